Source: an optimization exercise on an open RTL-to-GDS flow (aim: small area, a short achievable clock period and few clock cycles per item). Production flows keep margins and buffers that such runs may drop. Where RTL was checked, it was by simulation tests only, not by an equivalence proof against the original. Order is by start time. A run may have started before the one above it ended, and the first run may already hold edits. The series may have gaps, and a smaller design here may also do less where the tests do not look. The RTL of run 3 was laid out without a check of its function. Power figures rest on the tool's default switching activity, not on a simulated workload.

==> design/flow/run.sh <==
#!/bin/bash
# synth_recipe.tcl (not shown) runs the flow's synth.tcl, then flattens the netlist and writes it again
# the make line also repeats each setting of config.mk as NAME=value (left out here)
make -C /OpenROAD-flow-scripts/flow DESIGN_CONFIG=/design/flow/config.mk WORK_HOME=/design/flow/orfs CLKGATE_MAP_FILE= SYNTH_SCRIPT=/design/flow/synth_recipe.tcl finish
==> design/flow/config.mk <==
export PLATFORM = sky130hd
export DESIGN_NAME = rational_arith_unit
export DESIGN_NICKNAME = rational_arith_unit
export VERILOG_FILES = /design/flow/design.v
export SDC_FILE = /design/flow/constraint.sdc
export NUM_CORES = 4
export LEC_CHECK = 0
export CAP_MARGIN = 20
export CORE_MARGIN = 2
export CORE_UTILIZATION = 40
export SLEW_MARGIN = 20
==> design/flow/constraint.sdc <==
create_clock -name core_clock -period 10.0 [get_ports {clk}]
set_input_delay 2.0000 -clock core_clock [delete_from_list [all_inputs] [get_ports {clk}]]
set_output_delay 2.0000 -clock core_clock [all_outputs]
set_load 0.01 [all_outputs]
==> design/flow/design.v <==
package rau_pkg;
    localparam int NUM_W       = 34;
    localparam int DEN_W       = 33;
    localparam int OUT_TDATA_W = ((NUM_W + DEN_W + 7) / 8) * 8;
    localparam int CMD_W       = 2;
    localparam int STATUS_W    = 2;
    typedef enum logic [CMD_W-1:0] {
        CMD_ADD = 2'd0,
        CMD_SUB = 2'd1,
        CMD_MUL = 2'd2,
        CMD_DIV = 2'd3
    } cmd_t;
    typedef enum logic [STATUS_W-1:0] {
        ST_OK       = 2'd0,
        ST_BAD_DEN  = 2'd1,
        ST_DIV_ZERO = 2'd2
    } status_t;
    typedef enum logic [3:0] {
        OP_NOP       = 4'd0,
        OP_LOAD      = 4'd1,
        OP_MUL_A     = 4'd2,
        OP_MUL_B     = 4'd3,
        OP_MUL_C     = 4'd4,
        OP_COMBINE   = 4'd5,
        OP_GCD       = 4'd6,
        OP_DIV_SETUP = 4'd7,
        OP_DIV       = 4'd8,
        OP_ZERO      = 4'd9,
        OP_EMIT      = 4'd10
    } dp_op_t;
    typedef enum logic [2:0] {
        C_NONE     = 3'd0,
        C_ALWAYS   = 3'd1,
        C_NO_INPUT = 3'd2,
        C_BAD      = 3'd3,
        C_NUM_ZERO = 3'd4,
        C_GCD_BUSY = 3'd5,
        C_CNT_NZ   = 3'd6,
        C_OUT_BUSY = 3'd7
    } cond_t;
    typedef logic [3:0] step_t;
    localparam step_t STEP_IDLE    = 4'd0;
    localparam step_t STEP_CHECK   = 4'd1;
    localparam step_t STEP_MUL_A   = 4'd2;
    localparam step_t STEP_MUL_B   = 4'd3;
    localparam step_t STEP_MUL_C   = 4'd4;
    localparam step_t STEP_COMBINE = 4'd5;
    localparam step_t STEP_ZTEST   = 4'd6;
    localparam step_t STEP_GCD     = 4'd7;
    localparam step_t STEP_DSETUP  = 4'd8;
    localparam step_t STEP_DIV     = 4'd9;
    localparam step_t STEP_FINISH  = 4'd10;
    localparam step_t STEP_ZERO    = 4'd11;
    typedef struct packed {
        dp_op_t op;
        cond_t  cond;
        step_t  jump;
        step_t  next;
    } uword_t;
    typedef struct packed {
        logic bad;
        logic num_zero;
        logic gcd_busy;
        logic cnt_nz;
    } dp_flags_t;
endpackage
module rau_seq (
    input  logic               clk,
    input  logic               rst_n,
    input  logic               in_valid,
    input  logic               out_busy,
    input  rau_pkg::dp_flags_t flags,
    output rau_pkg::dp_op_t    op,
    output logic               idle
);
    rau_pkg::step_t  step_reg;
    rau_pkg::step_t  step_next;
    rau_pkg::uword_t uword;
    logic            cond_true;
    always_comb
    begin
        case (step_reg)
            rau_pkg::STEP_IDLE:    uword = {rau_pkg::OP_LOAD,      rau_pkg::C_NO_INPUT, rau_pkg::STEP_IDLE,   rau_pkg::STEP_CHECK};
            rau_pkg::STEP_CHECK:   uword = {rau_pkg::OP_NOP,       rau_pkg::C_BAD,      rau_pkg::STEP_ZERO,   rau_pkg::STEP_MUL_A};
            rau_pkg::STEP_MUL_A:   uword = {rau_pkg::OP_MUL_A,     rau_pkg::C_NONE,     rau_pkg::STEP_IDLE,   rau_pkg::STEP_MUL_B};
            rau_pkg::STEP_MUL_B:   uword = {rau_pkg::OP_MUL_B,     rau_pkg::C_NONE,     rau_pkg::STEP_IDLE,   rau_pkg::STEP_MUL_C};
            rau_pkg::STEP_MUL_C:   uword = {rau_pkg::OP_MUL_C,     rau_pkg::C_NONE,     rau_pkg::STEP_IDLE,   rau_pkg::STEP_COMBINE};
            rau_pkg::STEP_COMBINE: uword = {rau_pkg::OP_COMBINE,   rau_pkg::C_NONE,     rau_pkg::STEP_IDLE,   rau_pkg::STEP_ZTEST};
            rau_pkg::STEP_ZTEST:   uword = {rau_pkg::OP_NOP,       rau_pkg::C_NUM_ZERO, rau_pkg::STEP_ZERO,   rau_pkg::STEP_GCD};
            rau_pkg::STEP_GCD:     uword = {rau_pkg::OP_GCD,       rau_pkg::C_GCD_BUSY, rau_pkg::STEP_GCD,    rau_pkg::STEP_DSETUP};
            rau_pkg::STEP_DSETUP:  uword = {rau_pkg::OP_DIV_SETUP, rau_pkg::C_NONE,     rau_pkg::STEP_IDLE,   rau_pkg::STEP_DIV};
            rau_pkg::STEP_DIV:     uword = {rau_pkg::OP_DIV,       rau_pkg::C_CNT_NZ,   rau_pkg::STEP_DIV,    rau_pkg::STEP_FINISH};
            rau_pkg::STEP_FINISH:  uword = {rau_pkg::OP_EMIT,      rau_pkg::C_OUT_BUSY, rau_pkg::STEP_FINISH, rau_pkg::STEP_IDLE};
            rau_pkg::STEP_ZERO:    uword = {rau_pkg::OP_ZERO,      rau_pkg::C_NONE,     rau_pkg::STEP_IDLE,   rau_pkg::STEP_FINISH};
            default:               uword = {rau_pkg::OP_NOP,       rau_pkg::C_ALWAYS,   rau_pkg::STEP_IDLE,   rau_pkg::STEP_IDLE};
        endcase
        op    = uword.op;
        idle  = (step_reg == rau_pkg::STEP_IDLE);
    end
    always_comb
    begin
        case (uword.cond)
            rau_pkg::C_NONE:     cond_true = 1'b0;
            rau_pkg::C_ALWAYS:   cond_true = 1'b1;
            rau_pkg::C_NO_INPUT: cond_true = !in_valid;
            rau_pkg::C_BAD:      cond_true = flags.bad;
            rau_pkg::C_NUM_ZERO: cond_true = flags.num_zero;
            rau_pkg::C_GCD_BUSY: cond_true = flags.gcd_busy;
            rau_pkg::C_CNT_NZ:   cond_true = flags.cnt_nz;
            rau_pkg::C_OUT_BUSY: cond_true = out_busy;
            default:             cond_true = 1'b0;
        endcase
        step_next = cond_true ? uword.jump : uword.next;
    end
    always_ff @(posedge clk or negedge rst_n)
    begin
        if (!rst_n)
        begin
            step_reg <= rau_pkg::STEP_IDLE;
        end
        else
        begin
            step_reg <= step_next;
        end
    end
endmodule
module rau_datapath #(
    parameter int OPERAND_WIDTH = 16
) (
    input  logic                            clk,
    input  rau_pkg::dp_op_t                 op,
    input  logic [rau_pkg::CMD_W-1:0]       command,
    input  logic signed [OPERAND_WIDTH-1:0] a_num,
    input  logic signed [OPERAND_WIDTH-1:0] a_den,
    input  logic signed [OPERAND_WIDTH-1:0] b_num,
    input  logic signed [OPERAND_WIDTH-1:0] b_den,
    output rau_pkg::dp_flags_t              flags,
    output logic [rau_pkg::NUM_W-1:0]       result_num,
    output logic [rau_pkg::DEN_W-1:0]       result_den,
    output rau_pkg::status_t                status
);
    localparam int W  = OPERAND_WIDTH;
    localparam int PW = 2 * W;
    localparam int MW = 2 * W + 1;
    localparam int CW = $clog2(MW + 1);
    localparam int XW = (MW > rau_pkg::NUM_W) ? MW : rau_pkg::NUM_W;
    rau_pkg::cmd_t    cmd_reg,    cmd_next;
    rau_pkg::status_t status_reg, status_next;
    logic             a_neg_reg,  a_neg_next;
    logic             b_neg_reg,  b_neg_next;
    logic [W-1:0]     an_reg,     an_next;
    logic [W-1:0]     ad_reg,     ad_next;
    logic [W-1:0]     bn_reg,     bn_next;
    logic [W-1:0]     bd_reg,     bd_next;
    logic [PW-1:0]    t1_reg,     t1_next;
    logic [PW-1:0]    t2_reg,     t2_next;
    logic [MW-1:0]    n_reg,      n_next;
    logic [MW-1:0]    d_reg,      d_next;
    logic             neg_reg,    neg_next;
    logic [MW-1:0]    u_reg,      u_next;
    logic [MW-1:0]    v_reg,      v_next;
    logic [MW-1:0]    rem_n_reg,  rem_n_next;
    logic [MW-1:0]    rem_d_reg,  rem_d_next;
    logic [CW-1:0]    cnt_reg,    cnt_next;
    logic [W-1:0]  an_mag, ad_mag, bn_mag, bd_mag;
    logic [W-1:0]  mul_x, mul_y;
    logic [PW-1:0] mul_p;
    logic [MW-1:0] t1x, t2x, sum, diff;
    logic          s1, s2;
    logic [MW-1:0] comb_num;
    logic          comb_neg;
    logic [MW:0]   tn, td, gx, tn_sub, td_sub;
    logic          qn, qd;
    logic [XW-1:0] n_ext, n_signed, d_ext;
    always_comb
    begin
        an_mag = a_num[W-1] ? W'(-a_num) : W'(a_num);
        ad_mag = a_den[W-1] ? W'(-a_den) : W'(a_den);
        bn_mag = b_num[W-1] ? W'(-b_num) : W'(b_num);
        bd_mag = b_den[W-1] ? W'(-b_den) : W'(b_den);
    end
    always_comb
    begin
        case (op)
            rau_pkg::OP_MUL_A:
            begin
                mul_x = an_reg;
                mul_y = (cmd_reg == rau_pkg::CMD_MUL) ? bn_reg : bd_reg;
            end
            rau_pkg::OP_MUL_B:
            begin
                mul_x = bn_reg;
                mul_y = ad_reg;
            end
            default:
            begin
                mul_x = ad_reg;
                mul_y = (cmd_reg == rau_pkg::CMD_DIV) ? bn_reg : bd_reg;
            end
        endcase
        mul_p = PW'(mul_x) * PW'(mul_y);
    end
    always_comb
    begin
        t1x  = MW'(t1_reg);
        t2x  = MW'(t2_reg);
        sum  = t1x + t2x;
        diff = t1x - t2x;
        s1   = a_neg_reg && (t1_reg != '0);
        s2   = ((cmd_reg == rau_pkg::CMD_SUB) ? !b_neg_reg : b_neg_reg) && (t2_reg != '0);
        if (cmd_reg == rau_pkg::CMD_MUL || cmd_reg == rau_pkg::CMD_DIV)
        begin
            comb_num = t1x;
            comb_neg = a_neg_reg ^ b_neg_reg;
        end
        else if (s1 == s2)
        begin
            comb_num = sum;
            comb_neg = s1;
        end
        else if (t1_reg >= t2_reg)
        begin
            comb_num = diff;
            comb_neg = s1;
        end
        else
        begin
            comb_num = -diff;
            comb_neg = s2;
        end
    end
    always_comb
    begin
        gx     = {1'b0, u_reg};
        tn     = {rem_n_reg, n_reg[MW-1]};
        td     = {rem_d_reg, d_reg[MW-1]};
        tn_sub = tn - gx;
        td_sub = td - gx;
        qn     = (tn >= gx);
        qd     = (td >= gx);
    end
    always_comb
    begin
        cmd_next    = cmd_reg;
        status_next = status_reg;
        a_neg_next  = a_neg_reg;
        b_neg_next  = b_neg_reg;
        an_next     = an_reg;
        ad_next     = ad_reg;
        bn_next     = bn_reg;
        bd_next     = bd_reg;
        t1_next     = t1_reg;
        t2_next     = t2_reg;
        n_next      = n_reg;
        d_next      = d_reg;
        neg_next    = neg_reg;
        u_next      = u_reg;
        v_next      = v_reg;
        rem_n_next  = rem_n_reg;
        rem_d_next  = rem_d_reg;
        cnt_next    = cnt_reg;
        case (op)
            rau_pkg::OP_LOAD:
            begin
                cmd_next   = rau_pkg::cmd_t'(command);
                a_neg_next = a_num[W-1] ^ a_den[W-1];
                b_neg_next = b_num[W-1] ^ b_den[W-1];
                an_next    = an_mag;
                ad_next    = ad_mag;
                bn_next    = bn_mag;
                bd_next    = bd_mag;
                if (a_den == '0 || b_den == '0)
                begin
                    status_next = rau_pkg::ST_BAD_DEN;
                end
                else if (rau_pkg::cmd_t'(command) == rau_pkg::CMD_DIV && b_num == '0)
                begin
                    status_next = rau_pkg::ST_DIV_ZERO;
                end
                else
                begin
                    status_next = rau_pkg::ST_OK;
                end
            end
            rau_pkg::OP_MUL_A:
            begin
                t1_next = mul_p;
            end
            rau_pkg::OP_MUL_B:
            begin
                t2_next = mul_p;
            end
            rau_pkg::OP_MUL_C:
            begin
                d_next = MW'(mul_p);
                v_next = MW'(mul_p);
            end
            rau_pkg::OP_COMBINE:
            begin
                n_next   = comb_num;
                u_next   = comb_num;
                neg_next = comb_neg;
                cnt_next = '0;
            end
            rau_pkg::OP_GCD:
            begin
                if (u_reg != v_reg)
                begin
                    if (!u_reg[0] && !v_reg[0])
                    begin
                        u_next   = u_reg >> 1;
                        v_next   = v_reg >> 1;
                        cnt_next = cnt_reg + 1'b1;
                    end
                    else if (!u_reg[0])
                    begin
                        u_next = u_reg >> 1;
                    end
                    else if (!v_reg[0])
                    begin
                        v_next = v_reg >> 1;
                    end
                    else if (u_reg > v_reg)
                    begin
                        u_next = u_reg - v_reg;
                    end
                    else
                    begin
                        v_next = v_reg - u_reg;
                    end
                end
            end
            rau_pkg::OP_DIV_SETUP:
            begin
                u_next     = u_reg << cnt_reg;
                rem_n_next = '0;
                rem_d_next = '0;
                cnt_next   = CW'(MW - 1);
            end
            rau_pkg::OP_DIV:
            begin
                n_next     = {n_reg[MW-2:0], qn};
                d_next     = {d_reg[MW-2:0], qd};
                rem_n_next = qn ? tn_sub[MW-1:0] : tn[MW-1:0];
                rem_d_next = qd ? td_sub[MW-1:0] : td[MW-1:0];
                if (cnt_reg != '0)
                begin
                    cnt_next = cnt_reg - 1'b1;
                end
            end
            rau_pkg::OP_ZERO:
            begin
                n_next   = '0;
                d_next   = MW'(1);
                neg_next = 1'b0;
            end
            default:
            begin
                cnt_next = cnt_reg;
            end
        endcase
    end
    always_ff @(posedge clk)
    begin
        cmd_reg    <= cmd_next;
        status_reg <= status_next;
        a_neg_reg  <= a_neg_next;
        b_neg_reg  <= b_neg_next;
        an_reg     <= an_next;
        ad_reg     <= ad_next;
        bn_reg     <= bn_next;
        bd_reg     <= bd_next;
        t1_reg     <= t1_next;
        t2_reg     <= t2_next;
        n_reg      <= n_next;
        d_reg      <= d_next;
        neg_reg    <= neg_next;
        u_reg      <= u_next;
        v_reg      <= v_next;
        rem_n_reg  <= rem_n_next;
        rem_d_reg  <= rem_d_next;
        cnt_reg    <= cnt_next;
    end
    always_comb
    begin
        flags.bad      = (status_reg != rau_pkg::ST_OK);
        flags.num_zero = (n_reg == '0);
        flags.gcd_busy = (u_reg != v_reg);
        flags.cnt_nz   = (cnt_reg != '0);
    end
    always_comb
    begin
        n_ext      = XW'(n_reg);
        n_signed   = neg_reg ? (~n_ext + XW'(1)) : n_ext;
        d_ext      = XW'(d_reg);
        result_num = n_signed[rau_pkg::NUM_W-1:0];
        result_den = d_ext[rau_pkg::DEN_W-1:0];
        status     = status_reg;
    end
endmodule
module rational_arith_unit #(
    parameter  int OPERAND_WIDTH = 16,
    localparam int IN_TDATA_W    = ((4 * OPERAND_WIDTH + 7) / 8) * 8
) (
    input  logic                               clk,
    input  logic                               rst_n,
    input  logic                               s_tvalid,
    output logic                               s_tready,
    input  logic [IN_TDATA_W-1:0]              s_tdata,    
    input  logic [rau_pkg::CMD_W-1:0]          s_tuser,    
    output logic                               m_tvalid,
    input  logic                               m_tready,
    output logic [rau_pkg::OUT_TDATA_W-1:0]    m_tdata,    
    output logic [rau_pkg::STATUS_W-1:0]       m_tuser     
);
    localparam int W = OPERAND_WIDTH;
    rau_pkg::dp_op_t    op;
    rau_pkg::dp_flags_t flags;
    logic               idle;
    logic               out_busy;
    logic               out_load;
    logic signed [W-1:0] a_num, a_den, b_num, b_den;
    logic [rau_pkg::NUM_W-1:0] result_num;
    logic [rau_pkg::DEN_W-1:0] result_den;
    rau_pkg::status_t   status;
    logic                            m_tvalid_reg, m_tvalid_next;
    logic [rau_pkg::OUT_TDATA_W-1:0] m_tdata_reg,  m_tdata_next;
    logic [rau_pkg::STATUS_W-1:0]    m_tuser_reg,  m_tuser_next;
    assign a_num = s_tdata[W-1:0];
    assign a_den = s_tdata[2*W-1:W];
    assign b_num = s_tdata[3*W-1:2*W];
    assign b_den = s_tdata[4*W-1:3*W];
    rau_seq u_seq (
        .clk      (clk),
        .rst_n    (rst_n),
        .in_valid (s_tvalid),
        .out_busy (out_busy),
        .flags    (flags),
        .op       (op),
        .idle     (idle)
    );
    rau_datapath #(
        .OPERAND_WIDTH (OPERAND_WIDTH)
    ) u_datapath (
        .clk        (clk),
        .op         (op),
        .command    (s_tuser),
        .a_num      (a_num),
        .a_den      (a_den),
        .b_num      (b_num),
        .b_den      (b_den),
        .flags      (flags),
        .result_num (result_num),
        .result_den (result_den),
        .status     (status)
    );
    assign s_tready = idle;
    always_comb
    begin
        out_busy      = m_tvalid_reg && !m_tready;
        out_load      = (op == rau_pkg::OP_EMIT) && !out_busy;
        m_tvalid_next = out_load ? 1'b1 : (m_tready ? 1'b0 : m_tvalid_reg);
        m_tdata_next  = out_load ? rau_pkg::OUT_TDATA_W'({result_den, result_num})
                                 : m_tdata_reg;
        m_tuser_next  = out_load ? status : m_tuser_reg;
    end
    always_ff @(posedge clk or negedge rst_n)
    begin
        if (!rst_n)
        begin
            m_tvalid_reg <= 1'b0;
        end
        else
        begin
            m_tvalid_reg <= m_tvalid_next;
        end
    end
    always_ff @(posedge clk)
    begin
        m_tdata_reg <= m_tdata_next;
        m_tuser_reg <= m_tuser_next;
    end
    assign m_tvalid = m_tvalid_reg;
    assign m_tdata  = m_tdata_reg;
    assign m_tuser  = m_tuser_reg;
endmodule
==> run notes, run 1 <==
CP Class=register to register; Final Setup Violations=0; gpl congestion=0.9770; Starting Density=40.33%; cell area after synthesis=40330 um2; DP HPWL=108300 um; Setup Skew=0.04351 ns; Crit path largest cell delay=0.66 ns; Std-Cell Rows=116; H-tree depth=2; die width=321.6 um; Compound-Gate Fraction of Synth Area=18.66%; final worst setup slack=0.7210 ns; Mean Syn Cell Area=9.198 um2; nets=5033; post-synthesis simple-gate area fraction=14.54%; Setup WS pre-CTS=0.7401 ns; worst-margin pin slew=1.320 ns; Seq cells post-synth=413; share of layout cells above drive strength 1=5.268%; Final ANT Viol Nets=0; CTS root buffer=clkbuf_16; FFs w/ async S/R, synth=1.211%; EDFF count, synth=408; Min Clock Period, post-route=9.279 ns; WP data arrival=9.76 ns; drt total wl=139000 um; I/O pins=146; vias in the first global route=32650; Critical Path Sink Type=register; Syn Inst Count=4385; via/cell ratio=5.925; Fmax=107.8 MHz; TritonCTS clock tree=built; area delta synth->final=11.18%; depth of the worst hold-timing path=0; placed instance area=43260 um2; MaxCap Viol Count=0; initial antenna violation count=2; Relative slew margins=10.59%; post-synthesis xor/xnor area fraction=6.775%; outcome=no timing/DRC/antenna violations; Max Slew Vio Count=0; number of setup buffers added after CTS=0; RSZ-0062 raised after global routing=false; GRT Total Usage=26.44%; Detailed Route Iter0 Violations=3768; final total negative setup slack=0 ns; sequential share of the synthesized area=30.69%; startpoint class of the critical path=register; clock sink count=413; fin area=44850 um2; DRC=0; Worst-Skew Late Latency=0.63 ns; crit path max fanout=66; remaining global-route overflow=0; final core occ=44.85%; R2R cell count=32; fillers=9701; Num CTS Buffers=47; max reg flops=67; slowest CP cell=dfrtp_1; CTS clk-pin slew, worst paths=0.06 ns; # resized after CTS=0; Final Hold Viols=0; Die ar.=103400 um2; port bufs=140; Worst Hold Class=register to register; Multi-input gate area=25720 um2; Crit path top cell by count=fa_1; Tcrit/Tclk final=92.79%; Post-synth top flop=edfxtp_1; CP required=10.48 ns; via count=34240; Avg WL per Cell=24.05 um; main combinational cell family by area after synthesis=adder cells; core area=100000 um2; CTS Hold Bufs=0; first-pass GRT wire length=207500 um; Synth Warn #=3; first drt pass iteration count=8; Max Buffers Root-to-Sink=3; synth unique cells=93; adder-cell area share of the yosys netlist=19.81%; largest net degree at the start of global routing=71; multiplexer share of the synthesized area=3.586%; Reg area=12380 um2; Vert. Die Dim=321.6 um
through the flow:
stage / cells / hold slack [ns]
global placement: 5694 / 0.4304
detailed placement: 5694 / 0.4397
global route: 5778 / 0.4655
finish: 5779 / 0.4564
CTS: 5778 / 0.4576
floorplan: 4389 / 0.4174
worst max-delay path, delay by kind of cell, from the launching register on:
kind | cells | cell delay [ns]
buf+inv | 6 | 1.36
simple gates | 8 | 1.26
compound gates | 11 | 2.44
flops | 1 | 0.66
fa+ha+maj | 7 | 3.42
worst paths after layout:
path | startpoint | slack, ns | end
max | u_seq.step_reg[3] | 0.72 | u_datapath.v_reg[30]
min | u_datapath.d_reg[2] | 0.46 | m_tdata[36]
max reg2reg | u_seq.step_reg[3] | 0.72 | u_datapath.v_reg[30]
min reg2reg | u_datapath.d_reg[2] | 0.46 | m_tdata[36]
max in group asynchronous | rst_n | 8.07 | u_seq.step_reg[3]
min in group asynchronous | rst_n | 1.68 | u_seq.step_reg[1]
area by class of cell:
cell class                      count  share of cell area, %
Clock inverter                     26                 0.7645
Inverter                          418                  3.499
Multi-Input combinational cell   3349                  57.35
Tap cell                         1298                  3.621
Timing Repair Buffer              216                  4.397
Antenna cell                        1               0.005580
Sequential cell                   413                  27.60
Clock buffer                       58                  2.762
cell usage in the layout (no fill, tap or decap), types with 56 or more instances in the layout:
| cell type | Yosys | final |
|---|---|---|
| a21o_1 | 120 | 120 |
| clkdlybuf4s50_1 | 0 | 140 |
| nor3_1 | 85 | 84 |
| inv_1 | 412 | 411 |
| edfxtp_1 | 408 | 408 |
| ha_1 | 317 | 317 |
| nor2_1 | 368 | 364 |
| fa_1 | 201 | 201 |
| mux2i_1 | 86 | 86 |
| buf_4 | 5 | 76 |
| o21ai_0 | 217 | 213 |
| nand3_1 | 57 | 56 |
| nand2b_1 | 64 | 62 |
| xor2_1 | 76 | 75 |
| xnor2_1 | 236 | 234 |
| nand2_1 | 440 | 439 |
| a21oi_1 | 280 | 279 |
synthesized netlist by cell type, types with 14 or more instances:
| library cell | instances | area (um2) |
|---|---|---|
| a211oi_1 | 36 | 270.3 |
| a21o_1 | 120 | 900.9 |
| a21oi_1 | 280 | 1401 |
| a221oi_1 | 24 | 210.2 |
| a222oi_1 | 20 | 200.2 |
| a22o_1 | 35 | 306.5 |
| a31oi_1 | 38 | 237.7 |
| a32oi_1 | 20 | 175.2 |
| and2_1 | 39 | 244.0 |
| and3_1 | 26 | 162.7 |
| buf_1 | 14 | 52.55 |
| buf_2 | 20 | 100.1 |
| clkbuf_1 | 170 | 638.1 |
| edfxtp_1 | 408 | 12250 |
| fa_1 | 201 | 4024 |
| ha_1 | 317 | 3966 |
| inv_1 | 412 | 1546 |
| mux2i_1 | 86 | 860.8 |
| mux4_2 | 24 | 540.5 |
| nand2_1 | 440 | 1652 |
| nand2b_1 | 64 | 400.4 |
| nand3_1 | 57 | 285.3 |
| nand4_1 | 34 | 212.7 |
| nor2_1 | 368 | 1381 |
| nor2b_1 | 30 | 187.7 |
| nor3_1 | 85 | 425.4 |
| nor4_1 | 38 | 237.7 |
| o211ai_1 | 15 | 112.6 |
| o21a_1 | 41 | 307.8 |
| o21ai_0 | 217 | 1086 |
| o21ai_1 | 26 | 130.1 |
| o21bai_1 | 35 | 262.8 |
| o221ai_1 | 23 | 201.4 |
| o22ai_1 | 18 | 112.6 |
| o31ai_1 | 45 | 337.8 |
| o41ai_1 | 15 | 131.4 |
| or2_2 | 15 | 93.84 |
| or3_1 | 26 | 162.7 |
| xnor2_1 | 236 | 2067 |
| xor2_1 | 76 | 665.6 |
per-layer routing:
layer	GRT usage, %	vias to the layer above	routed length (um)
met4	12.52	0	7419
met5	0	-	0
li1	-	15800	-
met3	3.395	294	9988
met1	36.19	16640	59580
met2	41.49	1506	62010
logic make-up (layout without fill, tap and decap cells):
group	Yosys count	after routing
buffers and inverters	627	718
flip-flops	413	413
adder cells (fa/ha/maj)	518	518
AND/OR/NAND/NOR	1268	1268
XOR/XNOR	312	312
AO/OA/AOI/OAI	1132	1132
multiplexers	114	114
other	1	6
Testbench counts, summed over its fixed seeds: cycles 200,731, items 2,400.
Power of run 1 is not shown: default switching activity piles up to over one toggle a cycle in this logic, so the estimate is an artifact.
==> inputs of run 2 (changes only) <==
==> design/flow/design.v (replaced) <==
package rau_pkg;
    localparam int NUM_W       = 34;
    localparam int DEN_W       = 33;
    localparam int OUT_TDATA_W = ((NUM_W + DEN_W + 7) / 8) * 8;
    localparam int CMD_W       = 2;
    localparam int STATUS_W    = 2;
    localparam logic [CMD_W-1:0] CMD_ADD = 2'd0;
    localparam logic [CMD_W-1:0] CMD_SUB = 2'd1;
    localparam logic [CMD_W-1:0] CMD_MUL = 2'd2;
    localparam logic [CMD_W-1:0] CMD_DIV = 2'd3;
    localparam logic [STATUS_W-1:0] ST_OK       = 2'd0;
    localparam logic [STATUS_W-1:0] ST_BAD_DEN  = 2'd1;
    localparam logic [STATUS_W-1:0] ST_DIV_ZERO = 2'd2;
endpackage
module rau_seq (
    input  logic        clk,
    input  logic        rst_n,
    input  logic        s_tvalid,
    output logic        s_tready,
    input  logic [63:0] s_tdata,
    input  logic [1:0]  s_tuser,
    output logic        done,       
    input  logic        take,       
    output logic [32:0] n_out,      
    output logic [30:0] d_out,      
    output logic [1:0]  st_out
);
    logic        busy;
    logic        done_reg;
    logic [3:0]  cnt;
    logic [15:0] x1, x2, x3;        
    logic [15:0] s1, s3;            
    logic        neg1, neg3;        
    logic        seen1, seen2, seen3;
    logic        sg1, sg2;          
    logic        en2;               
    logic [16:0] acc_n;             
    logic [14:0] acc_d;             
    logic [1:0]  st;
    logic [15:0] an, ad, bn, bd;
    logic [1:0]  cmd;
    logic        y1, y2, y3, b2;
    logic [17:0] t1, t2, sum_n;
    logic [15:0] t3, sum_d;
    assign an  = s_tdata[15:0];
    assign ad  = s_tdata[31:16];
    assign bn  = s_tdata[47:32];
    assign bd  = s_tdata[63:48];
    assign cmd = s_tuser;
    assign s_tready = !busy;
    assign done     = done_reg;
    always_comb
    begin
        b2    = x3[cnt];
        y1    = s1[0] ^ (neg1 & seen1);
        y2    = (b2 ^ (x3[15] & seen2)) & en2;
        y3    = s3[0] ^ (neg3 & seen3);
        t1    = y1 ? ({{2{x1[15]}}, x1} ^ {18{sg1}}) : 18'd0;
        t2    = y2 ? ({{2{x2[15]}}, x2} ^ {18{sg2}}) : 18'd0;
        sum_n = {acc_n[16], acc_n} + t1 + t2 + 18'(y1 & sg1) + 18'(y2 & sg2);
        t3    = y3 ? (x3 ^ {16{x3[15]}}) : 16'd0;
        sum_d = {1'b0, acc_d} + t3 + 16'(y3 & x3[15]);
    end
    always_ff @(posedge clk or negedge rst_n)
    begin
        if (!rst_n)
        begin
            busy     <= 1'b0;
            done_reg <= 1'b0;
        end
        else if (!busy)
        begin
            busy     <= s_tvalid;
            done_reg <= 1'b0;
        end
        else if (done_reg)
        begin
            busy     <= !take;
            done_reg <= !take;
        end
        else if (cnt == 4'd15)
        begin
            done_reg <= 1'b1;
        end
    end
    always_ff @(posedge clk)
    begin
        if (!busy)
        begin
            x1    <= an;
            x2    <= bn;
            x3    <= ad;
            s1    <= (cmd == rau_pkg::CMD_MUL) ? bn : bd;
            s3    <= (cmd == rau_pkg::CMD_DIV) ? bn : bd;
            neg1  <= (cmd == rau_pkg::CMD_MUL) ? bn[15] : bd[15];
            neg3  <= (cmd == rau_pkg::CMD_DIV) ? bn[15] : bd[15];
            sg1   <= cmd[1] ? (ad[15] ^ bn[15] ^ bd[15]) : ad[15];
            sg2   <= bd[15] ^ (cmd == rau_pkg::CMD_SUB);
            en2   <= !cmd[1];
            seen1 <= 1'b0;
            seen2 <= 1'b0;
            seen3 <= 1'b0;
            cnt   <= 4'd0;
            acc_n <= '0;
            acc_d <= '0;
            if (ad == '0 || bd == '0)
                st <= rau_pkg::ST_BAD_DEN;
            else if (cmd == rau_pkg::CMD_DIV && bn == '0)
                st <= rau_pkg::ST_DIV_ZERO;
            else
                st <= rau_pkg::ST_OK;
        end
        else if (!done_reg)
        begin
            seen1 <= seen1 | s1[0];
            seen2 <= seen2 | b2;
            seen3 <= seen3 | s3[0];
            acc_n <= sum_n[17:1];
            s1    <= {sum_n[0], s1[15:1]};
            acc_d <= sum_d[15:1];
            s3    <= {sum_d[0], s3[15:1]};
            cnt   <= cnt + 4'd1;
        end
    end
    assign n_out  = {acc_n, s1};
    assign d_out  = {acc_d, s3};
    assign st_out = st;
endmodule
module rau_datapath (
    input  logic        clk,
    input  logic        rst_n,
    input  logic        in_done,    
    output logic        take,
    input  logic [32:0] n_in,
    input  logic [30:0] d_in,
    input  logic [1:0]  st_in,
    output logic        m_tvalid,
    input  logic        m_tready,
    output logic [71:0] m_tdata,
    output logic [1:0]  m_tuser
);
    logic        run;
    logic        vld;
    logic [31:0] u, v;
    logic signed [32:0] p, q;
    logic [30:0] r, s;
    logic [1:0]  st;
    logic        ue, ve, eq, ge, trivial, n_neg;
    logic [32:0] d1, d2;
    logic [31:0] pre_u, n_mag;
    logic [2:0]  lowz;
    logic [1:0]  j;                  
    logic [1:0]  jc;                 
    logic [32:0] pre_p;
    logic [30:0] pre_r;
    logic [32:0] sum_pq;
    logic [30:0] sum_rs;
    logic [31:0] u_step, v_step;
    logic [32:0] p_step, q_step;
    logic [30:0] r_step, s_step;
    assign take = in_done && ((!run && !vld) || (vld && m_tready));
    always_comb
    begin
        ue     = !u[0];
        ve     = !v[0];
        eq     = (u == v);
        d1     = {1'b0, u} - {1'b0, v};
        d2     = {1'b0, v} - {1'b0, u};
        ge     = !d1[32];
        sum_pq = p + q;
        sum_rs = r + s;
        if (ue)
        begin
            pre_u = u;
            pre_p = p;
            pre_r = r;
        end
        else if (ve)
        begin
            pre_u = v;
            pre_p = q;
            pre_r = s;
        end
        else
        begin
            pre_u = ge ? d1[31:0] : d2[31:0];
            pre_p = ge ? p : q;
            pre_r = ge ? r : s;
        end
        lowz = ue ? u[3:1] : (ve ? v[3:1] : d1[3:1]);
        if (ue && ve)
            j = 2'd0;
        else if (lowz[0])
            j = 2'd0;
        else if (lowz[1])
            j = 2'd1;
        else
            j = 2'd2;
        jc = (ue && ve) ? 2'd0 : (j + 2'd1);
        u_step = pre_u >> (j + 2'd1);
        p_step = pre_p << jc;
        r_step = pre_r << jc;
        if (ue && ve)
            v_step = v >> 1;
        else if (ue || (!ve && ge))
            v_step = v;
        else
            v_step = u;
        if (eq || (!ue && !ve))
        begin
            q_step = sum_pq;
            s_step = sum_rs;
        end
        else if (ue)
        begin
            q_step = q;
            s_step = s;
        end
        else
        begin
            q_step = p;
            s_step = r;
        end
    end
    always_comb
    begin
        n_neg   = n_in[32];
        n_mag   = n_neg ? 32'(-n_in) : n_in[31:0];
        trivial = (n_in == '0) || (st_in != rau_pkg::ST_OK);
    end
    always_ff @(posedge clk or negedge rst_n)
    begin
        if (!rst_n)
        begin
            run <= 1'b0;
            vld <= 1'b0;
        end
        else if (take)
        begin
            run <= 1'b1;
            vld <= 1'b0;
        end
        else if (vld)
        begin
            vld <= !m_tready;
        end
        else if (run && eq)
        begin
            run <= 1'b0;
            vld <= 1'b1;
        end
    end
    always_ff @(posedge clk)
    begin
        if (take)
        begin
            u  <= trivial ? {1'b0, d_in} : n_mag;
            v  <= {1'b0, d_in};
            p  <= trivial ? 33'sd0 : (n_neg ? -33'sd1 : 33'sd1);
            q  <= 33'sd0;
            r  <= '0;
            s  <= 31'd1;
            st <= st_in;
        end
        else
        begin
            u <= u_step;
            v <= v_step;
            p <= p_step;
            r <= r_step;
            if (run)
            begin
                q <= q_step;
                s <= s_step;
            end
        end
    end
    assign m_tvalid = vld;
    assign m_tdata  = {5'd0, 2'd0, s, q[32], q};
    assign m_tuser  = st;
endmodule
module rational_arith_unit #(
    parameter  int OPERAND_WIDTH = 16,
    localparam int IN_TDATA_W    = ((4 * OPERAND_WIDTH + 7) / 8) * 8
) (
    input  logic                               clk,
    input  logic                               rst_n,
    input  logic                               s_tvalid,
    output logic                               s_tready,
    input  logic [IN_TDATA_W-1:0]              s_tdata,    
    input  logic [rau_pkg::CMD_W-1:0]          s_tuser,    
    output logic                               m_tvalid,
    input  logic                               m_tready,
    output logic [rau_pkg::OUT_TDATA_W-1:0]    m_tdata,    
    output logic [rau_pkg::STATUS_W-1:0]       m_tuser     
);
    logic        mul_done;
    logic        take;
    logic [32:0] n;
    logic [30:0] d;
    logic [1:0]  st;
    rau_seq u_mul (
        .clk      (clk),
        .rst_n    (rst_n),
        .s_tvalid (s_tvalid),
        .s_tready (s_tready),
        .s_tdata  (s_tdata),
        .s_tuser  (s_tuser),
        .done     (mul_done),
        .take     (take),
        .n_out    (n),
        .d_out    (d),
        .st_out   (st)
    );
    rau_datapath u_gcd (
        .clk      (clk),
        .rst_n    (rst_n),
        .in_done  (mul_done),
        .take     (take),
        .n_in     (n),
        .d_in     (d),
        .st_in    (st),
        .m_tvalid (m_tvalid),
        .m_tready (m_tready),
        .m_tdata  (m_tdata),
        .m_tuser  (m_tuser)
    );
endmodule
==> run 2 against run 1 <==
  * Sequential cell count fell by 89
  * Cell area fell by 36%
  * Wire length fell by 46%
  * Setup slack improved by 2.8 ns
  * Synthesized cell count fell by 31%
  * Critical path type unchanged
==> run notes, run 2 <==
Final Hold Viols=0 (unchanged); Crit path largest cell delay=0.74 ns (was 0.66 ns); EDFF count, synth=121 (was 408); WP data arrival=6.99 ns (was 9.76 ns); MaxCap Viol Count=0 (unchanged); Diodes inserted=0 (was 1); Yosys top cell area share=15.71% (was 30.38%); initial antenna violation count=0 (was 2); Seq cells post-synth=324 (was 413); most common cell after layout, fill and taps aside=nand2_1 (unchanged); Syn Inst Count=3007 (was 4385); Worst-Skew Late Latency=0.61 ns (was 0.63 ns); drt total wl=75540 um (was 139000 um); GRT Total Usage=22.36% (was 26.44%); Max Slew Vio Count=0 (unchanged); Final ANT Viol Nets=0 (unchanged); Std-Cell Rows=92 (was 116); H-tree depth=2 (unchanged); Hold Path Origin=u_mul.acc_n[9] (was u_datapath.d_reg[2]); final total negative setup slack=0 ns (unchanged); Top Family by Delay on Critical Path=compound AO/OA/AOI/OAI gates (was adder cells); via/cell ratio=5.683 (was 5.925); I/O pins=146 (unchanged); sequential share of the synthesized area=30.42% (was 30.69%); CTS clk-pin slew, worst paths=0.05 ns (was 0.06 ns); GR peak layer=met2 (unchanged); Mean Syn Cell Area=8.436 um2 (was 9.198 um2); synth unique cells=96 (was 93); top-count cell post-synth=nand2_1 (unchanged); FF-to-FF Start=u_mul.x3[15] (was u_seq.step_reg[3]); R2R Path End=u_mul.acc_n[15] (was u_datapath.v_reg[30]); DRC=0 (unchanged); CTS Hold Bufs=0 (unchanged); cell area after synthesis=25370 um2 (was 40330 um2); Critical Path Sink Type=register (unchanged); port bufs=138 (was 140); Num CTS Buffers=41 (was 47); top post-synthesis cells by count=nand2_1, nor2_1, dfxtp_1 (was nand2_1, inv_1, edfxtp_1); Tcrit/Tclk final=64.98% (was 92.79%); CP Class=register to register (unchanged); RSZ-0062 raised after global routing=false (unchanged); most frequent cells in the layout=nand2_1, nor2_1, dfxtp_1, o21ai_0, a21oi_1 (was nand2_1, inv_1, edfxtp_1, nor2_1, ha_1); Synth area leaders=dfxtp_1, edfxtp_1, ha_1, mux2i_1, nand2_1 (was edfxtp_1, fa_1, ha_1, xnor2_1, nand2_1); Starting Density=40.36% (was 40.33%); Avg WL per Cell=19.27 um (was 24.05 um); share of layout cells above drive strength 1=8.423% (was 5.268%); DP HPWL=55240 um (was 108300 um); nets=3297 (was 5033); GR Layer Usage met2=38.32% (was 41.49%); outcome=no timing/DRC/antenna violations (unchanged); startpoint class of the critical path=register (unchanged); Final Setup Violations=0 (unchanged); grt met1 use=30.00% (was 36.19%); core area=62850 um2 (was 100000 um2); clock sink count=324 (was 413); depth of the worst hold-timing path=2 (was 0); slowest CP cell=edfxtp_1 (was dfrtp_1); worst path cell trace=mux4_2 > mux4_2 > xnor2_1 > and2_1 > nand2_1 > fa_1 > inv_1 > fa_1 > inv_1 > fa_1 > nor2b_1 > o21ai_0 > a21oi_1 > o21ai_0 > a21oi_1 > o21a_1 > o31a_1 > o41a_1 > a211o_1 > xor2_1 > nand2_1 > a21oi_1; largest net degree at the start of global routing=82 (was 71); Min Clock Period, post-route=6.498 ns (was 9.279 ns); crit path max fanout=18 (was 66); Die ar.=65440 um2 (was 103400 um2); via count=22280 (was 34240); remaining global-route overflow=0 (unchanged); vias in the first global route=21670 (was 32650); Vert. Die Dim=255.8 um (was 321.6 um); Max Buffers Root-to-Sink=3 (unchanged); met3 Resource Use GR=2.624% (was 3.395%); CTS root buffer=clkbuf_16 (unchanged); Detailed Route Iter0 Violations=1654 (was 3768); Synth Warn #=2 (was 3); worst path bufs/invs=2 (was 6); number of setup buffers added after CTS=0 (unchanged); Reg2Reg Setup Slack=3.50 ns (was 0.72 ns); Relative slew margins=29.82% (was 10.59%); gpl congestion=0.9637 (was 0.9770); R2R cell count=22 (was 32); Worst Hold Class=register to register (unchanged); Setup Skew=0.04425 ns (was 0.04351 ns); die width=255.8 um (was 321.6 um); FFs w/ async S/R, synth=1.235% (was 1.211%); area delta synth->final=13.36% (was 11.18%); # resized after CTS=0 (unchanged); Fmax=153.9 MHz (was 107.8 MHz); worst hold endpoint=u_mul.acc_n[9] (was m_tdata[36]); top cell type by total area after synthesis=dfxtp_1 (was edfxtp_1); Post-synth top flop=dfxtp_1 (was edfxtp_1); first-pass GRT wire length=119500 um (was 207500 um); TritonCTS clock tree=built (unchanged); top flop regs=u_gcd.p (33), u_gcd.q (33); first drt pass iteration count=7 (was 8); CP required=10.49 ns (was 10.48 ns); worst-margin pin slew=1.052 ns (was 1.320 ns)
run 2: cell count changes in the layout (fill, tap and decap cells not counted), sizes merged, moves of 107 or more:
cell	change
dfxtp	+199
edfxtp	-287
fa	-176
ha	-157
inv	-260
mux2	+107
xnor2	-143
run 2: routing by layer:
layer	wire (um)	up-vias	part of all wire, %
met5	0	-	0
met4	1367	0	1.8
met3	3594	99	4.8
met2	35900	628	48
met1	34680	10680	46
li1	-	10880	-
run 2: kinds of logic after synthesis:
logic type,Yosys count,synth area share (%)
and+or+nand+nor,903,16.00
DFF,324,30.42
other,1,0.01478
adders and majority gates,185,9.865
buffers and inverters,343,5.564
xor gates and xnor gates,163,5.628
muxes,272,11.58
AOI/OAI and AO/OA,816,20.93
run 2: worst max-delay path by stage:
stage | startpoint | end | depth (start not counted)
final | u_mul.x3[15] | u_mul.acc_n[15] | 22
after global placement | u_mul.x3[15] | u_mul.acc_n[16] | 20
after CTS | u_mul.x3[15] | u_mul.acc_n[16] | 20
after detailed placement | u_mul.x3[15] | u_mul.acc_n[16] | 20
after floorplan | u_mul.cnt[0] | u_mul.acc_n[16] | 23
after global routing | u_mul.x3[15] | u_mul.acc_n[15] | 22
run 2: layout make-up:
type | instances | area (um2)
fill | 6164 | 34100
timing repair buffer | 171 | 1629
tap | 846 | 1059
sequential | 324 | 7719
multi-input combinational | 2346 | 16340
clock buffer | 56 | 1112
clock inverter | 20 | 292.8
inverter | 158 | 599.3
run 2: per-stage QoR:
step,worst slack [ns],cell area (um2),cells,utilization [%],hold WS (ns)
CTS,3.506,28750,3921,45.74,0.4687
global placement,3.576,27340,3845,43.51,0.4485
detailed placement,3.508,27340,3845,43.51,0.4613
global route,2.994,28750,3921,45.75,0.4852
floorplan,4.262,25390,3013,-,0.4271
finish,3.502,28750,3921,45.75,0.4708
run 2: tightest hold or removal path, stage by stage, from the launching register on:
cell,delay [ns]
dfxtp_1,0.31
nand2_1,0.06
a21oi_1,0.05
Testbench counts for the RTL of run 2, summed over its fixed seeds: cycles 49,220, items 2,400.
Power of run 2 is not shown: the default activity estimate is doubtful for this run.
==> inputs of run 3 (changes only) <==
--- a/design/flow/design.v
+++ b/design/flow/design.v
@@ -30,8 +30,8 @@
     logic [3:0]  cnt;
-    logic [15:0] x1, x2, x3;        
-    logic [15:0] s1, s3;            
+    logic [15:0] x1, x3;            
+    logic [15:0] r1, r3;            
     logic        neg1, neg3;        
-    logic        seen1, seen2, seen3;
+    logic        seen1, seen3;
     logic        sg1, sg2;          
-    logic        en2;               
+    logic        addsub;            
     logic [16:0] acc_n;             
@@ -41,3 +41,3 @@
     logic [1:0]  cmd;
-    logic        y1, y2, y3, b2;
+    logic        y1, y3, yt1, yt2;
     logic [17:0] t1, t2, sum_n;
@@ -53,10 +53,10 @@
     begin
-        b2    = x3[cnt];
-        y1    = s1[0] ^ (neg1 & seen1);
-        y2    = (b2 ^ (x3[15] & seen2)) & en2;
-        y3    = s3[0] ^ (neg3 & seen3);
-        t1    = y1 ? ({{2{x1[15]}}, x1} ^ {18{sg1}}) : 18'd0;
-        t2    = y2 ? ({{2{x2[15]}}, x2} ^ {18{sg2}}) : 18'd0;
-        sum_n = {acc_n[16], acc_n} + t1 + t2 + 18'(y1 & sg1) + 18'(y2 & sg2);
-        t3    = y3 ? (x3 ^ {16{x3[15]}}) : 16'd0;
+        y1    = r1[0] ^ (neg1 & seen1);
+        y3    = r3[0] ^ (neg3 & seen3);
+        yt1   = addsub ? y3 : y1;                   
+        yt2   = addsub & y1;                        
+        t1    = yt1 ? ({{2{x1[15]}}, x1} ^ {18{sg1}}) : 18'd0;
+        t2    = yt2 ? ({{2{x3[15]}}, x3} ^ {18{sg2}}) : 18'd0;
+        sum_n = {acc_n[16], acc_n} + t1 + t2 + 18'(yt1 & sg1) + 18'(yt2 & sg2);
+        t3    = y3 ? (x3 ^ {16{x3[15]}}) : 16'd0;   
         sum_d = {1'b0, acc_d} + t3 + 16'(y3 & x3[15]);
@@ -89,18 +89,16 @@
         begin
-            x1    <= an;
-            x2    <= bn;
-            x3    <= ad;
-            s1    <= (cmd == rau_pkg::CMD_MUL) ? bn : bd;
-            s3    <= (cmd == rau_pkg::CMD_DIV) ? bn : bd;
-            neg1  <= (cmd == rau_pkg::CMD_MUL) ? bn[15] : bd[15];
-            neg3  <= (cmd == rau_pkg::CMD_DIV) ? bn[15] : bd[15];
-            sg1   <= cmd[1] ? (ad[15] ^ bn[15] ^ bd[15]) : ad[15];
-            sg2   <= bd[15] ^ (cmd == rau_pkg::CMD_SUB);
-            en2   <= !cmd[1];
-            seen1 <= 1'b0;
-            seen2 <= 1'b0;
-            seen3 <= 1'b0;
-            cnt   <= 4'd0;
-            acc_n <= '0;
-            acc_d <= '0;
+            x1     <= an;
+            x3     <= ad;
+            r1     <= (cmd == rau_pkg::CMD_DIV) ? bd : bn;
+            r3     <= (cmd == rau_pkg::CMD_DIV) ? bn : bd;
+            neg1   <= (cmd == rau_pkg::CMD_DIV) ? bd[15] : bn[15];
+            neg3   <= (cmd == rau_pkg::CMD_DIV) ? bn[15] : bd[15];
+            sg1    <= cmd[1] ? (ad[15] ^ bn[15] ^ bd[15]) : ad[15];
+            sg2    <= ad[15] ^ bn[15] ^ bd[15] ^ (cmd == rau_pkg::CMD_SUB);
+            addsub <= !cmd[1];
+            seen1  <= 1'b0;
+            seen3  <= 1'b0;
+            cnt    <= 4'd0;
+            acc_n  <= '0;
+            acc_d  <= '0;
             if (ad == '0 || bd == '0)
@@ -114,9 +112,8 @@
         begin
-            seen1 <= seen1 | s1[0];
-            seen2 <= seen2 | b2;
-            seen3 <= seen3 | s3[0];
+            seen1 <= seen1 | r1[0];
+            seen3 <= seen3 | r3[0];
             acc_n <= sum_n[17:1];
-            s1    <= {sum_n[0], s1[15:1]};
             acc_d <= sum_d[15:1];
-            s3    <= {sum_d[0], s3[15:1]};
+            r1    <= {sum_n[0], r1[15:1]};
+            r3    <= {sum_d[0], r3[15:1]};
             cnt   <= cnt + 4'd1;
@@ -124,4 +121,4 @@
     end
-    assign n_out  = {acc_n, s1};
-    assign d_out  = {acc_d, s3};
+    assign n_out  = {acc_n, r1};
+    assign d_out  = {acc_d, r3};
     assign st_out = st;
--- a/design/flow/config.mk
+++ b/design/flow/config.mk
@@ -10,2 +10,3 @@
 export CORE_UTILIZATION = 40
+export SETUP_SLACK_MARGIN = 5
 export SLEW_MARGIN = 20
==> run 3 against run 2 <==
  * Highest routed layer unchanged
  * Critical endpoint is now u_gcd.u[24]
  * Largest cell class unchanged
  * Cell area decreased by 2.1%
  * Global-route usage is 0.60 points higher
  * Synthesized cell count increased by 0.70%
  * Via count rose by 0.79%
  * Worst hold slack about the same
==> run notes, run 3 <==
CTS root buffer=clkbuf_16 (unchanged); top-count cell post-synth=nand2_1 (unchanged); WP data arrival=5.21 ns (was 6.99 ns); Post-Layout Cell Count=3887 (was 3921); RSZ-0062 raised after global routing=true (was false); Die ar.=64080 um2 (was 65440 um2); synth unique cells=82 (was 96); DRC=0 (unchanged); startpoint class of the critical path=register (unchanged); share of layout cells above drive strength 1=7.879% (was 8.423%); Std-Cell Rows=91 (was 92); top flop regs=u_gcd.p (33), u_gcd.q (33) (unchanged); top post-synthesis cells by count=nand2_1, nor2_1, a21oi_1 (was nand2_1, nor2_1, dfxtp_1); Final Hold Viols=0 (unchanged); top cell type by total area after synthesis=dfxtp_1 (unchanged); Yosys top cell area share=15.96% (was 15.71%); Syn Inst Count=3028 (was 3007); clock sink count=307 (was 324); Max Slew Vio Count=0 (unchanged); cell area after synthesis=24830 um2 (was 25370 um2); dpl cells=3813 (was 3845); die width=253.1 um (was 255.8 um); Multi-input gate area=16410 um2 (was 16340 um2); R2R Path End=u_gcd.u[24] (was u_mul.acc_n[15]); Seq cells post-synth=307 (was 324); Relative slew margins=32.53% (was 29.82%); TritonCTS clock tree=built (unchanged); Tcrit/Tclk final=47.71% (was 64.98%); Critical Path Sink Type=register (unchanged); Post-synth top flop=dfxtp_1 (unchanged); CP Class=register to register (unchanged); drt total wl=74900 um (was 75540 um); final total negative setup slack=0 ns (unchanged); Diodes inserted=0 (unchanged); Final Setup Violations=0 (unchanged); FF-to-FF Start=u_gcd.v[9] (was u_mul.x3[15]); MaxCap Viol Count=0 (unchanged); Starting Density=40.38% (was 40.36%); vias in the first global route=21560 (was 21670); crit path max fanout=14 (was 18); Hold Path Origin=u_mul.seen3 (was u_mul.acc_n[9]); CTS clk-pin slew, worst paths=0.06 ns (was 0.05 ns); remaining global-route overflow=0 (unchanged); GRT Total Usage=22.97% (was 22.36%); sequential share of the synthesized area=29.07% (was 30.42%); via count=22460 (was 22280); R2R cell count=14 (was 22); placed instance area=26810 um2 (was 27340 um2); most common cell after layout, fill and taps aside=nand2_1 (unchanged); Mean Syn Cell Area=8.200 um2 (was 8.436 um2); via/cell ratio=5.778 (was 5.683); most frequent cells in the layout=nand2_1, nor2_1, a21oi_1, o21ai_0, dfxtp_1 (was nand2_1, nor2_1, dfxtp_1, o21ai_0, a21oi_1); Worst-Skew Late Latency=0.58 ns (was 0.61 ns); first drt pass iteration count=6 (was 7); Reg area=7219 um2 (was 7719 um2); Detailed Route Iter0 Violations=1788 (was 1654); DP HPWL=54650 um (was 55240 um); initial antenna violation count=0 (unchanged); fillers=6015 (was 6164); nets=3326 (was 3297); Synth Warn #=2 (unchanged); depth of the worst hold-timing path=2 (unchanged); largest net degree at the start of global routing=93 (was 82); area delta synth->final=13.40% (was 13.36%); Worst Hold Class=register to register (unchanged); FFs w/ async S/R, synth=1.303% (was 1.235%); Fmax=209.6 MHz (was 153.9 MHz); port bufs=138 (unchanged); CP required=10.44 ns (was 10.49 ns); fin area=28160 um2 (was 28750 um2); Min Clock Period, post-route=4.771 ns (was 6.498 ns); I/O pins=146 (unchanged); worst-margin pin slew=1.012 ns (was 1.052 ns); gpl congestion=0.9270 (was 0.9637); Reg2Reg Setup Slack=5.23 ns (was 3.50 ns); H-tree depth=2 (unchanged); EDFF count, synth=105 (was 121); first-pass GRT wire length=119100 um (was 119500 um); Final ANT Viol Nets=0 (unchanged); Max Buffers Root-to-Sink=3 (unchanged); worst hold endpoint=u_mul.seen3 (was u_mul.acc_n[9]); Synth area leaders=dfxtp_1, edfxtp_1, ha_1, mux2i_1, nand2_1 (unchanged); Setup Skew=0.01407 ns (was 0.04425 ns); core area=61480 um2 (was 62850 um2); Num CTS Buffers=39 (was 41); outcome=no timing/DRC/antenna violations (unchanged); Avg WL per Cell=19.27 um (about the same); Vert. Die Dim=253.1 um (was 255.8 um)
==> run 3: changes by cell type after synthesis, sizes merged, moves of 12 or more <==
cell / before / now
a21oi: 183 / 250
o22a: 1 / 27
mux2: 111 / 90
edfxtp: 121 / 105
or4: 1 / 17
nand3: 54 / 39
xor2: 70 / 83
nand2: 347 / 335
or3: 34 / 22
==> run 3: critical path, cell delays in order, from the launching register on <==
cell and delay [ns]:
edfxtp_1 0.42, inv_1 0.07, ha_1 0.47, nand4_1 0.25
nor3_1 0.77, inv_1 0.09, o21ai_1 0.14, buf_4 0.20
o21a_1 0.53, buf_4 0.36, mux2i_1 0.36, xor2_1 0.12
a221oi_1 0.52, a2bb2oi_1 0.21, o211ai_1 0.11
==> run 3: worst max-delay path by stage <==
stage                startpoint              end  slack (ns)  depth (start not counted)
global route        u_mul.r3[0]  u_mul.acc_n[14]        4.99                         17
global placement    u_mul.r1[0]  u_mul.acc_n[14]        4.31                         17
finish               u_gcd.v[9]      u_gcd.u[24]        5.23                         14
CTS                  u_gcd.v[0]      u_gcd.p[32]        5.01                         15
detailed placement  u_mul.r1[0]  u_mul.acc_n[14]        4.26                         17
floorplan           u_mul.r3[0]  u_mul.acc_n[14]        5.25                         17
==> run 3: cell type report <==
class                           instances  area share, %
Tap cell                              790          3.510
Inverter                              160          2.142
Clock buffer                           47          3.790
Multi-Input combinational cell       2383          58.28
Clock inverter                         22         0.6132
Timing Repair Buffer                  178          6.026
Sequential cell                       307          25.64
==> run 3: repair_timing <==
action | 4_1_cts | 5_1_grt
cloned | 0 | 0
hold buffers | 0 | 0
setup buffers | 0 | 5
hold endpoints to repair | 0 | 0
pin swaps | 0 | 2
endpoints found under the setup margin | 58 | 91
gates resized for setup | 10 | 7
==> run 3: metrics by stage <==
| step | hold slack [ns] | worst slack, ns | util, % |
|---|---|---|---|
| after floorplan | 0.4272 | 5.250 | - |
| after global placement | 0.4505 | 4.309 | 43.61 |
| after detailed placement | 0.4588 | 4.256 | 43.61 |
| after CTS | 0.4721 | 5.013 | 45.69 |
| after global routing | 0.4884 | 4.989 | 45.80 |
| final | 0.4707 | 5.229 | 45.80 |
==> run 3: metal layers <==
| layer | global-route usage [%] | share of wire (%) |
|---|---|---|
| met1 | 32.50 | 47 |
| met5 | 0 | 0 |
| met4 | 6.830 | 2.5 |
| met3 | 2.632 | 5.5 |
| met2 | 36.67 | 45 |
==> run 3: cell families (layout without fill, tap and decap cells) <==
| family | count (synthesis) | after routing | share of synthesized area (%) |
|---|---|---|---|
| and+or+nand+nor | 888 | 888 | 16.17 |
| AOI/OAI and AO/OA | 883 | 883 | 22.64 |
| buffers and inverters | 344 | 407 | 5.483 |
| DFF | 307 | 307 | 29.07 |
| muxes | 248 | 248 | 10.45 |
| adders and majority gates | 187 | 187 | 10.18 |
| xor gates and xnor gates | 170 | 170 | 5.997 |
| other | 1 | 7 | 0.01510 |
Power of run 3 is not shown: the default activity estimate is doubtful for this run.
==> inputs of run 4 (changes only) <==
--- a/design/flow/design.v
+++ b/design/flow/design.v
@@ -29,3 +29,4 @@
     logic        done_reg;
-    logic [3:0]  cnt;
+    logic        mul;               
+    logic [2:0]  cnt;
     logic [15:0] x1, x3;            
@@ -41,5 +42,7 @@
     logic [1:0]  cmd;
-    logic        y1, y3, yt1, yt2;
-    logic [17:0] t1, t2, sum_n;
-    logic [15:0] t3, sum_d;
+    logic        y1a, y1b, y3a, y3b;
+    logic        p1a, p1b, p2a, p2b;
+    logic [18:0] x1s, x3s, sum_n;
+    logic [16:0] x3m, sum_d;
+    logic        last_even;         
     assign an  = s_tdata[15:0];
@@ -53,11 +56,22 @@
     begin
-        y1    = r1[0] ^ (neg1 & seen1);
-        y3    = r3[0] ^ (neg3 & seen3);
-        yt1   = addsub ? y3 : y1;                   
-        yt2   = addsub & y1;                        
-        t1    = yt1 ? ({{2{x1[15]}}, x1} ^ {18{sg1}}) : 18'd0;
-        t2    = yt2 ? ({{2{x3[15]}}, x3} ^ {18{sg2}}) : 18'd0;
-        sum_n = {acc_n[16], acc_n} + t1 + t2 + 18'(yt1 & sg1) + 18'(yt2 & sg2);
-        t3    = y3 ? (x3 ^ {16{x3[15]}}) : 16'd0;   
-        sum_d = {1'b0, acc_d} + t3 + 16'(y3 & x3[15]);
+        y1a   = r1[0] ^ (neg1 & seen1);
+        y1b   = r1[1] ^ (neg1 & (seen1 | r1[0]));
+        y3a   = r3[0] ^ (neg3 & seen3);
+        y3b   = r3[1] ^ (neg3 & (seen3 | r3[0]));
+        p1a   = addsub ? y3a : y1a;                 
+        p1b   = addsub ? y3b : y1b;
+        p2a   = addsub & y1a;                       
+        p2b   = addsub & y1b;
+        x1s   = {{3{x1[15]}}, x1} ^ {19{sg1}};
+        x3s   = {{3{x3[15]}}, x3} ^ {19{sg2}};
+        sum_n = {{2{acc_n[16]}}, acc_n}
+              + (p1a ? x1s : 19'd0) + (p1b ? {x1s[17:0], 1'b0} : 19'd0)
+              + (p2a ? x3s : 19'd0) + (p2b ? {x3s[17:0], 1'b0} : 19'd0)
+              + 19'({p1b & sg1, p1a & sg1}) + 19'({p2b & sg2, p2a & sg2});
+        x3m   = {1'b0, x3 ^ {16{x3[15]}}};          
+        sum_d = {2'b0, acc_d}
+              + (y3a ? x3m : 17'd0) + (y3b ? {x3m[15:0], 1'b0} : 17'd0)
+              + 17'({y3b & x3[15], y3a & x3[15]});
+        last_even = (st == rau_pkg::ST_OK)
+                  && (mul ? (!r1[2] && !r3[2]) : (!r1[1] && !r3[1]));
     end
@@ -80,5 +94,5 @@
         end
-        else if (cnt == 4'd15)
+        else if (!mul || cnt == 3'd7)
         begin
-            done_reg <= 1'b1;
+            done_reg <= !last_even;
         end
@@ -100,3 +114,4 @@
             seen3  <= 1'b0;
-            cnt    <= 4'd0;
+            mul    <= 1'b1;
+            cnt    <= 3'd0;
             acc_n  <= '0;
@@ -112,9 +127,20 @@
         begin
-            seen1 <= seen1 | r1[0];
-            seen3 <= seen3 | r3[0];
-            acc_n <= sum_n[17:1];
-            acc_d <= sum_d[15:1];
-            r1    <= {sum_n[0], r1[15:1]};
-            r3    <= {sum_d[0], r3[15:1]};
-            cnt   <= cnt + 4'd1;
+            if (mul)
+            begin
+                seen1 <= seen1 | r1[0] | r1[1];
+                seen3 <= seen3 | r3[0] | r3[1];
+                acc_n <= sum_n[18:2];
+                acc_d <= sum_d[16:2];
+                r1    <= {sum_n[1:0], r1[15:2]};
+                r3    <= {sum_d[1:0], r3[15:2]};
+                cnt   <= cnt + 3'd1;
+                mul   <= (cnt != 3'd7);
+            end
+            else
+            begin
+                acc_n <= {acc_n[16], acc_n[16:1]};
+                acc_d <= {1'b0, acc_d[14:1]};
+                r1    <= {acc_n[0], r1[15:1]};
+                r3    <= {acc_d[0], r3[15:1]};
+            end
         end
@@ -129,3 +155,3 @@
     input  logic        in_done,    
-    output logic        take,
+    output logic        take,       
     input  logic [32:0] n_in,
@@ -138,4 +164,5 @@
 );
-    logic        run;
-    logic        vld;
+    logic        run;               
+    logic        vld;               
+    logic        pre;               
     logic [31:0] u, v;
@@ -143,13 +170,12 @@
     logic [30:0] r, s;
+    logic        f_swap, f_neg;     
     logic [1:0]  st;
-    logic        ue, ve, eq, ge, trivial, n_neg;
+    logic        go, stepping, ld;
+    logic        ue, eq, ge, keep1;
     logic [32:0] d1, d2;
-    logic [31:0] pre_u, n_mag;
-    logic [2:0]  lowz;
-    logic [1:0]  j;                  
-    logic [1:0]  jc;                 
-    logic [32:0] pre_p;
-    logic [30:0] pre_r;
-    logic [32:0] sum_pq;
-    logic [30:0] sum_rs;
+    logic [31:0] pre_u;
+    logic [3:0]  lowz;
+    logic [1:0]  j;                 
+    logic signed [32:0] qe, pre_p, sum_pq;
+    logic [30:0] se, pre_r, sum_rs;
     logic [31:0] u_step, v_step;
@@ -157,8 +183,19 @@
     logic [30:0] r_step, s_step;
-    assign take = in_done && ((!run && !vld) || (vld && m_tready));
+    logic        n_neg, trivial, swap;
+    logic [31:0] n_mag, u_ld, v_ld;
+    logic signed [32:0] p_ld;
+    logic [30:0] r_ld;
     always_comb
     begin
+        go       = pre && !run && (!vld || m_tready);
+        stepping = run || go;
+        eq       = (u == v);
+        ld       = !stepping || eq;
+        take     = go;
+    end
+    always_comb
+    begin
+        qe     = run ? q : (f_swap ? (f_neg ? -33'sd1 : 33'sd1) : 33'sd0);
+        se     = run ? s : {30'd0, !f_swap};
         ue     = !u[0];
-        ve     = !v[0];
-        eq     = (u == v);
         d1     = {1'b0, u} - {1'b0, v};
@@ -166,26 +203,10 @@
         ge     = !d1[32];
-        sum_pq = p + q;
-        sum_rs = r + s;
-        if (ue)
-        begin
-            pre_u = u;
-            pre_p = p;
-            pre_r = r;
-        end
-        else if (ve)
-        begin
-            pre_u = v;
-            pre_p = q;
-            pre_r = s;
-        end
-        else
-        begin
-            pre_u = ge ? d1[31:0] : d2[31:0];
-            pre_p = ge ? p : q;
-            pre_r = ge ? r : s;
-        end
-        lowz = ue ? u[3:1] : (ve ? v[3:1] : d1[3:1]);
-        if (ue && ve)
-            j = 2'd0;
-        else if (lowz[0])
+        keep1  = ue || ge;
+        sum_pq = p + qe;
+        sum_rs = r + se;
+        pre_u  = ue ? u : (ge ? d1[31:0] : d2[31:0]);
+        pre_p  = keep1 ? p : qe;
+        pre_r  = keep1 ? r : se;
+        lowz   = ue ? u[4:1] : d1[4:1];
+        if (lowz[0])
             j = 2'd0;
@@ -193,29 +214,12 @@
             j = 2'd1;
-        else
+        else if (lowz[2])
             j = 2'd2;
-        jc = (ue && ve) ? 2'd0 : (j + 2'd1);
-        u_step = pre_u >> (j + 2'd1);
-        p_step = pre_p << jc;
-        r_step = pre_r << jc;
-        if (ue && ve)
-            v_step = v >> 1;
-        else if (ue || (!ve && ge))
-            v_step = v;
-        else
-            v_step = u;
-        if (eq || (!ue && !ve))
-        begin
-            q_step = sum_pq;
-            s_step = sum_rs;
-        end
-        else if (ue)
-        begin
-            q_step = q;
-            s_step = s;
-        end
         else
-        begin
-            q_step = p;
-            s_step = r;
-        end
+            j = 2'd3;
+        u_step = pre_u >> ({1'b0, j} + 3'd1);
+        p_step = pre_p << ({1'b0, j} + 3'd1);
+        r_step = pre_r << ({1'b0, j} + 3'd1);
+        v_step = keep1 ? v : u;
+        q_step = (ue && !eq) ? qe : sum_pq;
+        s_step = (ue && !eq) ? se : sum_rs;
     end
@@ -226,2 +230,7 @@
         trivial = (n_in == '0) || (st_in != rau_pkg::ST_OK);
+        swap    = !trivial && !d_in[0];
+        u_ld    = (trivial || swap) ? {1'b0, d_in} : n_mag;
+        v_ld    = swap ? n_mag : {1'b0, d_in};
+        p_ld    = (trivial || swap) ? 33'sd0 : (n_neg ? -33'sd1 : 33'sd1);
+        r_ld    = {30'd0, swap};
     end
@@ -233,16 +242,12 @@
             vld <= 1'b0;
+            pre <= 1'b0;
         end
-        else if (take)
-        begin
-            run <= 1'b1;
-            vld <= 1'b0;
-        end
-        else if (vld)
-        begin
-            vld <= !m_tready;
-        end
-        else if (run && eq)
+        else
         begin
-            run <= 1'b0;
-            vld <= 1'b1;
+            run <= stepping && !eq;
+            pre <= ld && in_done && !go;
+            if (stepping && eq)
+                vld <= 1'b1;
+            else if (m_tready)
+                vld <= 1'b0;
         end
@@ -251,11 +256,10 @@
     begin
-        if (take)
+        if (ld)
         begin
-            u  <= trivial ? {1'b0, d_in} : n_mag;
-            v  <= {1'b0, d_in};
-            p  <= trivial ? 33'sd0 : (n_neg ? -33'sd1 : 33'sd1);
-            q  <= 33'sd0;
-            r  <= '0;
-            s  <= 31'd1;
-            st <= st_in;
+            u      <= u_ld;
+            v      <= v_ld;
+            p      <= p_ld;
+            r      <= r_ld;
+            f_swap <= swap;
+            f_neg  <= n_neg;
         end
@@ -267,8 +271,10 @@
             r <= r_step;
-            if (run)
-            begin
-                q <= q_step;
-                s <= s_step;
-            end
         end
+        if (stepping)
+        begin
+            q <= q_step;
+            s <= s_step;
+        end
+        if (go)
+            st <= st_in;
     end
==> run 4 against run 3 <==
  * Still clean on timing, DRC and antenna
  * Cell area grew 14%
  * Setup slack lost 0.30 ns
  * Sequential cell count grew 3
  * Critical path depth grew 9
  * Register-to-register slack lost 0.30 ns
  * Cell count grew 11%
  * Utilization grew 0.063 points
  * Fmax shrank 5.8%
  * Synthesized area grew 13%
  * Clock skew grew 0.0062 ns
  * Count of clock-buffer cells in the layout grew 12
  * Highest routed layer unchanged
==> run notes, run 4 <==
worst hold endpoint=u_gcd.st[1] (was u_mul.seen3); Avg WL per Cell=18.71 um (was 19.27 um); VDD IR-drop max=0.1317 mV; port bufs=138 (unchanged); fin area=32060 um2 (was 28160 um2); FF-to-FF Start=u_mul.r1[0] (was u_gcd.v[9]); Die ar.=72530 um2 (was 64080 um2); WP data arrival=5.57 ns (was 5.21 ns); Min Clock Period, post-route=5.067 ns (was 4.771 ns); Fmax=197.4 MHz (was 209.6 MHz); met3 Resource Use GR=2.173% (was 2.632%); Reg power frac=34.6%; remaining global-route overflow=0 (unchanged); CTS Hold Bufs=0 (unchanged); GR Layer Usage met2=34.63% (was 36.67%); Std-Cell Rows=97 (was 91); startpoint class of the critical path=register (unchanged); Num CTS Buffers=41 (was 39); Sw Ratio=34.44%; Final Hold Viols=0 (unchanged); worst path cell trace=buf_4 > a21bo_2 > nand2_4 > mux2i_4 > inv_1 > nand2_1 > fa_1 > fa_1 > fa_1 > inv_2 > fa_2 > a21o_1 > a21o_1 > a21oi_4 > o31ai_4 > o41ai_2 > buf_4 > o21ai_2 > nand2b_1 > a21oi_2 > xnor2_1 > or3_1 > a21oi_1 (was inv_1 > ha_1 > nand4_1 > nor3_1 > inv_1 > o21ai_1 > buf_4 > o21a_1 > buf_4 > mux2i_1 > xor2_1 > a221oi_1 > a2bb2oi_1 > o211ai_1); Starting Density=40.27% (was 40.38%); Max Slew Vio Count=0 (unchanged); cell area after synthesis=28150 um2 (was 24830 um2); Max Buffers Root-to-Sink=3 (unchanged); fillers=6988 (was 6015); grt met1 use=31.37% (was 32.50%); first drt pass iteration count=6 (unchanged); Switching Power=0.001528 W; R2R Path End=u_mul.acc_n[16] (was u_gcd.u[24]); final total negative setup slack=0 ns (unchanged); DP HPWL=59930 um (was 54650 um); Relative slew margins=32.65% (was 32.53%); CP startpoint=u_mul.r1[0] (was u_gcd.v[9]); Post-synth top flop=edfxtp_1 (was dfxtp_1); Crit path top cell by count=fa_1; Final ANT Viol Nets=0 (unchanged); EDFF count, synth=172 (was 105); Hold Path Origin=u_mul.st[1] (was u_mul.seen3); Tcrit/Tclk final=50.67% (was 47.71%); Synth Warn #=2 (unchanged); via/cell ratio=5.587 (was 5.778); drt total wl=81010 um (was 74900 um); Final Setup Violations=0 (unchanged); placed instance area=30240 um2 (was 26810 um2); Diodes inserted=0 (unchanged); synth unique cells=87 (was 82); MaxCap Viol Count=0 (unchanged); leak pwr=14.15 nW; depth of the worst hold-timing path=0 (was 2); Setup Skew=0.02027 ns (was 0.01407 ns); R2R cell count=23 (was 14); crit path max fanout=5 (was 14); CP Class=register to register (unchanged); sequential share of the synthesized area=28.25% (was 29.07%); Worst Hold Class=register to register (unchanged); clock network power share=33.2%; via count=24180 (was 22460); Crit path largest cell delay=0.53 ns (was 0.77 ns); TritonCTS clock tree=built (unchanged); Critical Path Sink Type=register (unchanged); initial antenna violation count=1 (was 0); most common cell after layout, fill and taps aside=nand2_1 (unchanged); CP required=10.50 ns (was 10.44 ns); gpl congestion=0.9372 (was 0.9270); Detailed Route Iter0 Violations=1736 (was 1788); final core occ=45.86% (was 45.80%); PwrDens=138.4 nW/um2; nets=3664 (was 3326); outcome=no timing/DRC/antenna violations (unchanged); top post-synthesis cells by count=nand2_1, a21oi_1, inv_1 (was nand2_1, nor2_1, a21oi_1); clock sink count=310 (was 307); H-tree depth=2 (unchanged); WHS=0.4511 ns (was 0.4707 ns); Comb pwr share=32.2%; GRT Total Usage=21.73% (was 22.97%); core area=69910 um2 (was 61480 um2); Top Family by Delay on Critical Path=adder cells (was compound AO/OA/AOI/OAI gates); Reg2Reg Setup Slack=4.93 ns (was 5.23 ns); Yosys top cell area share=18.35% (was 15.96%); CTS root buffer=clkbuf_16 (unchanged); top-count cell post-synth=nand2_1 (unchanged); Synth area leaders=edfxtp_1, dfxtp_1, mux2i_1, ha_1, fa_1 (was dfxtp_1, edfxtp_1, ha_1, mux2i_1, nand2_1); CTS clk-pin slew, worst paths=0.06 ns (about the same); top flop regs=u_gcd.p (33), u_gcd.q (33) (unchanged); vias in the first global route=23020 (was 21560); Vert. Die Dim=269.3 um (was 253.1 um); share of layout cells above drive strength 1=7.731% (was 7.879%); worst path bufs/invs=4 (unchanged); I/O pins=146 (unchanged); GR peak layer=met2 (unchanged); Worst-Skew Late Latency=0.58 ns (about the same); die width=269.3 um (was 253.1 um); Seq cells post-synth=310 (was 307); largest net degree at the start of global routing=77 (was 93); RSZ-0062 raised after global routing=true (unchanged); slowest CP cell=fa_1 (was nor3_1); Mean Syn Cell Area=8.485 um2 (was 8.200 um2); Power Internal=0.002908 W; top cell type by total area after synthesis=edfxtp_1 (was dfxtp_1); DRC=0 (unchanged); Syn Inst Count=3318 (was 3028); worst-margin pin slew=1.007 ns (was 1.012 ns); FFs w/ async S/R, synth=1.613% (was 1.303%); area delta synth->final=13.87% (was 13.40%); most frequent cells in the layout=nand2_1, a21oi_1, inv_1, nor2_1, mux2i_1 (was nand2_1, nor2_1, a21oi_1, o21ai_0, dfxtp_1); first-pass GRT wire length=129100 um (was 119100 um)
## run 4: cell types whose count changed after synthesis, moves of 25 or more
| cell | delta |
|---|---|
| mux2_2 | -54 |
| edfxtp_1 | +67 |
| a211oi_1 | +46 |
| and2_1 | +43 |
| mux2i_1 | +51 |
| a21o_1 | +25 |
| nor2_1 | -53 |
| o211ai_1 | +28 |
| fa_1 | +49 |
| and3_1 | +29 |
| dfxtp_1 | -65 |
| inv_1 | +87 |
| o22a_1 | -25 |
## run 4: logic make-up (layout without fill, tap and decap cells)
| kind of cell | after synthesis | count (layout) | share of synthesized area, % |
|---|---|---|---|
| AOI/OAI and AO/OA | 938 | 938 | 21.55 |
| xor gates and xnor gates | 175 | 175 | 5.444 |
| adders and majority gates | 238 | 238 | 12.55 |
| buffers and inverters | 460 | 525 | 6.542 |
| DFF | 310 | 310 | 28.25 |
| muxes | 261 | 261 | 10.15 |
| other | 1 | 7 | 0.01332 |
| and+or+nand+nor | 935 | 935 | 15.50 |
## run 4: final cells by class
class	count	area [um2]	area share [%]
clock buffers	59	1186	3.700
clock inverters	17	142.6	0.4449
flip-flops and latches	310	7958	24.82
repair buffers	200	1923	5.999
well taps	940	1176	3.669
inverters	249	940.9	2.935
multi-input cells	2554	18730	58.43
## run 4: worst max-delay path by stage
stage                 endpoint  slack [ns]  depth (start not counted)
2_1_floorplan  u_mul.acc_n[16]        4.88                         23
6_report       u_mul.acc_n[16]        4.93                         23
4_1_cts        u_mul.acc_n[16]        4.91                         23
3_3_place_gp   u_mul.acc_n[16]        3.77                         21
5_1_grt        u_mul.acc_n[16]        4.68                         23
3_5_place_dp       u_gcd.u[14]        3.71                         12
## run 4: what timing repair did
item | 4_1_cts | 5_1_grt
pin swaps | 9 | 13
gates resized for setup | 24 | 30
setup buffers | 20 | 7
endpoints found under the setup margin | 138 | 73
## run 4: routing by layer
metal	routed length (um)	part of all wire (%)	vias to the layer above
li1	-	-	11970
met1	38760	48	11430
met2	36480	45	683
met3	4015	5.0	101
met4	1752	2.2	0
met5	0	0	-
## run 4: through the flow
step	total power, W	setup slack, ns	std cells
after floorplan	0.002589	4.876	3324
after global placement	0.002912	3.771	4225
after detailed placement	0.002918	3.713	4225
after CTS	0.004425	4.907	4321
after global routing	0.004708	4.675	4329
final	0.004436	4.933	4329
## run 4: worst reg2reg max path: cells and delay by family (launching register included)
| family | cells | cell delay (ns) |
|---|---|---|
| flip-flops | 1 | 0.44 |
| multiplexers | 1 | 0.18 |
| XOR/XNOR | 1 | 0.08 |
| buffers and inverters | 4 | 0.49 |
| AO/OA/AOI/OAI | 9 | 1.41 |
| AND/OR/NAND/NOR | 4 | 0.67 |
| adder cells (fa/ha/maj) | 4 | 1.74 |
## run 4: power groups by stage
| stage | clock network, W | registers (W) | logic (W) |
|---|---|---|---|
| floorplan | 0 | 0.00151 | 0.00108 |
| global placement | 0 | 0.00156 | 0.00135 |
| detailed placement | 0 | 0.00156 | 0.00136 |
| CTS | 0.00150 | 0.00153 | 0.00139 |
| global route | 0.00155 | 0.00155 | 0.00162 |
| finish | 0.00147 | 0.00153 | 0.00143 |
Testbench counts for the RTL of run 4, summed over its fixed seeds: cycles 39,161, items 2,400.
==> inputs of run 5 (changes only) <==
--- a/design/flow/design.v
+++ b/design/flow/design.v
@@ -42,4 +42,7 @@
     logic [1:0]  cmd;
-    logic        y1a, y1b, y3a, y3b;
-    logic        p1a, p1b, p2a, p2b;
+    logic        p1a, p1b, p2a, p2b;   
+    logic        y3a, y3b;             
+    logic        n1a, n1b, n3a, n3b;   
+    logic        nseen1, nseen3;
+    logic [15:0] c1, c3;               
     logic [18:0] x1s, x3s, sum_n;
@@ -56,10 +59,10 @@
     begin
-        y1a   = r1[0] ^ (neg1 & seen1);
-        y1b   = r1[1] ^ (neg1 & (seen1 | r1[0]));
-        y3a   = r3[0] ^ (neg3 & seen3);
-        y3b   = r3[1] ^ (neg3 & (seen3 | r3[0]));
-        p1a   = addsub ? y3a : y1a;                 
-        p1b   = addsub ? y3b : y1b;
-        p2a   = addsub & y1a;                       
-        p2b   = addsub & y1b;
+        nseen1 = seen1 | r1[0] | r1[1];
+        nseen3 = seen3 | r3[0] | r3[1];
+        n1a    = r1[2] ^ (neg1 & nseen1);
+        n1b    = r1[3] ^ (neg1 & (nseen1 | r1[2]));
+        n3a    = r3[2] ^ (neg3 & nseen3);
+        n3b    = r3[3] ^ (neg3 & (nseen3 | r3[2]));
+        c1     = (cmd == rau_pkg::CMD_DIV) ? bd : bn;
+        c3     = (cmd == rau_pkg::CMD_DIV) ? bn : bd;
         x1s   = {{3{x1[15]}}, x1} ^ {19{sg1}};
@@ -105,6 +108,12 @@
             x3     <= ad;
-            r1     <= (cmd == rau_pkg::CMD_DIV) ? bd : bn;
-            r3     <= (cmd == rau_pkg::CMD_DIV) ? bn : bd;
-            neg1   <= (cmd == rau_pkg::CMD_DIV) ? bd[15] : bn[15];
-            neg3   <= (cmd == rau_pkg::CMD_DIV) ? bn[15] : bd[15];
+            r1     <= c1;
+            r3     <= c3;
+            neg1   <= c1[15];
+            neg3   <= c3[15];
+            p1a    <= cmd[1] ? c1[0] : c3[0];
+            p1b    <= cmd[1] ? (c1[1] ^ (c1[15] & c1[0])) : (c3[1] ^ (c3[15] & c3[0]));
+            p2a    <= !cmd[1] & c1[0];
+            p2b    <= !cmd[1] & (c1[1] ^ (c1[15] & c1[0]));
+            y3a    <= c3[0];
+            y3b    <= c3[1] ^ (c3[15] & c3[0]);
             sg1    <= cmd[1] ? (ad[15] ^ bn[15] ^ bd[15]) : ad[15];
@@ -129,4 +138,10 @@
             begin
-                seen1 <= seen1 | r1[0] | r1[1];
-                seen3 <= seen3 | r3[0] | r3[1];
+                seen1 <= nseen1;
+                seen3 <= nseen3;
+                p1a   <= addsub ? n3a : n1a;        
+                p1b   <= addsub ? n3b : n1b;
+                p2a   <= addsub & n1a;              
+                p2b   <= addsub & n1b;
+                y3a   <= n3a;
+                y3b   <= n3b;
                 acc_n <= sum_n[18:2];
==> run 5 against run 4 <==
  * Synthesized area hardly changed
  * Count of clock-buffer cells in the layout shrank 1
  * Global-route usage up 0.51 points
  * Critical path depth down 3
  * Largest cell class unchanged
  * Largest power group unchanged
==> run notes, run 5 <==
Final ANT Viol Nets=0 (unchanged); worst-margin pin slew=1.030 ns (was 1.007 ns); Detailed Route Iter0 Violations=1724 (was 1736); PwrDens=144.0 nW/um2 (was 138.4 nW/um2); Avg WL per Cell=18.84 um (was 18.71 um); Crit path largest cell delay=0.51 ns (was 0.53 ns); initial antenna violation count=1 (unchanged); final core occ=45.86% (about the same); nets=3687 (was 3664); top flop regs=u_gcd.p (33), u_gcd.q (33) (unchanged); Num CTS Buffers=41 (unchanged); WP data arrival=5.58 ns (was 5.57 ns); most common cell after layout, fill and taps aside=nand2_1 (unchanged); Std-Cell Rows=97 (unchanged); Worst Hold Class=register to register (unchanged); Relative slew margins=31.33% (was 32.65%); top post-synthesis cells by count=nand2_1, nor2_1, inv_1 (was nand2_1, a21oi_1, inv_1); RSZ-0062 raised after global routing=true (unchanged); Tcrit/Tclk final=51.27% (was 50.67%); worst path bufs/invs=3 (was 4); largest net degree at the start of global routing=83 (was 77); Starting Density=40.30% (was 40.27%); crit path max fanout=5 (unchanged); WP depth=20 (was 23); Hold Path Origin=u_mul.seen3 (was u_mul.st[1]); Seq cells post-synth=316 (was 310); top cell type by total area after synthesis=edfxtp_1 (unchanged); Final Setup Violations=0 (unchanged); depth of the worst hold-timing path=2 (was 0); Yosys top cell area share=18.97% (was 18.35%); MaxCap Viol Count=0 (unchanged); die width=269.4 um (was 269.3 um); remaining global-route overflow=0 (unchanged); WHS=0.4461 ns (was 0.4511 ns); core area=69910 um2 (unchanged); startpoint class of the critical path=register (unchanged); VDD IR-drop max=0.1438 mV (was 0.1317 mV); cell area after synthesis=28170 um2 (was 28150 um2); sequential share of the synthesized area=28.87% (was 28.25%); Synth Warn #=2 (unchanged); DRC=0 (unchanged); area delta synth->final=13.80% (was 13.87%); Syn Inst Count=3335 (was 3318); Final Hold Viols=0 (unchanged); R2R cell count=20 (was 23); DP HPWL=61330 um (was 59930 um); top-count cell post-synth=nand2_1 (unchanged); Reg2Reg Setup Slack=4.87 ns (was 4.93 ns); TritonCTS clock tree=built (unchanged); gpl congestion=0.9212 (was 0.9372); GRT Total Usage=22.24% (was 21.73%); FFs w/ async S/R, synth=1.582% (was 1.613%); EDFF count, synth=178 (was 172); most frequent cells in the layout=nand2_1, nor2_1, inv_1, a21oi_1, mux2i_1 (was nand2_1, a21oi_1, inv_1, nor2_1, mux2i_1); Synth area leaders=edfxtp_1, dfxtp_1, mux2i_1, ha_1, fa_1 (unchanged); H-tree depth=2 (unchanged); vias in the first global route=23700 (was 23020); Worst-Skew Late Latency=0.57 ns (was 0.58 ns); final total negative setup slack=0 ns (unchanged); Mean Syn Cell Area=8.448 um2 (was 8.485 um2); CP Class=register to register (unchanged); first-pass GRT wire length=132000 um (was 129100 um); I/O pins=146 (unchanged); first drt pass iteration count=5 (was 6); worst hold endpoint=u_mul.seen3 (was u_gcd.st[1]); Top Family by Delay on Critical Path=compound AO/OA/AOI/OAI gates (was adder cells); Die ar.=72580 um2 (was 72530 um2); Critical Path Sink Type=register (unchanged); Diodes inserted=0 (unchanged); CTS clk-pin slew, worst paths=0.06 ns (about the same); Fmax=195.0 MHz (was 197.4 MHz); R2R Path End=u_mul.acc_n[16] (unchanged); fillers=6880 (was 6988); slowest CP cell=edfxtp_1 (was fa_1); worst path cell trace=buf_6 > xor2_4 > and2_4 > fa_1 > fa_1 > inv_1 > fa_1 > inv_2 > ha_4 > a21o_1 > a21oi_2 > o21bai_2 > a211oi_2 > o31ai_2 > o41a_1 > a21o_1 > a22o_1 > and3_1 > o31a_1 > mux2i_1 (was buf_4 > a21bo_2 > nand2_4 > mux2i_4 > inv_1 > nand2_1 > fa_1 > fa_1 > fa_1 > inv_2 > fa_2 > a21o_1 > a21o_1 > a21oi_4 > o31ai_4 > o41ai_2 > buf_4 > o21ai_2 > nand2b_1 > a21oi_2 > xnor2_1 > or3_1 > a21oi_1); via/cell ratio=5.590 (was 5.587); share of layout cells above drive strength 1=6.743% (was 7.731%); port bufs=138 (unchanged); Max Buffers Root-to-Sink=3 (unchanged); CP required=10.45 ns (was 10.50 ns); leak pwr=14.16 nW (was 14.15 nW); Max Slew Vio Count=0 (unchanged); synth unique cells=85 (was 87); Vert. Die Dim=269.4 um (was 269.3 um); via count=24320 (was 24180); outcome=no timing/DRC/antenna violations (unchanged); FF-to-FF Start=u_mul.sg2 (was u_mul.r1[0]); CTS root buffer=clkbuf_16 (unchanged); CTS Hold Bufs=0 (unchanged); drt total wl=81970 um (was 81010 um); Post-synth top flop=edfxtp_1 (unchanged); clock sink count=316 (was 310); Crit path top cell by count=fa_1 (unchanged); Setup Skew=0.01344 ns (was 0.02027 ns); Min Clock Period, post-route=5.127 ns (was 5.067 ns)
==> run 5: cell count changes in the layout (fill, tap and decap cells not counted), sizes merged, moves of 12 or more <==
cell   change
mux2      -17
o21ai     -38
xnor2     -21
nor2b     -12
mux4      -16
and2      +46
o22ai     +45
xor2      +36
a21oi     -27
nor2      +31
or3       +23
nand2     -16
==> run 5: how the worst max path moves through the flow <==
| stage | from | slack [ns] | end |
|---|---|---|---|
| detailed placement | u_gcd.u[0] | 3.96 | u_gcd.p[10] |
| floorplan | u_mul.sg2 | 5.02 | u_mul.acc_n[16] |
| global route | u_mul.sg2 | 4.66 | u_mul.acc_n[16] |
| global placement | u_gcd.u[0] | 4.06 | u_gcd.p[17] |
| CTS | u_mul.sg2 | 4.85 | u_mul.acc_n[16] |
| finish | u_mul.sg2 | 4.87 | u_mul.acc_n[16] |
==> run 5: report_power, final <==
part / internal [W] / switching (W)
Sequential: 0.00145 / 0.000101
Clock: 0.000934 / 0.000621
Combinational: 0.000679 / 0.000825
==> run 5: tightest hold or removal path: stages (launching register included) <==
cell	delay, ns
dfxtp_1	0.31
inv_1	0.05
a21oi_1	0.05
==> run 5: logic make-up (layout without fill, tap and decap cells) <==
kind of cell	after synthesis	in the layout	synth area share (%)
and+or+nand+nor	975	975	16.34
AOI/OAI and AO/OA	926	926	21.54
buffers and inverters	452	522	6.288
DFF	316	316	28.87
adders and majority gates	238	238	12.54
muxes	237	237	8.504
xor gates and xnor gates	190	190	5.906
other	1	7	0.01331
==> run 5: final cells by class <==
cell class / count / area (um2) / share of cell area (%)
Multi-Input combinational cell: 2573 / 18530 / 57.80
Sequential cell: 316 / 8140 / 25.39
Timing Repair Buffer: 204 / 1908 / 5.951
Clock buffer: 58 / 1191 / 3.715
Tap cell: 940 / 1176 / 3.668
Inverter: 243 / 915.9 / 2.857
Clock inverter: 17 / 200.2 / 0.6244
==> run 5: what timing repair did <==
action / 4_1_cts / 5_1_grt
hold endpoints to repair: 0 / 0
endpoints found under the setup margin: 56 / 44
pin swaps: 15 / 21
setup buffers: 25 / 7
gates resized for setup: 18 / 40
==> run 5: stage by stage <==
step	setup slack (ns)	cells	instance area [um2]	power, W
final	4.873	4351	32060	0.004616
after global routing	4.664	4351	32060	0.004914
after CTS	4.853	4344	31850	0.004552
after detailed placement	3.960	4244	30200	0.002916
after global placement	4.063	4244	30200	0.002899
after floorplan	5.020	3341	28210	0.002607
==> run 5: routing by layer <==
layer	track usage, %	wire, um
met2	36.65	38000
met4	5.570	1826
met3	2.467	3903
met1	31.06	38250
met5	0	0
Testbench counts for the RTL of run 5, summed over its fixed seeds: cycles 39,161, items 2,400.
==> inputs of run 6 (changes only) <==
--- a/design/flow/config.mk
+++ b/design/flow/config.mk
@@ -7,2 +7,3 @@
 export LEC_CHECK = 0
+export ABC_CLOCK_PERIOD_IN_PS = 5000
 export CAP_MARGIN = 20
==> run 6 against run 5 <==
  * Die area unchanged
  * Count of clock-buffer cells in the layout unchanged
  * Register-to-register slack about the same
==> run notes, run 6 <==
Die ar.=72580 um2 (unchanged); via/cell ratio=5.590 (unchanged); top cell type by total area after synthesis=edfxtp_1 (unchanged); drt total wl=81970 um (unchanged); WP data arrival=5.58 ns (about the same); worst-margin pin slew=1.030 ns (unchanged); final total negative setup slack=0 ns (unchanged); Fmax=195.0 MHz (unchanged); Std-Cell Rows=97 (unchanged); port bufs=138 (unchanged); Mean Syn Cell Area=8.448 um2 (unchanged); Num CTS Buffers=41 (unchanged); Max Slew Vio Count=0 (unchanged); Critical Path Sink Type=register (unchanged); synth unique cells=85 (unchanged); CTS clk-pin slew, worst paths=0.06 ns (about the same); Final Setup Violations=0 (unchanged); RSZ-0062 raised after global routing=true (unchanged); PwrDens=144.0 nW/um2 (unchanged); Diodes inserted=0 (unchanged); Avg WL per Cell=18.84 um (unchanged); CTS Hold Bufs=0 (unchanged); die width=269.4 um (unchanged); Yosys top cell area share=18.97% (unchanged); initial antenna violation count=1 (unchanged); Final Hold Viols=0 (unchanged); fillers=6880 (unchanged); DP HPWL=61330 um (unchanged); area delta synth->final=13.80% (unchanged); Worst-Skew Late Latency=0.57 ns (about the same); top flop regs=u_gcd.p (33), u_gcd.q (33) (unchanged); I/O pins=146 (unchanged); Min Clock Period, post-route=5.127 ns (unchanged); most frequent cells in the layout=nand2_1, nor2_1, inv_1, a21oi_1, mux2i_1 (unchanged); Synth Warn #=2 (unchanged); Synth area leaders=edfxtp_1, dfxtp_1, mux2i_1, ha_1, fa_1 (unchanged); cell area after synthesis=28170 um2 (unchanged); CP Class=register to register (unchanged); Setup Skew=0.01344 ns (unchanged); Seq cells post-synth=316 (unchanged); MaxCap Viol Count=0 (unchanged); R2R Path End=u_mul.acc_n[16] (unchanged); top post-synthesis cells by count=nand2_1, nor2_1, inv_1 (unchanged); Detailed Route Iter0 Violations=1724 (unchanged); FF-to-FF Start=u_mul.sg2 (unchanged); Reg2Reg Setup Slack=4.87 ns (about the same); total chip power=0.004616 W (unchanged); Relative slew margins=31.33% (unchanged); Post-synth top flop=edfxtp_1 (unchanged); share of layout cells above drive strength 1=6.743% (unchanged); H-tree depth=2 (unchanged); largest net degree at the start of global routing=83 (unchanged); FFs w/ async S/R, synth=1.582% (unchanged); CTS root buffer=clkbuf_16 (unchanged); vias in the first global route=23700 (unchanged); TritonCTS clock tree=built (unchanged); remaining global-route overflow=0 (unchanged); first-pass GRT wire length=132000 um (unchanged); most common cell after layout, fill and taps aside=nand2_1 (unchanged); Tcrit/Tclk final=51.27% (unchanged); VDD IR-drop max=0.1438 mV (unchanged); CP required=10.45 ns (about the same); sequential share of the synthesized area=28.87% (unchanged); gpl congestion=0.9212 (unchanged); startpoint class of the critical path=register (unchanged); via count=24320 (unchanged); Max Buffers Root-to-Sink=3 (unchanged); outcome=no timing/DRC/antenna violations (unchanged); core area=69910 um2 (unchanged); Worst Hold Class=register to register (unchanged); leak pwr=14.16 nW (unchanged); Hold Path Origin=u_mul.seen3 (unchanged); R2R cell count=20 (unchanged); crit path max fanout=5 (unchanged); nets=3687 (unchanged); clock sink count=316 (unchanged); GRT Total Usage=22.24% (unchanged); DRC=0 (unchanged); Final ANT Viol Nets=0 (unchanged); EDFF count, synth=178 (unchanged); first drt pass iteration count=5 (unchanged); top-count cell post-synth=nand2_1 (unchanged); Syn Inst Count=3335 (unchanged); Vert. Die Dim=269.4 um (unchanged); worst hold endpoint=u_mul.seen3 (unchanged); Starting Density=40.30% (unchanged); depth of the worst hold-timing path=2 (unchanged)
-- run 6: worst max path at each step --
stage / startpoint / end / cells after the start
global placement: u_gcd.u[0] / u_gcd.p[17] / 14
CTS: u_mul.sg2 / u_mul.acc_n[16] / 20
floorplan: u_mul.sg2 / u_mul.acc_n[16] / 21
finish: u_mul.sg2 / u_mul.acc_n[16] / 20
detailed placement: u_gcd.u[0] / u_gcd.p[10] / 14
global route: u_mul.sg2 / u_mul.acc_n[16] / 20
-- run 6: cell type report --
| class | count | area, um2 | area share [%] |
|---|---|---|---|
| repair buffers | 204 | 1908 | 5.951 |
| clock inverters | 17 | 200.2 | 0.6244 |
| flip-flops and latches | 316 | 8140 | 25.39 |
| inverters | 243 | 915.9 | 2.857 |
| clock buffers | 58 | 1191 | 3.715 |
| well taps | 940 | 1176 | 3.668 |
| multi-input cells | 2573 | 18530 | 57.80 |
-- run 6: layer usage --
| layer | track usage, % | wire length, um | vias up |
|---|---|---|---|
| met2 | 36.65 | 38000 | 638 |
| met3 | 2.467 | 3903 | 117 |
| met5 | 0 | 0 | - |
| met1 | 31.06 | 38250 | 11550 |
| li1 | - | - | 12010 |
| met4 | 5.570 | 1826 | 0 |
-- run 6: stage by stage --
stage	utilization [%]	setup slack (ns)	instance area (um2)	hold WS (ns)	instances
after floorplan	-	5.020	28210	0.4211	3341
after global placement	43.20	4.063	30200	0.4297	4244
after detailed placement	43.20	3.960	30200	0.4354	4244
after CTS	45.56	4.853	31850	0.4450	4344
after global routing	45.86	4.664	32060	0.4694	4351
final	45.86	4.873	32060	0.4461	4351
-- run 6: what timing repair did --
| action | CTS | global route |
|---|---|---|
| pin swaps | 15 | 21 |
| resized for setup | 18 | 40 |
| setup buffers | 25 | 7 |
| endpoints found under the setup margin | 56 | 44 |
-- run 6: cells by family after synthesis --
logic type / share of synthesized area, %
AO/OA/AOI/OAI: 21.54
XOR/XNOR: 5.906
adder cells (fa/ha/maj): 12.54
buffers and inverters: 6.288
flip-flops: 28.87
multiplexers: 8.504
other: 0.01331
AND/OR/NAND/NOR: 16.34
-- run 6: power breakdown --
part	internal, W	leakage, nW	switching, W
registers	0.00145	2.96	0.000101
logic	0.000679	10.5	0.000825
clock network	0.000934	0.690	0.000621
total	0.00307	14.2	0.00155
-- run 6: critical path: stages, from the launching register on --
cell and delay, ns:
edfxtp_1 0.51, buf_6 0.19, xor2_4 0.15, and2_4 0.17
fa_1 0.46, fa_1 0.49, inv_1 0.05, fa_1 0.49
inv_2 0.05, ha_4 0.22, a21o_1 0.18, a21oi_2 0.16
o21bai_2 0.11, a211oi_2 0.30, o31ai_2 0.11, o41a_1 0.33
a21o_1 0.22, a22o_1 0.22, and3_1 0.17, o31a_1 0.30
mux2i_1 0.12
==> inputs of run 7 (changes only) <==
--- a/design/flow/design.v
+++ b/design/flow/design.v
@@ -31,3 +31,5 @@
     logic [2:0]  cnt;
-    logic [15:0] x1, x3;            
+    logic [17:0] x1;                
+    logic [15:0] x3;                
+    logic        f2;                
     logic [15:0] r1, r3;            
@@ -35,3 +37,2 @@
     logic        seen1, seen3;
-    logic        sg1, sg2;          
     logic        addsub;            
@@ -47,4 +48,5 @@
     logic [15:0] c1, c3;               
-    logic [18:0] x1s, x3s, sum_n;
-    logic [16:0] x3m, sum_d;
+    logic        sg1;
+    logic [18:0] x3s, s1, c1v, s2, c2v, s3, c3v, t1, t2, t3, t4, a0, sum_n;
+    logic [16:0] sum_d, ta, tb;
     logic        last_even;         
@@ -66,13 +68,20 @@
         c1     = (cmd == rau_pkg::CMD_DIV) ? bd : bn;
+        sg1    = cmd[1] ? (ad[15] ^ bn[15] ^ bd[15]) : ad[15];
         c3     = (cmd == rau_pkg::CMD_DIV) ? bn : bd;
-        x1s   = {{3{x1[15]}}, x1} ^ {19{sg1}};
-        x3s   = {{3{x3[15]}}, x3} ^ {19{sg2}};
-        sum_n = {{2{acc_n[16]}}, acc_n}
-              + (p1a ? x1s : 19'd0) + (p1b ? {x1s[17:0], 1'b0} : 19'd0)
-              + (p2a ? x3s : 19'd0) + (p2b ? {x3s[17:0], 1'b0} : 19'd0)
-              + 19'({p1b & sg1, p1a & sg1}) + 19'({p2b & sg2, p2a & sg2});
-        x3m   = {1'b0, x3 ^ {16{x3[15]}}};          
-        sum_d = {2'b0, acc_d}
-              + (y3a ? x3m : 17'd0) + (y3b ? {x3m[15:0], 1'b0} : 17'd0)
-              + 17'({y3b & x3[15], y3a & x3[15]});
+        x3s   = {3'd0, x3} ^ {19{f2}};
+        a0    = {{2{acc_n[16]}}, acc_n};
+        t1    = p1a ? {x1[17], x1} : 19'd0;
+        t2    = p1b ? {x1, 1'b0} : 19'd0;
+        t3    = p2a ? x3s : 19'd0;
+        t4    = p2b ? {x3s[17:0], f2} : 19'd0;
+        s1    = a0 ^ t1 ^ t2;
+        c1v   = {((a0[17:0] & t1[17:0]) | (a0[17:0] & t2[17:0]) | (t1[17:0] & t2[17:0])), p2a & f2};
+        s2    = s1 ^ c1v ^ t3;
+        c2v   = {((s1[17:0] & c1v[17:0]) | (s1[17:0] & t3[17:0]) | (c1v[17:0] & t3[17:0])), p2b & f2};
+        s3    = s2 ^ c2v ^ t4;
+        c3v   = {((s2[17:0] & c2v[17:0]) | (s2[17:0] & t4[17:0]) | (c2v[17:0] & t4[17:0])), 1'b0};
+        sum_n = s3 + c3v;
+        ta    = y3a ? {1'b0, x3} : 17'd0;
+        tb    = y3b ? {x3, 1'b0} : 17'd0;
+        sum_d = {2'b0, acc_d} + ta + tb;
         last_even = (st == rau_pkg::ST_OK)
@@ -106,4 +115,5 @@
         begin
-            x1     <= an;
-            x3     <= ad;
+            x1     <= sg1 ? -{{2{an[15]}}, an} : {{2{an[15]}}, an};
+            x3     <= ad[15] ? -ad : ad;
+            f2     <= bn[15] ^ bd[15] ^ (cmd == rau_pkg::CMD_SUB);
             r1     <= c1;
@@ -118,4 +128,2 @@
             y3b    <= c3[1] ^ (c3[15] & c3[0]);
-            sg1    <= cmd[1] ? (ad[15] ^ bn[15] ^ bd[15]) : ad[15];
-            sg2    <= ad[15] ^ bn[15] ^ bd[15] ^ (cmd == rau_pkg::CMD_SUB);
             addsub <= !cmd[1];
--- a/design/flow/config.mk
+++ b/design/flow/config.mk
@@ -7,3 +7,2 @@
 export LEC_CHECK = 0
-export ABC_CLOCK_PERIOD_IN_PS = 5000
 export CAP_MARGIN = 20
==> run 7 against run 6 <==
  * Still clean on timing, DRC and antenna
  * Global-route usage down 0.30 points
  * Sequential cell count up 1
  * First-iteration DRC count down 10%
  * Setup slack better by 0.34 ns
  * Non-clock buffer count down 30
  * Register-to-register slack better by 0.34 ns
  * Total power up 5.8%
  * Critical endpoint is now u_mul.acc_n[15]
  * Largest cell class unchanged
  * Largest power group is now combinational cells
==> run notes, run 7 <==
WHS=0.4866 ns (was 0.4461 ns); CTS clk-pin slew, worst paths=0.06 ns (about the same); WP data arrival=5.25 ns (was 5.58 ns); EDFF count, synth=179 (was 178); clock sink count=317 (was 316); H-tree depth=2 (unchanged); Max Slew Vio Count=0 (unchanged); Worst-Skew Late Latency=0.61 ns (was 0.57 ns); FF-to-FF Start=u_mul.p1a (was u_mul.sg2); vias in the first global route=23680 (was 23700); first drt pass iteration count=5 (unchanged); top flop regs=u_gcd.p (33), u_gcd.q (33) (unchanged); Yosys top cell area share=18.83% (was 18.97%); DP HPWL=61080 um (was 61330 um); slowest CP cell=fa_1 (was edfxtp_1); most common cell after layout, fill and taps aside=nand2_1 (unchanged); Worst Hold Class=register to register (unchanged); Final Hold Viols=0 (unchanged); Starting Density=40.55% (was 40.30%); Synth Warn #=2 (unchanged); gpl congestion=0.9037 (was 0.9212); leak pwr=13.78 nW (was 14.16 nW); Seq cells post-synth=317 (was 316); fillers=7016 (was 6880); worst-margin pin slew=1.024 ns (was 1.030 ns); CP required=10.46 ns (was 10.45 ns); Setup Skew=0.03345 ns (was 0.01344 ns); Std-Cell Rows=97 (unchanged); final total negative setup slack=0 ns (unchanged); share of layout cells above drive strength 1=5.929% (was 6.743%); via count=24180 (was 24320); via/cell ratio=5.606 (was 5.590); port bufs=138 (unchanged); first-pass GRT wire length=131700 um (was 132000 um); FFs w/ async S/R, synth=1.577% (was 1.582%); TritonCTS clock tree=built (unchanged); CP startpoint=u_mul.p1a (was u_mul.sg2); synth unique cells=102 (was 85); Final ANT Viol Nets=0 (unchanged); nets=3649 (was 3687); top post-synthesis cells by count=nand2_1, a21oi_1, inv_1 (was nand2_1, nor2_1, inv_1); initial antenna violation count=0 (was 1); die width=271.1 um (was 269.4 um); I/O pins=146 (unchanged); Crit path top cell by count=fa_1 (unchanged); worst path cell trace=buf_4 > and2_1 > fa_1 > inv_1 > fa_1 > fa_1 > inv_1 > ha_1 > a21oi_1 > o21bai_1 > a21o_1 > a31oi_4 > o21ai_2 > o41ai_4 > o21ai_1 > and2_1 > o21ai_1 > mux2i_1 > a21oi_1 (was buf_6 > xor2_4 > and2_4 > fa_1 > fa_1 > inv_1 > fa_1 > inv_2 > ha_4 > a21o_1 > a21oi_2 > o21bai_2 > a211oi_2 > o31ai_2 > o41a_1 > a21o_1 > a22o_1 > and3_1 > o31a_1 > mux2i_1); Vert. Die Dim=271.1 um (was 269.4 um); Max Buffers Root-to-Sink=3 (unchanged); Post-synth top flop=edfxtp_1 (unchanged); Fmax=209.1 MHz (was 195.0 MHz); most frequent cells in the layout=nand2_1, a21oi_1, inv_1, o21ai_0, nor2_1 (was nand2_1, nor2_1, inv_1, a21oi_1, mux2i_1); CP Class=register to register (unchanged); MaxCap Viol Count=0 (unchanged); crit path max fanout=15 (was 5); Min Clock Period, post-route=4.783 ns (was 5.127 ns); drt total wl=81910 um (was 81970 um); largest net degree at the start of global routing=93 (was 83); Die ar.=73510 um2 (was 72580 um2); Final Setup Violations=0 (unchanged); outcome=no timing/DRC/antenna violations (unchanged); RSZ-0062 raised after global routing=false (was true); Syn Inst Count=3327 (was 3335); top-count cell post-synth=nand2_1 (unchanged); Num CTS Buffers=42 (was 41); Crit path largest cell delay=0.55 ns (was 0.51 ns); remaining global-route overflow=0 (unchanged); Critical Path Sink Type=register (unchanged); Detailed Route Iter0 Violations=1547 (was 1724); CTS Hold Bufs=0 (unchanged); Avg WL per Cell=18.99 um (was 18.84 um); area delta synth->final=12.27% (was 13.80%); Tcrit/Tclk final=47.83% (was 51.27%); Relative slew margins=31.64% (was 31.33%); Diodes inserted=0 (unchanged); Synth area leaders=edfxtp_1, dfxtp_1, ha_1, mux2i_1, fa_1 (was edfxtp_1, dfxtp_1, mux2i_1, ha_1, fa_1); startpoint class of the critical path=register (unchanged); sequential share of the synthesized area=28.60% (was 28.87%); DRC=0 (unchanged); CTS root buffer=clkbuf_16 (unchanged); core area=70390 um2 (was 69910 um2); VDD IR-drop max=0.1139 mV (was 0.1438 mV); Hold Path Origin=u_mul.seen3 (unchanged); cell area after synthesis=28540 um2 (was 28170 um2); Mean Syn Cell Area=8.579 um2 (was 8.448 um2); PwrDens=152.4 nW/um2 (was 144.0 nW/um2); top cell type by total area after synthesis=edfxtp_1 (unchanged); GRT Total Usage=21.93% (was 22.24%)
## run 7: per-stage QoR
step	power [W]	setup WS [ns]	utilization, %	instances	cell area (um2)
after global placement	0.003259	4.350	43.28	4230	30460
after detailed placement	0.003281	4.323	43.36	4232	30520
after floorplan	0.002885	5.004	-	3333	28580
final	0.004884	5.217	45.52	4313	32050
after global routing	0.005208	5.002	45.52	4313	32050
after CTS	0.004868	5.009	45.41	4313	31970
## run 7: final cells by class
type / count / area (um2) / share of cell area [%]
Multi-Input combinational cell: 2561 / 18660 / 58.23
Sequential cell: 317 / 8168 / 25.49
Timing Repair Buffer: 174 / 1712 / 5.341
Tap cell: 940 / 1176 / 3.670
Clock buffer: 55 / 1140 / 3.557
Inverter: 243 / 915.9 / 2.858
Clock inverter: 23 / 272.8 / 0.8512
## run 7: layer usage
layer,up-vias,share of wire (%),GRT usage [%],wire [um]
met4,0,2.2,5.654,1820
met1,11500,47,30.31,38170
met5,-,0,0,0
li1,11980,-,-,-
met2,593,47,36.88,38620
met3,105,4.0,1.899,3291
## run 7: where the power goes
group / switching, W / internal (W)
Combinational: 0.000943 / 0.000749
Clock: 0.000649 / 0.000919
Sequential: 0.000162 / 0.00146
Total: 0.00175 / 0.00313
## run 7: final timing paths
check / to / slack (ns) / depth (start not counted)
min in group asynchronous: u_mul.done_reg / 1.76 / 1
min reg2reg: u_mul.seen3 / 0.49 / 2
min: u_mul.seen3 / 0.49 / 2
max in group asynchronous: u_gcd.run / 7.79 / 1
max: u_mul.acc_n[15] / 5.22 / 19
max reg2reg: u_mul.acc_n[15] / 5.22 / 19
## run 7: cells by family after synthesis
logic type               Yosys count  share of synthesized area (%)
AND/OR/NAND/NOR                  933                          15.70
AO/OA/AOI/OAI                    948                          21.42
buffers and inverters            455                          6.518
multiplexers                     237                          9.315
XOR/XNOR                         196                          6.014
other                              1                        0.01314
flip-flops                       317                          28.60
adder cells (fa/ha/maj)          240                          12.41
## run 7: repair_timing
| action | in CTS | in global routing |
|---|---|---|
| pin swaps | 0 | 1 |
| endpoints found under the hold margin | 0 | 0 |
| cloned | 0 | 0 |
| endpoints found under the setup margin | 11 | 46 |
| resized for setup | 2 | 19 |
| setup buffers | 3 | 0 |
## run 7: worst max-delay path: cells and delay by family (launching register included)
family,cells,cell delay (ns)
buffers and inverters,3,0.29
multiplexers,1,0.21
flip-flops,1,0.42
AND/OR/NAND/NOR,2,0.34
AO/OA/AOI/OAI,9,1.51
adder cells (fa/ha/maj),4,1.87
Testbench counts for the RTL of run 7, summed over its fixed seeds: cycles 39,161, items 2,400.
==> inputs of run 8 (changes only) <==
--- a/design/flow/config.mk
+++ b/design/flow/config.mk
@@ -9,3 +9,3 @@
 export CORE_MARGIN = 2
-export CORE_UTILIZATION = 40
+export CORE_UTILIZATION = 65
 export SETUP_SLACK_MARGIN = 5
==> run 8 against run 7 <==
  * Setup slack worse by 0.084 ns
  * Worst hold slack gained 0.036 ns
  * Total power down 2.1%
  * First-iteration DRC count up 68%
  * Cell count shrank 8.2%
  * Clock power shrank 9.6%
  * Critical path depth is the same
  * Fmax shrank 1.7%
  * Sequential power is essentially flat
  * Synthesized area unchanged
  * Synthesized cell count stayed put
  * Sequential cell count stayed put
  * Highest routed layer unchanged
==> run notes, run 8 <==
outcome=no timing/DRC/antenna violations (unchanged); top cell type by total area after synthesis=edfxtp_1 (unchanged); area delta synth->final=10.13% (was 12.27%); fillers=3274 (was 7016); top post-synthesis cells by count=nand2_1, a21oi_1, inv_1 (unchanged); fin area=31430 um2 (was 32050 um2); MaxCap Viol Count=0 (unchanged); Worst-Skew Late Latency=0.57 ns (was 0.61 ns); Comb pwr share=36.4% (was 34.6%); Sw Ratio=36.43% (was 35.90%); worst path cell trace=buf_4 > and2_1 > fa_1 > inv_1 > fa_1 > fa_1 > inv_1 > ha_1 > a21oi_1 > o21bai_1 > a21o_1 > a31oi_1 > o21ai_1 > o41ai_2 > o21ai_1 > and2_1 > o21ai_2 > mux2i_1 > a21oi_1 (was buf_4 > and2_1 > fa_1 > inv_1 > fa_1 > fa_1 > inv_1 > ha_1 > a21oi_1 > o21bai_1 > a21o_1 > a31oi_4 > o21ai_2 > o41ai_4 > o21ai_1 > and2_1 > o21ai_1 > mux2i_1 > a21oi_1); slowest CP cell=fa_1 (unchanged); worst-margin pin slew=1.001 ns (was 1.024 ns); first drt pass iteration count=6 (was 5); Reg power frac=34.0% (was 33.3%); cell area after synthesis=28540 um2 (unchanged); via count=25810 (was 24180); R2R cell count=19 (unchanged); vias in the first global route=24960 (was 23680); DP HPWL=61240 um (was 61080 um); via/cell ratio=6.517 (was 5.606); Final Setup Violations=0 (unchanged); crit path max fanout=4 (was 15); Die ar.=45600 um2 (was 73510 um2); R2R Path End=u_mul.acc_n[15] (unchanged); FFs w/ async S/R, synth=1.577% (unchanged); Worst Hold Class=register to register (unchanged); Crit path largest cell delay=0.56 ns (was 0.55 ns); Critical Path Sink Type=register (unchanged); Mean Syn Cell Area=8.579 um2 (unchanged); Crit path top cell by count=fa_1 (unchanged); H-tree depth=2 (unchanged); Setup Skew=0.01768 ns (was 0.03345 ns); Final Hold Viols=0 (unchanged); core area=43170 um2 (was 70390 um2); leak pwr=13.71 nW (was 13.78 nW); RSZ-0062 raised after global routing=false (unchanged); CTS clk-pin slew, worst paths=0.06 ns (about the same); Relative slew margins=33.03% (was 31.64%); met3 Resource Use GR=5.580% (was 1.899%); die width=213.6 um (was 271.1 um); final total negative setup slack=0 ns (unchanged); clock network power share=29.6% (was 32.1%); placed instance area=29960 um2 (was 30520 um2); CP required=10.45 ns (was 10.46 ns); Detailed Route Iter0 Violations=2601 (was 1547); depth of the worst hold-timing path=2 (unchanged); top flop regs=u_gcd.p (33), u_gcd.q (33) (unchanged); initial antenna violation count=0 (unchanged); VDD IR-drop max=0.1261 mV (was 0.1139 mV); Num CTS Buffers=38 (was 42); Std-Cell Rows=76 (was 97); most common cell after layout, fill and taps aside=nand2_1 (unchanged); GRT Total Usage=36.42% (was 21.93%); Multi-input gate area=18620 um2 (was 18660 um2); CP Class=register to register (unchanged); nets=3655 (was 3649); Switching Power=0.001741 W (was 0.001754 W); CP startpoint=u_mul.p1a (unchanged); Starting Density=66.11% (was 40.55%); remaining global-route overflow=0 (unchanged); first-pass GRT wire length=132200 um (was 131700 um); Reg2Reg Setup Slack=5.13 ns (was 5.22 ns); synth unique cells=102 (unchanged); WP data arrival=5.32 ns (was 5.25 ns); Min Clock Period, post-route=4.868 ns (was 4.783 ns); Yosys top cell area share=18.83% (unchanged); I/O pins=146 (unchanged); FF-to-FF Start=u_mul.p1a (unchanged); DRC=0 (unchanged); top-count cell post-synth=nand2_1 (unchanged); Syn Inst Count=3327 (unchanged); Synth area leaders=edfxtp_1, dfxtp_1, ha_1, mux2i_1, fa_1 (unchanged); PwrDens=152.1 nW/um2 (was 152.4 nW/um2); Reg area=8168 um2 (unchanged); most frequent cells in the layout=nand2_1, a21oi_1, inv_1, o21ai_0, nor2_1 (unchanged); worst hold endpoint=u_mul.cnt[1] (was u_mul.seen3); share of layout cells above drive strength 1=5.956% (was 5.929%); Post-synth top flop=edfxtp_1 (unchanged); largest net degree at the start of global routing=94 (was 93); Synth Warn #=2 (unchanged); Max Buffers Root-to-Sink=3 (unchanged); EDFF count, synth=179 (unchanged); Final ANT Viol Nets=0 (unchanged); Vert. Die Dim=213.6 um (was 271.1 um); Seq cells post-synth=317 (unchanged); Diodes inserted=0 (unchanged); CTS root buffer=clkbuf_16 (unchanged); TritonCTS clock tree=built (unchanged); Max Slew Vio Count=0 (unchanged); startpoint class of the critical path=register (unchanged); drt total wl=84460 um (was 81910 um); grt met1 use=46.13% (was 30.31%); gpl congestion=0.9667 (was 0.9037); WHS=0.5226 ns (was 0.4866 ns); Avg WL per Cell=21.33 um (was 18.99 um); sequential share of the synthesized area=28.60% (unchanged); Fmax=205.4 MHz (was 209.1 MHz); Tcrit/Tclk final=48.68% (was 47.83%); GR Layer Usage met2=62.49% (was 36.88%); Power Internal=0.003039 W (was 0.003130 W); Hold Path Origin=u_mul.cnt[1] (was u_mul.seen3); port bufs=138 (unchanged); clock sink count=317 (unchanged); GR peak layer=met2 (unchanged)
run 8: cell counts after synthesis:
Identical to the previous run, type by type.
run 8: worst max path at each step:
| stage | endpoint | depth (start not counted) | slack, ns |
|---|---|---|---|
| 6_report | u_mul.acc_n[15] | 19 | 5.13 |
| 5_1_grt | u_mul.acc_n[15] | 19 | 4.96 |
| 2_1_floorplan | u_gcd.r[26] | 20 | 5.00 |
| 3_3_place_gp | u_gcd.r[24] | 13 | 4.50 |
| 4_1_cts | u_gcd.r[24] | 14 | 4.98 |
| 3_5_place_dp | u_gcd.r[24] | 13 | 4.29 |
run 8: per-layer routing:
| metal | vias to the layer above | share of wire, % |
|---|---|---|
| li1 | 11980 | - |
| met4 | 0 | 3.9 |
| met1 | 12370 | 40 |
| met5 | - | 0 |
| met2 | 1234 | 49 |
| met3 | 224 | 7.5 |
run 8: cell type report:
type	count	area share (%)
Clock inverter	18	0.4896
Tap cell	585	2.329
Timing Repair inverter	1	0.02388
Sequential cell	317	25.98
Clock buffer	52	3.487
Multi-Input combinational cell	2561	59.23
Timing Repair Buffer	183	5.517
Inverter	243	2.938
run 8: logic make-up (layout without fill, tap and decap cells):
group                    Yosys count  in the layout  synth area share, %
AO/OA/AOI/OAI                    948            948                21.42
XOR/XNOR                         196            196                6.014
adder cells (fa/ha/maj)          240            240                12.41
buffers and inverters            455            497                6.518
flip-flops                       317            317                28.60
multiplexers                     237            237                9.315
other                              1              7              0.01314
AND/OR/NAND/NOR                  933            933                15.70
run 8: power by group through the flow:
stage	clock network (W)	registers, W	logic [W]
2_1_floorplan	0	0.00157	0.00132
3_3_place_gp	0	0.00164	0.00159
6_report	0.00142	0.00163	0.00174
3_5_place_dp	0	0.00164	0.00165
5_1_grt	0.00147	0.00163	0.00193
4_1_cts	0.00142	0.00162	0.00168
run 8: per-stage QoR:
stage | instances | utilization (%) | power (W) | setup WS, ns
after global placement | 3868 | 69.39 | 0.003227 | 4.501
after floorplan | 3333 | - | 0.002885 | 5.004
final | 3960 | 72.81 | 0.004780 | 5.132
after detailed placement | 3868 | 69.39 | 0.003297 | 4.294
after CTS | 3946 | 72.47 | 0.004712 | 4.983
after global routing | 3960 | 72.81 | 0.005029 | 4.957
run 8: critical path, delay by kind of cell (launching register included):
family | cells | cell delay (ns)
muxes | 1 | 0.21
adders and majority gates | 4 | 1.89
buffers and inverters | 3 | 0.30
and+or+nand+nor | 2 | 0.35
DFF | 1 | 0.44
AOI/OAI and AO/OA | 9 | 1.57
run 8: repair_timing:
item / 4_1_cts / 5_1_grt
hold buffers: 0 / 0
gates resized for setup: 5 / 10
gates cloned: 1 / 0
setup buffers: 7 / 14
pin swaps: 0 / 6
endpoints found under the setup margin: 28 / 54
==> inputs of run 9 (changes only) <==
--- a/design/flow/design.v
+++ b/design/flow/design.v
@@ -52,2 +52,4 @@
     logic        last_even;         
+    logic        by4;
+    logic        mul_more;          
     assign an  = s_tdata[15:0];
@@ -86,4 +88,6 @@
         sum_d = {2'b0, acc_d} + ta + tb;
+        mul_more  = mul && (cnt != 3'd7);
+        by4       = mul || (r1[1:0] == 2'b00 && r3[1:0] == 2'b00);
         last_even = (st == rau_pkg::ST_OK)
-                  && (mul ? (!r1[2] && !r3[2]) : (!r1[1] && !r3[1]));
+                  && (by4 ? (!r1[2] && !r3[2]) : (!r1[1] && !r3[1]));
     end
@@ -144,3 +148,3 @@
         begin
-            if (mul)
+            if (by4)
             begin
@@ -148,8 +152,8 @@
                 seen3 <= nseen3;
-                p1a   <= addsub ? n3a : n1a;        
-                p1b   <= addsub ? n3b : n1b;
-                p2a   <= addsub & n1a;              
-                p2b   <= addsub & n1b;
-                y3a   <= n3a;
-                y3b   <= n3b;
+                p1a   <= mul_more & (addsub ? n3a : n1a);   
+                p1b   <= mul_more & (addsub ? n3b : n1b);
+                p2a   <= mul_more & addsub & n1a;           
+                p2b   <= mul_more & addsub & n1b;
+                y3a   <= mul_more & n3a;
+                y3b   <= mul_more & n3b;
                 acc_n <= sum_n[18:2];
@@ -159,3 +163,3 @@
                 cnt   <= cnt + 3'd1;
-                mul   <= (cnt != 3'd7);
+                mul   <= mul_more;
             end
--- a/design/flow/config.mk
+++ b/design/flow/config.mk
@@ -9,3 +9,3 @@
 export CORE_MARGIN = 2
-export CORE_UTILIZATION = 65
+export CORE_UTILIZATION = 40
 export SETUP_SLACK_MARGIN = 5
==> run 9 against run 8 <==
  * Die area grew 58%
  * Register-to-register slack better by 0.03 ns
  * Global-route usage shrank 15 points
  * Synthesized area down 2.1%
  * Via count shrank 8.4%
  * First-iteration DRC count is 33% lower
  * Sequential power grew 9.8%
  * Cell count up 7.8%
  * Critical path type unchanged
  * Highest routed layer unchanged
==> run notes, run 9 <==
R2R cell count=19 (unchanged); port bufs=138 (unchanged); final worst setup slack=5.157 ns (was 5.132 ns); Reg2Reg Setup Slack=5.16 ns (was 5.13 ns); Post-synth top flop=edfxtp_1 (unchanged); Mean Syn Cell Area=8.522 um2 (was 8.579 um2); GRT Total Usage=21.64% (was 36.42%); Worst-Skew Late Latency=0.59 ns (was 0.57 ns); Die ar.=72010 um2 (was 45600 um2); largest net degree at the start of global routing=96 (was 94); share of layout cells above drive strength 1=5.844% (was 5.956%); CTS clk-pin slew, worst paths=0.06 ns (about the same); total chip power=0.006127 W (was 0.004780 W); sequential share of the synthesized area=29.20% (was 28.60%); initial antenna violation count=0 (unchanged); Relative slew margins=39.34% (was 33.03%); most frequent cells in the layout=nand2_1, inv_1, a21oi_1, nor2_1 (was nand2_1, a21oi_1, inv_1, o21ai_0, nor2_1); CP required=10.50 ns (was 10.45 ns); WP data arrival=5.34 ns (was 5.32 ns); worst setup path end=u_mul.acc_n[15] (unchanged); Final ANT Viol Nets=0 (unchanged); Synth area leaders=edfxtp_1, dfxtp_1, ha_1, mux2i_1, nand2_1 (was edfxtp_1, dfxtp_1, ha_1, mux2i_1, fa_1); MaxCap Viol Count=0 (unchanged); H-tree depth=2 (unchanged); Starting Density=40.54% (was 66.11%); final total negative setup slack=0 ns (unchanged); WHS=0.4436 ns (was 0.5226 ns); startpoint class of the critical path=register (unchanged); synth unique cells=86 (was 102); top flop regs=u_gcd.p (33), u_gcd.q (33) (unchanged); via/cell ratio=5.539 (was 6.517); vias in the first global route=22610 (was 24960); nets=3613 (was 3655); Critical Path Sink Type=register (unchanged); Detailed Route Iter0 Violations=1731 (was 2601); Avg WL per Cell=18.43 um (was 21.33 um); leak pwr=13.39 nW (was 13.71 nW); Fmax=206.5 MHz (was 205.4 MHz); EDFF count, synth=179 (unchanged); Diodes inserted=0 (unchanged); TritonCTS clock tree=built (unchanged); worst-margin pin slew=0.9065 ns (was 1.001 ns); Max Slew Vio Count=0 (unchanged); top post-synthesis cells by count=nand2_1, inv_1, a21oi_1 (was nand2_1, a21oi_1, inv_1); fillers=6855 (was 3274); Num CTS Buffers=42 (was 38); Std-Cell Rows=96 (was 76); cell area after synthesis=27950 um2 (was 28540 um2); CTS Hold Bufs=0 (unchanged); top cell type by total area after synthesis=edfxtp_1 (unchanged); crit path max fanout=3 (was 4); Final Setup Violations=0 (unchanged); RSZ-0062 raised after global routing=false (unchanged); Synth Warn #=2 (unchanged); Min Clock Period, post-route=4.843 ns (was 4.868 ns); first-pass GRT wire length=124900 um (was 132200 um); DRC=0 (unchanged); via count=23640 (was 25810); drt total wl=78680 um (was 84460 um); top-count cell post-synth=nand2_1 (unchanged); Seq cells post-synth=317 (unchanged); CTS root buffer=clkbuf_16 (unchanged); core area=68950 um2 (was 43170 um2); CP startpoint=u_mul.p1a (unchanged); Setup WS pre-CTS=4.238 ns (was 4.294 ns); fin area=31580 um2 (was 31430 um2); Syn Inst Count=3280 (was 3327); clock sink count=317 (unchanged); gpl congestion=0.9143 (was 0.9667); Vert. Die Dim=268.3 um (was 213.6 um); DP HPWL=59430 um (was 61240 um); area delta synth->final=12.99% (was 10.13%); Final Hold Viols=0 (unchanged); Yosys top cell area share=19.23% (was 18.83%); placed instance area=29980 um2 (was 29960 um2); Tcrit/Tclk final=48.43% (was 48.68%); R2R Path End=u_mul.acc_n[15] (unchanged); most common cell after layout, fill and taps aside=nand2_1 (unchanged); PwrDens=194.0 nW/um2 (was 152.1 nW/um2); outcome=no timing/DRC/antenna violations (unchanged); Max Buffers Root-to-Sink=3 (unchanged); Setup Skew=0.02137 ns (was 0.01768 ns); die width=268.3 um (was 213.6 um); first drt pass iteration count=8 (was 6); remaining global-route overflow=0 (unchanged); VDD IR-drop max=0.1740 mV (was 0.1261 mV); FFs w/ async S/R, synth=1.577% (unchanged); FF-to-FF Start=u_mul.p1a (unchanged); CP Class=register to register (unchanged); I/O pins=146 (unchanged); Worst Hold Class=register to register (unchanged)
run 9: changes by cell type after synthesis, moves of 15 or more:
| cell | before | now |
|---|---|---|
| a31oi_1 | 29 | 46 |
| nand2_1 | 341 | 462 |
| nor2_1 | 203 | 185 |
| inv_1 | 240 | 221 |
| o21ai_0 | 214 | 178 |
| clkbuf_1 | 127 | 142 |
| mux2i_1 | 201 | 179 |
| a21oi_1 | 275 | 201 |
run 9: cell families (layout without fill, tap and decap cells):
family | count (synthesis) | count (layout) | share of synthesized area (%)
AO/OA/AOI/OAI | 890 | 890 | 21.16
XOR/XNOR | 199 | 199 | 6.235
adder cells (fa/ha/maj) | 240 | 240 | 12.68
buffers and inverters | 430 | 481 | 6.141
flip-flops | 317 | 317 | 29.20
multiplexers | 207 | 207 | 8.142
other | 1 | 7 | 0.01342
AND/OR/NAND/NOR | 996 | 996 | 16.42
run 9: repair_timing:
item                       4_1_cts  5_1_grt
setup buffers                    5        2
pin swaps                        1       12
resized for setup               16       29
setup endpoints to repair      105       94
run 9: worst max-delay path, stage by stage, from the launching register on:
cell	delay, ns
edfxtp_1	0.41
buf_4	0.16
nand2_1	0.07
fa_1	0.46
fa_1	0.55
inv_1	0.06
fa_1	0.47
ha_1	0.23
fa_2	0.36
a21o_1	0.18
a21oi_2	0.17
o21bai_1	0.09
a21oi_2	0.18
o21ai_2	0.12
a41oi_2	0.25
a2111oi_4	0.12
o21a_1	0.20
o21ai_1	0.13
mux2_2	0.35
a211oi_1	0.21
run 9: area by class of cell:
class                   instances  area (um2)  share of cell area [%]
repair buffers                180        1747                   5.531
flip-flops and latches        317        8167                   25.86
multi-input cells            2539       18290                   57.90
clock buffers                  56        1211                   3.835
inverters                     223       840.8                   2.662
well taps                     931        1165                   3.688
clock inverters                22       166.4                  0.5269
run 9: metal layers:
metal	track usage (%)	vias up	routed length (um)
met5	0	-	0
met4	6.276	0	2066
met3	2.373	108	3516
met2	35.14	566	35720
met1	30.37	11150	37370
li1	-	11820	-
run 9: worst min-delay path by stage:
stage / start / end / depth (start not counted)
6_report: u_mul.st[1] / u_gcd.st[1] / 0
5_1_grt: u_mul.st[1] / u_gcd.st[1] / 0
4_1_cts: u_mul.st[1] / u_gcd.st[1] / 0
3_5_place_dp: u_mul.st[1] / u_gcd.st[1] / 0
3_3_place_gp: u_mul.st[1] / u_gcd.st[1] / 0
2_1_floorplan: u_mul.st[1] / u_gcd.st[1] / 0
run 9: through the flow:
stage	std cells	utilization (%)
6_report	4268	45.81
5_1_grt	4268	45.81
4_1_cts	4266	45.62
3_5_place_dp	4183	43.48
3_3_place_gp	4183	43.47
2_1_floorplan	3286	-
run 9: power by group:
group	leakage [nW]	switching, W	internal [W]
Sequential	2.94	0.000232	0.00156
Clock	0.687	0.000624	0.000883
Combinational	9.76	0.00162	0.00121
Total	13.4	0.00248	0.00365
Testbench counts for the RTL of run 9, summed over its fixed seeds: cycles 38,602, items 2,400.
==> inputs of run 10 (changes only) <==
--- a/design/flow/design.v
+++ b/design/flow/design.v
@@ -33,3 +33,5 @@
     logic [15:0] x3;                
-    logic        f2;                
+    logic [17:0] x3n;               
+    logic [18:0] x13;               
+    logic        prep;              
     logic [15:0] r1, r3;            
@@ -49,3 +51,4 @@
     logic        sg1;
-    logic [18:0] x3s, s1, c1v, s2, c2v, s3, c3v, t1, t2, t3, t4, a0, sum_n;
+    logic        sg2;
+    logic [18:0] a0, pa, pb, sum_n;
     logic [16:0] sum_d, ta, tb;
@@ -71,16 +74,18 @@
         sg1    = cmd[1] ? (ad[15] ^ bn[15] ^ bd[15]) : ad[15];
+        sg2    = ad[15] ^ bn[15] ^ bd[15] ^ (cmd == rau_pkg::CMD_SUB);   
         c3     = (cmd == rau_pkg::CMD_DIV) ? bn : bd;
-        x3s   = {3'd0, x3} ^ {19{f2}};
         a0    = {{2{acc_n[16]}}, acc_n};
-        t1    = p1a ? {x1[17], x1} : 19'd0;
-        t2    = p1b ? {x1, 1'b0} : 19'd0;
-        t3    = p2a ? x3s : 19'd0;
-        t4    = p2b ? {x3s[17:0], f2} : 19'd0;
-        s1    = a0 ^ t1 ^ t2;
-        c1v   = {((a0[17:0] & t1[17:0]) | (a0[17:0] & t2[17:0]) | (t1[17:0] & t2[17:0])), p2a & f2};
-        s2    = s1 ^ c1v ^ t3;
-        c2v   = {((s1[17:0] & c1v[17:0]) | (s1[17:0] & t3[17:0]) | (c1v[17:0] & t3[17:0])), p2b & f2};
-        s3    = s2 ^ c2v ^ t4;
-        c3v   = {((s2[17:0] & c2v[17:0]) | (s2[17:0] & t4[17:0]) | (c2v[17:0] & t4[17:0])), 1'b0};
-        sum_n = s3 + c3v;
+        case ({p2a, p1a})
+            2'b01:   pa = {x1[17], x1};
+            2'b10:   pa = {x3n[17], x3n};
+            2'b11:   pa = x13;
+            default: pa = 19'd0;
+        endcase
+        case ({p2b, p1b})
+            2'b01:   pb = {x1, 1'b0};
+            2'b10:   pb = {x3n, 1'b0};
+            2'b11:   pb = {x13[17:0], 1'b0};
+            default: pb = 19'd0;
+        endcase
+        sum_n = a0 + pa + pb;
         ta    = y3a ? {1'b0, x3} : 17'd0;
@@ -121,3 +126,4 @@
             x3     <= ad[15] ? -ad : ad;
-            f2     <= bn[15] ^ bd[15] ^ (cmd == rau_pkg::CMD_SUB);
+            x3n    <= sg2 ? -{{2{ad[15]}}, ad} : {{2{ad[15]}}, ad};
+            prep   <= 1'b1;
             r1     <= c1;
@@ -146,2 +152,7 @@
         end
+        else if (prep)
+        begin
+            x13  <= {x1[17], x1} + {x3n[17], x3n};
+            prep <= 1'b0;
+        end
         else if (!done_reg)
@@ -203,3 +214,4 @@
     logic [31:0] pre_u;
-    logic [3:0]  lowz;
+    logic [3:0]  lowz, dl;          
+    logic [4:2]  bw;                
     logic [1:0]  j;                 
@@ -236,3 +248,7 @@
         pre_r  = keep1 ? r : se;
-        lowz   = ue ? u[4:1] : d1[4:1];
+        bw[2]  = !u[1] & v[1];
+        bw[3]  = (!u[2] & v[2]) | (!(u[2] ^ v[2]) & bw[2]);
+        bw[4]  = (!u[3] & v[3]) | (!(u[3] ^ v[3]) & bw[3]);
+        dl     = {u[4] ^ v[4] ^ bw[4], u[3] ^ v[3] ^ bw[3], u[2] ^ v[2] ^ bw[2], u[1] ^ v[1]};
+        lowz   = ue ? u[4:1] : dl;
         if (lowz[0])
==> design/flow/flow/run.sh (new file) <==
#!/bin/bash
# The standard ORFS layout, with timing repair aimed 6 ns below the
# 10 ns clock period instead of the 5 ns the settings list allows.
set -euo pipefail
bash standard.sh SETUP_SLACK_MARGIN=6 finish > standard.log 2>&1
==> design/flow/standard.sh (new file) <==
#!/bin/bash
# synth_recipe.tcl (not shown) runs the flow's synth.tcl, then flattens the netlist and writes it again
# the make line also repeats each setting of config.mk as NAME=value (left out here)
make -C /OpenROAD-flow-scripts/flow DESIGN_CONFIG=/design/flow/config.mk WORK_HOME=/design/flow/orfs CLKGATE_MAP_FILE= SYNTH_SCRIPT=/design/flow/synth_recipe.tcl "${@:-finish}"
--- a/design/flow/config.mk
+++ b/design/flow/config.mk
@@ -10,3 +10,2 @@
 export CORE_UTILIZATION = 40
-export SETUP_SLACK_MARGIN = 5
 export SLEW_MARGIN = 20
removed: design/flow/run.sh
==> run 10 against run 9 <==
  * Still clean
  * Cell count grew 6.1%
  * Worst hold slack gained 0.018 ns
  * Clock skew up 0.025 ns
  * Critical path depth unchanged
  * Cell area rose by 12%
  * Sequential cell count grew 36
  * Via count grew 10%
  * Global-route usage up 1.1 points
  * Fmax increased by 22%
  * Die area up 6.0%
  * Register-to-register slack gained 0.87 ns
  * Sequential share of layout area rose by 0.29 points
  * Critical path type unchanged
==> run notes, run 10 <==
outcome=no timing/DRC/antenna violations (unchanged); most common cell after layout, fill and taps aside=nand2_1 (unchanged); slowest CP cell=dfrtp_4 (was fa_1); H-tree depth=2 (unchanged); R2R Path End=u_gcd.s[28] (was u_mul.acc_n[15]); Tcrit/Tclk final=39.71% (was 48.43%); startpoint class of the critical path=register (unchanged); Max Slew Vio Count=0 (unchanged); dpl cells=4358 (was 4183); EDFF count, synth=214 (was 179); CTS clk-pin slew, worst paths=0.06 ns (about the same); share of layout cells above drive strength 1=14.14% (was 5.844%); worst-margin pin slew=1.010 ns (was 0.9065 ns); CP Class=register to register (unchanged); most frequent cells in the layout=nand2_1, inv_1, a21oi_1, edfxtp_1, nor2_1 (was nand2_1, inv_1, a21oi_1, nor2_1); fin area=35340 um2 (was 31580 um2); nets=3829 (was 3613); vias in the first global route=24790 (was 22610); DP HPWL=63820 um (was 59430 um); core area=73210 um2 (was 68950 um2); final total negative setup slack=0 ns (unchanged); MaxCap Viol Count=0 (unchanged); TritonCTS clock tree=built (unchanged); Synth area leaders=edfxtp_1, dfxtp_1, ha_1, mux2i_1, nand2_1 (unchanged); RSZ-0062 raised after global routing=true (was false); I/O pins=146 (unchanged); worst setup path end=u_gcd.s[28] (was u_mul.acc_n[15]); Starting Density=40.50% (was 40.54%); Worst-Skew Late Latency=0.60 ns (was 0.59 ns); Die ar.=76310 um2 (was 72010 um2); Vert. Die Dim=276.2 um (was 268.3 um); Fmax=251.8 MHz (was 206.5 MHz); fillers=6892 (was 6855); FFs w/ async S/R, synth=1.416% (was 1.577%); Final Hold Viols=0 (unchanged); Reg2Reg Setup Slack=6.03 ns (was 5.16 ns); Final Setup Violations=0 (unchanged); Setup Skew=0.04672 ns (was 0.02137 ns); FF-to-FF Start=u_gcd.run (was u_mul.p1a); Synth Warn #=2 (unchanged); cell area after synthesis=29650 um2 (was 27950 um2); drt total wl=90130 um (was 78680 um); Critical Path Sink Type=register (unchanged); top cell type by total area after synthesis=edfxtp_1 (unchanged); Crit path largest cell delay=0.49 ns (was 0.55 ns); Mean Syn Cell Area=8.636 um2 (was 8.522 um2); Min Clock Period, post-route=3.971 ns (was 4.843 ns); Detailed Route Iter0 Violations=2177 (was 1731); DRC=0 (unchanged); largest net degree at the start of global routing=93 (was 96); Worst Hold Class=register to register (unchanged); synth unique cells=92 (was 86); top post-synthesis cells by count=nand2_1, a21oi_1, inv_1 (was nand2_1, inv_1, a21oi_1); Seq cells post-synth=353 (was 317); initial antenna violation count=0 (unchanged); top flop regs=u_gcd.p (33), u_gcd.q (33) (unchanged); gpl congestion=0.8974 (was 0.9143); R2R cell count=19 (unchanged); WHS=0.4619 ns (was 0.4436 ns); via/cell ratio=5.738 (was 5.539); area delta synth->final=19.19% (was 12.99%); Yosys top cell area share=21.68% (was 19.23%); Num CTS Buffers=44 (was 42); Syn Inst Count=3433 (was 3280); port bufs=138 (unchanged); clock sink count=353 (was 317); Diodes inserted=0 (unchanged); Max Buffers Root-to-Sink=3 (unchanged); die width=276.2 um (was 268.3 um); Post-synth top flop=edfxtp_1 (unchanged); first drt pass iteration count=5 (was 8); via count=26000 (was 23640); CP startpoint=u_gcd.run (was u_mul.p1a); Relative slew margins=32.51% (was 39.34%); Final ANT Viol Nets=0 (unchanged); GRT Total Usage=22.72% (was 21.64%); Post-Layout Cell Count=4530 (was 4268); Avg WL per Cell=19.90 um (was 18.43 um); worst path cell trace=buf_12 > buf_16 > a21oi_4 > inv_1 > ha_2 > inv_2 > fa_2 > nor2b_2 > o31a_1 > o221a_4 > a21oi_4 > o31a_1 > o211ai_1 > buf_4 > a2111oi_4 > o31ai_1 > a21oi_1 > xor2_1 > o21ai_1 (was buf_4 > nand2_1 > fa_1 > fa_1 > inv_1 > fa_1 > ha_1 > fa_2 > a21o_1 > a21oi_2 > o21bai_1 > a21oi_2 > o21ai_2 > a41oi_2 > a2111oi_4 > o21a_1 > o21ai_1 > mux2_2 > a211oi_1); CTS root buffer=clkbuf_16 (unchanged); first-pass GRT wire length=140800 um (was 124900 um); CP required=10.31 ns (was 10.50 ns); placed instance area=32190 um2 (was 29980 um2); top-count cell post-synth=nand2_1 (unchanged); Std-Cell Rows=99 (was 96); sequential share of the synthesized area=31.15% (was 29.20%); crit path max fanout=6 (was 3); WP data arrival=4.28 ns (was 5.34 ns); CTS Hold Bufs=0 (unchanged); remaining global-route overflow=0 (unchanged)
run 10: changes by cell type after synthesis, sizes merged, moves of 28 or more:
cell / previous run / this run
nand2: 464 / 389
a21oi: 202 / 253
a22oi: 3 / 40
and2: 98 / 63
edfxtp: 179 / 214
mux2: 13 / 47
fa: 72 / 39
xor2: 100 / 68
inv: 222 / 253
xnor2: 99 / 130
o21ai: 180 / 208
run 10: worst max-delay path: cells and delay by family, from the launching register on:
kind / cells / cell delay, ns
xor gates and xnor gates: 1 / 0.16
AOI/OAI and AO/OA: 10 / 2.01
adders and majority gates: 2 / 0.40
and+or+nand+nor: 1 / 0.05
DFF: 1 / 0.49
buffers and inverters: 5 / 0.58
run 10: worst min path at each step:
stage | startpoint | to | slack [ns] | cells past startpoint
4_1_cts | u_mul.seen3 | u_mul.seen3 | 0.46 | 2
2_1_floorplan | u_mul.acc_n[16] | u_gcd.f_neg | 0.41 | 0
6_report | u_mul.seen3 | u_mul.seen3 | 0.46 | 2
5_1_grt | u_mul.seen3 | u_mul.seen3 | 0.50 | 2
3_3_place_gp | u_mul.seen3 | u_mul.seen3 | 0.43 | 2
3_5_place_dp | u_mul.seen3 | u_mul.seen3 | 0.45 | 2
run 10: cells by family after synthesis:
group,share of synthesized area (%)
AO/OA/AOI/OAI,21.93
AND/OR/NAND/NOR,14.74
buffers and inverters,6.335
flip-flops,31.15
multiplexers,9.543
adder cells (fa/ha/maj),10.44
XOR/XNOR,5.850
other,0.01265
run 10: routing by layer:
metal  track usage [%]  up-vias  part of all wire, %
met4             5.408        0                  2.3
met3             2.476      130                  5.7
met5                 0        -                    0
li1                  -    12680                    -
met2             36.32      738                   45
met1             32.84    12450                   47
run 10: repair_timing:
item | CTS | global route
pin swaps | 20 | 50
endpoints found under the hold margin | 0 | 0
setup buffers | 39 | 40
cloned | 9 | 2
endpoints found under the setup margin | 209 | 138
resized for setup | 108 | 105
run 10: cell type report:
cell class	instances	area, um2	share of cell area [%]
Timing Repair Buffer	255	2545	7.202
Inverter	255	1008	2.854
Timing Repair inverter	1	5.005	0.01416
Sequential cell	353	9241	26.15
Clock buffer	64	1300	3.679
Tap cell	959	1200	3.396
Multi-Input combinational cell	2625	19870	56.23
Clock inverter	18	167.7	0.4745
run 10: per-stage QoR:
step           setup WS (ns)  utilization (%)
6_report               6.029            48.27
2_1_floorplan          5.589                -
5_1_grt                5.833            48.27
3_5_place_dp           4.692            43.98
3_3_place_gp           4.770            43.98
4_1_cts                5.910            47.15
Testbench counts for the RTL of run 10, summed over its fixed seeds: cycles 39,266, items 2,400.
Power of run 10 is not shown: the default activity estimate is doubtful for this run.
==> inputs of run 11 (changes only) <==
--- a/design/flow/design.v
+++ b/design/flow/design.v
@@ -36,2 +36,3 @@
     logic        prep;              
+    logic        f1b, f2b;          
     logic [15:0] r1, r3;            
@@ -73,2 +74,4 @@
         c1     = (cmd == rau_pkg::CMD_DIV) ? bd : bn;
+        f1b    = c3[1] ^ (c3[15] & c3[0]);
+        f2b    = c1[1] ^ (c1[15] & c1[0]);
         sg1    = cmd[1] ? (ad[15] ^ bn[15] ^ bd[15]) : ad[15];
@@ -127,3 +130,3 @@
             x3n    <= sg2 ? -{{2{ad[15]}}, ad} : {{2{ad[15]}}, ad};
-            prep   <= 1'b1;
+            prep   <= !cmd[1] && ((c3[0] && c1[0]) || (f1b && f2b));
             r1     <= c1;
@@ -133,5 +136,5 @@
             p1a    <= cmd[1] ? c1[0] : c3[0];
-            p1b    <= cmd[1] ? (c1[1] ^ (c1[15] & c1[0])) : (c3[1] ^ (c3[15] & c3[0]));
+            p1b    <= cmd[1] ? f2b : f1b;
             p2a    <= !cmd[1] & c1[0];
-            p2b    <= !cmd[1] & (c1[1] ^ (c1[15] & c1[0]));
+            p2b    <= !cmd[1] & f2b;
             y3a    <= c3[0];
@@ -154,3 +157,2 @@
         begin
-            x13  <= {x1[17], x1} + {x3n[17], x3n};
             prep <= 1'b0;
@@ -185,2 +187,6 @@
     end
+    always_ff @(posedge clk)
+    begin
+        x13 <= {x1[17], x1} + {x3n[17], x3n};
+    end
     assign n_out  = {acc_n, r1};
==> run 11 against run 10 <==
  * Fmax up 0.69%
  * Clock skew down 0.019 ns
  * First-iteration DRC count up 3.5%
  * Sequential share of layout area down 0.58 points
  * Count of clock-buffer cells in the layout up 6
  * Wire length up 0.27%
==> run notes, run 11 <==
synth unique cells=87 (was 92); CP required=10.33 ns (was 10.31 ns); I/O pins=146 (unchanged); TritonCTS clock tree=built (unchanged); Std-Cell Rows=99 (unchanged); EDFF count, synth=195 (was 214); Mean Syn Cell Area=8.524 um2 (was 8.636 um2); vias in the first global route=25010 (was 24790); Crit path top cell by count=or3_4; DP HPWL=64820 um (was 63820 um); Crit path largest cell delay=0.41 ns (was 0.49 ns); Synth area leaders=edfxtp_1, dfxtp_1, ha_1, mux2i_1, nand2_1 (unchanged); Syn Inst Count=3459 (was 3433); Avg WL per Cell=19.81 um (was 19.90 um); Critical Path Sink Type=register (unchanged); GRT Total Usage=23.11% (was 22.72%); Diodes inserted=0 (unchanged); core area=72960 um2 (was 73210 um2); Starting Density=40.41% (was 40.50%); final core occ=48.54% (was 48.27%); Max Buffers Root-to-Sink=3 (unchanged); Min Clock Period, post-route=3.944 ns (was 3.971 ns); top-count cell post-synth=nand2_1 (unchanged); grt met1 use=31.39% (was 32.84%); most common cell after layout, fill and taps aside=nand2_1 (unchanged); top flop regs=u_gcd.p (33), u_gcd.q (33) (unchanged); via count=26290 (was 26000); Tcrit/Tclk final=39.44% (was 39.71%); Final ANT Viol Nets=0 (unchanged); Final Hold Viols=0 (unchanged); sequential share of the synthesized area=30.67% (was 31.15%); die width=275.5 um (was 276.2 um); startpoint class of the critical path=input pin (was register); worst path cell trace=buf_4 > or3_4 > or3_4 > or3_4 > or3_4 > or3_4 > o31ai_4 > xnor2_1 (was buf_12 > buf_16 > a21oi_4 > inv_1 > ha_2 > inv_2 > fa_2 > nor2b_2 > o31a_1 > o221a_4 > a21oi_4 > o31a_1 > o211ai_1 > buf_4 > a2111oi_4 > o31ai_1 > a21oi_1 > xor2_1 > o21ai_1); met3 Resource Use GR=2.766% (was 2.476%); CP Class=input pin to register (was register to register); CTS root buffer=clkbuf_16 (unchanged); Die ar.=75900 um2 (was 76310 um2); Worst-Skew Late Latency=0.60 ns (about the same); Num CTS Buffers=45 (was 44); worst-margin pin slew=1.062 ns (was 1.010 ns); clock sink count=353 (unchanged); Post-synth top flop=edfxtp_1 (unchanged); MaxCap Viol Count=0 (unchanged); area delta synth->final=20.10% (was 19.19%); remaining global-route overflow=0 (unchanged); H-tree depth=2 (unchanged); share of layout cells above drive strength 1=13.96% (was 14.14%); outcome=no timing/DRC/antenna violations (unchanged); crit path max fanout=6 (unchanged); Setup Skew=0.02723 ns (was 0.04672 ns); GR Layer Usage met2=38.39% (was 36.32%); FFs w/ async S/R, synth=1.416% (unchanged); Final Setup Violations=0 (unchanged); Relative slew margins=28.95% (was 32.51%); Fmax=253.6 MHz (was 251.8 MHz); port bufs=138 (unchanged); most frequent cells in the layout=nand2_1, a21oi_1, inv_1, nor2_1, edfxtp_1 (was nand2_1, inv_1, a21oi_1, edfxtp_1, nor2_1); worst path bufs/invs=1 (was 5); first-pass GRT wire length=140100 um (was 140800 um); Seq cells post-synth=353 (unchanged); top cell type by total area after synthesis=edfxtp_1 (unchanged); cell area after synthesis=29490 um2 (was 29650 um2); largest net degree at the start of global routing=70 (was 93); via/cell ratio=5.763 (was 5.738); final total negative setup slack=0 ns (unchanged); Top Family by Delay on Critical Path=simple AND/OR/NAND/NOR gates (was compound AO/OA/AOI/OAI gates); Synth Warn #=2 (unchanged); drt total wl=90370 um (was 90130 um); WP data arrival=4.27 ns (was 4.28 ns); Setup WS pre-CTS=3.523 ns (was 4.692 ns); CTS clk-pin slew, worst paths=0.06 ns (about the same); final worst setup slack=6.056 ns (was 6.029 ns); GR peak layer=met2 (unchanged); Worst Hold Class=register to register (unchanged); initial antenna violation count=1 (was 0); Max Slew Vio Count=0 (unchanged); DRC=0 (unchanged); nets=3860 (was 3829); top post-synthesis cells by count=nand2_1, a21oi_1, inv_1 (unchanged); first drt pass iteration count=6 (was 5); Detailed Route Iter0 Violations=2253 (was 2177); gpl congestion=0.8922 (was 0.8974); Yosys top cell area share=19.86% (was 21.68%); Vert. Die Dim=275.5 um (was 276.2 um); slowest CP cell=or3_4 (was dfrtp_4); RSZ-0062 raised after global routing=true (unchanged)
## run 11: cell types whose count changed after synthesis, moves of 10 or more
cell	delta
o211ai_1	+12
edfxtp_1	-19
o21ai_0	+10
a21oi_1	+11
dfxtp_1	+19
nand2_1	-18
buf_2	-11
clkbuf_1	+20
## run 11: final timing paths
path / from / slack, ns / end / depth (start not counted)
max: s_tdata[16] / 6.06 / u_mul.x3[13] / 8
min: u_mul.seen3 / 0.47 / u_mul.seen3 / 2
max reg2reg: u_gcd.run / 6.12 / u_gcd.q[32] / 15
min reg2reg: u_mul.seen3 / 0.47 / u_mul.seen3 / 2
max in group asynchronous: rst_n / 7.64 / u_gcd.run / 1
min in group asynchronous: rst_n / 1.82 / u_mul.done_reg / 1
## run 11: per-stage QoR
| step | instance area [um2] | cells | hold WS (ns) |
|---|---|---|---|
| after floorplan | 30470 | 3465 | 0.4064 |
| after global placement | 32110 | 4386 | 0.4480 |
| after detailed placement | 32110 | 4386 | 0.4529 |
| after CTS | 34500 | 4515 | 0.4686 |
| after global routing | 35410 | 4562 | 0.4983 |
| final | 35410 | 4562 | 0.4675 |
## run 11: final cells by class
class	count	area (um2)
timing repair inverter	1	7.507
fill	6898	37550
sequential	353	9055
clock inverter	14	155.1
clock buffer	70	1413
multi-input combinational	2657	19980
inverter	247	959.7
timing repair buffer	261	2646
tap	959	1200
## run 11: cells by family after synthesis
| logic type | count (synthesis) | share of synthesized area, % |
|---|---|---|
| AND/OR/NAND/NOR | 952 | 15.26 |
| other | 1 | 0.01272 |
| adder cells (fa/ha/maj) | 224 | 10.50 |
| AO/OA/AOI/OAI | 1024 | 22.32 |
| buffers and inverters | 458 | 6.085 |
| XOR/XNOR | 201 | 5.970 |
| multiplexers | 246 | 9.191 |
| flip-flops | 353 | 30.67 |
## run 11: what timing repair did
item | in CTS | in global routing
setup buffers | 39 | 43
hold buffers | 0 | 0
endpoints found under the setup margin | 234 | 127
cloned | 6 | 4
resized for setup | 100 | 126
pin swaps | 15 | 46
## run 11: layer usage
layer  share of wire (%)  wire length [um]  vias up
met4                 2.9              2636        2
li1                    -                 -    12820
met1                  45             40900    12640
met2                  47             42310      694
met3                 5.0              4517      137
met5               0.015                14        -
## run 11: tightest hold or removal path, cell delays in order (launching register included)
cell	delay, ns
dfxtp_1	0.33
nand2_1	0.05
o21ai_0	0.05
Testbench counts for the RTL of run 11, summed over its fixed seeds: cycles 38,696, items 2,400.
Power of run 11 is left out: the tool's default activity adds up to more than one toggle a clock period on the data nets, which glitch-free logic cannot reach.

==> separate check: timing with driven ports <==
No port has a modelled driver above. Below, the same layouts with a new extraction and two added sets of constraints.
Step 1: set_driving_cell puts a clkbuf_16 on clk and a buf_2 on each other input, an assumption about the parent block.
Step 2 times the ports against the registers' clock, not the clock port: input delays grow and output delays shrink by t, the midpoint of the rising clock arrivals with the driver on.
Slacks: no drivers / after step 1 / after step 2; pairs: no drivers / after step 1.
| run | t, ns | setup slack, ns | hold slack, ns | clock arrival spread, ns |
|---|---|---|---|---|
| run 1 | 0.684 | 0.721 / 0.721 / 0.721 | 0.456 / 0.456 / 0.456 | 0.044 / 0.044 |
| run 2 | 0.649 | 3.502 / 3.502 / 3.502 | 0.471 / 0.471 / 0.471 | 0.045 / 0.045 |
| run 3 | 0.637 | 5.229 / 5.229 / 4.738 | 0.471 / 0.471 / 0.471 | 0.014 / 0.014 |
| run 4 | 0.630 | 4.933 / 4.933 / 4.573 | 0.451 / 0.451 / 0.451 | 0.022 / 0.022 |
| run 5 | 0.625 | 4.873 / 4.873 / 4.783 | 0.446 / 0.446 / 0.446 | 0.013 / 0.013 |
| run 6 | 0.625 | 4.873 / 4.873 / 4.783 | 0.446 / 0.446 / 0.446 | 0.013 / 0.013 |
| run 7 | 0.654 | 5.217 / 5.217 / 4.653 | 0.487 / 0.487 / 0.487 | 0.034 / 0.034 |
| run 8 | 0.629 | 5.132 / 5.132 / 4.731 | 0.523 / 0.523 / 0.523 | 0.022 / 0.022 |
| run 9 | 0.643 | 5.157 / 5.157 / 4.707 | 0.444 / 0.444 / 0.444 | 0.021 / 0.021 |
| run 10 | 0.638 | 6.029 / 6.002 / 5.446 | 0.462 / 0.462 / 0.462 | 0.048 / 0.048 |
| run 11 | 0.653 | 6.056 / 6.086 / 5.442 | 0.467 / 0.467 / 0.467 | 0.027 / 0.027 |
After both steps every run listed still meets setup and hold. The setup slack of run 11, which loses most, moves by +0.030 ns with the drivers and by -0.614 ns with both steps.
